This design comes from an exercise in tuning for small area on the open sky130 flow, not from production work. RTL that was checked went through simulation tests only; none was proved equivalent to the original. The runs stand in the order in which they began. Some may have run side by side, so a run need not build on the results above it, and the first need not be the original design. Some runs may be left out. An edit can pass the tests and still lose a function that they never use. No functional check of the RTL was part of runs 1, 13 and 14. Power figures rest on the tool's default switching activity, not on a simulated workload.

==> flow/design.v <==
module dc_out_cal #(
    parameter int NUM_CH    = 2,
    parameter int IN_W      = 16,
    parameter int DAC_W     = 12,
    parameter int SLOPE_W   = 16,
    parameter int CAL_SCALE = 11,
    parameter int IN_SHIFT  = 3,
    parameter int STEP_W    = 12
) (
    input  logic                      clk,
    input  logic                      reset,
    input  logic                      sample_tick,
    input  logic [NUM_CH-1:0]         enable,
    input  logic [NUM_CH*IN_W-1:0]    dc_ofs,
    input  logic [NUM_CH*SLOPE_W-1:0] slope,
    input  logic [NUM_CH*DAC_W-1:0]   intercept,
    input  logic                      clip_clr,
    input  logic [STEP_W-1:0]         slew_step,
    output logic [NUM_CH*DAC_W-1:0]   dac_word,
    output logic                      dac_valid,
    output logic [NUM_CH-1:0]         clip
);
    localparam int S_W    = IN_W - IN_SHIFT;           
    localparam logic [DAC_W-1:0] MID_CODE = {1'b1, {(DAC_W - 1){1'b0}}};
    logic v1_reg, v2_reg, v3_reg, dac_valid_reg;
    always_ff @(posedge clk or posedge reset) begin
        if (reset) begin
            v1_reg        <= 1'b0;
            v2_reg        <= 1'b0;
            v3_reg        <= 1'b0;
            dac_valid_reg <= 1'b0;
        end else begin
            v1_reg        <= sample_tick;
            v2_reg        <= v1_reg;
            v3_reg        <= v2_reg;
            dac_valid_reg <= v3_reg;
        end
    end
    assign dac_valid = dac_valid_reg;
    genvar gi;
    generate
        for (gi = 0; gi < NUM_CH; gi++) begin : g_lane
            logic [17:0]      u;
            logic             neg, over;
            logic [DAC_W-1:0] tgt;
            logic             sat;
            logic [S_W-1:0]     s1_reg;
            logic [SLOPE_W-1:0] slope1_reg;
            logic [DAC_W-1:0]   icpt1_reg;
            always_ff @(posedge clk) begin
                s1_reg     <= dc_ofs[gi*IN_W + IN_SHIFT +: S_W];
                slope1_reg <= slope[gi*SLOPE_W +: SLOPE_W];
                icpt1_reg  <= intercept[gi*DAC_W +: DAC_W] ^ MID_CODE;
            end
            dc_cal_arith u_arith (
                .a(s1_reg),
                .b(slope1_reg),
                .c(icpt1_reg),
                .q(u)
            );
            always_comb begin
                neg  = u[17];
                over = |u[16:DAC_W];
                sat  = neg | over;
                tgt  = neg ? '0 : (over ? '1 : u[DAC_W-1:0]);
            end
            logic [DAC_W-1:0] tgt2_reg, tgt3_reg;
            logic             sat2_reg, sat3_reg;
            logic             en1_reg, en2_reg, en3_reg;
            always_ff @(posedge clk) begin
                en1_reg  <= enable[gi];
                tgt2_reg <= tgt;
                sat2_reg <= sat;
                en2_reg  <= en1_reg;
                tgt3_reg <= tgt2_reg;
                sat3_reg <= sat2_reg;
                en3_reg  <= en2_reg;
            end
            logic             upd;
            logic [DAC_W-1:0] code_reg;
            logic             clip_reg;
            logic             up, lim;
            logic [DAC_W:0]   mv;
            logic [DAC_W-1:0] code_next;
            always_comb begin
                upd = v3_reg & en3_reg;
                up  = tgt3_reg > code_reg;
                mv  = up ? {1'b0, code_reg} + {1'b0, slew_step}
                         : {1'b0, code_reg} - {1'b0, slew_step};
                lim = (slew_step != '0) && (up ? (mv < {1'b0, tgt3_reg})
                                               : (!mv[DAC_W] && mv[DAC_W-1:0] > tgt3_reg));
                code_next = lim ? mv[DAC_W-1:0] : tgt3_reg;
            end
            always_ff @(posedge clk or posedge reset) begin
                if (reset) begin
                    code_reg <= MID_CODE;
                    clip_reg <= 1'b0;
                end else begin
                    if (upd)
                        code_reg <= code_next;
                    clip_reg <= (clip_reg & ~clip_clr) | (upd & sat3_reg);
                end
            end
            assign dac_word[gi*DAC_W +: DAC_W] = code_reg;
            assign clip[gi]                    = clip_reg;
        end
    endgenerate
endmodule
module dc_cal_arith (
    input  logic [12:0] a,
    input  logic [15:0] b,
    input  logic [11:0] c,
    output logic [17:0] q
);
    wire w0 = (a[0] & b[0]);
    wire w1 = (a[0] & b[1]);
    wire w2 = (a[0] & b[2]);
    wire w3 = (a[0] & b[3]);
    wire w4 = (a[0] & b[4]);
    wire w5 = (a[0] & b[5]);
    wire w6 = (a[0] & b[6]);
    wire w7 = (a[0] & b[7]);
    wire w8 = (a[0] & b[8]);
    wire w9 = (a[0] & b[9]);
    wire w10 = (a[0] & b[10]);
    wire w11 = (a[0] & b[11]);
    wire w12 = (a[0] & b[12]);
    wire w13 = (a[0] & b[13]);
    wire w14 = (a[0] & b[14]);
    wire w15 = ~(a[0] & b[15]);
    wire w16 = (a[1] & b[0]);
    wire w17 = (a[1] & b[1]);
    wire w18 = (a[1] & b[2]);
    wire w19 = (a[1] & b[3]);
    wire w20 = (a[1] & b[4]);
    wire w21 = (a[1] & b[5]);
    wire w22 = (a[1] & b[6]);
    wire w23 = (a[1] & b[7]);
    wire w24 = (a[1] & b[8]);
    wire w25 = (a[1] & b[9]);
    wire w26 = (a[1] & b[10]);
    wire w27 = (a[1] & b[11]);
    wire w28 = (a[1] & b[12]);
    wire w29 = (a[1] & b[13]);
    wire w30 = (a[1] & b[14]);
    wire w31 = ~(a[1] & b[15]);
    wire w32 = (a[2] & b[0]);
    wire w33 = (a[2] & b[1]);
    wire w34 = (a[2] & b[2]);
    wire w35 = (a[2] & b[3]);
    wire w36 = (a[2] & b[4]);
    wire w37 = (a[2] & b[5]);
    wire w38 = (a[2] & b[6]);
    wire w39 = (a[2] & b[7]);
    wire w40 = (a[2] & b[8]);
    wire w41 = (a[2] & b[9]);
    wire w42 = (a[2] & b[10]);
    wire w43 = (a[2] & b[11]);
    wire w44 = (a[2] & b[12]);
    wire w45 = (a[2] & b[13]);
    wire w46 = (a[2] & b[14]);
    wire w47 = ~(a[2] & b[15]);
    wire w48 = (a[3] & b[0]);
    wire w49 = (a[3] & b[1]);
    wire w50 = (a[3] & b[2]);
    wire w51 = (a[3] & b[3]);
    wire w52 = (a[3] & b[4]);
    wire w53 = (a[3] & b[5]);
    wire w54 = (a[3] & b[6]);
    wire w55 = (a[3] & b[7]);
    wire w56 = (a[3] & b[8]);
    wire w57 = (a[3] & b[9]);
    wire w58 = (a[3] & b[10]);
    wire w59 = (a[3] & b[11]);
    wire w60 = (a[3] & b[12]);
    wire w61 = (a[3] & b[13]);
    wire w62 = (a[3] & b[14]);
    wire w63 = ~(a[3] & b[15]);
    wire w64 = (a[4] & b[0]);
    wire w65 = (a[4] & b[1]);
    wire w66 = (a[4] & b[2]);
    wire w67 = (a[4] & b[3]);
    wire w68 = (a[4] & b[4]);
    wire w69 = (a[4] & b[5]);
    wire w70 = (a[4] & b[6]);
    wire w71 = (a[4] & b[7]);
    wire w72 = (a[4] & b[8]);
    wire w73 = (a[4] & b[9]);
    wire w74 = (a[4] & b[10]);
    wire w75 = (a[4] & b[11]);
    wire w76 = (a[4] & b[12]);
    wire w77 = (a[4] & b[13]);
    wire w78 = (a[4] & b[14]);
    wire w79 = ~(a[4] & b[15]);
    wire w80 = (a[5] & b[0]);
    wire w81 = (a[5] & b[1]);
    wire w82 = (a[5] & b[2]);
    wire w83 = (a[5] & b[3]);
    wire w84 = (a[5] & b[4]);
    wire w85 = (a[5] & b[5]);
    wire w86 = (a[5] & b[6]);
    wire w87 = (a[5] & b[7]);
    wire w88 = (a[5] & b[8]);
    wire w89 = (a[5] & b[9]);
    wire w90 = (a[5] & b[10]);
    wire w91 = (a[5] & b[11]);
    wire w92 = (a[5] & b[12]);
    wire w93 = (a[5] & b[13]);
    wire w94 = (a[5] & b[14]);
    wire w95 = ~(a[5] & b[15]);
    wire w96 = (a[6] & b[0]);
    wire w97 = (a[6] & b[1]);
    wire w98 = (a[6] & b[2]);
    wire w99 = (a[6] & b[3]);
    wire w100 = (a[6] & b[4]);
    wire w101 = (a[6] & b[5]);
    wire w102 = (a[6] & b[6]);
    wire w103 = (a[6] & b[7]);
    wire w104 = (a[6] & b[8]);
    wire w105 = (a[6] & b[9]);
    wire w106 = (a[6] & b[10]);
    wire w107 = (a[6] & b[11]);
    wire w108 = (a[6] & b[12]);
    wire w109 = (a[6] & b[13]);
    wire w110 = (a[6] & b[14]);
    wire w111 = ~(a[6] & b[15]);
    wire w112 = (a[7] & b[0]);
    wire w113 = (a[7] & b[1]);
    wire w114 = (a[7] & b[2]);
    wire w115 = (a[7] & b[3]);
    wire w116 = (a[7] & b[4]);
    wire w117 = (a[7] & b[5]);
    wire w118 = (a[7] & b[6]);
    wire w119 = (a[7] & b[7]);
    wire w120 = (a[7] & b[8]);
    wire w121 = (a[7] & b[9]);
    wire w122 = (a[7] & b[10]);
    wire w123 = (a[7] & b[11]);
    wire w124 = (a[7] & b[12]);
    wire w125 = (a[7] & b[13]);
    wire w126 = (a[7] & b[14]);
    wire w127 = ~(a[7] & b[15]);
    wire w128 = (a[8] & b[0]);
    wire w129 = (a[8] & b[1]);
    wire w130 = (a[8] & b[2]);
    wire w131 = (a[8] & b[3]);
    wire w132 = (a[8] & b[4]);
    wire w133 = (a[8] & b[5]);
    wire w134 = (a[8] & b[6]);
    wire w135 = (a[8] & b[7]);
    wire w136 = (a[8] & b[8]);
    wire w137 = (a[8] & b[9]);
    wire w138 = (a[8] & b[10]);
    wire w139 = (a[8] & b[11]);
    wire w140 = (a[8] & b[12]);
    wire w141 = (a[8] & b[13]);
    wire w142 = (a[8] & b[14]);
    wire w143 = ~(a[8] & b[15]);
    wire w144 = (a[9] & b[0]);
    wire w145 = (a[9] & b[1]);
    wire w146 = (a[9] & b[2]);
    wire w147 = (a[9] & b[3]);
    wire w148 = (a[9] & b[4]);
    wire w149 = (a[9] & b[5]);
    wire w150 = (a[9] & b[6]);
    wire w151 = (a[9] & b[7]);
    wire w152 = (a[9] & b[8]);
    wire w153 = (a[9] & b[9]);
    wire w154 = (a[9] & b[10]);
    wire w155 = (a[9] & b[11]);
    wire w156 = (a[9] & b[12]);
    wire w157 = (a[9] & b[13]);
    wire w158 = (a[9] & b[14]);
    wire w159 = ~(a[9] & b[15]);
    wire w160 = (a[10] & b[0]);
    wire w161 = (a[10] & b[1]);
    wire w162 = (a[10] & b[2]);
    wire w163 = (a[10] & b[3]);
    wire w164 = (a[10] & b[4]);
    wire w165 = (a[10] & b[5]);
    wire w166 = (a[10] & b[6]);
    wire w167 = (a[10] & b[7]);
    wire w168 = (a[10] & b[8]);
    wire w169 = (a[10] & b[9]);
    wire w170 = (a[10] & b[10]);
    wire w171 = (a[10] & b[11]);
    wire w172 = (a[10] & b[12]);
    wire w173 = (a[10] & b[13]);
    wire w174 = (a[10] & b[14]);
    wire w175 = ~(a[10] & b[15]);
    wire w176 = (a[11] & b[0]);
    wire w177 = (a[11] & b[1]);
    wire w178 = (a[11] & b[2]);
    wire w179 = (a[11] & b[3]);
    wire w180 = (a[11] & b[4]);
    wire w181 = (a[11] & b[5]);
    wire w182 = (a[11] & b[6]);
    wire w183 = (a[11] & b[7]);
    wire w184 = (a[11] & b[8]);
    wire w185 = (a[11] & b[9]);
    wire w186 = (a[11] & b[10]);
    wire w187 = (a[11] & b[11]);
    wire w188 = (a[11] & b[12]);
    wire w189 = (a[11] & b[13]);
    wire w190 = (a[11] & b[14]);
    wire w191 = ~(a[11] & b[15]);
    wire w192 = ~(a[12] & b[0]);
    wire w193 = ~(a[12] & b[1]);
    wire w194 = ~(a[12] & b[2]);
    wire w195 = ~(a[12] & b[3]);
    wire w196 = ~(a[12] & b[4]);
    wire w197 = ~(a[12] & b[5]);
    wire w198 = ~(a[12] & b[6]);
    wire w199 = ~(a[12] & b[7]);
    wire w200 = ~(a[12] & b[8]);
    wire w201 = ~(a[12] & b[9]);
    wire w202 = ~(a[12] & b[10]);
    wire w203 = ~(a[12] & b[11]);
    wire w204 = ~(a[12] & b[12]);
    wire w205 = ~(a[12] & b[13]);
    wire w206 = ~(a[12] & b[14]);
    wire w207 = (a[12] & b[15]);
    wire w208 = w2 ^ w17;
    wire w209 = w2 & w17;
    wire w210 = w3 ^ w18 ^ w33;
    wire w211 = (w3 & w18) | (w33 & (w3 ^ w18));
    wire w212 = w48 ^ w209;
    wire w213 = w48 & w209;
    wire w214 = w4 ^ w19 ^ w34;
    wire w215 = (w4 & w19) | (w34 & (w4 ^ w19));
    wire w216 = w49 ^ w64 ^ w211;
    wire w217 = (w49 & w64) | (w211 & (w49 ^ w64));
    wire w218 = w214 ^ w213;
    wire w219 = w214 & w213;
    wire w220 = w5 ^ w20 ^ w35;
    wire w221 = (w5 & w20) | (w35 & (w5 ^ w20));
    wire w222 = w50 ^ w65 ^ w80;
    wire w223 = (w50 & w65) | (w80 & (w50 ^ w65));
    wire w224 = w215 ^ w220 ^ w222;
    wire w225 = (w215 & w220) | (w222 & (w215 ^ w220));
    wire w226 = w217 ^ w219;
    wire w227 = w217 & w219;
    wire w228 = w6 ^ w21 ^ w36;
    wire w229 = (w6 & w21) | (w36 & (w6 ^ w21));
    wire w230 = w51 ^ w66 ^ w81;
    wire w231 = (w51 & w66) | (w81 & (w51 ^ w66));
    wire w232 = w96 ^ w221 ^ w223;
    wire w233 = (w96 & w221) | (w223 & (w96 ^ w221));
    wire w234 = w228 ^ w230 ^ w232;
    wire w235 = (w228 & w230) | (w232 & (w228 ^ w230));
    wire w236 = w225 ^ w227;
    wire w237 = w225 & w227;
    wire w238 = w7 ^ w22 ^ w37;
    wire w239 = (w7 & w22) | (w37 & (w7 ^ w22));
    wire w240 = w52 ^ w67 ^ w82;
    wire w241 = (w52 & w67) | (w82 & (w52 ^ w67));
    wire w242 = w97 ^ w112 ^ w229;
    wire w243 = (w97 & w112) | (w229 & (w97 ^ w112));
    wire w244 = w231 ^ w238 ^ w240;
    wire w245 = (w231 & w238) | (w240 & (w231 ^ w238));
    wire w246 = w233 ^ w242 ^ w244;
    wire w247 = (w233 & w242) | (w244 & (w233 ^ w242));
    wire w248 = w235 ^ w237;
    wire w249 = w235 & w237;
    wire w250 = w8 ^ w23 ^ w38;
    wire w251 = (w8 & w23) | (w38 & (w8 ^ w23));
    wire w252 = w53 ^ w68 ^ w83;
    wire w253 = (w53 & w68) | (w83 & (w53 ^ w68));
    wire w254 = w98 ^ w113 ^ w128;
    wire w255 = (w98 & w113) | (w128 & (w98 ^ w113));
    wire w256 = w239 ^ w241 ^ w250;
    wire w257 = (w239 & w241) | (w250 & (w239 ^ w241));
    wire w258 = w252 ^ w254 ^ w243;
    wire w259 = (w252 & w254) | (w243 & (w252 ^ w254));
    wire w260 = w245 ^ w256 ^ w258;
    wire w261 = (w245 & w256) | (w258 & (w245 ^ w256));
    wire w262 = w247 ^ w249;
    wire w263 = w247 & w249;
    wire w264 = w9 ^ w24 ^ w39;
    wire w265 = (w9 & w24) | (w39 & (w9 ^ w24));
    wire w266 = w54 ^ w69 ^ w84;
    wire w267 = (w54 & w69) | (w84 & (w54 ^ w69));
    wire w268 = w99 ^ w114 ^ w129;
    wire w269 = (w99 & w114) | (w129 & (w99 ^ w114));
    wire w270 = w144 ^ w251 ^ w253;
    wire w271 = (w144 & w251) | (w253 & (w144 ^ w251));
    wire w272 = w255 ^ w264 ^ w266;
    wire w273 = (w255 & w264) | (w266 & (w255 ^ w264));
    wire w274 = w268 ^ w270 ^ w257;
    wire w275 = (w268 & w270) | (w257 & (w268 ^ w270));
    wire w276 = w272 ^ w259 ^ w274;
    wire w277 = (w272 & w259) | (w274 & (w272 ^ w259));
    wire w278 = w261 ^ w276;
    wire w279 = w261 & w276;
    wire w280 = w10 ^ w25 ^ w40;
    wire w281 = (w10 & w25) | (w40 & (w10 ^ w25));
    wire w282 = w55 ^ w70 ^ w85;
    wire w283 = (w55 & w70) | (w85 & (w55 ^ w70));
    wire w284 = w100 ^ w115 ^ w130;
    wire w285 = (w100 & w115) | (w130 & (w100 ^ w115));
    wire w286 = w145 ^ w160 ^ w265;
    wire w287 = (w145 & w160) | (w265 & (w145 ^ w160));
    wire w288 = w267 ^ w269 ^ w280;
    wire w289 = (w267 & w269) | (w280 & (w267 ^ w269));
    wire w290 = w282 ^ w284 ^ w271;
    wire w291 = (w282 & w284) | (w271 & (w282 ^ w284));
    wire w292 = w286 ^ w273 ^ w288;
    wire w293 = (w286 & w273) | (w288 & (w286 ^ w273));
    wire w294 = w275 ^ w290 ^ w292;
    wire w295 = (w275 & w290) | (w292 & (w275 ^ w290));
    wire w296 = w277 ^ w294;
    wire w297 = w277 & w294;
    wire w298 = c[0] ^ w11 ^ w26;
    wire w299 = (c[0] & w11) | (w26 & (c[0] ^ w11));
    wire w300 = w41 ^ w56 ^ w71;
    wire w301 = (w41 & w56) | (w71 & (w41 ^ w56));
    wire w302 = w86 ^ w101 ^ w116;
    wire w303 = (w86 & w101) | (w116 & (w86 ^ w101));
    wire w304 = w131 ^ w146 ^ w161;
    wire w305 = (w131 & w146) | (w161 & (w131 ^ w146));
    wire w306 = w176 ^ w281 ^ w283;
    wire w307 = (w176 & w281) | (w283 & (w176 ^ w281));
    wire w308 = w285 ^ w298 ^ w300;
    wire w309 = (w285 & w298) | (w300 & (w285 ^ w298));
    wire w310 = w302 ^ w304 ^ w287;
    wire w311 = (w302 & w304) | (w287 & (w302 ^ w304));
    wire w312 = w306 ^ w289 ^ w308;
    wire w313 = (w306 & w289) | (w308 & (w306 ^ w289));
    wire w314 = w291 ^ w310 ^ w293;
    wire w315 = (w291 & w310) | (w293 & (w291 ^ w310));
    wire w316 = w312 ^ w295 ^ w314;
    wire w317 = (w312 & w295) | (w314 & (w312 ^ w295));
    wire w318 = c[1] ^ 1'b1 ^ w12;
    wire w319 = (c[1] & 1'b1) | (w12 & (c[1] ^ 1'b1));
    wire w320 = w27 ^ w42 ^ w57;
    wire w321 = (w27 & w42) | (w57 & (w27 ^ w42));
    wire w322 = w72 ^ w87 ^ w102;
    wire w323 = (w72 & w87) | (w102 & (w72 ^ w87));
    wire w324 = w117 ^ w132 ^ w147;
    wire w325 = (w117 & w132) | (w147 & (w117 ^ w132));
    wire w326 = w162 ^ w177 ^ w192;
    wire w327 = (w162 & w177) | (w192 & (w162 ^ w177));
    wire w328 = w299 ^ w301 ^ w303;
    wire w329 = (w299 & w301) | (w303 & (w299 ^ w301));
    wire w330 = w305 ^ w318 ^ w320;
    wire w331 = (w305 & w318) | (w320 & (w305 ^ w318));
    wire w332 = w322 ^ w324 ^ w326;
    wire w333 = (w322 & w324) | (w326 & (w322 ^ w324));
    wire w334 = w307 ^ w328 ^ w309;
    wire w335 = (w307 & w328) | (w309 & (w307 ^ w328));
    wire w336 = w330 ^ w332 ^ w311;
    wire w337 = (w330 & w332) | (w311 & (w330 ^ w332));
    wire w338 = w313 ^ w334 ^ w336;
    wire w339 = (w313 & w334) | (w336 & (w313 ^ w334));
    wire w340 = w315 ^ w338;
    wire w341 = w315 & w338;
    wire w342 = c[2] ^ w13 ^ w28;
    wire w343 = (c[2] & w13) | (w28 & (c[2] ^ w13));
    wire w344 = w43 ^ w58 ^ w73;
    wire w345 = (w43 & w58) | (w73 & (w43 ^ w58));
    wire w346 = w88 ^ w103 ^ w118;
    wire w347 = (w88 & w103) | (w118 & (w88 ^ w103));
    wire w348 = w133 ^ w148 ^ w163;
    wire w349 = (w133 & w148) | (w163 & (w133 ^ w148));
    wire w350 = w178 ^ w193 ^ w319;
    wire w351 = (w178 & w193) | (w319 & (w178 ^ w193));
    wire w352 = w321 ^ w323 ^ w325;
    wire w353 = (w321 & w323) | (w325 & (w321 ^ w323));
    wire w354 = w327 ^ w342 ^ w344;
    wire w355 = (w327 & w342) | (w344 & (w327 ^ w342));
    wire w356 = w346 ^ w348 ^ w329;
    wire w357 = (w346 & w348) | (w329 & (w346 ^ w348));
    wire w358 = w350 ^ w352 ^ w331;
    wire w359 = (w350 & w352) | (w331 & (w350 ^ w352));
    wire w360 = w333 ^ w354 ^ w335;
    wire w361 = (w333 & w354) | (w335 & (w333 ^ w354));
    wire w362 = w356 ^ w358 ^ w337;
    wire w363 = (w356 & w358) | (w337 & (w356 ^ w358));
    wire w364 = w360 ^ w339 ^ w362;
    wire w365 = (w360 & w339) | (w362 & (w360 ^ w339));
    wire w366 = c[3] ^ w14 ^ w29;
    wire w367 = (c[3] & w14) | (w29 & (c[3] ^ w14));
    wire w368 = w44 ^ w59 ^ w74;
    wire w369 = (w44 & w59) | (w74 & (w44 ^ w59));
    wire w370 = w89 ^ w104 ^ w119;
    wire w371 = (w89 & w104) | (w119 & (w89 ^ w104));
    wire w372 = w134 ^ w149 ^ w164;
    wire w373 = (w134 & w149) | (w164 & (w134 ^ w149));
    wire w374 = w179 ^ w194 ^ w343;
    wire w375 = (w179 & w194) | (w343 & (w179 ^ w194));
    wire w376 = w345 ^ w347 ^ w349;
    wire w377 = (w345 & w347) | (w349 & (w345 ^ w347));
    wire w378 = w366 ^ w368 ^ w370;
    wire w379 = (w366 & w368) | (w370 & (w366 ^ w368));
    wire w380 = w372 ^ w351 ^ w353;
    wire w381 = (w372 & w351) | (w353 & (w372 ^ w351));
    wire w382 = w374 ^ w376 ^ w355;
    wire w383 = (w374 & w376) | (w355 & (w374 ^ w376));
    wire w384 = w378 ^ w357 ^ w359;
    wire w385 = (w378 & w357) | (w359 & (w378 ^ w357));
    wire w386 = w380 ^ w382 ^ w361;
    wire w387 = (w380 & w382) | (w361 & (w380 ^ w382));
    wire w388 = w384 ^ w363 ^ w386;
    wire w389 = (w384 & w363) | (w386 & (w384 ^ w363));
    wire w390 = c[4] ^ 1'b1 ^ w15;
    wire w391 = (c[4] & 1'b1) | (w15 & (c[4] ^ 1'b1));
    wire w392 = w30 ^ w45 ^ w60;
    wire w393 = (w30 & w45) | (w60 & (w30 ^ w45));
    wire w394 = w75 ^ w90 ^ w105;
    wire w395 = (w75 & w90) | (w105 & (w75 ^ w90));
    wire w396 = w120 ^ w135 ^ w150;
    wire w397 = (w120 & w135) | (w150 & (w120 ^ w135));
    wire w398 = w165 ^ w180 ^ w195;
    wire w399 = (w165 & w180) | (w195 & (w165 ^ w180));
    wire w400 = w367 ^ w369 ^ w371;
    wire w401 = (w367 & w369) | (w371 & (w367 ^ w369));
    wire w402 = w373 ^ w390 ^ w392;
    wire w403 = (w373 & w390) | (w392 & (w373 ^ w390));
    wire w404 = w394 ^ w396 ^ w398;
    wire w405 = (w394 & w396) | (w398 & (w394 ^ w396));
    wire w406 = w375 ^ w377 ^ w400;
    wire w407 = (w375 & w377) | (w400 & (w375 ^ w377));
    wire w408 = w379 ^ w402 ^ w404;
    wire w409 = (w379 & w402) | (w404 & (w379 ^ w402));
    wire w410 = w381 ^ w383 ^ w406;
    wire w411 = (w381 & w383) | (w406 & (w381 ^ w383));
    wire w412 = w408 ^ w385 ^ w410;
    wire w413 = (w408 & w385) | (w410 & (w408 ^ w385));
    wire w414 = w387 ^ w412;
    wire w415 = w387 & w412;
    wire w416 = c[5] ^ w31 ^ w46;
    wire w417 = (c[5] & w31) | (w46 & (c[5] ^ w31));
    wire w418 = w61 ^ w76 ^ w91;
    wire w419 = (w61 & w76) | (w91 & (w61 ^ w76));
    wire w420 = w106 ^ w121 ^ w136;
    wire w421 = (w106 & w121) | (w136 & (w106 ^ w121));
    wire w422 = w151 ^ w166 ^ w181;
    wire w423 = (w151 & w166) | (w181 & (w151 ^ w166));
    wire w424 = w196 ^ w391 ^ w393;
    wire w425 = (w196 & w391) | (w393 & (w196 ^ w391));
    wire w426 = w395 ^ w397 ^ w399;
    wire w427 = (w395 & w397) | (w399 & (w395 ^ w397));
    wire w428 = w416 ^ w418 ^ w420;
    wire w429 = (w416 & w418) | (w420 & (w416 ^ w418));
    wire w430 = w422 ^ w401 ^ w424;
    wire w431 = (w422 & w401) | (w424 & (w422 ^ w401));
    wire w432 = w426 ^ w403 ^ w405;
    wire w433 = (w426 & w403) | (w405 & (w426 ^ w403));
    wire w434 = w428 ^ w407 ^ w409;
    wire w435 = (w428 & w407) | (w409 & (w428 ^ w407));
    wire w436 = w430 ^ w432 ^ w411;
    wire w437 = (w430 & w432) | (w411 & (w430 ^ w432));
    wire w438 = w434 ^ w436 ^ w413;
    wire w439 = (w434 & w436) | (w413 & (w434 ^ w436));
    wire w440 = c[6] ^ w47 ^ w62;
    wire w441 = (c[6] & w47) | (w62 & (c[6] ^ w47));
    wire w442 = w77 ^ w92 ^ w107;
    wire w443 = (w77 & w92) | (w107 & (w77 ^ w92));
    wire w444 = w122 ^ w137 ^ w152;
    wire w445 = (w122 & w137) | (w152 & (w122 ^ w137));
    wire w446 = w167 ^ w182 ^ w197;
    wire w447 = (w167 & w182) | (w197 & (w167 ^ w182));
    wire w448 = w417 ^ w419 ^ w421;
    wire w449 = (w417 & w419) | (w421 & (w417 ^ w419));
    wire w450 = w423 ^ w440 ^ w442;
    wire w451 = (w423 & w440) | (w442 & (w423 ^ w440));
    wire w452 = w444 ^ w446 ^ w425;
    wire w453 = (w444 & w446) | (w425 & (w444 ^ w446));
    wire w454 = w427 ^ w448 ^ w429;
    wire w455 = (w427 & w448) | (w429 & (w427 ^ w448));
    wire w456 = w450 ^ w431 ^ w433;
    wire w457 = (w450 & w431) | (w433 & (w450 ^ w431));
    wire w458 = w452 ^ w454 ^ w435;
    wire w459 = (w452 & w454) | (w435 & (w452 ^ w454));
    wire w460 = w456 ^ w437 ^ w458;
    wire w461 = (w456 & w437) | (w458 & (w456 ^ w437));
    wire w462 = c[7] ^ w63 ^ w78;
    wire w463 = (c[7] & w63) | (w78 & (c[7] ^ w63));
    wire w464 = w93 ^ w108 ^ w123;
    wire w465 = (w93 & w108) | (w123 & (w93 ^ w108));
    wire w466 = w138 ^ w153 ^ w168;
    wire w467 = (w138 & w153) | (w168 & (w138 ^ w153));
    wire w468 = w183 ^ w198 ^ w441;
    wire w469 = (w183 & w198) | (w441 & (w183 ^ w198));
    wire w470 = w443 ^ w445 ^ w447;
    wire w471 = (w443 & w445) | (w447 & (w443 ^ w445));
    wire w472 = w462 ^ w464 ^ w466;
    wire w473 = (w462 & w464) | (w466 & (w462 ^ w464));
    wire w474 = w449 ^ w468 ^ w470;
    wire w475 = (w449 & w468) | (w470 & (w449 ^ w468));
    wire w476 = w451 ^ w472 ^ w453;
    wire w477 = (w451 & w472) | (w453 & (w451 ^ w472));
    wire w478 = w455 ^ w474 ^ w457;
    wire w479 = (w455 & w474) | (w457 & (w455 ^ w474));
    wire w480 = w476 ^ w459 ^ w478;
    wire w481 = (w476 & w459) | (w478 & (w476 ^ w459));
    wire w482 = c[8] ^ w79 ^ w94;
    wire w483 = (c[8] & w79) | (w94 & (c[8] ^ w79));
    wire w484 = w109 ^ w124 ^ w139;
    wire w485 = (w109 & w124) | (w139 & (w109 ^ w124));
    wire w486 = w154 ^ w169 ^ w184;
    wire w487 = (w154 & w169) | (w184 & (w154 ^ w169));
    wire w488 = w199 ^ w463 ^ w465;
    wire w489 = (w199 & w463) | (w465 & (w199 ^ w463));
    wire w490 = w467 ^ w482 ^ w484;
    wire w491 = (w467 & w482) | (w484 & (w467 ^ w482));
    wire w492 = w486 ^ w469 ^ w471;
    wire w493 = (w486 & w469) | (w471 & (w486 ^ w469));
    wire w494 = w488 ^ w473 ^ w490;
    wire w495 = (w488 & w473) | (w490 & (w488 ^ w473));
    wire w496 = w475 ^ w492 ^ w494;
    wire w497 = (w475 & w492) | (w494 & (w475 ^ w492));
    wire w498 = w477 ^ w496 ^ w479;
    wire w499 = (w477 & w496) | (w479 & (w477 ^ w496));
    wire w500 = c[9] ^ w95 ^ w110;
    wire w501 = (c[9] & w95) | (w110 & (c[9] ^ w95));
    wire w502 = w125 ^ w140 ^ w155;
    wire w503 = (w125 & w140) | (w155 & (w125 ^ w140));
    wire w504 = w170 ^ w185 ^ w200;
    wire w505 = (w170 & w185) | (w200 & (w170 ^ w185));
    wire w506 = w483 ^ w485 ^ w487;
    wire w507 = (w483 & w485) | (w487 & (w483 ^ w485));
    wire w508 = w500 ^ w502 ^ w504;
    wire w509 = (w500 & w502) | (w504 & (w500 ^ w502));
    wire w510 = w489 ^ w506 ^ w491;
    wire w511 = (w489 & w506) | (w491 & (w489 ^ w506));
    wire w512 = w508 ^ w493 ^ w495;
    wire w513 = (w508 & w493) | (w495 & (w508 ^ w493));
    wire w514 = w510 ^ w497 ^ w512;
    wire w515 = (w510 & w497) | (w512 & (w510 ^ w497));
    wire w516 = c[10] ^ w111 ^ w126;
    wire w517 = (c[10] & w111) | (w126 & (c[10] ^ w111));
    wire w518 = w141 ^ w156 ^ w171;
    wire w519 = (w141 & w156) | (w171 & (w141 ^ w156));
    wire w520 = w186 ^ w201 ^ w501;
    wire w521 = (w186 & w201) | (w501 & (w186 ^ w201));
    wire w522 = w503 ^ w505 ^ w516;
    wire w523 = (w503 & w505) | (w516 & (w503 ^ w505));
    wire w524 = w518 ^ w507 ^ w520;
    wire w525 = (w518 & w507) | (w520 & (w518 ^ w507));
    wire w526 = w509 ^ w522 ^ w511;
    wire w527 = (w509 & w522) | (w511 & (w509 ^ w522));
    wire w528 = w524 ^ w513 ^ w526;
    wire w529 = (w524 & w513) | (w526 & (w524 ^ w513));
    wire w530 = c[11] ^ w127 ^ w142;
    wire w531 = (c[11] & w127) | (w142 & (c[11] ^ w127));
    wire w532 = w157 ^ w172 ^ w187;
    wire w533 = (w157 & w172) | (w187 & (w157 ^ w172));
    wire w534 = w202 ^ w517 ^ w519;
    wire w535 = (w202 & w517) | (w519 & (w202 ^ w517));
    wire w536 = w530 ^ w532 ^ w521;
    wire w537 = (w530 & w532) | (w521 & (w530 ^ w532));
    wire w538 = w534 ^ w523 ^ w525;
    wire w539 = (w534 & w523) | (w525 & (w534 ^ w523));
    wire w540 = w536 ^ w527 ^ w538;
    wire w541 = (w536 & w527) | (w538 & (w536 ^ w527));
    wire w542 = w143 ^ w158 ^ w173;
    wire w543 = (w143 & w158) | (w173 & (w143 ^ w158));
    wire w544 = w188 ^ w203 ^ w531;
    wire w545 = (w188 & w203) | (w531 & (w188 ^ w203));
    wire w546 = w533 ^ w542 ^ w535;
    wire w547 = (w533 & w542) | (w535 & (w533 ^ w542));
    wire w548 = w544 ^ w537 ^ w546;
    wire w549 = (w544 & w537) | (w546 & (w544 ^ w537));
    wire w550 = w539 ^ w548;
    wire w551 = w539 & w548;
    wire w552 = w159 ^ w174 ^ w189;
    wire w553 = (w159 & w174) | (w189 & (w159 ^ w174));
    wire w554 = w204 ^ w543 ^ w552;
    wire w555 = (w204 & w543) | (w552 & (w204 ^ w543));
    wire w556 = w545 ^ w554 ^ w547;
    wire w557 = (w545 & w554) | (w547 & (w545 ^ w554));
    wire w558 = w549 ^ w556;
    wire w559 = w549 & w556;
    wire w560 = w175 ^ w190 ^ w205;
    wire w561 = (w175 & w190) | (w205 & (w175 ^ w190));
    wire w562 = w553 ^ w560 ^ w555;
    wire w563 = (w553 & w560) | (w555 & (w553 ^ w560));
    wire w564 = w562 ^ w557;
    wire w565 = w562 & w557;
    wire w566 = w191 ^ w206 ^ w561;
    wire w567 = (w191 & w206) | (w561 & (w191 ^ w206));
    wire w568 = w566 ^ w563;
    wire w569 = w566 & w563;
    wire w570 = w207 ^ w567;
    wire w571 = w207 & w567;
    wire [28:0] ra = {1'b1, w570, w568, w564, w558, w550, w529, w515, w514, w498, w461, w439, w415, w389, w365, w341, w317, w297, w279, w263, w260, w246, w234, w224, w218, w210, w32, w1, w0};
    wire [28:0] rb = {w571, w569, w565, w559, w551, w541, w540, w528, w499, w481, w480, w460, w438, w414, w388, w364, w340, w316, w296, w278, w262, w248, w236, w226, w216, w212, w208, w16, 1'b0};
    wire lc0 = (ra[0] & rb[0]) | (1'b0 & (ra[0] | rb[0]));
    wire lc1 = (ra[1] & rb[1]) | (lc0 & (ra[1] | rb[1]));
    wire lc2 = (ra[2] & rb[2]) | (lc1 & (ra[2] | rb[2]));
    wire lc3 = (ra[3] & rb[3]) | (lc2 & (ra[3] | rb[3]));
    wire lc4 = (ra[4] & rb[4]) | (lc3 & (ra[4] | rb[4]));
    wire lc5 = (ra[5] & rb[5]) | (lc4 & (ra[5] | rb[5]));
    wire lc6 = (ra[6] & rb[6]) | (lc5 & (ra[6] | rb[6]));
    wire lc7 = (ra[7] & rb[7]) | (lc6 & (ra[7] | rb[7]));
    wire lc8 = (ra[8] & rb[8]) | (lc7 & (ra[8] | rb[8]));
    wire lc9 = (ra[9] & rb[9]) | (lc8 & (ra[9] | rb[9]));
    wire lc10 = (ra[10] & rb[10]) | (lc9 & (ra[10] | rb[10]));
    wire cin = lc10;
    assign q = ra[28:11] + rb[28:11] + cin;
endmodule
==> flow/run.sh <==
#!/bin/bash
# synth_recipe.tcl (not shown) runs the flow's synth.tcl, then flattens the netlist and writes it again
# the make line also repeats each setting of config.mk as NAME=value (left out here)
make -C /OpenROAD-flow-scripts/flow DESIGN_CONFIG=/design/flow/config.mk WORK_HOME=/design/flow/orfs CLKGATE_MAP_FILE= SYNTH_SCRIPT=/design/flow/synth_recipe.tcl finish
==> flow/config.mk <==
export PLATFORM = sky130hd
export DESIGN_NAME = dc_out_cal
export DESIGN_NICKNAME = dc_out_cal
export VERILOG_FILES = /design/flow/design.v
export SDC_FILE = /design/flow/constraint.sdc
export NUM_CORES = 4
export LEC_CHECK = 0
export CAP_MARGIN = 20
export CORE_MARGIN = 2
export CORE_UTILIZATION = 40
export GPL_TIMING_DRIVEN = 0
export SLEW_MARGIN = 20
==> flow/constraint.sdc <==
create_clock -name core_clock -period 7.0 [get_ports {clk}]
set_input_delay 1.4000 -clock core_clock [delete_from_list [all_inputs] [get_ports {clk}]]
set_output_delay 1.4000 -clock core_clock [all_outputs]
set_load 0.01 [all_outputs]
==> flow_summary.ini, run 1 <==
[cells_and_area]
layout_common_cells = inv_1, fa_1, nand2_1, and2_1, ha_1
n_fill_cell = 4610
nNetsFinal = 2814
area_growth_pct = 14.45
largest_reg_flops = 32
multi_input_area_um2 = 14060
fin_util = 0.4639
drive_gt1_frac = 0.05699
seq_area_um2 = 3571
final_common_cell = inv_1

[cts]
htree_levels = 4
path_clk_slew_ns = 0.07
clockBufferDepth = 2
root_buffer = clkbuf_16
postCtsHoldBufs = 0
cts.sinks = 170
clock_latency_ns = 0.50
numCtsBuffers = 17
cts_tree = built

[synthesis]
yosys-top-cells-area = fa_1, dfxtp_1, ha_1
synth-edff-count = 0
seq_area_frac_synth = 0.1837
yosys_warnings = 1
synth_nets = 2668
syn_area_um2 = 19350
synth_ff_type = dfxtp_1
postSynthAreaPerCell_um2 = 9.273
yosysTopAreaCell = fa_1
ys_seq_elements = 170
async_flop_share = 0.1765
synth_top_area_share = 0.3455
synthCells = 2087
ys_types = 77

[drt]
viasPerCell = 5.110
drtAntennaViolNets = 0
finalWirelength_um = 50620
drc = 0
wire_per_inst_um = 17.69
vias = 14630
first_iter_violations = 891
firstDrtPassIters = 5

[worst_setup_path]
worstSetupPathType = flop to flop
crit_arrival_ns = 7.07
endpoint_kind = flop
worstPathRequired_ns = 7.35
path_max_fanout = 10
cp-start-kind = flop

[placed_design]
place_hpwl_um = 41090
port_buffers = 126
routabilityCongestion = 0.9368

[sta]
timing.final.crit_share = 0.9593
drv_slew = 0
final-hold-violation-count = 0
skew_ns = 0.01503
max_freq_mhz = 148.9
worstMarginPinSlew_ns = 0.7726
period_needed_ns = 6.715
max-slew-margin-rel = 0.4784
setup_viol = 0
rsz0062_at_grt = true

[job]
drv_cap = 0

[die]
die_w_um = 224.0
initial_utilization = 0.4053
coreArea_um2 = 47750
die_y_um = 224.0
rows = 80
boundaryPins = 133
dieArea_um2 = 50160

[grt]
grt_max_degree = 31
grt_pass1_vias = 15930
grt_pass1_wl_um = 83120
track_usage = 0.2162
antenna_found_initial = 0
grt_overflow = 0

[outcome]
status = timing/DRC/antenna clean

[worst_hold_path]
hold_path.class = flop to flop
## worst max-delay path, stage by stage (launching register included)
cell and delay, ns:
dfxtp_1 0.57, clkbuf_2 0.37, nand2_1 0.14, fa_1 0.57, inv_1 0.06, fa_1 0.53, inv_1 0.06, fa_1 0.40
inv_1 0.08, fa_1 0.17, inv_1 0.05, fa_1 0.52, inv_1 0.05, fa_1 0.52, inv_1 0.04, ha_1 0.35
and4_1 0.19, o311ai_0 0.20, nand4_1 0.28, a31oi_1 0.32, o21bai_1 0.09, a21oi_1 0.18, xor2_1 0.34, clkbuf_1 0.38
a21oi_1 0.11
## Yosys cell counts, drive strengths merged (28+ instances only)
cell type,n
inv,383
fa,334
dfrtp,28
and2,158
a21oi,79
xnor2,36
ha,141
nand2,305
clkbuf,66
nor2,73
o21ai,34
dfxtp,140
## per-layer routing
| layer | track usage | vias up | share of wire |
|---|---|---|---|
| met4 | 0.09183 | 0 | 0.037 |
| met2 | 0.3701 | 395 | 0.49 |
| met3 | 0.04407 | 106 | 0.052 |
| li1 | - | 6813 | - |
| met1 | 0.2651 | 7311 | 0.42 |
| met5 | 0 | - | 0 |
## stage by stage
| step | setup TNS, ns | cell area (µm²) | std cells | worst slack (ns) | hold slack [ns] |
|---|---|---|---|---|---|
| finish | 0 | 22150 | 2862 | 0.2849 | 0.3263 |
| global route | -0.02315 | 22150 | 2861 | -0.02315 | 0.3303 |
| CTS | 0 | 22050 | 2860 | 0.003765 | 0.3272 |
| detailed placement | -3.846 | 21380 | 2828 | -0.2092 | 0.3121 |
| global placement | -1.545 | 21380 | 2828 | -0.1069 | 0.3100 |
| floorplan | 0 | 19350 | 2087 | 0.9553 | 0.3096 |
## what timing repair did
item | CTS | global route
setup buffers | 0 | 3
endpoints found under the hold margin | 0 | 0
gates resized for setup | 15 | 84
setup endpoints to repair | 24 | 26
pin swaps | 0 | 2
gates cloned | 0 | 0
## cell families after synthesis
group / synth area share
and+or+nand+nor: 0.1634
adders and majority gates: 0.4387
buffers and inverters: 0.09058
AOI/OAI and AO/OA: 0.09032
DFF: 0.1837
xor gates and xnor gates: 0.02534
muxes: 0.007887
## path summary, 6_finish.rpt
kind,endpoint,start,cells past startpoint,slack (ns)
worst min-delay path,g_lane[0].tgt3_reg[4],g_lane[0].tgt2_reg[4],0,0.33
worst max register to register,g_lane[1].tgt2_reg[7],g_lane[1].s1_reg[12],24,0.28
worst max-delay path,g_lane[1].tgt2_reg[7],g_lane[1].s1_reg[12],24,0.28
min in group asynchronous,g_lane[1].clip_reg,reset,2,1.36
worst min register to register,g_lane[0].tgt3_reg[4],g_lane[0].tgt2_reg[4],0,0.33
max in group asynchronous,g_lane[0].code_reg[7],reset,2,5.14
## final cells by class
cell class / instances / area share
plain buffers: 73 / 0.01712
repair buffers: 129 / 0.05796
clock buffers: 17 / 0.01921
multi-input cells: 1459 / 0.6347
diodes: 1 / 0.0001130
clock inverters: 15 / 0.009999
flip-flops and latches: 170 / 0.1612
inverters: 383 / 0.06491
well taps: 615 / 0.03474
Power of run 1 is not shown: the default activity estimate is doubtful for this run.
==> run 2, diff against run 1 <==
--- a/flow/design.v
+++ b/flow/design.v
@@ -44,18 +44,10 @@
             logic             neg, over;
             logic [DAC_W-1:0] tgt;
             logic             sat;
-            logic [S_W-1:0]     s1_reg;
-            logic [SLOPE_W-1:0] slope1_reg;
-            logic [DAC_W-1:0]   icpt1_reg;
-            always_ff @(posedge clk) begin
-                s1_reg     <= dc_ofs[gi*IN_W + IN_SHIFT +: S_W];
-                slope1_reg <= slope[gi*SLOPE_W +: SLOPE_W];
-                icpt1_reg  <= intercept[gi*DAC_W +: DAC_W] ^ MID_CODE;
-            end
             dc_cal_arith u_arith (
-                .a(s1_reg),
-                .b(slope1_reg),
-                .c(icpt1_reg),
+                .a(dc_ofs[gi*IN_W + IN_SHIFT +: S_W]),
+                .b(slope[gi*SLOPE_W +: SLOPE_W]),
+                .c(intercept[gi*DAC_W +: DAC_W] ^ MID_CODE),
                 .q(u)
             );
             always_comb begin
@@ -64,13 +56,15 @@
                 sat  = neg | over;
                 tgt  = neg ? '0 : (over ? '1 : u[DAC_W-1:0]);
             end
-            logic [DAC_W-1:0] tgt2_reg, tgt3_reg;
-            logic             sat2_reg, sat3_reg;
+            logic [DAC_W-1:0] tgt1_reg, tgt2_reg, tgt3_reg;
+            logic             sat1_reg, sat2_reg, sat3_reg;
             logic             en1_reg, en2_reg, en3_reg;
             always_ff @(posedge clk) begin
+                tgt1_reg <= tgt;
+                sat1_reg <= sat;
                 en1_reg  <= enable[gi];
-                tgt2_reg <= tgt;
-                sat2_reg <= sat;
+                tgt2_reg <= tgt1_reg;
+                sat2_reg <= sat1_reg;
                 en2_reg  <= en1_reg;
                 tgt3_reg <= tgt2_reg;
                 sat3_reg <= sat2_reg;
==> run 2 against run 1 <==
Net effect: still clean; sequential share of layout area decreased by 5.1 points; maximum frequency decreased by 2.6%; flip-flop and latch count shrank 56; synthesized cell count decreased by 2.4%.
==> flow_summary.ini, run 2 <==
[drt]
vias = 14700
first_iter_violations = 1042
drc = 0
wire_per_inst_um = 17.62
firstDrtPassIters = 5
drtAntennaViolNets = 0
viasPerCell = 5.145
finalWirelength_um = 50350

[sta]
final-hold-violation-count = 0
worstMarginPinSlew_ns = 0.7944
max-slew-margin-rel = 0.4635
max_freq_mhz = 145.1
period_needed_ns = 6.893
setup_viol = 0
skew_ns = 0.006869
drv_slew = 0
timing.final.crit_share = 0.9848

[synthesis]
yosysMostFrequentCell = inv_1
synth_compound_area_frac = 0.1002
yosys.area_share.simple = 0.1748
synthAdderAreaFrac = 0.4669
netlist_top_cells_count = inv_1, fa_1, nand2_1
synthCells = 2036
synth_nets = 2617
synthXorXnorAreaFrac = 0.02688
seq_area_frac_synth = 0.1334
ys_seq_elements = 114
synth_ff_type = dfxtp_1
syn_area_um2 = 18250
synth.area.mux_share = 0.001234
postSynthAreaPerCell_um2 = 8.963
yosysTopAreaCell = fa_1
yosys-top-cells-area = fa_1, ha_1, dfxtp_1
synth_top_area_share = 0.3664
synth_comb_area_leader = adder cells
async_flop_share = 0.2632
ys_types = 79
yosys_warnings = 1
synth-edff-count = 0

[placed_design]
dp_cells = 2762
routabilityCongestion = 0.9120
port_buffers = 126
place_hpwl_um = 39680

[cts]
root_buffer = clkbuf_16
path_clk_slew_ns = 0.05
numCtsBuffers = 17
postCtsHoldBufs = 0
clockBufferDepth = 2
clock_latency_ns = 0.42
cts_tree = built
cts.sinks = 114
htree_levels = 4

[worst_setup_path]
worstPathRequired_ns = 7.31
crit_arrival_ns = 7.20
slowest_delay_ns = 0.57
path_max_fanout = 7
crit_slowest_cell = fa_2
worstSetupPathType = input pin to flop
cp-start-kind = input pin
endpoint_kind = flop
crit_chain = buf_4 -> clkbuf_8 -> buf_4 -> buf_6 -> nand2_1 -> fa_2 -> fa_2 -> inv_1 -> fa_2 -> fa_1 -> inv_1 -> fa_1 -> inv_1 -> ha_1 -> ha_2 -> or4_4 -> o221a_1 -> a31o_1 -> o2111a_2 -> a221oi_4 -> nand3_2 -> buf_6 -> o21a_1

[die]
initial_utilization = 0.4039
boundaryPins = 133
die_y_um = 217.6
dieArea_um2 = 47350
die_w_um = 217.6
coreArea_um2 = 45190
rows = 78

[grt]
grt_max_degree = 31
grt_pass1_wl_um = 80410
track_usage = 0.2170
antenna_found_initial = 0
grt_overflow = 0
grt_pass1_vias = 15220

[cells_and_area]
antenna_cells = 0
drive_gt1_frac = 0.1223
instances_no_fill = 2857
layout_common_cells = inv_1, fa_1, nand2_1, and2_1, ha_1
area_growth_pct = 20.95
nNetsFinal = 2825
n_fill_cell = 4322
final_common_cell = inv_1

[job]
drv_cap = 0

[worst_hold_path]
hold_path.class = flop to flop

[outcome]
status = timing/DRC/antenna clean
-- run 2: cell count changes after synthesis, moves of 11 or more --
cell / delta
nand3_1: +12
o21a_1: +17
dfxtp_1: -56
mux2i_1: -13
a31oi_1: +20
nand2_1: -25
a21oi_2: -11
o21ai_1: +17
a21oi_1: -15
-- run 2: area by class of cell --
cell class,count,area [µm²],share of cell area
plain buffers,80,894.6,0.04053
clock buffers,20,489.2,0.02216
clock inverters,12,95.09,0.004308
inverters,381,1430,0.06479
multi-input cells,1460,14340,0.6499
flip-flops and latches,114,2435,0.1103
well taps,600,750.7,0.03401
repair buffers,190,1634,0.07403
-- run 2: path summary, 6_finish.rpt --
| path | startpoint | slack (ns) | endpoint | cells past startpoint |
|---|---|---|---|---|
| worst max register to register | g_lane[0].code_reg[1] | 0.69 | g_lane[0].code_reg[3] | 24 |
| min in group asynchronous | reset | 1.42 | g_lane[0].code_reg[3] | 2 |
| max in group asynchronous | reset | 5.13 | v1_reg | 2 |
| worst max-delay path | dc_ofs[5] | 0.11 | g_lane[0].tgt1_reg[2] | 23 |
| worst min-delay path | g_lane[1].tgt1_reg[5] | 0.32 | g_lane[1].tgt2_reg[5] | 0 |
| worst min register to register | g_lane[1].tgt1_reg[5] | 0.32 | g_lane[1].tgt2_reg[5] | 0 |
-- run 2: cell families after synthesis --
family	count (synthesis)
buffers and inverters	462
xor gates and xnor gates	56
and+or+nand+nor	653
AOI/OAI and AO/OA	267
DFF	114
muxes	2
adders and majority gates	482
-- run 2: through the flow --
step                      hold WS [ns]  TNS [ns]    util  setup WS [ns]  area, µm²
after floorplan                 0.3096         0       -       0.008562      18280
after global placement          0.3109    -37.41  0.4491         -1.694      20290
after detailed placement        0.3121    -38.34  0.4491         -1.682      20290
after CTS                       0.3191         0  0.4843       0.004081      21880
after global routing            0.3267   -0.4608  0.4885       -0.03694      22070
final                           0.3208         0  0.4885         0.1067      22070
-- run 2: worst max-delay path, delay by kind of cell --
| kind | cells | cell delay, ns |
|---|---|---|
| compound gates | 5 | 1.28 |
| buf+inv | 8 | 0.90 |
| fa+ha+maj | 7 | 2.83 |
| simple gates | 3 | 0.77 |
-- run 2: repair_timing --
item / CTS / global route
gates resized for setup: 314 / 105
pin swaps: 35 / 32
cloned: 3 / 0
setup buffers: 47 / 14
endpoints found under the setup margin: 26 / 26
-- run 2: layer usage --
metal | GRT usage | part of all wire
met5 | 0 | 0
met4 | 0.05274 | 0.020
met3 | 0.03975 | 0.068
met2 | 0.3531 | 0.47
met1 | 0.2995 | 0.44
Power of run 2 is not shown: the default activity estimate is doubtful for this run.
==> run 3, diff against run 2 <==
--- a/flow/config.mk
+++ b/flow/config.mk
@@ -8,5 +8,6 @@
 export CAP_MARGIN = 20
 export CORE_MARGIN = 2
 export CORE_UTILIZATION = 40
+export CTS_BUF_LIST = sky130_fd_sc_hd__clkbuf_2 sky130_fd_sc_hd__clkbuf_4
 export GPL_TIMING_DRIVEN = 0
 export SLEW_MARGIN = 20
==> run 3 against run 2 <==
Net effect: highest routed layer unchanged; die area is the same; non-clock buffer count fell by 17; worst hold slack improved by 0.0065 ns; still clean on timing, DRC and antenna; setup slack better by 0.012 ns; core utilization down 1.1 points; largest cell class unchanged.
==> flow_summary.ini, run 3 <==
[outcome]
status = timing/DRC/antenna clean

[sta]
final-hold-violation-count = 0
skew_ns = 0.01895
drv_slew = 0
max_freq_mhz = 145.3
setup_viol = 0
timing.final.crit_share = 0.9830
worstMarginPinSlew_ns = 0.8390
holdWs_ns = 0.3273
max-slew-margin-rel = 0.4333
period_needed_ns = 6.881

[worst_setup_path]
path_max_fanout = 10
worstSetupPathType = input pin to flop
cp_common_cell = fa_1
crit_family = adder cells
crit_chain = dlygate4sd2_1 -> clkbuf_4 -> nand2_1 -> fa_1 -> fa_1 -> inv_1 -> fa_1 -> fa_1 -> fa_1 -> fa_1 -> ha_2 -> or4_4 -> o221a_1 -> a31o_1 -> o2111a_2 -> a221oi_4 -> nand3_2 -> buf_6 -> o21a_1
worstPathRequired_ns = 7.42
crit_arrival_ns = 7.30
endpoint_kind = flop
cp-start-kind = input pin
crit_slowest_cell = or4_4
slowest_delay_ns = 0.54
path_buf_inv = 4
crit_path_start = dc_ofs[14]
reg2reg_from = g_lane[0].code_reg[1]

[cells_and_area]
nNetsFinal = 2808
layout_common_cells = inv_1, fa_1, nand2_1, and2_1, ha_1
drive_gt1_frac = 0.1036
fin_util = 0.4770
area_growth_pct = 18.11
instances_no_fill = 2841
final_common_cell = inv_1

[synthesis]
synth_comb_area_leader = adder cells
synthCells = 2036
synth-edff-count = 0
synth_nets = 2617
netlist_top_cells_count = inv_1, fa_1, nand2_1
ys_seq_elements = 114
yosysTopAreaCell = fa_1
synth_compound_area_frac = 0.1002
yosys-top-cells-area = fa_1, ha_1, dfxtp_1
synth_top_area_share = 0.3664
ys_types = 79
synth_ff_type = dfxtp_1
synthAdderAreaFrac = 0.4669
postSynthAreaPerCell_um2 = 8.963
async_flop_share = 0.2632
yosys.area_share.simple = 0.1748
yosys_warnings = 1
yosysMostFrequentCell = inv_1
synthXorXnorAreaFrac = 0.02688
syn_area_um2 = 18250
synth.area.mux_share = 0.001234
seq_area_frac_synth = 0.1334

[grt]
grt_max_degree = 31
grt_overflow = 0
grt_pass1_wl_um = 79740
track_usage = 0.2147
antenna_found_initial = 1
grt_pass1_vias = 15060

[drt]
viasPerCell = 5.159
firstDrtPassIters = 5
drc = 0
finalWirelength_um = 49660
drtAntennaViolNets = 0
first_iter_violations = 814
vias = 14660
wire_per_inst_um = 17.48

[worst_hold_path]
hold_path.class = flop to flop
min_from = g_lane[1].en2_reg

[die]
die_y_um = 217.6
boundaryPins = 133
coreArea_um2 = 45190
die_w_um = 217.6
dieArea_um2 = 47350
rows = 78
initial_utilization = 0.4039

[cts]
clockBufferDepth = 2
postCtsHoldBufs = 0
numCtsBuffers = 17
clock_latency_ns = 0.54
htree_levels = 4
path_clk_slew_ns = 0.12
cts.sinks = 114
cts_tree = built
root_buffer = clkbuf_4

[placed_design]
port_buffers = 126
place_hpwl_um = 39680
routabilityCongestion = 0.9120
dp_cells = 2762

[job]
drv_cap = 0
run 3: cell counts after synthesis:
No cell type changed its count.
run 3: worst paths after layout:
path / slack (ns) / depth (start not counted) / to
setup / recovery: 0.12 / 19 / g_lane[0].tgt1_reg[9]
hold / removal: 0.33 / 0 / g_lane[1].en3_reg
setup reg to reg: 0.69 / 24 / g_lane[0].code_reg[3]
hold reg to reg: 0.33 / 0 / g_lane[1].en3_reg
max in group asynchronous: 5.24 / 2 / v1_reg
min in group asynchronous: 1.29 / 2 / g_lane[0].code_reg[0]
run 3: worst reg2reg max path, delay by kind of cell, from the launching register on:
family / cells / cell delay (ns)
AOI/OAI and AO/OA: 10 / 2.24
and+or+nand+nor: 6 / 1.26
adders and majority gates: 3 / 0.94
buffers and inverters: 3 / 0.78
DFF: 1 / 0.46
xor gates and xnor gates: 2 / 0.46
run 3: layout make-up:
class / instances / area, µm²
clock buffers: 17 / 127.6
well taps: 600 / 750.7
multi-input cells: 1460 / 14280
diodes: 1 / 2.502
fillers: 4380 / 23630
inverters: 381 / 1430
flip-flops and latches: 114 / 2435
repair buffers: 174 / 1558
clock inverters: 15 / 158.9
plain buffers: 79 / 809.5
run 3: stage by stage:
stage | setup TNS, ns | setup WS (ns) | cell area, µm²
6_report | 0 | 0.1189 | 21550
5_1_grt | -0.003986 | -0.003986 | 21550
4_1_cts | 0 | 0.002007 | 21450
3_5_place_dp | -38.34 | -1.682 | 20290
3_3_place_gp | -37.41 | -1.694 | 20290
2_1_floorplan | 0 | 0.008562 | 18280
run 3: metal layers:
| layer | wire length [µm] | share of wire | vias to the layer above | GRT usage |
|---|---|---|---|---|
| met1 | 21950 | 0.44 | 7345 | 0.2971 |
| met3 | 3225 | 0.065 | 61 | 0.03863 |
| met2 | 23690 | 0.48 | 471 | 0.3519 |
| met5 | 0 | 0 | - | 0 |
| met4 | 792 | 0.016 | 0 | 0.04543 |
| li1 | - | - | 6779 | - |
run 3: repair_timing:
| item | 4_1_cts | 5_1_grt |
|---|---|---|
| gates resized for setup | 263 | 70 |
| endpoints found under the setup margin | 26 | 26 |
| cloned | 3 | 0 |
| setup buffers | 38 | 7 |
| pin swaps | 24 | 30 |
run 3: logic make-up (layout without fill, tap and decap cells):
family                     after synthesis  count (layout)
and+or+nand+nor                        653             653
adders and majority gates              482             482
buffers and inverters                  462             666
AOI/OAI and AO/OA                      267             267
DFF                                    114             114
xor gates and xnor gates                56              56
muxes                                    2               2
other                                    0               1
Power of run 3 is not shown: the default activity estimate is doubtful for this run.
==> run 4, diff against run 3 <==
==> flow/flow/run.sh (new file) <==
#!/bin/bash
# Own layout flow: the standard synthesis, then a polarity clean-up of the full adders in
# its netlist (fapol.py: fewer inverters, same registers, same function), then the standard flow's
# standard layout steps from the clean netlist on.  Each tool's output goes to its own log
# in this folder.
set -euo pipefail
W=$(pwd)
R=$W/orfs/results/$FLOW_PLATFORM/dc_out_cal/base
bash standard.sh synth > "$W/flow_synth.log" 2>&1
cp "$R/1_2_yosys.v" "$W/1_2_yosys.standard.v"
python3 "$W/flow/fapol.py" "$W/1_2_yosys.standard.v" "$W/1_2_yosys.fapol.v" > "$W/flow_fapol.log" 2>&1
cp "$W/1_2_yosys.fapol.v" "$R/1_2_yosys.v"
touch "$R/1_2_yosys.v"
rm -f "$R/1_synth.odb"
bash standard.sh finish > "$W/flow_finish.log" 2>&1
==> flow/flow/fapol.py (new file) <==
#!/usr/bin/env python3
"""Polarity clean-up of a mapped sky130hd netlist (Yosys write_verilog -noattr output).

A full adder is self-dual: FA(~a, ~b, ~c) = (~cout, ~sum).  Yosys's adder extraction often
leaves inverters between chained full adders.  This script picks, for every full adder,
whether it computes its signals in true or complemented form so that as few inverters as
possible are needed, then rebuilds the inverters (one per signal that some load needs in the
other polarity) and folds an inverter into its driving gate where a gate of the opposite
polarity exists and every load wants the inverted value.  The logic function of every
register input and output port is unchanged.

usage: fapol.py IN.v OUT.v
"""
import re, sys, random, os
NOHA = os.environ.get('FAPOL_NOHA'); NOFLIP = os.environ.get('FAPOL_NOFLIP'); NOFOLD = os.environ.get('FAPOL_NOFOLD')

src = open(sys.argv[1]).read()
m_end = src.rindex('endmodule')
cell_re = re.compile(r'^  (sky130_fd_sc_hd__\w+) (\S+)\s*\((.*?)\n  \);\n', re.M | re.S)
pin_re = re.compile(r'\.(\w+)\(([^()]*)\)')
OUTPINS = {'X', 'Y', 'Q', 'Q_N', 'SUM', 'COUT', 'HI', 'LO'}

cells = []          # [type, name, {pin: net}]
first = None
last = None
for m in cell_re.finditer(src):
    if first is None: first = m.start()
    last = m.end()
    pins = {p: n.strip() for p, n in pin_re.findall(m.group(3))}
    cells.append([m.group(1), m.group(2).strip(), pins])
head = src[:first]
tail = src[last:]
assert 'sky130_fd_sc_hd__' not in tail, 'unparsed cells'
assert 'assign' not in src, 'assign statements not supported'

ports_out = set()
for m in re.finditer(r'^\s*output\s+(\[(\d+):(\d+)\]\s+)?(\S+);', head, re.M):
    if m.group(1):
        hi, lo = int(m.group(2)), int(m.group(3))
        for i in range(min(hi, lo), max(hi, lo) + 1):
            ports_out.add('%s[%d]' % (m.group(4), i))
    else:
        ports_out.add(m.group(4))

def is_inv(c):
    return (re.match(r'sky130_fd_sc_hd__(inv|clkinv)_\d+$', c[0]) is not None
            and c[2].get('Y') not in ports_out)
def is_fa(c): return re.match(r'sky130_fd_sc_hd__fa_\d+$', c[0]) is not None
def is_ha(c): return re.match(r'sky130_fd_sc_hd__ha_\d+$', c[0]) is not None

driver = {}
for i, c in enumerate(cells):
    for p, n in c[2].items():
        if p in OUTPINS: driver[n] = (i, p)

def lit(net):
    """(base net, parity) after stripping inverters."""
    par = 0
    seen = 0
    while net in driver and is_inv(cells[driver[net][0]]) and seen < 100:
        net = cells[driver[net][0]][2]['A']
        par ^= 1
        seen += 1
    return net, par

# consumers: (cell index, pin, base, parity); inverters are dropped and rebuilt
cons = []
for i, c in enumerate(cells):
    if is_inv(c): continue
    for p, n in c[2].items():
        if p in OUTPINS: continue
        if n.startswith("1'") or n == '': continue
        b, par = lit(n)
        cons.append((i, p, b, par))
port_cons = []
for n in ports_out:
    b, par = lit(n)
    port_cons.append((n, b, par))

fa_idx = [i for i, c in enumerate(cells) if is_fa(c)]
fa_of_base = {}
for i in fa_idx:
    for p in ('SUM', 'COUT'):
        fa_of_base[cells[i][2][p]] = i
# a full adder whose output is also a port, or feeds a port through inverters, keeps its polarity
locked = set()
for n, b, par in port_cons:
    if b in fa_of_base: locked.add(fa_of_base[b])

flip = {i: 0 for i in fa_idx}
by_base = {}
for k, (i, p, b, par) in enumerate(cons):
    by_base.setdefault(b, []).append(k)
port_by_base = {}
for n, b, par in port_cons:
    port_by_base.setdefault(b, []).append(par)

ha_idx = [i for i, c in enumerate(cells) if is_ha(c)]
ha_set = set(ha_idx)
def need(b):
    """1 if base b needs an inverter given the current flips (half adder inputs excluded)."""
    pol = flip[fa_of_base[b]] if b in fa_of_base else 0
    for k in by_base.get(b, ()):
        i, p, _, par = cons[k]
        if i in ha_set: continue
        want = par ^ (flip[i] if i in flip else 0)
        if want != pol: return 1
    for par in port_by_base.get(b, ()):
        if par != pol: return 1
    return 0

def bases_of(i):
    s = set()
    for p, n in cells[i][2].items():
        if p in OUTPINS: s.add(n)
        else:
            if n.startswith("1'"): continue
            s.add(lit(n)[0])
    return s

fa_bases = {i: bases_of(i) for i in fa_idx}
ha_in = {}
for k, (i, p, b, par) in enumerate(cons):
    if i in ha_set: ha_in.setdefault(i, []).append((b, par))
def ha_cost(h):
    m = 0
    for b, par in ha_in.get(h, ()):
        pol = flip[fa_of_base[b]] if b in fa_of_base else 0
        m += par != pol
    return 1 if m == 1 else 0
fa_has = {}
for i in fa_idx:
    outs = {cells[i][2]['SUM'], cells[i][2]['COUT']}
    fa_has[i] = sorted({h for h in ha_idx for b, par in ha_in.get(h, ()) if b in outs})
def cost_local(i):
    return sum(need(b) for b in fa_bases[i]) + sum(ha_cost(h) for h in fa_has[i])

total0 = sum(need(b) for b in set(by_base) | set(port_by_base))
rng = random.Random(1)
for it in range(0 if NOFLIP else 50):
    changed = 0
    order = list(fa_idx)
    rng.shuffle(order)
    for i in order:
        if i in locked: continue
        before = cost_local(i)
        flip[i] ^= 1
        after = cost_local(i)
        if after < before or (after == before and rng.random() < 0.1 and it < 30):
            changed += after < before
        else:
            flip[i] ^= 1
    if not changed and it >= 30: break
total1 = sum(need(b) for b in set(by_base) | set(port_by_base))

# complementary gates with the same inputs: (type, out pin) -> (type, out pin)
COMP = {}
def pair(a, b):
    COMP[a] = b
    COMP[b] = a
for a, b in [('and2_1', 'nand2_1'), ('or2_1', 'nor2_1'), ('xor2_1', 'xnor2_1'),
             ('and3_1', 'nand3_1'), ('or3_1', 'nor3_1'), ('and4_1', 'nand4_1'), ('or4_1', 'nor4_1'),
             ('a21o_1', 'a21oi_1'), ('o21a_1', 'o21ai_1'), ('a22o_1', 'a22oi_1'),
             ('o22a_1', 'o22ai_1'), ('a31o_1', 'a31oi_1'), ('o31a_1', 'o31ai_1'),
             ('a211o_1', 'a211oi_1'), ('o211a_1', 'o211ai_1'), ('a32o_1', 'a32oi_1'),
             ('o32a_1', 'o32ai_1'), ('a221o_1', 'a221oi_1'), ('o221a_1', 'o221ai_1'),
             ('and2b_1', 'nand2b_1'), ('or2b_1', 'nor2b_1'), ('xor3_1', 'xnor3_1'),
             ('a2bb2o_1', 'a2bb2oi_1'), ('o2bb2a_1', 'o2bb2ai_1'), ('buf_1', 'inv_1')]:
    pair('sky130_fd_sc_hd__' + a, 'sky130_fd_sc_hd__' + b)
# o21ai_0 has the same pins as o21ai_1
COMP['sky130_fd_sc_hd__o21ai_0'] = 'sky130_fd_sc_hd__o21a_1'
# inv_1 <-> buf_1 is handled by the general inverter logic, not here
del COMP['sky130_fd_sc_hd__buf_1']; del COMP['sky130_fd_sc_hd__inv_1']
def outpin(t):
    if 'xnor3' in t: return 'X'
    return 'Y' if re.search(r'__(n\w+|a\w*oi|o\w*ai|xnor\w+|inv)_\d+$', t) else 'X'

# rebuild
pol = {}
def base_pol(b):
    return flip[fa_of_base[b]] if b in fa_of_base else 0
# half adders whose inputs arrive inverted become an xor/xnor and an and-type gate
ha_split = 0
extra = []
split_reads = set()
for h in ha_idx:
    pins = cells[h][2]
    la, lb = lit(pins['A']), lit(pins['B'])
    ma = la[1] ^ base_pol(la[0])
    mb = lb[1] ^ base_pol(lb[0])
    if not (ma or mb) or NOHA: continue
    ha_split += 1
    pa, pb = la[0], lb[0]
    split_reads.update((pa, pb))     # physical nets carry base ^ base_pol
    if ma and mb:
        xs = ['sky130_fd_sc_hd__xor2_1', cells[h][1] + '_s', {'A': pa, 'B': pb, 'X': pins['SUM']}]
        xc = ['sky130_fd_sc_hd__nor2_1', cells[h][1] + '_c', {'A': pa, 'B': pb, 'Y': pins['COUT']}]
    else:
        inv_n, tru_n = (pa, pb) if ma else (pb, pa)
        xs = ['sky130_fd_sc_hd__xnor2_1', cells[h][1] + '_s', {'A': pa, 'B': pb, 'Y': pins['SUM']}]
        xc = ['sky130_fd_sc_hd__and2b_1', cells[h][1] + '_c', {'A_N': inv_n, 'B': tru_n, 'X': pins['COUT']}]
    cells[h] = xs
    extra.append(xc)
# the split cells read physical nets directly: drop their entries from the consumer list
cons = [c for c in cons if c[0] not in ha_set or is_ha(cells[c[0]])]
base0 = len(cells)
cells.extend(extra)
for i in list(range(len(cells))):
    if i in ha_set and not is_ha(cells[i]) or i >= base0:
        for p, n in cells[i][2].items():
            if p in OUTPINS: driver[n] = (i, p)
wants = {}
for k, (i, p, b, par) in enumerate(cons):
    want = par ^ (flip[i] if i in flip else 0)
    wants.setdefault(b, set()).add(want)
for n, b, par in port_cons:
    wants.setdefault(b, set()).add(par)

newcells = []
invnet = {}
newwires = []
swapped = 0
folded_out = set()
for b, ws in wants.items():
    bp = base_pol(b)
    if all(w != bp for w in ws) and b in driver and b not in ports_out and b not in split_reads:
        di, dp = driver[b]
        t = cells[di][0]
        if t in COMP and not is_fa(cells[di]) and not NOFOLD:
            # the gate itself produces the inverted value from now on
            nt = COMP[t]
            pins = cells[di][2]
            del pins[dp]
            pins[outpin(nt)] = b
            cells[di][0] = nt
            folded_out.add(b)
            swapped += 1
            continue
    if any(w != bp for w in ws):
        nn = '_fapol_%d_' % len(invnet)
        invnet[b] = nn
        newwires.append(nn)

def phys(b, want):
    bp = (1 if b in folded_out else 0) ^ base_pol(b)
    if want == bp: return b
    return invnet[b]

for k, (i, p, b, par) in enumerate(cons):
    want = par ^ (flip[i] if i in flip else 0)
    cells[i][2][p] = phys(b, want)
keep = [c for c in cells if not is_inv(c)]
for b, nn in invnet.items():
    keep.append(['sky130_fd_sc_hd__inv_1', '_fapol_inv_%s' % nn.strip('_'), {'A': b, 'Y': nn}])
# ports: an output port net must carry its own value
for n, b, par in port_cons:
    want = par
    src_net = phys(b, want)
    if src_net != n:
        # the port net is driven through a buffer from the right polarity
        keep.append(['sky130_fd_sc_hd__buf_1', '_fapol_buf_%d' % len(keep), {'A': src_net, 'X': n}])

out = [head.rstrip('\n') + '\n']
for nn in newwires:
    out.append('  wire %s;\n' % nn)
for t, name, pins in keep:
    body = ',\n'.join('    .%s(%s%s)' % (p, n, ' ' if n.startswith('\\') else '') for p, n in pins.items())
    out.append('  %s %s (\n%s\n  );\n' % (t, name, body))
out.append(tail)
open(sys.argv[2], 'w').write(''.join(out))
ninv0 = sum(1 for c in cells if is_inv(c))
sys.stderr.write('fapol: %d full adders, %d flipped, %d half adders split, inverters %d -> %d, gates swapped %d\n'
                 % (len(fa_idx), sum(flip.values()), ha_split, ninv0, len(invnet), swapped))
==> flow/standard.sh (new file) <==
#!/bin/bash
# synth_recipe.tcl (not shown) runs the flow's synth.tcl, then flattens the netlist and writes it again
# the make line also repeats each setting of config.mk as NAME=value (left out here)
make -C /OpenROAD-flow-scripts/flow DESIGN_CONFIG=/design/flow/config.mk WORK_HOME=/design/flow/orfs CLKGATE_MAP_FILE= SYNTH_SCRIPT=/design/flow/synth_recipe.tcl "${@:-finish}"
--- a/flow/config.mk
+++ b/flow/config.mk
@@ -8,6 +8,6 @@
 export CAP_MARGIN = 20
 export CORE_MARGIN = 2
 export CORE_UTILIZATION = 40
-export CTS_BUF_LIST = sky130_fd_sc_hd__clkbuf_2 sky130_fd_sc_hd__clkbuf_4
+export CTS_BUF_LIST = sky130_fd_sc_hd__clkbuf_4 sky130_fd_sc_hd__clkbuf_8
 export GPL_TIMING_DRIVEN = 0
 export SLEW_MARGIN = 20
removed: flow/run.sh
==> run 4 against run 3 <==
Net effect: setup slack better by 0.0080 ns; register-to-register slack gained 0.18 ns; critical endpoint is now g_lane[0].tgt1_reg[11]; sequential share of layout area is 0.12 points higher; synthesized area down 3.2%; core utilization grew 0.84 points; final cell count fell by 5.3%; largest cell class unchanged; critical path type unchanged.
==> flow_summary.ini, run 4 <==
[outcome]
status = timing/DRC/antenna clean

[die]
die_w_um = 214.2
dieArea_um2 = 45880
die_y_um = 214.2
coreArea_um2 = 43930
boundaryPins = 133
initial_utilization = 0.4023
rows = 77

[sta]
max_freq_mhz = 145.5
setup_viol = 0
final-hold-violation-count = 0
worstMarginPinSlew_ns = 0.7460
max-slew-margin-rel = 0.4962
drv_slew = 0
skew_ns = 0.01088
period_needed_ns = 6.873
timing.final.crit_share = 0.9819
setup_tns_ns = 0

[cts]
path_clk_slew_ns = 0.07
clockBufferDepth = 2
root_buffer = clkbuf_8
cts.sinks = 114
cts_tree = built
postCtsHoldBufs = 0
clock_latency_ns = 0.43
htree_levels = 4
numCtsBuffers = 17

[cells_and_area]
nNetsFinal = 2603
drive_gt1_frac = 0.1264
layout_common_cells = fa_1, nand2_1, inv_1, and2_1, xnor2_1
final_common_cell = fa_1
area_growth_pct = 20.67

[grt]
grt_pass1_vias = 15100
grt_pass1_wl_um = 80870
antenna_found_initial = 1
grt_overflow = 0
track_usage = 0.2218
grt_max_degree = 31

[worst_setup_path]
worstSetupPathType = input pin to flop
endpoint_kind = flop
path_max_fanout = 10
worstPathRequired_ns = 7.31
cp-start-kind = input pin
crit_arrival_ns = 7.19

[drt]
vias = 14300
firstDrtPassIters = 5
wire_per_inst_um = 18.74
finalWirelength_um = 50410
drc = 0
drtAntennaViolNets = 0
viasPerCell = 5.316
first_iter_violations = 1061

[synthesis]
synth_nets = 2401
yosys_warnings = 1
syn_area_um2 = 17670
postSynthAreaPerCell_um2 = 9.390
synthCells = 1882

[job]
drv_cap = 0

[placed_design]
routabilityCongestion = 0.9167
place_hpwl_um = 39170
port_buffers = 126

[worst_hold_path]
hold_path.class = flop to flop
==> run 4: metrics by stage <==
step	cell area [µm²]	util	setup WS, ns	hold WS, ns	instances
floorplan	17700	-	0.01442	0.3096	1882
global placement	19710	0.4485	-1.635	0.3108	2600
detailed placement	19710	0.4485	-1.714	0.3121	2600
CTS	21160	0.4817	0.0006102	0.3206	2681
global route	21320	0.4853	-0.05368	0.3210	2689
finish	21320	0.4854	0.1269	0.3209	2690
==> run 4: layer usage <==
metal | global-route usage | wire (µm) | share of wire
met5 | 0 | 0 | 0
met3 | 0.03418 | 3502 | 0.069
met2 | 0.3663 | 23930 | 0.47
met4 | 0.05556 | 1051 | 0.021
met1 | 0.3061 | 21930 | 0.44
==> run 4: final cells by class <==
type | instances | area, µm²
diodes | 1 | 2.502
plain buffers | 80 | 874.6
clock buffers | 21 | 289.0
clock inverters | 11 | 151.4
fillers | 4185 | 22610
inverters | 165 | 619.3
multi-input cells | 1523 | 14630
flip-flops and latches | 114 | 2435
well taps | 592 | 740.7
repair buffers | 183 | 1579
==> run 4: final timing paths <==
path	from	slack, ns	to	cells past startpoint
min in group asynchronous	reset	1.55	g_lane[0].clip_reg	2
hold / removal	g_lane[0].tgt1_reg[3]	0.32	g_lane[0].tgt2_reg[3]	0
setup reg to reg	g_lane[1].code_reg[1]	0.87	g_lane[1].code_reg[6]	26
setup / recovery	dc_ofs[13]	0.13	g_lane[0].tgt1_reg[11]	19
max in group asynchronous	reset	4.99	g_lane[1].code_reg[7]	2
hold reg to reg	g_lane[0].tgt1_reg[3]	0.32	g_lane[0].tgt2_reg[3]	0
==> run 4: worst max-delay path: stages <==
cell	delay (ns)
clkdlybuf4s15_2	0.34
clkbuf_4	0.29
nand2_1	0.10
fa_1	0.54
inv_1	0.05
fa_1	0.46
fa_1	0.39
fa_1	0.39
fa_1	0.50
fa_1	0.42
ha_2	0.22
or4_4	0.49
o221a_1	0.28
a31o_1	0.21
o2111a_2	0.28
a221oi_4	0.30
nand3_2	0.16
buf_6	0.17
o21a_1	0.18
==> run 4: repair_timing <==
| action | 4_1_cts | 5_1_grt |
|---|---|---|
| endpoints found under the hold margin | 0 | 0 |
| endpoints found under the setup margin | 26 | 25 |
| gates cloned | 4 | 1 |
| resized for setup | 302 | 103 |
| pin swaps | 26 | 35 |
| setup buffers | 45 | 8 |
Power of run 4 is not shown: the default activity estimate is doubtful for this run.
==> run 5, diff against run 4 <==
--- a/flow/design.v
+++ b/flow/design.v
@@ -53,37 +53,56 @@
             always_comb begin
                 neg  = u[17];
                 over = |u[16:DAC_W];
-                sat  = neg | over;
-                tgt  = neg ? '0 : (over ? '1 : u[DAC_W-1:0]);
             end
-            logic [DAC_W-1:0] tgt1_reg, tgt2_reg, tgt3_reg;
-            logic             sat1_reg, sat2_reg, sat3_reg;
-            logic             en1_reg, en2_reg, en3_reg;
+            logic [DAC_W-1:0] u1_reg, tgt2_reg, tgt3_reg;
+            logic             neg1_reg, over1_reg, en1_reg, sat2_reg, sat3_reg;
+            always_comb begin
+                sat = neg1_reg | over1_reg;
+                tgt = neg1_reg ? '0 : (over1_reg ? '1 : u1_reg);
+                if (!en1_reg) begin
+                    sat    = 1'b1;
+                    tgt[0] = 1'b1;
+                    tgt[1] = 1'b0;
+                end
+            end
             always_ff @(posedge clk) begin
-                tgt1_reg <= tgt;
-                sat1_reg <= sat;
-                en1_reg  <= enable[gi];
-                tgt2_reg <= tgt1_reg;
-                sat2_reg <= sat1_reg;
-                en2_reg  <= en1_reg;
-                tgt3_reg <= tgt2_reg;
-                sat3_reg <= sat2_reg;
-                en3_reg  <= en2_reg;
+                u1_reg    <= u[DAC_W-1:0];
+                neg1_reg  <= neg;
+                over1_reg <= over;
+                en1_reg   <= enable[gi];
+                tgt2_reg  <= tgt;
+                sat2_reg  <= sat;
+                tgt3_reg  <= tgt2_reg;
+                sat3_reg  <= sat2_reg;
             end
+            logic             en3;
             logic             upd;
             logic [DAC_W-1:0] code_reg;
             logic             clip_reg;
-            logic             up, lim;
-            logic [DAC_W:0]   mv;
+            logic [DAC_W:0]   ch, cl;      
+            logic [DAC_W-1:0] hi, lo;      
+            logic [DAC_W:0]   gh, gl;      
+            logic             nz, chi, clo;
             logic [DAC_W-1:0] code_next;
             always_comb begin
-                upd = v3_reg & en3_reg;
-                up  = tgt3_reg > code_reg;
-                mv  = up ? {1'b0, code_reg} + {1'b0, slew_step}
-                         : {1'b0, code_reg} - {1'b0, slew_step};
-                lim = (slew_step != '0) && (up ? (mv < {1'b0, tgt3_reg})
-                                               : (!mv[DAC_W] && mv[DAC_W-1:0] > tgt3_reg));
-                code_next = lim ? mv[DAC_W-1:0] : tgt3_reg;
+                en3   = ~(sat3_reg & tgt3_reg[0] & ~tgt3_reg[1]);
+                upd   = v3_reg & en3;
+                ch[0] = 1'b0;
+                cl[0] = 1'b1;
+                gh[0] = 1'b0;
+                gl[0] = 1'b0;
+                for (int i = 0; i < DAC_W; i++) begin
+                    hi[i]   = code_reg[i] ^ slew_step[i] ^ ch[i];
+                    ch[i+1] = (code_reg[i] & slew_step[i]) | (ch[i] & (code_reg[i] ^ slew_step[i]));
+                    lo[i]   = code_reg[i] ^ ~slew_step[i] ^ cl[i];
+                    cl[i+1] = (code_reg[i] & ~slew_step[i]) | (cl[i] & (code_reg[i] ^ ~slew_step[i]));
+                    gh[i+1] = (tgt3_reg[i] & ~hi[i]) | (gh[i] & (tgt3_reg[i] | ~hi[i]));
+                    gl[i+1] = (~tgt3_reg[i] & lo[i]) | (gl[i] & (~tgt3_reg[i] | lo[i]));
+                end
+                nz        = slew_step != '0;
+                chi       = nz & ~ch[DAC_W] & gh[DAC_W];
+                clo       = nz & cl[DAC_W] & gl[DAC_W];
+                code_next = chi ? hi : (clo ? lo : tgt3_reg);
             end
             always_ff @(posedge clk or posedge reset) begin
                 if (reset) begin
@@ -692,5 +711,66 @@
     wire lc9 = (ra[9] & rb[9]) | (lc8 & (ra[9] | rb[9]));
     wire lc10 = (ra[10] & rb[10]) | (lc9 & (ra[10] | rb[10]));
     wire cin = lc10;
-    assign q = ra[28:11] + rb[28:11] + cin;
+    wire [17:0] pg_p = ra[28:11] ^ rb[28:11];
+    wire [17:0] pg_g = ra[28:11] & rb[28:11];
+    wire pg_G0 = pg_g[0] | (pg_p[0] & cin);
+    wire pg_G1 = pg_g[2] | (pg_p[2] & pg_g[1]);
+    wire pg_P1 = pg_p[2] & pg_p[1];
+    wire pg_G2 = pg_g[4] | (pg_p[4] & pg_g[3]);
+    wire pg_P2 = pg_p[4] & pg_p[3];
+    wire pg_G3 = pg_g[6] | (pg_p[6] & pg_g[5]);
+    wire pg_P3 = pg_p[6] & pg_p[5];
+    wire pg_G4 = pg_g[8] | (pg_p[8] & pg_g[7]);
+    wire pg_P4 = pg_p[8] & pg_p[7];
+    wire pg_G5 = pg_g[10] | (pg_p[10] & pg_g[9]);
+    wire pg_P5 = pg_p[10] & pg_p[9];
+    wire pg_G6 = pg_g[12] | (pg_p[12] & pg_g[11]);
+    wire pg_P6 = pg_p[12] & pg_p[11];
+    wire pg_G7 = pg_g[14] | (pg_p[14] & pg_g[13]);
+    wire pg_P7 = pg_p[14] & pg_p[13];
+    wire pg_G8 = pg_g[16] | (pg_p[16] & pg_g[15]);
+    wire pg_P8 = pg_p[16] & pg_p[15];
+    wire pg_G9 = pg_G1 | (pg_P1 & pg_G0);
+    wire pg_G10 = pg_G3 | (pg_P3 & pg_G2);
+    wire pg_P10 = pg_P3 & pg_P2;
+    wire pg_G11 = pg_G5 | (pg_P5 & pg_G4);
+    wire pg_P11 = pg_P5 & pg_P4;
+    wire pg_G12 = pg_G7 | (pg_P7 & pg_G6);
+    wire pg_P12 = pg_P7 & pg_P6;
+    wire pg_G13 = pg_G10 | (pg_P10 & pg_G9);
+    wire pg_G14 = pg_G12 | (pg_P12 & pg_G11);
+    wire pg_P14 = pg_P12 & pg_P11;
+    wire pg_G15 = pg_G14 | (pg_P14 & pg_G13);
+    wire pg_G16 = pg_G11 | (pg_P11 & pg_G13);
+    wire pg_G17 = pg_G2 | (pg_P2 & pg_G9);
+    wire pg_G18 = pg_G4 | (pg_P4 & pg_G13);
+    wire pg_G19 = pg_G6 | (pg_P6 & pg_G16);
+    wire pg_G20 = pg_G8 | (pg_P8 & pg_G15);
+    wire pg_G21 = pg_g[1] | (pg_p[1] & pg_G0);
+    wire pg_G22 = pg_g[3] | (pg_p[3] & pg_G9);
+    wire pg_G23 = pg_g[5] | (pg_p[5] & pg_G17);
+    wire pg_G24 = pg_g[7] | (pg_p[7] & pg_G13);
+    wire pg_G25 = pg_g[9] | (pg_p[9] & pg_G18);
+    wire pg_G26 = pg_g[11] | (pg_p[11] & pg_G16);
+    wire pg_G27 = pg_g[13] | (pg_p[13] & pg_G19);
+    wire pg_G28 = pg_g[15] | (pg_p[15] & pg_G15);
+    wire pg_G29 = pg_g[17] | (pg_p[17] & pg_G20);
+    assign q[0] = pg_p[0] ^ cin;
+    assign q[1] = pg_p[1] ^ pg_G0;
+    assign q[2] = pg_p[2] ^ pg_G21;
+    assign q[3] = pg_p[3] ^ pg_G9;
+    assign q[4] = pg_p[4] ^ pg_G22;
+    assign q[5] = pg_p[5] ^ pg_G17;
+    assign q[6] = pg_p[6] ^ pg_G23;
+    assign q[7] = pg_p[7] ^ pg_G13;
+    assign q[8] = pg_p[8] ^ pg_G24;
+    assign q[9] = pg_p[9] ^ pg_G18;
+    assign q[10] = pg_p[10] ^ pg_G25;
+    assign q[11] = pg_p[11] ^ pg_G16;
+    assign q[12] = pg_p[12] ^ pg_G26;
+    assign q[13] = pg_p[13] ^ pg_G19;
+    assign q[14] = pg_p[14] ^ pg_G27;
+    assign q[15] = pg_p[15] ^ pg_G15;
+    assign q[16] = pg_p[16] ^ pg_G28;
+    assign q[17] = pg_p[17] ^ pg_G20;
 endmodule
--- a/flow/flow/run.sh
+++ b/flow/flow/run.sh
@@ -12,4 +12,6 @@
 cp "$W/1_2_yosys.fapol.v" "$R/1_2_yosys.v"
 touch "$R/1_2_yosys.v"
 rm -f "$R/1_synth.odb"
-bash standard.sh finish > "$W/flow_finish.log" 2>&1
+# Port buffers: a small plain buffer on every input and output port (the standard flow picks
+# a delay buffer).
+bash standard.sh finish "BUFFER_PORTS_ARGS=-buffer_cell sky130_fd_sc_hd__buf_2" > "$W/flow_finish.log" 2>&1
--- a/flow/config.mk
+++ b/flow/config.mk
@@ -10,4 +10,5 @@
 export CORE_UTILIZATION = 40
 export CTS_BUF_LIST = sky130_fd_sc_hd__clkbuf_4 sky130_fd_sc_hd__clkbuf_8
 export GPL_TIMING_DRIVEN = 0
+export SETUP_SLACK_MARGIN = 0.1
 export SLEW_MARGIN = 20
==> run 5 against run 4 <==
Net effect: still clean on timing, DRC and antenna; critical path depth up 3; routed wire length down 15%; maximum frequency up 1.6%; first-iteration DRC count down 37%; final area down 11%; core utilization down 3.3 points; non-clock buffer count down 60; global-route usage down 1.8 points; critical endpoint is now g_lane[1].neg1_reg.
==> flow_summary.ini, run 5 <==
[outcome]
status = timing/DRC/antenna clean

[sta]
period_needed_ns = 6.762
max-slew-margin-rel = 0.5166
timing.final.crit_share = 0.9661
holdWs_ns = 0.3296
max_freq_mhz = 147.9
worstMarginPinSlew_ns = 0.7241
rsz0062_at_grt = true
final-hold-violation-count = 0
setup_tns_ns = 0
setup_viol = 0
drv_slew = 0
skew_ns = 0.01752

[synthesis]
synth_nets = 2260
syn_area_um2 = 17130
yosys_warnings = 1
postSynthAreaPerCell_um2 = 9.880
synthCells = 1734

[die]
rows = 75
initial_utilization = 0.4066
dieArea_um2 = 44500
die_w_um = 211.0
coreArea_um2 = 42130
boundaryPins = 133
die_y_um = 211.0

[worst_setup_path]
crit_family = adder cells
slowest_delay_ns = 0.58
path_max_fanout = 7
cp-start-kind = input pin
cp_common_cell = fa_1
worstSetupPathType = input pin to flop
crit_chain = clkbuf_4 -> buf_8 -> buf_4 -> and2_1 -> fa_1 -> fa_1 -> fa_1 -> and2_1 -> or2_2 -> a221oi_2 -> nor3_2 -> maj3_1 -> o21a_1 -> fa_2 -> a21o_1 -> a21o_1 -> a21oi_4 -> o22ai_4 -> a211oi_2 -> o31a_1 -> mux2_2 -> nor4_4
crit_slowest_cell = fa_1
path_buf_inv = 3
endpoint_kind = flop
worstPathRequired_ns = 7.26
crit_arrival_ns = 7.03

[grt]
grt_pass1_vias = 13600
grt_max_degree = 31
grt_pass1_wl_um = 70690
track_usage = 0.2034
grt_overflow = 0
antenna_found_initial = 2

[placed_design]
routabilityCongestion = 0.8991
dp_cells = 2399
port_buffers = 126
place_hpwl_um = 36080

[drt]
firstDrtPassIters = 5
drtAntennaViolNets = 0
finalWirelength_um = 42780
drc = 0
wl_met3_um = 2251
first_iter_violations = 672
wire_per_inst_um = 17.68
top_layer = met5
wl_met2_um = 20670
vias = 12290
met1_length_um = 19160
viasPerCell = 5.081

[cells_and_area]
antenna_cells = 0
multi_input_area_um2 = 13780
fin_util = 0.4522
drive_gt1_frac = 0.1324
n_fill_cell = 4030
nNetsFinal = 2401
final_common_cell = fa_1
area_growth_pct = 11.21
instances_no_fill = 2419
layout_common_cells = fa_1, and2_1, inv_1, nand2_1, buf_2
seq_area_um2 = 2395

[cts]
path_clk_slew_ns = 0.11
root_buffer = clkbuf_8
htree_levels = 3
clock_latency_ns = 0.40
cts_tree = built
numCtsBuffers = 9
clockBufferDepth = 2
cts.sinks = 112
postCtsHoldBufs = 0

[worst_hold_path]
hold_path.class = flop to flop

[job]
drv_cap = 0
## run 5: metal layers
layer | GRT usage | vias up
li1 | - | 5604
met1 | 0.2774 | 6332
met2 | 0.3485 | 294
met3 | 0.02840 | 56
met4 | 0.03983 | 4
met5 | 0 | -
## run 5: final timing paths
check / start / endpoint / slack, ns / depth (start not counted)
setup / recovery: dc_ofs[22] / g_lane[1].neg1_reg / 0.24 / 22
hold / removal: g_lane[1].tgt2_reg[6] / g_lane[1].tgt3_reg[6] / 0.33 / 0
setup reg to reg: g_lane[0].code_reg[0] / g_lane[0].code_reg[1] / 0.83 / 21
hold reg to reg: g_lane[1].tgt2_reg[6] / g_lane[1].tgt3_reg[6] / 0.33 / 0
max in group asynchronous: reset / g_lane[1].clip_reg / 5.41 / 2
min in group asynchronous: reset / g_lane[0].code_reg[5] / 1.11 / 2
## run 5: what timing repair did
item                                    CTS  global route
cloned                                    1             0
resized for setup                        52            86
endpoints found under the setup margin   19            30
pin swaps                                 3            21
setup buffers                             2            10
## run 5: worst register-to-register path, cell delays in order (launching register included)
cell and delay, ns:
dfrtp_1 0.46, and2b_1 0.23, fa_1 0.15, inv_1 0.05
fa_1 0.37, fa_2 0.35, fa_2 0.35, fa_2 0.35
fa_2 0.34, fa_2 0.35, fa_2 0.35, fa_2 0.35
fa_2 0.34, fa_1 0.54, inv_1 0.08, a21o_1 0.21
a2111oi_4 0.26, nor3_1 0.13, a21oi_2 0.27, buf_6 0.19
mux2i_2 0.22, o221ai_2 0.10
## run 5: per-stage QoR
stage	worst slack, ns	instance area [µm²]
after global placement	-1.484	18480
final	0.2376	19050
after global routing	0.02620	19050
after floorplan	0.07350	17170
after detailed placement	-1.491	18480
after CTS	0.02282	18810
## run 5: area by class of cell
cell class / count / share of cell area
Tap cell: 539 / 0.03540
Sequential cell: 112 / 0.1257
Multi-Input combinational cell: 1326 / 0.7233
Timing Repair Buffer: 139 / 0.03921
Clock buffer: 12 / 0.008340
Buffer: 64 / 0.02226
Clock inverter: 4 / 0.001839
Inverter: 223 / 0.04394
Power of run 5 is not shown: the default activity estimate is doubtful for this run.
==> run 6, diff against run 5 <==
--- a/flow/flow/fapol.py
+++ b/flow/flow/fapol.py
@@ -86,72 +86,6 @@
 locked = set()
 for n, b, par in port_cons:
     if b in fa_of_base: locked.add(fa_of_base[b])
-
-flip = {i: 0 for i in fa_idx}
-by_base = {}
-for k, (i, p, b, par) in enumerate(cons):
-    by_base.setdefault(b, []).append(k)
-port_by_base = {}
-for n, b, par in port_cons:
-    port_by_base.setdefault(b, []).append(par)
-
-ha_idx = [i for i, c in enumerate(cells) if is_ha(c)]
-ha_set = set(ha_idx)
-def need(b):
-    """1 if base b needs an inverter given the current flips (half adder inputs excluded)."""
-    pol = flip[fa_of_base[b]] if b in fa_of_base else 0
-    for k in by_base.get(b, ()):
-        i, p, _, par = cons[k]
-        if i in ha_set: continue
-        want = par ^ (flip[i] if i in flip else 0)
-        if want != pol: return 1
-    for par in port_by_base.get(b, ()):
-        if par != pol: return 1
-    return 0
-
-def bases_of(i):
-    s = set()
-    for p, n in cells[i][2].items():
-        if p in OUTPINS: s.add(n)
-        else:
-            if n.startswith("1'"): continue
-            s.add(lit(n)[0])
-    return s
-
-fa_bases = {i: bases_of(i) for i in fa_idx}
-ha_in = {}
-for k, (i, p, b, par) in enumerate(cons):
-    if i in ha_set: ha_in.setdefault(i, []).append((b, par))
-def ha_cost(h):
-    m = 0
-    for b, par in ha_in.get(h, ()):
-        pol = flip[fa_of_base[b]] if b in fa_of_base else 0
-        m += par != pol
-    return 1 if m == 1 else 0
-fa_has = {}
-for i in fa_idx:
-    outs = {cells[i][2]['SUM'], cells[i][2]['COUT']}
-    fa_has[i] = sorted({h for h in ha_idx for b, par in ha_in.get(h, ()) if b in outs})
-def cost_local(i):
-    return sum(need(b) for b in fa_bases[i]) + sum(ha_cost(h) for h in fa_has[i])
-
-total0 = sum(need(b) for b in set(by_base) | set(port_by_base))
-rng = random.Random(1)
-for it in range(0 if NOFLIP else 50):
-    changed = 0
-    order = list(fa_idx)
-    rng.shuffle(order)
-    for i in order:
-        if i in locked: continue
-        before = cost_local(i)
-        flip[i] ^= 1
-        after = cost_local(i)
-        if after < before or (after == before and rng.random() < 0.1 and it < 30):
-            changed += after < before
-        else:
-            flip[i] ^= 1
-    if not changed and it >= 30: break
-total1 = sum(need(b) for b in set(by_base) | set(port_by_base))
 
 # complementary gates with the same inputs: (type, out pin) -> (type, out pin)
 COMP = {}
@@ -174,6 +108,100 @@
 def outpin(t):
     if 'xnor3' in t: return 'X'
     return 'Y' if re.search(r'__(n\w+|a\w*oi|o\w*ai|xnor\w+|inv)_\d+$', t) else 'X'
+
+AREA = {'and2_1': 6.256, 'nand2_1': 3.7536, 'or2_1': 6.256, 'nor2_1': 3.7536, 'xor2_1': 8.7584,
+        'xnor2_1': 8.7584, 'and3_1': 6.256, 'nand3_1': 5.0048, 'or3_1': 6.256, 'nor3_1': 5.0048,
+        'and4_1': 7.5072, 'nand4_1': 6.256, 'or4_1': 7.5072, 'nor4_1': 6.256, 'a21o_1': 7.5072,
+        'a21oi_1': 5.0048, 'o21a_1': 7.5072, 'o21ai_1': 5.0048, 'o21ai_0': 5.0048, 'a22o_1': 8.7584,
+        'a22oi_1': 7.5072, 'o22a_1': 8.7584, 'o22ai_1': 6.256, 'a31o_1': 8.7584, 'a31oi_1': 6.256,
+        'o31a_1': 8.7584, 'o31ai_1': 7.5072, 'a211o_1': 8.7584, 'a211oi_1': 7.5072,
+        'o211a_1': 8.7584, 'o211ai_1': 7.5072, 'a32o_1': 10.0096, 'a32oi_1': 8.7584,
+        'o32a_1': 10.0096, 'o32ai_1': 8.7584, 'a221o_1': 10.0096, 'a221oi_1': 8.7584,
+        'o221a_1': 11.2608, 'o221ai_1': 8.7584, 'and2b_1': 7.5072, 'nand2b_1': 7.5072,
+        'or2b_1': 7.5072, 'nor2b_1': 7.5072, 'xor3_1': 23.7728, 'xnor3_1': 22.5216,
+        'a2bb2o_1': 10.0096, 'a2bb2oi_1': 8.7584, 'o2bb2a_1': 8.7584, 'o2bb2ai_1': 8.7584}
+INV = 3.7536
+def fold_delta(t):
+    a0 = AREA.get(t.replace('sky130_fd_sc_hd__', ''))
+    a1 = AREA.get(COMP[t].replace('sky130_fd_sc_hd__', ''))
+    if a0 is None or a1 is None: return INV
+    return a1 - a0
+foldable = {}
+for b0, (di, dp) in driver.items():
+    t = cells[di][0]
+    if t in COMP and not is_fa(cells[di]) and b0 not in ports_out and not NOFOLD:
+        foldable[b0] = fold_delta(t)
+
+flip = {i: 0 for i in fa_idx}
+by_base = {}
+for k, (i, p, b, par) in enumerate(cons):
+    by_base.setdefault(b, []).append(k)
+port_by_base = {}
+for n, b, par in port_cons:
+    port_by_base.setdefault(b, []).append(par)
+
+ha_idx = [i for i, c in enumerate(cells) if is_ha(c)]
+ha_set = set(ha_idx)
+def need(b):
+    """Area (um2) that base b costs given the current flips: an inverter when a load needs the
+    other polarity, or the change of its gate when all loads want it inverted and the gate has
+    a complementary form (half adder inputs are costed by ha_cost)."""
+    pol = flip[fa_of_base[b]] if b in fa_of_base else 0
+    ws = set()
+    for k in by_base.get(b, ()):
+        i, p, _, par = cons[k]
+        if i in ha_set: continue
+        ws.add(par ^ (flip[i] if i in flip else 0))
+    for par in port_by_base.get(b, ()):
+        ws.add(par)
+    if b in foldable:
+        if ws == {1}: return min(foldable[b], INV)
+        return INV if len(ws) == 2 else 0.0
+    return INV if any(w != pol for w in ws) else 0.0
+
+def bases_of(i):
+    s = set()
+    for p, n in cells[i][2].items():
+        if p in OUTPINS: s.add(n)
+        else:
+            if n.startswith("1'"): continue
+            s.add(lit(n)[0])
+    return s
+
+fa_bases = {i: bases_of(i) for i in fa_idx}
+ha_in = {}
+for k, (i, p, b, par) in enumerate(cons):
+    if i in ha_set: ha_in.setdefault(i, []).append((b, par))
+def ha_cost(h):
+    m = 0
+    for b, par in ha_in.get(h, ()):
+        pol = flip[fa_of_base[b]] if b in fa_of_base else 0
+        m += par != pol
+    return INV if m == 1 else 0.0
+fa_has = {}
+for i in fa_idx:
+    outs = {cells[i][2]['SUM'], cells[i][2]['COUT']}
+    fa_has[i] = sorted({h for h in ha_idx for b, par in ha_in.get(h, ()) if b in outs})
+def cost_local(i):
+    return sum(need(b) for b in fa_bases[i]) + sum(ha_cost(h) for h in fa_has[i])
+
+total0 = sum(need(b) for b in set(by_base) | set(port_by_base))
+rng = random.Random(1)
+for it in range(0 if NOFLIP else 50):
+    changed = 0
+    order = list(fa_idx)
+    rng.shuffle(order)
+    for i in order:
+        if i in locked: continue
+        before = cost_local(i)
+        flip[i] ^= 1
+        after = cost_local(i)
+        if after < before - 1e-9 or (abs(after - before) < 1e-9 and rng.random() < 0.1 and it < 30):
+            changed += after < before - 1e-9
+        else:
+            flip[i] ^= 1
+    if not changed and it >= 30: break
+total1 = sum(need(b) for b in set(by_base) | set(port_by_base))
 
 # rebuild
 pol = {}
@@ -226,7 +254,7 @@
     if all(w != bp for w in ws) and b in driver and b not in ports_out and b not in split_reads:
         di, dp = driver[b]
         t = cells[di][0]
-        if t in COMP and not is_fa(cells[di]) and not NOFOLD:
+        if t in COMP and not is_fa(cells[di]) and not NOFOLD and fold_delta(t) < INV:
             # the gate itself produces the inverted value from now on
             nt = COMP[t]
             pins = cells[di][2]
==> run 6 against run 5 <==
Net effect: still clean; routed wire length fell by 1.6%; first-iteration DRC count rose by 18%; synthesized cell count fell by 5.4%; critical path depth rose by 1; flip-flop and latch count did not move; clock-buffer cell count fell by 2; critical path type unchanged.
==> flow_summary.ini, run 6 <==
[worst_setup_path]
path_max_fanout = 10
endpoint_kind = flop
worstSetupPathType = input pin to flop
crit_chain = clkbuf_4 -> buf_6 -> nand2_1 -> fa_1 -> fa_1 -> fa_2 -> and2b_1 -> xnor2_1 -> and2_4 -> or2_4 -> a221oi_4 -> nor3_2 -> maj3_2 -> o21a_1 -> fa_2 -> a21o_1 -> a21o_1 -> a21oi_4 -> o22ai_4 -> a211oi_2 -> o31a_1 -> mux2_4 -> nor4_4
crit_family = adder cells
slowest_delay_ns = 0.48
crit_slowest_cell = fa_1
worstPathRequired_ns = 7.27
path_buf_inv = 2
cp-start-kind = input pin
crit_arrival_ns = 7.02

[grt]
grt_max_degree = 31
grt_pass1_wl_um = 69230
grt_pass1_vias = 13340
antenna_found_initial = 1
track_usage = 0.2114
grt_overflow = 0

[die]
dieArea_um2 = 41990
rows = 73
die_w_um = 204.9
initial_utilization = 0.4055
coreArea_um2 = 39820
die_y_um = 204.9
boundaryPins = 133

[drt]
vias = 12220
firstDrtPassIters = 5
finalWirelength_um = 42110
wire_per_inst_um = 18.11
drtAntennaViolNets = 0
viasPerCell = 5.254
drc = 0
first_iter_violations = 796

[synthesis]
synthCells = 1640
syn_area_um2 = 16150
postSynthAreaPerCell_um2 = 9.846
synth_nets = 2156
yosys_warnings = 1

[cts]
cts_tree = built
numCtsBuffers = 9
path_clk_slew_ns = 0.11
postCtsHoldBufs = 0
root_buffer = clkbuf_8
cts.sinks = 112
clockBufferDepth = 2
htree_levels = 3
clock_latency_ns = 0.40

[job]
drv_cap = 0

[sta]
max_freq_mhz = 148.3
final-hold-violation-count = 0
period_needed_ns = 6.745
worstMarginPinSlew_ns = 0.7348
holdWs_ns = 0.3329
timing.final.crit_share = 0.9635
drv_slew = 0
skew_ns = 0.02114
max-slew-margin-rel = 0.5056
rsz0062_at_grt = true
setup_viol = 0

[cells_and_area]
drive_gt1_frac = 0.1539
area_growth_pct = 13.28
layout_common_cells = nand2_1, fa_1, inv_1, buf_2, nor2_1
nNetsFinal = 2311
antenna_cells = 0
final_common_cell = nand2_1

[worst_hold_path]
hold_path.class = flop to flop

[outcome]
status = timing/DRC/antenna clean

[placed_design]
place_hpwl_um = 34630
port_buffers = 126
routabilityCongestion = 0.9156
## run 6: final timing paths
kind,start,end,slack [ns],depth (start not counted)
setup reg to reg,g_lane[0].code_reg[0],g_lane[0].code_reg[9],0.87,21
hold reg to reg,g_lane[0].sat2_reg,g_lane[0].sat3_reg,0.33,0
min in group asynchronous,reset,g_lane[1].code_reg[2],1.11,2
setup / recovery,dc_ofs[23],g_lane[1].neg1_reg,0.26,23
hold / removal,g_lane[0].sat2_reg,g_lane[0].sat3_reg,0.33,0
max in group asynchronous,reset,v2_reg,5.41,2
## run 6: stage by stage
step	cells	utilization	TNS [ns]	area [µm²]	setup slack, ns
5_1_grt	2325	0.4593	0	18290	0.01570
3_5_place_dp	2291	0.4389	-17.05	17480	-1.535
3_3_place_gp	2291	0.4389	-14.65	17480	-1.461
2_1_floorplan	1640	-	0	16190	0.07350
4_1_cts	2303	0.4478	0	17830	0.07822
6_report	2325	0.4593	0	18290	0.2555
## run 6: per-layer routing
metal / global-route usage / up-vias / routed length [µm]
met1: 0.2878 / 6267 / 18190
li1: - / 5457 / -
met2: 0.3590 / 440 / 20670
met5: 0 / - / 13
met4: 0.05344 / 2 / 727
met3: 0.02625 / 50 / 2506
## run 6: cell type report
class                           count  area (µm²)
Sequential cell                   112        2395
Inverter                          119       446.7
Clock inverter                      6       60.06
Fill cell                        3818       21530
Multi-Input combinational cell   1336       13220
Buffer                             57       422.9
Timing Repair Buffer              160       958.4
Tap cell                          525       656.9
Clock buffer                       10       131.4
## run 6: repair_timing
item                       in CTS  in global routing
setup buffers                   4                 28
gates resized for setup        56                117
setup endpoints to repair      30                 30
gates cloned                    0                  2
pin swaps                       3                 28
## run 6: worst reg2reg max path, delay by kind of cell (launching register included)
kind	cells	cell delay (ns)
AO/OA/AOI/OAI	5	0.98
multiplexers	1	0.22
buffers and inverters	3	0.30
AND/OR/NAND/NOR	1	0.23
adder cells (fa/ha/maj)	11	3.81
flip-flops	1	0.46
Power of run 6 is not shown: the default activity estimate is doubtful for this run.
==> run 7, diff against run 6 <==
--- a/flow/config.mk
+++ b/flow/config.mk
@@ -9,6 +9,7 @@
 export CORE_MARGIN = 2
 export CORE_UTILIZATION = 40
 export CTS_BUF_LIST = sky130_fd_sc_hd__clkbuf_4 sky130_fd_sc_hd__clkbuf_8
+export CTS_CLUSTER_SIZE = 10
 export GPL_TIMING_DRIVEN = 0
 export SETUP_SLACK_MARGIN = 0.1
 export SLEW_MARGIN = 20
==> run 7 against run 6 <==
Net effect: still clean; final cell count stayed put; synthesized area stayed put; sequential share of layout area stayed put; setup slack stayed put; via count stayed put; non-clock buffer count stayed put; die area stayed put; clock skew stayed put.
==> flow_summary.ini, run 7 <==
[sta]
worstMarginPinSlew_ns = 0.7348
final-hold-violation-count = 0
period_needed_ns = 6.745
skew_ns = 0.02114
timing.final.crit_share = 0.9635
drv_slew = 0
rsz0062_at_grt = true
max-slew-margin-rel = 0.5056
max_freq_mhz = 148.3
holdWs_ns = 0.3329
setup_viol = 0

[cts]
numCtsBuffers = 9
clockBufferDepth = 2
postCtsHoldBufs = 0
path_clk_slew_ns = 0.11
root_buffer = clkbuf_8
cts.sinks = 112
cts_tree = built
htree_levels = 3
clock_latency_ns = 0.40

[worst_setup_path]
r2r-end = g_lane[0].code_reg[9]
endpoint_kind = flop
r2r_setup_slack_ns = 0.87
cp-start-kind = input pin
path_max_fanout = 10
reg2reg_from = g_lane[0].code_reg[0]
worstPathRequired_ns = 7.27
ff2ff_path_depth = 21
worstSetupPathType = input pin to flop
crit_arrival_ns = 7.02

[placed_design]
routabilityCongestion = 0.9156
place_hpwl_um = 34630
port_buffers = 126

[die]
rows = 73
die_w_um = 204.9
initial_utilization = 0.4055
boundaryPins = 133
dieArea_um2 = 41990
die_y_um = 204.9
coreArea_um2 = 39820

[drt]
vias = 12220
finalWirelength_um = 42110
drc = 0
first_iter_violations = 796
wire_per_inst_um = 18.11
viasPerCell = 5.254
firstDrtPassIters = 5
drtAntennaViolNets = 0

[synthesis]
yosys_warnings = 1
postSynthAreaPerCell_um2 = 9.846
synth_nets = 2156
synthCells = 1640
syn_area_um2 = 16150

[cells_and_area]
layout_common_cells = nand2_1, fa_1, inv_1, buf_2, nor2_1
antenna_cells = 0
area_growth_pct = 13.28
drive_gt1_frac = 0.1539
nNetsFinal = 2311
final_common_cell = nand2_1
fin_util = 0.4593

[grt]
track_usage = 0.2114
grt_pass1_wl_um = 69230
grt_pass1_vias = 13340
grt_overflow = 0
antenna_found_initial = 1
grt_max_degree = 31

[job]
drv_cap = 0

[worst_hold_path]
holdPathStages = 0
min_from = g_lane[0].sat2_reg
hold_path.class = flop to flop
holdPathEnd = g_lane[0].sat3_reg

[outcome]
status = timing/DRC/antenna clean
run 7: cell counts in the layout (fill, tap and decap cells not counted):
Identical to the previous run, type by type.
run 7: per-layer routing:
metal	global-route usage	wire [µm]
met4	0.05344	727
met3	0.02625	2506
met1	0.2878	18190
met5	0	13
met2	0.3590	20670
run 7: stage by stage:
| stage | instance area, µm² | cells | setup WS (ns) | setup TNS (ns) |
|---|---|---|---|---|
| floorplan | 16190 | 1640 | 0.07350 | 0 |
| global placement | 17480 | 2291 | -1.461 | -14.65 |
| detailed placement | 17480 | 2291 | -1.535 | -17.05 |
| CTS | 17830 | 2303 | 0.07822 | 0 |
| global route | 18290 | 2325 | 0.01570 | 0 |
| finish | 18290 | 2325 | 0.2555 | 0 |
run 7: timing repair:
item,CTS,global route
endpoints found under the hold margin,0,0
pin swaps,3,28
endpoints found under the setup margin,30,30
cloned,0,2
setup buffers,4,28
resized for setup,56,117
run 7: layout make-up:
| type | instances | area (µm²) |
|---|---|---|
| clock inverters | 6 | 60.06 |
| inverters | 119 | 446.7 |
| fillers | 3818 | 21530 |
| multi-input cells | 1336 | 13220 |
| plain buffers | 57 | 422.9 |
| repair buffers | 160 | 958.4 |
| flip-flops and latches | 112 | 2395 |
| well taps | 525 | 656.9 |
| clock buffers | 10 | 131.4 |
run 7: worst max path at each step:
stage / slack, ns / end / startpoint / cells past startpoint
after global routing: 0.02 / g_lane[1].neg1_reg / slope[20] / 23
final: 0.26 / g_lane[1].neg1_reg / dc_ofs[23] / 23
after global placement: -1.46 / g_lane[1].neg1_reg / dc_ofs[21] / 23
after detailed placement: -1.53 / g_lane[1].neg1_reg / dc_ofs[20] / 23
after CTS: 0.08 / g_lane[1].neg1_reg / dc_ofs[19] / 23
after floorplan: 0.07 / g_lane[0].code_reg[1] / slew_step[0] / 21
run 7: worst max-delay path: stages:
cell	delay, ns
clkbuf_4	0.20
buf_6	0.20
nand2_1	0.09
fa_1	0.43
fa_1	0.48
fa_2	0.37
and2b_1	0.23
xnor2_1	0.08
and2_4	0.17
or2_4	0.25
a221oi_4	0.25
nor3_2	0.08
maj3_2	0.30
o21a_1	0.22
fa_2	0.37
a21o_1	0.18
a21o_1	0.21
a21oi_4	0.17
o22ai_4	0.11
a211oi_2	0.28
o31a_1	0.23
mux2_4	0.32
nor4_4	0.37
Power of run 7 is not shown: the default activity estimate is doubtful for this run.
==> run 8, diff against run 7 <==
--- a/flow/flow/run.sh
+++ b/flow/flow/run.sh
@@ -14,4 +14,4 @@
 rm -f "$R/1_synth.odb"
 # Port buffers: a small plain buffer on every input and output port (the standard flow picks
 # a delay buffer).
-bash standard.sh finish "BUFFER_PORTS_ARGS=-buffer_cell sky130_fd_sc_hd__buf_2" > "$W/flow_finish.log" 2>&1
+bash standard.sh finish "BUFFER_PORTS_ARGS=-buffer_cell ${PORT_BUF:-sky130_fd_sc_hd__buf_1}" > "$W/flow_finish.log" 2>&1
--- a/flow/flow/fapol.py
+++ b/flow/flow/fapol.py
@@ -185,22 +185,37 @@
 def cost_local(i):
     return sum(need(b) for b in fa_bases[i]) + sum(ha_cost(h) for h in fa_has[i])
 
-total0 = sum(need(b) for b in set(by_base) | set(port_by_base))
-rng = random.Random(1)
-for it in range(0 if NOFLIP else 50):
-    changed = 0
-    order = list(fa_idx)
-    rng.shuffle(order)
-    for i in order:
-        if i in locked: continue
-        before = cost_local(i)
-        flip[i] ^= 1
-        after = cost_local(i)
-        if after < before - 1e-9 or (abs(after - before) < 1e-9 and rng.random() < 0.1 and it < 30):
-            changed += after < before - 1e-9
-        else:
+all_bases = set(by_base) | set(port_by_base)
+def total_cost():
+    return sum(need(b) for b in all_bases) + sum(ha_cost(h) for h in ha_idx)
+total0 = total_cost()
+best = (total0, dict(flip))
+for restart in range(0 if NOFLIP else 8):
+    rng = random.Random(restart + 1)
+    if restart:
+        for i in fa_idx:
+            if i not in locked: flip[i] = rng.randint(0, 1)
+    temp = 4.0
+    for it in range(80):
+        changed = 0
+        order = list(fa_idx)
+        rng.shuffle(order)
+        for i in order:
+            if i in locked: continue
+            before = cost_local(i)
             flip[i] ^= 1
-    if not changed and it >= 30: break
+            after = cost_local(i)
+            d = after - before
+            if d < -1e-9 or (temp > 0.05 and rng.random() < pow(2.718, -d / temp)):
+                changed += d < -1e-9
+            else:
+                flip[i] ^= 1
+        temp *= 0.9
+        if not changed and temp < 0.05: break
+    c = total_cost()
+    if c < best[0] - 1e-9:
+        best = (c, dict(flip))
+flip = best[1]
 total1 = sum(need(b) for b in set(by_base) | set(port_by_base))
 
 # rebuild
--- a/flow/config.mk
+++ b/flow/config.mk
@@ -11,5 +11,5 @@
 export CTS_BUF_LIST = sky130_fd_sc_hd__clkbuf_4 sky130_fd_sc_hd__clkbuf_8
 export CTS_CLUSTER_SIZE = 10
 export GPL_TIMING_DRIVEN = 0
-export SETUP_SLACK_MARGIN = 0.1
+export SETUP_SLACK_MARGIN = 0.05
 export SLEW_MARGIN = 20
==> run 8 against run 7 <==
Net effect: still clean; register-to-register slack got worse by 0.09 ns; first-iteration DRC count rose by 1.0%; sequential share of layout area rose by 0.20 points; flip-flop and latch count did not move; global-route usage barely moved; clock-buffer cell count fell by 1; final area fell by 1.5%; critical path depth fell by 2; critical path type unchanged; critical endpoint is now g_lane[0].code_reg[4]; largest cell class unchanged; highest routed layer is now met4.
==> flow_summary.ini, run 8 <==
[worst_setup_path]
path_max_fanout = 5
worstPathRequired_ns = 7.28
slowest_delay_ns = 0.57
cp-start-kind = input pin
r2r_setup_slack_ns = 0.78
endpoint_kind = flop
worstSetupPathType = input pin to flop
r2r-end = g_lane[0].code_reg[4]
ff2ff_path_depth = 21
crit_arrival_ns = 7.07
reg2reg_from = g_lane[0].code_reg[0]
crit_chain = buf_2 -> fa_1 -> inv_1 -> fa_1 -> fa_2 -> fa_2 -> fa_2 -> fa_2 -> fa_2 -> fa_2 -> fa_2 -> fa_2 -> fa_2 -> inv_1 -> a21o_1 -> a31oi_1 -> o311ai_2 -> a21oi_2 -> buf_2 -> mux2i_1 -> o21ai_1
cp_common_cell = fa_2
crit_slowest_cell = fa_2

[grt]
grt_pass1_wl_um = 69030
grt_pass1_vias = 13340
grt_overflow = 0
antenna_found_initial = 1
grt_max_degree = 31
track_usage = 0.2114

[sta]
worstMarginPinSlew_ns = 0.7497
skew_ns = 0.01022
max-slew-margin-rel = 0.4956
setup_ws_ns = 0.2115
max_freq_mhz = 147.3
timing.final.crit_share = 0.9698
period_needed_ns = 6.788
setup_viol = 0
drv_slew = 0
final-hold-violation-count = 0
rsz0062_at_grt = true
holdWs_ns = 0.3350

[drt]
finalWirelength_um = 41780
drtAntennaViolNets = 0
first_iter_violations = 804
firstDrtPassIters = 5
wire_per_inst_um = 18.00
viasPerCell = 5.265
drc = 0
vias = 12220

[die]
boundaryPins = 133
initial_utilization = 0.4060
die_y_um = 204.8
die_w_um = 204.8
dieArea_um2 = 41950
rows = 73
coreArea_um2 = 39730

[cells_and_area]
area_growth_pct = 11.67
layout_common_cells = nand2_1, fa_1, inv_1, nor2_1, buf_1
instances_no_fill = 2321
fin_util = 0.4534
drive_gt1_frac = 0.09749
final_common_cell = nand2_1
n_fill_cell = 3826
multi_input_area_um2 = 13180
seq_area_um2 = 2395
nNetsFinal = 2303

[placed_design]
place_hpwl_um = 34740
port_buffers = 126
place_ws_ns = -1.691
routabilityCongestion = 0.9130
dp_cells = 2289

[worst_hold_path]
min_from = g_lane[1].tgt2_reg[3]
holdPathStages = 0
holdPathEnd = g_lane[1].tgt3_reg[3]
hold_path.class = flop to flop

[synthesis]
postSynthAreaPerCell_um2 = 9.848
synthCells = 1638
yosys_warnings = 1
syn_area_um2 = 16130
synth_nets = 2151

[outcome]
status = timing/DRC/antenna clean

[job]
drv_cap = 0

[cts]
clockBufferDepth = 2
postCtsHoldBufs = 0
root_buffer = clkbuf_8
clock_latency_ns = 0.39
path_clk_slew_ns = 0.11
numCtsBuffers = 9
htree_levels = 3
cts_tree = built
cts.sinks = 112
[run 8: timing repair]
| item | in CTS | in global routing |
|---|---|---|
| endpoints found under the setup margin | 34 | 32 |
| gates cloned | 0 | 1 |
| setup buffers | 7 | 7 |
| pin swaps | 3 | 12 |
| resized for setup | 91 | 130 |
[run 8: worst max-delay path by stage]
stage	start	end	slack [ns]
detailed placement	dc_ofs[20]	g_lane[1].neg1_reg	-1.69
global route	slew_step[0]	g_lane[0].code_reg[1]	-0.02
finish	slew_step[1]	g_lane[0].code_reg[4]	0.21
floorplan	slew_step[0]	g_lane[0].code_reg[1]	0.05
global placement	dc_ofs[20]	g_lane[1].neg1_reg	-1.63
CTS	slope[23]	g_lane[1].neg1_reg	0.03
[run 8: area by class of cell]
cell class / instances / area share
diodes: 1 / 0.0001389
inverters: 114 / 0.02375
repair buffers: 141 / 0.03528
clock buffers: 9 / 0.006876
flip-flops and latches: 112 / 0.1329
clock inverters: 7 / 0.003959
well taps: 525 / 0.03646
multi-input cells: 1339 / 0.7316
plain buffers: 73 / 0.02896
[run 8: routing by layer]
layer  wire [µm]  GRT usage  up-vias
met5           0          0        -
met4        1401    0.07505        0
met3        3100    0.03834       89
met2       19610     0.3472      487
met1       17670     0.2806     6197
li1            -          -     5447
[run 8: stage by stage]
stage	TNS, ns	cell area [µm²]
final	0	18010
after global routing	-0.02311	18010
after CTS	0	17760
after detailed placement	-27.69	17310
after global placement	-23.80	17310
after floorplan	0	16180
[run 8: worst max-delay path, delay by kind of cell]
| kind | cells | cell delay [ns] |
|---|---|---|
| AO/OA/AOI/OAI | 5 | 0.90 |
| adder cells (fa/ha/maj) | 11 | 3.94 |
| buffers and inverters | 4 | 0.60 |
| multiplexers | 1 | 0.21 |
Power of run 8 is not shown: the default activity estimate is doubtful for this run.
==> run 9, diff against run 8 <==
--- a/flow/config.mk
+++ b/flow/config.mk
@@ -8,8 +8,7 @@
 export CAP_MARGIN = 20
 export CORE_MARGIN = 2
 export CORE_UTILIZATION = 40
-export CTS_BUF_LIST = sky130_fd_sc_hd__clkbuf_4 sky130_fd_sc_hd__clkbuf_8
-export CTS_CLUSTER_SIZE = 10
+export CTS_BUF_LIST = sky130_fd_sc_hd__clkbuf_16
 export GPL_TIMING_DRIVEN = 0
 export SETUP_SLACK_MARGIN = 0.05
 export SLEW_MARGIN = 20
==> run 9 against run 8 <==
Net effect: synthesized cell count stayed put; clock skew down 0.0034 ns; worst hold slack worse by 0.0076 ns; non-clock buffer count grew 6; synthesized area did not move; final cell count grew 0.26%; setup slack lost 0.099 ns; die area unchanged; critical path depth increased by 2; routed wire length is 0.60% higher.
==> flow_summary.ini, run 9 <==
[grt]
grt_pass1_wl_um = 69260
track_usage = 0.2117
grt_overflow = 0
antenna_found_initial = 1
grt_max_degree = 31
grt_pass1_vias = 13360

[synthesis]
synthCells = 1638
yosys_warnings = 1
postSynthAreaPerCell_um2 = 9.848
synth_nets = 2151
syn_area_um2 = 16130

[drt]
first_iter_violations = 774
wire_per_inst_um = 18.06
viasPerCell = 5.296
vias = 12320
firstDrtPassIters = 5
finalWirelength_um = 42030
drtAntennaViolNets = 0
drc = 0

[worst_setup_path]
worstPathRequired_ns = 7.24
cp_common_cell = fa_2
ff2ff_path_depth = 22
crit_cells = 23
crit_family = adder cells
path_max_fanout = 7
worstSetupPathType = input pin to flop
crit_arrival_ns = 7.12
endpoint_kind = flop
cp-start-kind = input pin
crit_chain = buf_12 -> and2b_1 -> fa_2 -> inv_2 -> fa_2 -> fa_2 -> fa_2 -> fa_2 -> fa_2 -> fa_2 -> fa_2 -> fa_2 -> fa_2 -> fa_2 -> inv_2 -> a21o_1 -> a2111oi_4 -> nor3_1 -> a21oi_2 -> buf_4 -> buf_6 -> mux2i_1 -> o21ai_1
path_buf_inv = 5
slowest_delay_ns = 0.58
crit_slowest_cell = fa_2

[cells_and_area]
layout_common_cells = nand2_1, fa_1, inv_1, nor2_1, buf_1
nNetsFinal = 2309
n_fill_cell = 3806
final_common_cell = nand2_1
drive_gt1_frac = 0.1005
area_growth_pct = 12.78

[sta]
max-slew-margin-rel = 0.5079
rsz0062_at_grt = true
timing.final.crit_share = 0.9840
setup_tns_ns = 0
skew_ns = 0.006779
worstMarginPinSlew_ns = 0.7371
period_needed_ns = 6.888
max_freq_mhz = 145.2
drv_slew = 0
final-hold-violation-count = 0
setup_viol = 0

[worst_hold_path]
holdPathStages = 0
hold_path.class = flop to flop

[job]
drv_cap = 0

[cts]
htree_levels = 3
clockBufferDepth = 2
path_clk_slew_ns = 0.08
numCtsBuffers = 9
root_buffer = clkbuf_16
cts_tree = built
cts.sinks = 112
clock_latency_ns = 0.36

[die]
rows = 73
boundaryPins = 133
die_w_um = 204.8
dieArea_um2 = 41950
initial_utilization = 0.4060
coreArea_um2 = 39730
die_y_um = 204.8

[placed_design]
routabilityCongestion = 0.9130
port_buffers = 126
place_hpwl_um = 34740

[outcome]
status = timing/DRC/antenna clean
-- run 9: layer usage --
| metal | global-route usage | vias to the layer above | wire [µm] |
|---|---|---|---|
| li1 | - | 5460 | - |
| met1 | 0.2819 | 6251 | 17580 |
| met2 | 0.3486 | 509 | 19930 |
| met3 | 0.03468 | 104 | 3083 |
| met4 | 0.07738 | 0 | 1448 |
| met5 | 0 | - | 0 |
-- run 9: worst paths after layout --
path | from | endpoint | slack, ns
max in group asynchronous | reset | g_lane[0].code_reg[10] | 5.38
setup / recovery | slew_step[0] | g_lane[0].code_reg[4] | 0.11
hold reg to reg | g_lane[1].tgt2_reg[3] | g_lane[1].tgt3_reg[3] | 0.33
setup reg to reg | g_lane[0].code_reg[0] | g_lane[0].code_reg[4] | 0.69
min in group asynchronous | reset | g_lane[1].code_reg[3] | 1.14
hold / removal | g_lane[1].tgt2_reg[3] | g_lane[1].tgt3_reg[3] | 0.33
-- run 9: worst register-to-register path, stage by stage, from the launching register on --
cell	delay, ns
dfrtp_1	0.47
and2b_1	0.25
fa_2	0.20
inv_2	0.04
fa_2	0.33
fa_2	0.35
fa_2	0.34
fa_2	0.34
fa_2	0.34
fa_2	0.34
fa_2	0.35
fa_2	0.34
fa_2	0.35
fa_2	0.58
inv_2	0.05
a21o_1	0.19
a2111oi_4	0.39
nor3_1	0.11
a21oi_2	0.26
buf_4	0.17
buf_6	0.12
mux2i_1	0.19
o21ai_1	0.08
-- run 9: stage by stage --
step                      instance area [µm²]  setup slack, ns  hold slack (ns)    util  cells
final                                   18190           0.1123           0.3274  0.4579   2327
after global routing                    18190          -0.1573           0.3340  0.4578   2326
after CTS                               17930       0.00003419           0.3307  0.4514   2315
after detailed placement                17310           -1.691           0.3121  0.4356   2289
after global placement                  17310           -1.628           0.3125  0.4356   2289
after floorplan                         16180          0.05378           0.3096       -   1638
-- run 9: layout make-up --
class                      instances  area (µm²)  share of cell area
clock inverter                     7       71.32            0.003920
inverter                         114       427.9             0.02352
buffer                            73       510.5             0.02806
timing repair buffer             147       688.2             0.03782
antenna                            1       2.502           0.0001375
tap                              525       656.9             0.03610
sequential                       112        2395              0.1316
clock buffer                       9       225.2             0.01238
multi-input combinational       1339       13220              0.7264
-- run 9: what timing repair did --
item                       in CTS  in global routing
resized for setup             111                 94
cloned                          1                  1
pin swaps                       5                 12
hold buffers                    0                  0
setup endpoints to repair      35                 31
setup buffers                   9                 10
Power of run 9 is not shown: the default activity estimate is doubtful for this run.
==> run 10, diff against run 9 <==
--- a/flow/config.mk
+++ b/flow/config.mk
@@ -7,8 +7,9 @@
 export LEC_CHECK = 0
 export CAP_MARGIN = 20
 export CORE_MARGIN = 2
-export CORE_UTILIZATION = 40
-export CTS_BUF_LIST = sky130_fd_sc_hd__clkbuf_16
+export CORE_UTILIZATION = 60
+export CTS_BUF_LIST = sky130_fd_sc_hd__clkbuf_4 sky130_fd_sc_hd__clkbuf_8
+export CTS_CLUSTER_SIZE = 10
 export GPL_TIMING_DRIVEN = 0
 export SETUP_SLACK_MARGIN = 0.05
 export SLEW_MARGIN = 20
==> run 10 against run 9 <==
Net effect: first-iteration DRC count grew 16%; critical path depth fell by 1; synthesized area stayed put; core utilization increased by 22 points; highest routed layer unchanged; final area is 0.25% lower; routed wire length down 4.8%; worst hold slack gained 0.0027 ns; die area is 33% lower; clock-buffer cell count increased by 2; global-route usage rose by 8.8 points; sequential share of layout area about the same; maximum frequency up 1.6%.
==> flow_summary.ini, run 10 <==
[worst_setup_path]
r2r_setup_slack_ns = 0.86
worstPathRequired_ns = 7.26
path_max_fanout = 7
r2r-end = g_lane[0].code_reg[1]
cp-start-kind = input pin
worstSetupPathType = input pin to flop
endpoint_kind = flop
crit_arrival_ns = 7.04
ff2ff_path_depth = 21
reg2reg_from = g_lane[0].code_reg[0]

[synthesis]
yosys_warnings = 1
synth_nets = 2151
postSynthAreaPerCell_um2 = 9.848
syn_area_um2 = 16130
synthCells = 1638

[sta]
timing.final.crit_share = 0.9685
setup_viol = 0
max-slew-margin-rel = 0.5298
skew_ns = 0.02495
period_needed_ns = 6.780
rsz0062_at_grt = false
setup_ws_ns = 0.2202
drv_slew = 0
max_freq_mhz = 147.5
final-hold-violation-count = 0
worstMarginPinSlew_ns = 0.7043
setup_tns_ns = 0

[cells_and_area]
instances_no_fill = 2154
fin_util = 0.6809
nNetsFinal = 2321
final_common_cell = nand2_1
seq_area_um2 = 2395
multi_input_area_um2 = 13240
antenna_cells = 0
layout_common_cells = nand2_1, fa_1, inv_1, nor2_1, buf_1
drive_gt1_frac = 0.1169
n_fill_cell = 2180
area_growth_pct = 12.50

[die]
initial_utilization = 0.6053
coreArea_um2 = 26650
die_w_um = 168.0
die_y_um = 168.0
boundaryPins = 133
rows = 60
dieArea_um2 = 28210

[drt]
finalWirelength_um = 40010
viasPerCell = 5.691
drc = 0
vias = 12260
firstDrtPassIters = 5
wire_per_inst_um = 18.58
first_iter_violations = 898
drtAntennaViolNets = 0

[worst_hold_path]
hold_path.class = flop to flop
holdPathEnd = g_lane[1].tgt3_reg[1]
holdPathStages = 0
min_from = g_lane[1].tgt2_reg[1]

[grt]
grt_pass1_vias = 13000
track_usage = 0.2995
grt_max_degree = 31
grt_pass1_wl_um = 65980
antenna_found_initial = 1
grt_overflow = 0

[placed_design]
port_buffers = 126
routabilityCongestion = 0.9673
dp_cells = 2105
place_hpwl_um = 32850
place_ws_ns = -1.847

[cts]
clock_latency_ns = 0.38
clockBufferDepth = 2
root_buffer = clkbuf_8
htree_levels = 3
cts_tree = built
numCtsBuffers = 9
path_clk_slew_ns = 0.12
cts.sinks = 112

[outcome]
status = timing/DRC/antenna clean

[job]
drv_cap = 0
run 10: repair_timing:
| item | 4_1_cts | 5_1_grt |
|---|---|---|
| hold endpoints to repair | 0 | 0 |
| setup endpoints to repair | 35 | 31 |
| pin swaps | 5 | 20 |
| hold buffers | 0 | 0 |
| setup buffers | 8 | 24 |
| cloned | 0 | 3 |
| gates resized for setup | 116 | 169 |
run 10: final cells by class:
type / count / area share
Buffer: 71 / 0.03296
Clock buffer: 11 / 0.007653
Clock inverter: 5 / 0.003861
Inverter: 114 / 0.02358
Multi-Input combinational cell: 1339 / 0.7295
Sequential cell: 112 / 0.1320
Tap cell: 341 / 0.02351
Timing Repair Buffer: 161 / 0.04695
run 10: layer usage:
| metal | vias up | part of all wire | GRT usage |
|---|---|---|---|
| li1 | 5493 | - | - |
| met2 | 485 | 0.48 | 0.4896 |
| met1 | 6221 | 0.43 | 0.4310 |
| met3 | 59 | 0.077 | 0.04795 |
| met5 | - | 0 | 0 |
| met4 | 0 | 0.017 | 0.06238 |
run 10: how the worst max path moves through the flow:
stage	startpoint	cells after the start	endpoint	slack, ns
floorplan	slew_step[0]	21	g_lane[0].code_reg[1]	0.05
global placement	dc_ofs[21]	23	g_lane[1].neg1_reg	-1.79
detailed placement	dc_ofs[21]	23	g_lane[1].neg1_reg	-1.85
CTS	slew_step[0]	22	g_lane[0].code_reg[10]	0.05
global route	slew_step[0]	22	g_lane[0].code_reg[1]	0.004
finish	slew_step[0]	22	g_lane[0].code_reg[1]	0.22
run 10: metrics by stage:
step	cell area [µm²]	hold slack, ns
global placement	17080	0.3112
finish	18150	0.3301
detailed placement	17080	0.3121
global route	18150	0.3299
floorplan	16180	0.3096
CTS	17650	0.3322
run 10: worst max-delay path, stage by stage:
cell       delay (ns)
buf_4            0.16
and2b_1          0.15
fa_1             0.16
inv_1            0.05
fa_1             0.38
fa_2             0.36
fa_2             0.35
fa_2             0.35
fa_2             0.34
fa_2             0.34
fa_2             0.34
fa_2             0.34
fa_2             0.35
fa_1             0.55
inv_1            0.08
a21o_1           0.19
a2111oi_4        0.24
o311ai_2         0.15
a21oi_2          0.21
buf_6            0.17
mux2i_2          0.24
o221ai_2         0.11
Power of run 10 is not shown: the default activity estimate is doubtful for this run.
==> run 11, diff against run 10 <==
--- a/flow/flow/run.sh
+++ b/flow/flow/run.sh
@@ -14,4 +14,4 @@
 rm -f "$R/1_synth.odb"
 # Port buffers: a small plain buffer on every input and output port (the standard flow picks
 # a delay buffer).
-bash standard.sh finish "BUFFER_PORTS_ARGS=-buffer_cell ${PORT_BUF:-sky130_fd_sc_hd__buf_1}" > "$W/flow_finish.log" 2>&1
+bash standard.sh finish "BUFFER_PORTS_ARGS=-buffer_cell sky130_fd_sc_hd__buf_1" > "$W/flow_finish.log" 2>&1
--- a/flow/config.mk
+++ b/flow/config.mk
@@ -7,7 +7,7 @@
 export LEC_CHECK = 0
 export CAP_MARGIN = 20
 export CORE_MARGIN = 2
-export CORE_UTILIZATION = 60
+export CORE_UTILIZATION = 40
 export CTS_BUF_LIST = sky130_fd_sc_hd__clkbuf_4 sky130_fd_sc_hd__clkbuf_8
 export CTS_CLUSTER_SIZE = 10
 export GPL_TIMING_DRIVEN = 0
==> run 11 against run 10 <==
Net effect: still clean; flip-flop and latch count did not move; register-to-register slack got worse by 0.08 ns; via count fell by 0.31%; final cell count rose by 7.8%; core utilization fell by 23 points; synthesized cell count did not move; synthesized area did not move; worst hold slack improved by 0.0049 ns.
==> flow_summary.ini, run 11 <==
[die]
die_y_um = 204.8
dieArea_um2 = 41950
die_w_um = 204.8
rows = 73
initial_utilization = 0.4060
boundaryPins = 133
coreArea_um2 = 39730

[cts]
path_clk_slew_ns = 0.11
postCtsHoldBufs = 0
root_buffer = clkbuf_8
clock_latency_ns = 0.39
cts.sinks = 112
cts_tree = built
clockBufferDepth = 2
htree_levels = 3
numCtsBuffers = 9

[cells_and_area]
final_common_cell = nand2_1
drive_gt1_frac = 0.09749
layout_common_cells = nand2_1, fa_1, inv_1, nor2_1, buf_1
stdcell_area_um2 = 18010
nNetsFinal = 2303
area_growth_pct = 11.67

[placed_design]
place_area_um2 = 17310
port_buffers = 126
routabilityCongestion = 0.9130
place_hpwl_um = 34740

[drt]
first_iter_violations = 804
viasPerCell = 5.265
drtAntennaViolNets = 0
firstDrtPassIters = 5
drc = 0
finalWirelength_um = 41780
vias = 12220
wire_per_inst_um = 18.00

[synthesis]
synth_nets = 2151
postSynthAreaPerCell_um2 = 9.848
yosys_warnings = 1
synthCells = 1638
syn_area_um2 = 16130

[sta]
worstMarginPinSlew_ns = 0.7497
final-hold-violation-count = 0
setup_viol = 0
skew_ns = 0.01022
period_needed_ns = 6.788
max-slew-margin-rel = 0.4956
drv_slew = 0
rsz0062_at_grt = true
max_freq_mhz = 147.3
timing.final.crit_share = 0.9698

[worst_setup_path]
path_max_fanout = 5
crit_arrival_ns = 7.07
worstSetupPathType = input pin to flop
worstPathRequired_ns = 7.28
endpoint_kind = flop
cp-start-kind = input pin

[grt]
grt_overflow = 0
antenna_found_initial = 1
grt_pass1_wl_um = 69030
grt_max_degree = 31
grt_pass1_vias = 13340
track_usage = 0.2114

[outcome]
status = timing/DRC/antenna clean

[worst_hold_path]
hold_path.class = flop to flop

[job]
drv_cap = 0
-- run 11: layout make-up --
cell class,instances,area [µm²]
fillers,3826,21720
multi-input cells,1339,13180
flip-flops and latches,112,2395
well taps,525,656.9
repair buffers,141,635.6
plain buffers,73,521.8
inverters,114,427.9
clock buffers,9,123.9
clock inverters,7,71.32
diodes,1,2.502
-- run 11: worst max-delay path, stage by stage --
cell	delay, ns
buf_2	0.23
fa_1	0.22
inv_1	0.05
fa_1	0.38
fa_2	0.36
fa_2	0.34
fa_2	0.34
fa_2	0.35
fa_2	0.34
fa_2	0.35
fa_2	0.34
fa_2	0.35
fa_2	0.57
inv_1	0.06
a21o_1	0.19
a31oi_1	0.25
o311ai_2	0.14
a21oi_2	0.24
buf_2	0.26
mux2i_1	0.21
o21ai_1	0.08
-- run 11: stage by stage --
step / setup TNS (ns) / worst slack [ns] / util / instances / hold slack (ns)
floorplan: 0 / 0.05378 / - / 1638 / 0.3096
finish: 0 / 0.2115 / 0.4534 / 2321 / 0.3350
detailed placement: -27.69 / -1.691 / 0.4356 / 2289 / 0.3121
global placement: -23.80 / -1.628 / 0.4356 / 2289 / 0.3125
global route: -0.02311 / -0.01853 / 0.4533 / 2320 / 0.3431
CTS: 0 / 0.03437 / 0.4470 / 2312 / 0.3395
-- run 11: worst paths after layout --
path	startpoint	slack, ns	endpoint	cells after the start
max in group asynchronous	reset	5.40	g_lane[0].code_reg[10]	2
max	slew_step[1]	0.21	g_lane[0].code_reg[4]	21
max reg2reg	g_lane[0].code_reg[0]	0.78	g_lane[0].code_reg[4]	21
min in group asynchronous	reset	1.10	g_lane[1].code_reg[5]	2
min reg2reg	g_lane[1].tgt2_reg[3]	0.34	g_lane[1].tgt3_reg[3]	0
min	g_lane[1].tgt2_reg[3]	0.34	g_lane[1].tgt3_reg[3]	0
-- run 11: timing repair --
item,CTS,global route
endpoints found under the setup margin,34,32
pin swaps,3,12
setup buffers,7,7
resized for setup,91,130
gates cloned,0,1
-- run 11: per-layer routing --
metal / track usage / part of all wire / vias up
met5: 0 / 0 / -
met4: 0.07505 / 0.034 / 0
met3: 0.03834 / 0.074 / 89
met2: 0.3472 / 0.47 / 487
met1: 0.2806 / 0.42 / 6197
li1: - / - / 5447
Power of run 11 is not shown: the default activity estimate is doubtful for this run.
==> run 12, diff against run 11 <==
--- a/flow/config.mk
+++ b/flow/config.mk
@@ -8,8 +8,7 @@
 export CAP_MARGIN = 20
 export CORE_MARGIN = 2
 export CORE_UTILIZATION = 40
-export CTS_BUF_LIST = sky130_fd_sc_hd__clkbuf_4 sky130_fd_sc_hd__clkbuf_8
-export CTS_CLUSTER_SIZE = 10
+export CTS_BUF_LIST = sky130_fd_sc_hd__clkbuf_8
 export GPL_TIMING_DRIVEN = 0
-export SETUP_SLACK_MARGIN = 0.05
+export SETUP_SLACK_MARGIN = 0.02
 export SLEW_MARGIN = 20
==> run 12 against run 11 <==
Net effect: core utilization rose by 0.35 points; flip-flop and latch count is the same; maximum frequency about the same; die area is the same; clock skew increased by 0.0033 ns; highest routed layer is now met5; register-to-register slack better by 0.06 ns; critical path depth is the same.
==> flow_summary.ini, run 12 <==
[outcome]
status = timing/DRC/antenna clean

[synthesis]
yosys_warnings = 1
synthCells = 1638
postSynthAreaPerCell_um2 = 9.848
syn_area_um2 = 16130
synth_nets = 2151

[worst_hold_path]
holdPathStages = 0
holdPathEnd = g_lane[0].tgt3_reg[11]
hold_path.class = flop to flop
min_from = g_lane[0].tgt2_reg[11]

[sta]
setup_viol = 0
drv_slew = 0
period_needed_ns = 6.792
max-slew-margin-rel = 0.4927
timing.final.crit_share = 0.9703
worstMarginPinSlew_ns = 0.7599
skew_ns = 0.01352
final-hold-violation-count = 0
max_freq_mhz = 147.2

[drt]
finalWirelength_um = 41800
drc = 0
vias = 12130
first_iter_violations = 719
drtAntennaViolNets = 0
firstDrtPassIters = 5
wire_per_inst_um = 17.95
viasPerCell = 5.211

[worst_setup_path]
r2r-end = g_lane[0].code_reg[1]
crit_arrival_ns = 7.05
reg2reg_from = g_lane[0].code_reg[0]
endpoint_kind = flop
worstPathRequired_ns = 7.26
r2r_setup_slack_ns = 0.84
crit_path_start = slew_step[0]
cp-start-kind = input pin
worstSetupPathType = input pin to flop
ff2ff_path_depth = 21
path_max_fanout = 10

[cells_and_area]
stdcell_area_um2 = 18150
antenna_cells = 0
final_common_cell = nand2_1
nNetsFinal = 2312
layout_common_cells = nand2_1, fa_1, inv_1, nor2_1, buf_1
drive_gt1_frac = 0.1065
area_growth_pct = 12.54

[die]
coreArea_um2 = 39730
initial_utilization = 0.4060
rows = 73
dieArea_um2 = 41950
boundaryPins = 133
die_y_um = 204.8
die_w_um = 204.8

[cts]
path_clk_slew_ns = 0.11
clock_latency_ns = 0.38
htree_levels = 3
cts_tree = built
cts.sinks = 112
numCtsBuffers = 9
clockBufferDepth = 2
root_buffer = clkbuf_8

[grt]
antenna_found_initial = 2
grt_pass1_vias = 13400
grt_overflow = 0
grt_pass1_wl_um = 69390
track_usage = 0.2115
grt_max_degree = 31

[placed_design]
routabilityCongestion = 0.9047
place_area_um2 = 17300
port_buffers = 126
place_hpwl_um = 34610

[job]
drv_cap = 0
==> run 12: changes by cell type in the layout (fill, tap and decap cells not counted), moves of 3 or more <==
cell and delta:
buf_4 +13, buf_2 -12, clkbuf_2 +11, clkbuf_8 -4, inv_6 -4, buf_8 +3, clkbuf_4 -3
==> run 12: worst max-delay path by stage <==
stage                                  endpoint  cells after the start  slack (ns)
after floorplan           g_lane[0].code_reg[1]                     21        0.04
after global placement       g_lane[1].neg1_reg                     23       -1.65
after detailed placement     g_lane[1].neg1_reg                     23       -1.60
after CTS                    g_lane[1].neg1_reg                     23        0.01
after global routing         g_lane[1].neg1_reg                     23       -0.02
final                     g_lane[1].code_reg[6]                     21        0.21
==> run 12: timing repair <==
item,in CTS,in global routing
setup endpoints to repair,32,30
pin swaps,3,22
hold buffers,0,0
gates resized for setup,80,171
gates cloned,0,1
setup buffers,5,19
==> run 12: per-stage QoR <==
stage	hold slack, ns	TNS, ns	util	cells	worst slack (ns)
floorplan	0.3096	0	-	1638	0.03963
global placement	0.3129	-23.86	0.4355	2289	-1.645
detailed placement	0.3121	-25.16	0.4355	2289	-1.603
CTS	0.3314	0	0.4460	2309	0.01000
global route	0.3400	-0.01598	0.4569	2328	-0.01598
finish	0.3263	0	0.4569	2328	0.2080
==> run 12: area by class of cell <==
type,instances,area (µm²)
fillers,3876,21580
well taps,525,656.9
flip-flops and latches,112,2395
plain buffers,72,510.5
clock inverters,6,68.82
clock buffers,9,123.9
inverters,114,427.9
repair buffers,151,742.0
multi-input cells,1339,13230
==> run 12: worst max-delay path, stage by stage <==
cell	delay [ns]
buf_4	0.16
ha_1	0.21
fa_1	0.39
fa_1	0.40
fa_1	0.40
fa_1	0.40
fa_1	0.39
fa_1	0.38
fa_1	0.38
fa_1	0.38
fa_1	0.36
inv_1	0.07
fa_1	0.45
maj3_1	0.37
a21oi_1	0.12
o2bb2ai_1	0.10
nand3_2	0.15
buf_4	0.21
nor3_1	0.07
a21oi_1	0.14
o21ai_0	0.10
==> run 12: metal layers <==
layer	routed length (µm)	global-route usage	vias up
met4	954	0.05719	2
met1	18330	0.2899	6199
met2	20080	0.3546	385
li1	-	-	5472
met5	8	0	-
met3	2420	0.02609	73
Power of run 12 is not shown: the default activity estimate is doubtful for this run.
==> run 13, diff against run 12 <==
--- a/flow/design.v
+++ b/flow/design.v
@@ -55,11 +55,12 @@
                 over = |u[16:DAC_W];
             end
             logic [DAC_W-1:0] u1_reg, tgt2_reg, tgt3_reg;
-            logic             neg1_reg, over1_reg, en1_reg, sat2_reg, sat3_reg;
+            logic             neg1_reg, over1_reg, en1, sat2_reg, sat3_reg;
+            assign en1 = ~(neg1_reg & ~over1_reg);
             always_comb begin
                 sat = neg1_reg | over1_reg;
                 tgt = neg1_reg ? '0 : (over1_reg ? '1 : u1_reg);
-                if (!en1_reg) begin
+                if (!en1) begin
                     sat    = 1'b1;
                     tgt[0] = 1'b1;
                     tgt[1] = 1'b0;
@@ -67,9 +68,8 @@
             end
             always_ff @(posedge clk) begin
                 u1_reg    <= u[DAC_W-1:0];
-                neg1_reg  <= neg;
-                over1_reg <= over;
-                en1_reg   <= enable[gi];
+                neg1_reg  <= neg | ~enable[gi];
+                over1_reg <= over & enable[gi];
                 tgt2_reg  <= tgt;
                 sat2_reg  <= sat;
                 tgt3_reg  <= tgt2_reg;
@@ -730,47 +730,61 @@
     wire pg_P7 = pg_p[14] & pg_p[13];
     wire pg_G8 = pg_g[16] | (pg_p[16] & pg_g[15]);
     wire pg_P8 = pg_p[16] & pg_p[15];
-    wire pg_G9 = pg_G1 | (pg_P1 & pg_G0);
-    wire pg_G10 = pg_G3 | (pg_P3 & pg_G2);
-    wire pg_P10 = pg_P3 & pg_P2;
-    wire pg_G11 = pg_G5 | (pg_P5 & pg_G4);
-    wire pg_P11 = pg_P5 & pg_P4;
-    wire pg_G12 = pg_G7 | (pg_P7 & pg_G6);
-    wire pg_P12 = pg_P7 & pg_P6;
-    wire pg_G13 = pg_G10 | (pg_P10 & pg_G9);
-    wire pg_G14 = pg_G12 | (pg_P12 & pg_G11);
-    wire pg_P14 = pg_P12 & pg_P11;
-    wire pg_G15 = pg_G14 | (pg_P14 & pg_G13);
-    wire pg_G16 = pg_G11 | (pg_P11 & pg_G13);
-    wire pg_G17 = pg_G2 | (pg_P2 & pg_G9);
-    wire pg_G18 = pg_G4 | (pg_P4 & pg_G13);
-    wire pg_G19 = pg_G6 | (pg_P6 & pg_G16);
-    wire pg_G20 = pg_G8 | (pg_P8 & pg_G15);
-    wire pg_G21 = pg_g[1] | (pg_p[1] & pg_G0);
-    wire pg_G22 = pg_g[3] | (pg_p[3] & pg_G9);
-    wire pg_G23 = pg_g[5] | (pg_p[5] & pg_G17);
-    wire pg_G24 = pg_g[7] | (pg_p[7] & pg_G13);
-    wire pg_G25 = pg_g[9] | (pg_p[9] & pg_G18);
-    wire pg_G26 = pg_g[11] | (pg_p[11] & pg_G16);
-    wire pg_G27 = pg_g[13] | (pg_p[13] & pg_G19);
-    wire pg_G28 = pg_g[15] | (pg_p[15] & pg_G15);
-    wire pg_G29 = pg_g[17] | (pg_p[17] & pg_G20);
+    wire pg_G9 = pg_g[1] | (pg_p[1] & pg_G0);
+    wire pg_G10 = pg_G1 | (pg_P1 & pg_G0);
+    wire pg_G11 = pg_g[5] | (pg_p[5] & pg_G2);
+    wire pg_P11 = pg_p[5] & pg_P2;
+    wire pg_G12 = pg_G3 | (pg_P3 & pg_G2);
+    wire pg_P12 = pg_P3 & pg_P2;
+    wire pg_G13 = pg_g[9] | (pg_p[9] & pg_G4);
+    wire pg_P13 = pg_p[9] & pg_P4;
+    wire pg_G14 = pg_G5 | (pg_P5 & pg_G4);
+    wire pg_P14 = pg_P5 & pg_P4;
+    wire pg_G15 = pg_g[13] | (pg_p[13] & pg_G6);
+    wire pg_P15 = pg_p[13] & pg_P6;
+    wire pg_G16 = pg_G7 | (pg_P7 & pg_G6);
+    wire pg_P16 = pg_P7 & pg_P6;
+    wire pg_G17 = pg_g[17] | (pg_p[17] & pg_G8);
+    wire pg_P17 = pg_p[17] & pg_P8;
+    wire pg_G18 = pg_g[3] | (pg_p[3] & pg_G10);
+    wire pg_G19 = pg_G2 | (pg_P2 & pg_G10);
+    wire pg_G20 = pg_G11 | (pg_P11 & pg_G10);
+    wire pg_G21 = pg_G12 | (pg_P12 & pg_G10);
+    wire pg_G22 = pg_g[11] | (pg_p[11] & pg_G14);
+    wire pg_P22 = pg_p[11] & pg_P14;
+    wire pg_G23 = pg_G6 | (pg_P6 & pg_G14);
+    wire pg_P23 = pg_P6 & pg_P14;
+    wire pg_G24 = pg_G15 | (pg_P15 & pg_G14);
+    wire pg_P24 = pg_P15 & pg_P14;
+    wire pg_G25 = pg_G16 | (pg_P16 & pg_G14);
+    wire pg_P25 = pg_P16 & pg_P14;
+    wire pg_G26 = pg_g[7] | (pg_p[7] & pg_G21);
+    wire pg_G27 = pg_G4 | (pg_P4 & pg_G21);
+    wire pg_G28 = pg_G13 | (pg_P13 & pg_G21);
+    wire pg_G29 = pg_G14 | (pg_P14 & pg_G21);
+    wire pg_G30 = pg_G22 | (pg_P22 & pg_G21);
+    wire pg_G31 = pg_G23 | (pg_P23 & pg_G21);
+    wire pg_G32 = pg_G24 | (pg_P24 & pg_G21);
+    wire pg_G33 = pg_G25 | (pg_P25 & pg_G21);
+    wire pg_G34 = pg_g[15] | (pg_p[15] & pg_G33);
+    wire pg_G35 = pg_G8 | (pg_P8 & pg_G33);
+    wire pg_G36 = pg_G17 | (pg_P17 & pg_G33);
     assign q[0] = pg_p[0] ^ cin;
     assign q[1] = pg_p[1] ^ pg_G0;
-    assign q[2] = pg_p[2] ^ pg_G21;
-    assign q[3] = pg_p[3] ^ pg_G9;
-    assign q[4] = pg_p[4] ^ pg_G22;
-    assign q[5] = pg_p[5] ^ pg_G17;
-    assign q[6] = pg_p[6] ^ pg_G23;
-    assign q[7] = pg_p[7] ^ pg_G13;
-    assign q[8] = pg_p[8] ^ pg_G24;
-    assign q[9] = pg_p[9] ^ pg_G18;
-    assign q[10] = pg_p[10] ^ pg_G25;
-    assign q[11] = pg_p[11] ^ pg_G16;
-    assign q[12] = pg_p[12] ^ pg_G26;
-    assign q[13] = pg_p[13] ^ pg_G19;
-    assign q[14] = pg_p[14] ^ pg_G27;
-    assign q[15] = pg_p[15] ^ pg_G15;
-    assign q[16] = pg_p[16] ^ pg_G28;
-    assign q[17] = pg_p[17] ^ pg_G20;
+    assign q[2] = pg_p[2] ^ pg_G9;
+    assign q[3] = pg_p[3] ^ pg_G10;
+    assign q[4] = pg_p[4] ^ pg_G18;
+    assign q[5] = pg_p[5] ^ pg_G19;
+    assign q[6] = pg_p[6] ^ pg_G20;
+    assign q[7] = pg_p[7] ^ pg_G21;
+    assign q[8] = pg_p[8] ^ pg_G26;
+    assign q[9] = pg_p[9] ^ pg_G27;
+    assign q[10] = pg_p[10] ^ pg_G28;
+    assign q[11] = pg_p[11] ^ pg_G29;
+    assign q[12] = pg_p[12] ^ pg_G30;
+    assign q[13] = pg_p[13] ^ pg_G31;
+    assign q[14] = pg_p[14] ^ pg_G32;
+    assign q[15] = pg_p[15] ^ pg_G33;
+    assign q[16] = pg_p[16] ^ pg_G34;
+    assign q[17] = pg_p[17] ^ pg_G35;
 endmodule
--- a/flow/config.mk
+++ b/flow/config.mk
@@ -8,7 +8,8 @@
 export CAP_MARGIN = 20
 export CORE_MARGIN = 2
 export CORE_UTILIZATION = 40
-export CTS_BUF_LIST = sky130_fd_sc_hd__clkbuf_8
+export CTS_BUF_LIST = sky130_fd_sc_hd__clkbuf_4 sky130_fd_sc_hd__clkbuf_8
+export CTS_CLUSTER_SIZE = 10
 export GPL_TIMING_DRIVEN = 0
-export SETUP_SLACK_MARGIN = 0.02
+export SETUP_SLACK_MARGIN = 0.05
 export SLEW_MARGIN = 20
==> run 13 against run 12 <==
Net effect: the layout now fails its checks (setup timing); first-iteration DRC count rose by 14%; largest cell class unchanged; final cell count rose by 1.2%; worst hold slack got worse by 0.0053 ns; critical endpoint is now g_lane[1].over1_reg; final area rose by 4.9%; die area fell by 0.97%.
==> flow_summary.ini, run 13 <==
[outcome]
status = finished with violations
violations = setup timing

[placed_design]
dp_cells = 2256
place_hpwl_um = 35520
port_buffers = 126
routabilityCongestion = 0.9215

[worst_setup_path]
r2r_setup_slack_ns = 0.92
crit_path_start = dc_ofs[20]
reg2reg_from = g_lane[0].code_reg[0]
worstPathRequired_ns = 7.26
crit_arrival_ns = 7.28
cp-start-kind = input pin
r2r-end = g_lane[0].code_reg[4]
endpoint = g_lane[1].over1_reg
ff2ff_path_depth = 20
path_max_fanout = 4
worstSetupPathType = input pin to flop
crit_slowest_cell = fa_2
slowest_delay_ns = 0.58
endpoint_kind = flop

[sta]
drv_slew = 0
skew_ns = 0.01976
period_needed_ns = 7.020
rsz0062_at_grt = true
setup_viol = 1
setup_ws_ns = -0.01958
worstMarginPinSlew_ns = 0.7199
final-hold-violation-count = 0
holdWs_ns = 0.3210
max-slew-margin-rel = 0.5194
timing.final.crit_share = 1.003
max_freq_mhz = 142.5

[cells_and_area]
layout_common_cells = nand2_1, fa_1, inv_1, nor2_1, buf_4
nNetsFinal = 2333
instances_no_fill = 2357
final_common_cell = nand2_1
antenna_cells = 0
drive_gt1_frac = 0.1823
area_growth_pct = 19.19

[cts]
htree_levels = 3
clock_latency_ns = 0.39
postCtsHoldBufs = 0
path_clk_slew_ns = 0.11
root_buffer = clkbuf_8
clockBufferDepth = 2
cts.sinks = 110
cts_tree = built
numCtsBuffers = 9

[die]
die_w_um = 203.8
initial_utilization = 0.4038
die_y_um = 203.8
dieArea_um2 = 41540
boundaryPins = 133
coreArea_um2 = 39550
rows = 73

[power]
power_density_nw_per_um2 = 450.2
ir_drop_v = 0.0003263
p_leak_nw = 7.611

[synthesis]
syn_area_um2 = 15970
synthCells = 1605
postSynthAreaPerCell_um2 = 9.951
synth_nets = 2111
yosys_warnings = 1

[drt]
first_iter_violations = 822
drc = 0
wire_per_inst_um = 19.06
finalWirelength_um = 44920
vias = 12440
drtAntennaViolNets = 0
firstDrtPassIters = 7
viasPerCell = 5.277

[grt]
antenna_found_initial = 0
grt_max_degree = 31
track_usage = 0.2225
grt_pass1_vias = 13600
grt_pass1_wl_um = 71950
grt_overflow = 0

[worst_hold_path]
hold_path.class = flop to flop

[job]
drv_cap = 0
run 13: changes by cell type in the layout (fill, tap and decap cells not counted), moves of 10 or more:
cell | previous run | this run
fa_1 | 370 | 345
buf_6 | 14 | 25
o21ai_0 | 25 | 15
a221o_1 | 0 | 10
clkbuf_2 | 36 | 14
fa_2 | 20 | 37
nor2_1 | 106 | 96
clkbuf_8 | 9 | 25
buf_2 | 7 | 17
buf_1 | 100 | 78
buf_4 | 37 | 92
run 13: stage by stage:
| stage | instance area, µm² | utilization | power, mW | setup TNS, ns | setup slack [ns] |
|---|---|---|---|---|---|
| floorplan | 16010 | - | 6.178 | 0 | 0.05299 |
| global placement | 17140 | 0.4335 | 7.396 | -19.41 | -1.809 |
| detailed placement | 17140 | 0.4335 | 7.605 | -21.26 | -1.818 |
| CTS | 18390 | 0.4651 | 8.336 | -0.3295 | -0.1672 |
| global route | 19040 | 0.4814 | 9.588 | -0.3644 | -0.1885 |
| finish | 19040 | 0.4814 | 8.570 | -0.01958 | -0.01958 |
run 13: worst min-delay path by stage:
stage | cells past startpoint | slack (ns) | endpoint | startpoint
after global placement | 0 | 0.31 | g_lane[0].tgt3_reg[7] | g_lane[0].tgt2_reg[7]
after global routing | 0 | 0.34 | g_lane[1].tgt3_reg[3] | g_lane[1].tgt2_reg[3]
final | 0 | 0.32 | g_lane[1].tgt3_reg[5] | g_lane[1].tgt2_reg[5]
after CTS | 0 | 0.33 | g_lane[1].tgt3_reg[5] | g_lane[1].tgt2_reg[5]
after floorplan | 0 | 0.31 | g_lane[0].sat3_reg | g_lane[0].sat2_reg
after detailed placement | 0 | 0.31 | g_lane[1].tgt3_reg[5] | g_lane[1].tgt2_reg[5]
run 13: layer usage:
metal | track usage | vias up | part of all wire
li1 | - | 5481 | -
met4 | 0.06100 | 0 | 0.024
met1 | 0.3065 | 6295 | 0.43
met3 | 0.04353 | 91 | 0.084
met5 | 0 | - | 0
met2 | 0.3597 | 572 | 0.46
run 13: critical path: cells and delay by family:
kind	cells	cell delay [ns]
AND/OR/NAND/NOR	6	0.43
buffers and inverters	4	0.47
adder cells (fa/ha/maj)	8	2.82
XOR/XNOR	1	0.15
AO/OA/AOI/OAI	10	2.00
run 13: what timing repair did:
item,in CTS,in global routing
gates resized for setup,243,143
setup endpoints to repair,26,25
cloned,1,1
pin swaps,39,47
setup buffers,43,42
run 13: area by class of cell:
| type | count | area, µm² |
|---|---|---|
| clock buffer | 10 | 131.4 |
| fill | 3697 | 20510 |
| tap | 525 | 656.9 |
| timing repair buffer | 210 | 1364 |
| sequential | 110 | 2355 |
| inverter | 107 | 401.6 |
| buffer | 72 | 833.3 |
| multi-input combinational | 1317 | 13240 |
| clock inverter | 6 | 53.80 |
run 13: where the power goes:
group          internal, mW  total [mW]  switching, mW
clock network         0.141       0.366          0.226
logic                  3.31        7.02           3.72
registers             0.976        1.18          0.203
total                  4.42        8.57           4.15
==> run 14, diff against run 13 <==
--- a/flow/design.v
+++ b/flow/design.v
@@ -55,12 +55,11 @@
                 over = |u[16:DAC_W];
             end
             logic [DAC_W-1:0] u1_reg, tgt2_reg, tgt3_reg;
-            logic             neg1_reg, over1_reg, en1, sat2_reg, sat3_reg;
-            assign en1 = ~(neg1_reg & ~over1_reg);
+            logic             neg1_reg, over1_reg, en1_reg, sat2_reg, sat3_reg;
             always_comb begin
                 sat = neg1_reg | over1_reg;
                 tgt = neg1_reg ? '0 : (over1_reg ? '1 : u1_reg);
-                if (!en1) begin
+                if (!en1_reg) begin
                     sat    = 1'b1;
                     tgt[0] = 1'b1;
                     tgt[1] = 1'b0;
@@ -68,8 +67,9 @@
             end
             always_ff @(posedge clk) begin
                 u1_reg    <= u[DAC_W-1:0];
-                neg1_reg  <= neg | ~enable[gi];
-                over1_reg <= over & enable[gi];
+                neg1_reg  <= neg;
+                over1_reg <= over;
+                en1_reg   <= enable[gi];
                 tgt2_reg  <= tgt;
                 sat2_reg  <= sat;
                 tgt3_reg  <= tgt2_reg;
@@ -83,19 +83,39 @@
             logic [DAC_W-1:0] hi, lo;      
             logic [DAC_W:0]   gh, gl;      
             logic             nz, chi, clo;
+            logic [DAC_W/2-1:0] hs [2], ls [2];
+            logic [DAC_W/2:0]   hc [2], lc [2];
             logic [DAC_W-1:0] code_next;
             always_comb begin
                 en3   = ~(sat3_reg & tgt3_reg[0] & ~tgt3_reg[1]);
                 upd   = v3_reg & en3;
                 ch[0] = 1'b0;
                 cl[0] = 1'b1;
-                gh[0] = 1'b0;
-                gl[0] = 1'b0;
-                for (int i = 0; i < DAC_W; i++) begin
+                for (int i = 0; i < DAC_W / 2; i++) begin
                     hi[i]   = code_reg[i] ^ slew_step[i] ^ ch[i];
                     ch[i+1] = (code_reg[i] & slew_step[i]) | (ch[i] & (code_reg[i] ^ slew_step[i]));
                     lo[i]   = code_reg[i] ^ ~slew_step[i] ^ cl[i];
                     cl[i+1] = (code_reg[i] & ~slew_step[i]) | (cl[i] & (code_reg[i] ^ ~slew_step[i]));
+                end
+                for (int c = 0; c < 2; c++) begin
+                    hc[c][0] = c[0];
+                    lc[c][0] = c[0];
+                    for (int i = 0; i < DAC_W / 2; i++) begin
+                        hs[c][i]   = code_reg[i+DAC_W/2] ^ slew_step[i+DAC_W/2] ^ hc[c][i];
+                        hc[c][i+1] = (code_reg[i+DAC_W/2] & slew_step[i+DAC_W/2])
+                                   | (hc[c][i] & (code_reg[i+DAC_W/2] ^ slew_step[i+DAC_W/2]));
+                        ls[c][i]   = code_reg[i+DAC_W/2] ^ ~slew_step[i+DAC_W/2] ^ lc[c][i];
+                        lc[c][i+1] = (code_reg[i+DAC_W/2] & ~slew_step[i+DAC_W/2])
+                                   | (lc[c][i] & (code_reg[i+DAC_W/2] ^ ~slew_step[i+DAC_W/2]));
+                    end
+                end
+                hi[DAC_W-1:DAC_W/2] = ch[DAC_W/2] ? hs[1] : hs[0];
+                ch[DAC_W]           = ch[DAC_W/2] ? hc[1][DAC_W/2] : hc[0][DAC_W/2];
+                lo[DAC_W-1:DAC_W/2] = cl[DAC_W/2] ? ls[1] : ls[0];
+                cl[DAC_W]           = cl[DAC_W/2] ? lc[1][DAC_W/2] : lc[0][DAC_W/2];
+                gh[0] = 1'b0;
+                gl[0] = 1'b0;
+                for (int i = 0; i < DAC_W; i++) begin
                     gh[i+1] = (tgt3_reg[i] & ~hi[i]) | (gh[i] & (tgt3_reg[i] | ~hi[i]));
                     gl[i+1] = (~tgt3_reg[i] & lo[i]) | (gl[i] & (~tgt3_reg[i] | lo[i]));
                 end
@@ -730,61 +750,47 @@
     wire pg_P7 = pg_p[14] & pg_p[13];
     wire pg_G8 = pg_g[16] | (pg_p[16] & pg_g[15]);
     wire pg_P8 = pg_p[16] & pg_p[15];
-    wire pg_G9 = pg_g[1] | (pg_p[1] & pg_G0);
-    wire pg_G10 = pg_G1 | (pg_P1 & pg_G0);
-    wire pg_G11 = pg_g[5] | (pg_p[5] & pg_G2);
-    wire pg_P11 = pg_p[5] & pg_P2;
-    wire pg_G12 = pg_G3 | (pg_P3 & pg_G2);
-    wire pg_P12 = pg_P3 & pg_P2;
-    wire pg_G13 = pg_g[9] | (pg_p[9] & pg_G4);
-    wire pg_P13 = pg_p[9] & pg_P4;
-    wire pg_G14 = pg_G5 | (pg_P5 & pg_G4);
-    wire pg_P14 = pg_P5 & pg_P4;
-    wire pg_G15 = pg_g[13] | (pg_p[13] & pg_G6);
-    wire pg_P15 = pg_p[13] & pg_P6;
-    wire pg_G16 = pg_G7 | (pg_P7 & pg_G6);
-    wire pg_P16 = pg_P7 & pg_P6;
-    wire pg_G17 = pg_g[17] | (pg_p[17] & pg_G8);
-    wire pg_P17 = pg_p[17] & pg_P8;
-    wire pg_G18 = pg_g[3] | (pg_p[3] & pg_G10);
-    wire pg_G19 = pg_G2 | (pg_P2 & pg_G10);
-    wire pg_G20 = pg_G11 | (pg_P11 & pg_G10);
-    wire pg_G21 = pg_G12 | (pg_P12 & pg_G10);
-    wire pg_G22 = pg_g[11] | (pg_p[11] & pg_G14);
-    wire pg_P22 = pg_p[11] & pg_P14;
-    wire pg_G23 = pg_G6 | (pg_P6 & pg_G14);
-    wire pg_P23 = pg_P6 & pg_P14;
-    wire pg_G24 = pg_G15 | (pg_P15 & pg_G14);
-    wire pg_P24 = pg_P15 & pg_P14;
-    wire pg_G25 = pg_G16 | (pg_P16 & pg_G14);
-    wire pg_P25 = pg_P16 & pg_P14;
-    wire pg_G26 = pg_g[7] | (pg_p[7] & pg_G21);
-    wire pg_G27 = pg_G4 | (pg_P4 & pg_G21);
-    wire pg_G28 = pg_G13 | (pg_P13 & pg_G21);
-    wire pg_G29 = pg_G14 | (pg_P14 & pg_G21);
-    wire pg_G30 = pg_G22 | (pg_P22 & pg_G21);
-    wire pg_G31 = pg_G23 | (pg_P23 & pg_G21);
-    wire pg_G32 = pg_G24 | (pg_P24 & pg_G21);
-    wire pg_G33 = pg_G25 | (pg_P25 & pg_G21);
-    wire pg_G34 = pg_g[15] | (pg_p[15] & pg_G33);
-    wire pg_G35 = pg_G8 | (pg_P8 & pg_G33);
-    wire pg_G36 = pg_G17 | (pg_P17 & pg_G33);
+    wire pg_G9 = pg_G1 | (pg_P1 & pg_G0);
+    wire pg_G10 = pg_G3 | (pg_P3 & pg_G2);
+    wire pg_P10 = pg_P3 & pg_P2;
+    wire pg_G11 = pg_G5 | (pg_P5 & pg_G4);
+    wire pg_P11 = pg_P5 & pg_P4;
+    wire pg_G12 = pg_G7 | (pg_P7 & pg_G6);
+    wire pg_P12 = pg_P7 & pg_P6;
+    wire pg_G13 = pg_G10 | (pg_P10 & pg_G9);
+    wire pg_G14 = pg_G12 | (pg_P12 & pg_G11);
+    wire pg_P14 = pg_P12 & pg_P11;
+    wire pg_G15 = pg_G14 | (pg_P14 & pg_G13);
+    wire pg_G16 = pg_G11 | (pg_P11 & pg_G13);
+    wire pg_G17 = pg_G2 | (pg_P2 & pg_G9);
+    wire pg_G18 = pg_G4 | (pg_P4 & pg_G13);
+    wire pg_G19 = pg_G6 | (pg_P6 & pg_G16);
+    wire pg_G20 = pg_G8 | (pg_P8 & pg_G15);
+    wire pg_G21 = pg_g[1] | (pg_p[1] & pg_G0);
+    wire pg_G22 = pg_g[3] | (pg_p[3] & pg_G9);
+    wire pg_G23 = pg_g[5] | (pg_p[5] & pg_G17);
+    wire pg_G24 = pg_g[7] | (pg_p[7] & pg_G13);
+    wire pg_G25 = pg_g[9] | (pg_p[9] & pg_G18);
+    wire pg_G26 = pg_g[11] | (pg_p[11] & pg_G16);
+    wire pg_G27 = pg_g[13] | (pg_p[13] & pg_G19);
+    wire pg_G28 = pg_g[15] | (pg_p[15] & pg_G15);
+    wire pg_G29 = pg_g[17] | (pg_p[17] & pg_G20);
     assign q[0] = pg_p[0] ^ cin;
     assign q[1] = pg_p[1] ^ pg_G0;
-    assign q[2] = pg_p[2] ^ pg_G9;
-    assign q[3] = pg_p[3] ^ pg_G10;
-    assign q[4] = pg_p[4] ^ pg_G18;
-    assign q[5] = pg_p[5] ^ pg_G19;
-    assign q[6] = pg_p[6] ^ pg_G20;
-    assign q[7] = pg_p[7] ^ pg_G21;
-    assign q[8] = pg_p[8] ^ pg_G26;
-    assign q[9] = pg_p[9] ^ pg_G27;
-    assign q[10] = pg_p[10] ^ pg_G28;
-    assign q[11] = pg_p[11] ^ pg_G29;
-    assign q[12] = pg_p[12] ^ pg_G30;
-    assign q[13] = pg_p[13] ^ pg_G31;
-    assign q[14] = pg_p[14] ^ pg_G32;
-    assign q[15] = pg_p[15] ^ pg_G33;
-    assign q[16] = pg_p[16] ^ pg_G34;
-    assign q[17] = pg_p[17] ^ pg_G35;
+    assign q[2] = pg_p[2] ^ pg_G21;
+    assign q[3] = pg_p[3] ^ pg_G9;
+    assign q[4] = pg_p[4] ^ pg_G22;
+    assign q[5] = pg_p[5] ^ pg_G17;
+    assign q[6] = pg_p[6] ^ pg_G23;
+    assign q[7] = pg_p[7] ^ pg_G13;
+    assign q[8] = pg_p[8] ^ pg_G24;
+    assign q[9] = pg_p[9] ^ pg_G18;
+    assign q[10] = pg_p[10] ^ pg_G25;
+    assign q[11] = pg_p[11] ^ pg_G16;
+    assign q[12] = pg_p[12] ^ pg_G26;
+    assign q[13] = pg_p[13] ^ pg_G19;
+    assign q[14] = pg_p[14] ^ pg_G27;
+    assign q[15] = pg_p[15] ^ pg_G15;
+    assign q[16] = pg_p[16] ^ pg_G28;
+    assign q[17] = pg_p[17] ^ pg_G20;
 endmodule
==> run 14 against run 13 <==
Net effect: global-route usage rose by 0.39 points; clock-buffer cell count unchanged; the run now finishes clean; maximum frequency up 3.1%; first-iteration DRC count increased by 25%; synthesized cell count up 4.2%.
==> flow_summary.ini, run 14 <==
[sta]
holdWs_ns = 0.3286
max_freq_mhz = 146.8
drv_slew = 0
setup_tns_ns = 0
final-hold-violation-count = 0
worstMarginPinSlew_ns = 0.6621
skew_ns = 0.01413
rsz0062_at_grt = true
period_needed_ns = 6.810
setup_viol = 0
timing.final.crit_share = 0.9729
max-slew-margin-rel = 0.5580

[synthesis]
synthCells = 1673
synth_nets = 2183
postSynthAreaPerCell_um2 = 9.727
syn_area_um2 = 16270
yosys_warnings = 9

[drt]
met1_length_um = 19670
drc = 0
wire_per_inst_um = 19.26
viasPerCell = 5.337
firstDrtPassIters = 5
wl_met3_um = 3604
top_layer = met4
drtAntennaViolNets = 0
wl_met2_um = 21280
vias = 12610
first_iter_violations = 1027
finalWirelength_um = 45480

[cts]
postCtsHoldBufs = 0
clockBufferDepth = 2
cts_tree = built
path_clk_slew_ns = 0.11
clock_latency_ns = 0.40
htree_levels = 3
cts.sinks = 112
numCtsBuffers = 9
root_buffer = clkbuf_8

[worst_setup_path]
path_max_fanout = 5
worstPathRequired_ns = 7.20
crit_arrival_ns = 7.01
crit_chain = clkbuf_2 -> buf_8 -> and2_4 -> fa_1 -> fa_1 -> fa_2 -> fa_2 -> fa_1 -> fa_2 -> xor2_2 -> nand3_1 -> a211oi_2 -> and3b_2 -> o31ai_4 -> a21oi_2 -> nor2b_4 -> fa_2 -> xnor2_2 -> nor2_1 -> nand4_1
crit_slowest_cell = fa_2
worstSetupPathType = input pin to flop
cp-start-kind = input pin
slowest_delay_ns = 0.60
cp_common_cell = fa_2
endpoint_kind = flop

[cells_and_area]
layout_common_cells = nand2_1, fa_1, inv_1, nor2_1, dfxtp_1
instances_no_fill = 2362
antenna_cells = 0
area_growth_pct = 14.10
nNetsFinal = 2342
final_common_cell = nand2_1
drive_gt1_frac = 0.1252

[die]
die_y_um = 205.7
rows = 73
die_w_um = 205.7
coreArea_um2 = 39910
boundaryPins = 133
dieArea_um2 = 42310
initial_utilization = 0.4077

[worst_hold_path]
hold_path.class = flop to flop

[grt]
track_usage = 0.2265
grt_max_degree = 31
antenna_found_initial = 0
grt_pass1_wl_um = 73730
grt_overflow = 0
grt_pass1_vias = 13890

[outcome]
status = timing/DRC/antenna clean

[job]
drv_cap = 0

[placed_design]
routabilityCongestion = 0.9281
place_hpwl_um = 36930
dp_cells = 2324
port_buffers = 126
==> run 14: final cells by class <==
cell class | count | area (µm²)
Clock inverter | 6 | 75.07
Tap cell | 525 | 656.9
Sequential cell | 112 | 2395
Multi-Input combinational cell | 1360 | 13310
Inverter | 125 | 469.2
Timing Repair Buffer | 148 | 749.5
Fill cell | 3787 | 21350
Buffer | 76 | 780.7
Clock buffer | 10 | 131.4
==> run 14: worst paths after layout <==
path,start,end,slack [ns],cells past startpoint
worst max-delay path,slope[19],g_lane[1].over1_reg,0.19,20
worst min-delay path,g_lane[0].tgt2_reg[1],g_lane[0].tgt3_reg[1],0.33,0
worst max register to register,g_lane[0].code_reg[0],g_lane[0].code_reg[7],0.97,18
worst min register to register,g_lane[0].tgt2_reg[1],g_lane[0].tgt3_reg[1],0.33,0
max in group asynchronous,reset,g_lane[1].code_reg[0],5.51,2
min in group asynchronous,reset,g_lane[1].code_reg[7],1.06,2
==> run 14: through the flow <==
step | setup slack [ns] | utilization | cell area (µm²)
2_1_floorplan | 0.06748 | - | 16280
3_3_place_gp | -1.372 | 0.4363 | 17410
3_5_place_dp | -1.387 | 0.4363 | 17410
4_1_cts | 0.03571 | 0.4514 | 18020
5_1_grt | 0.02546 | 0.4652 | 18570
6_report | 0.1898 | 0.4652 | 18570
==> run 14: layer usage <==
metal / up-vias / GRT usage
met4: 0 / 0.06449
met3: 79 / 0.04276
met2: 561 / 0.3694
met1: 6396 / 0.3083
met5: - / 0
li1: 5569 / -
==> run 14: critical path: cells and delay by family <==
kind	cells	cell delay, ns
fa+ha+maj	7	3.31
simple gates	6	0.99
buf+inv	2	0.29
xor+xnor	2	0.33
compound gates	3	0.70
==> run 14: what timing repair did <==
item                                    CTS  global route
gates resized for setup                 143           224
gates cloned                              1             1
pin swaps                                 8            33
setup buffers                             5            15
endpoints found under the setup margin   29            27
Power of run 14 is not shown: the default activity estimate is doubtful for this run.
==> run 15, diff against run 14 <==
--- a/flow/design.v
+++ b/flow/design.v
@@ -83,39 +83,19 @@
             logic [DAC_W-1:0] hi, lo;      
             logic [DAC_W:0]   gh, gl;      
             logic             nz, chi, clo;
-            logic [DAC_W/2-1:0] hs [2], ls [2];
-            logic [DAC_W/2:0]   hc [2], lc [2];
             logic [DAC_W-1:0] code_next;
             always_comb begin
                 en3   = ~(sat3_reg & tgt3_reg[0] & ~tgt3_reg[1]);
                 upd   = v3_reg & en3;
                 ch[0] = 1'b0;
                 cl[0] = 1'b1;
-                for (int i = 0; i < DAC_W / 2; i++) begin
+                gh[0] = 1'b0;
+                gl[0] = 1'b0;
+                for (int i = 0; i < DAC_W; i++) begin
                     hi[i]   = code_reg[i] ^ slew_step[i] ^ ch[i];
                     ch[i+1] = (code_reg[i] & slew_step[i]) | (ch[i] & (code_reg[i] ^ slew_step[i]));
                     lo[i]   = code_reg[i] ^ ~slew_step[i] ^ cl[i];
                     cl[i+1] = (code_reg[i] & ~slew_step[i]) | (cl[i] & (code_reg[i] ^ ~slew_step[i]));
-                end
-                for (int c = 0; c < 2; c++) begin
-                    hc[c][0] = c[0];
-                    lc[c][0] = c[0];
-                    for (int i = 0; i < DAC_W / 2; i++) begin
-                        hs[c][i]   = code_reg[i+DAC_W/2] ^ slew_step[i+DAC_W/2] ^ hc[c][i];
-                        hc[c][i+1] = (code_reg[i+DAC_W/2] & slew_step[i+DAC_W/2])
-                                   | (hc[c][i] & (code_reg[i+DAC_W/2] ^ slew_step[i+DAC_W/2]));
-                        ls[c][i]   = code_reg[i+DAC_W/2] ^ ~slew_step[i+DAC_W/2] ^ lc[c][i];
-                        lc[c][i+1] = (code_reg[i+DAC_W/2] & ~slew_step[i+DAC_W/2])
-                                   | (lc[c][i] & (code_reg[i+DAC_W/2] ^ ~slew_step[i+DAC_W/2]));
-                    end
-                end
-                hi[DAC_W-1:DAC_W/2] = ch[DAC_W/2] ? hs[1] : hs[0];
-                ch[DAC_W]           = ch[DAC_W/2] ? hc[1][DAC_W/2] : hc[0][DAC_W/2];
-                lo[DAC_W-1:DAC_W/2] = cl[DAC_W/2] ? ls[1] : ls[0];
-                cl[DAC_W]           = cl[DAC_W/2] ? lc[1][DAC_W/2] : lc[0][DAC_W/2];
-                gh[0] = 1'b0;
-                gl[0] = 1'b0;
-                for (int i = 0; i < DAC_W; i++) begin
                     gh[i+1] = (tgt3_reg[i] & ~hi[i]) | (gh[i] & (tgt3_reg[i] | ~hi[i]));
                     gl[i+1] = (~tgt3_reg[i] & lo[i]) | (gl[i] & (~tgt3_reg[i] | lo[i]));
                 end
--- a/flow/flow/fapol.py
+++ b/flow/flow/fapol.py
@@ -48,6 +48,25 @@
 def is_fa(c): return re.match(r'sky130_fd_sc_hd__fa_\d+$', c[0]) is not None
 def is_ha(c): return re.match(r'sky130_fd_sc_hd__ha_\d+$', c[0]) is not None
 
+# plain buffers from synthesis are dropped (their loads read the buffer's input); placement-aware
+# repair buffers the nets that need it
+def is_buf(c):
+    return re.match(r'sky130_fd_sc_hd__(clk)?buf_\d+$', c[0]) is not None and c[2].get('X') not in ports_out
+if not os.environ.get('FAPOL_KEEPBUF'):
+    bufmap = {c[2]['X']: c[2]['A'] for c in cells if is_buf(c)}
+    def resolve(n):
+        k = 0
+        while n in bufmap and k < 100:
+            n = bufmap[n]; k += 1
+        return n
+    cells = [c for c in cells if not is_buf(c)]
+    for c in cells:
+        for p, n in list(c[2].items()):
+            if p not in OUTPINS and n in bufmap:
+                c[2][p] = resolve(n)
+    nbuf_removed = len(bufmap)
+else:
+    nbuf_removed = 0
 driver = {}
 for i, c in enumerate(cells):
     for p, n in c[2].items():
@@ -312,5 +331,6 @@
 out.append(tail)
 open(sys.argv[2], 'w').write(''.join(out))
 ninv0 = sum(1 for c in cells if is_inv(c))
+sys.stderr.write('fapol: %d buffers removed, ' % nbuf_removed)
 sys.stderr.write('fapol: %d full adders, %d flipped, %d half adders split, inverters %d -> %d, gates swapped %d\n'
                  % (len(fa_idx), sum(flip.values()), ha_split, ninv0, len(invnet), swapped))
==> run 15 against run 14 <==
Net effect: worst hold slack worse by 0.0020 ns; global-route usage decreased by 2.3 points; still clean; sequential share of layout area is 0.63 points higher; setup slack worse by 0.012 ns; final cell count down 4.8%; synthesized area shrank 2.6%; synthesized cell count down 6.3%; non-clock buffer count is 77 lower; die area fell by 2.5%; largest cell class unchanged; first-iteration DRC count is 32% lower; critical endpoint is now g_lane[0].code_reg[7].
==> flow_summary.ini, run 15 <==
[outcome]
status = timing/DRC/antenna clean

[cts]
numCtsBuffers = 9
root_buffer = clkbuf_8
cts.sinks = 112
postCtsHoldBufs = 0
clockBufferDepth = 2
htree_levels = 3
path_clk_slew_ns = 0.10
cts_tree = built
clock_latency_ns = 0.39

[sta]
final-hold-violation-count = 0
period_needed_ns = 6.822
drv_slew = 0
timing.final.crit_share = 0.9746
setup_tns_ns = 0
max-slew-margin-rel = 0.3945
skew_ns = 0.009874
setup_ws_ns = 0.1777
max_freq_mhz = 146.6
setup_viol = 0
rsz0062_at_grt = true
worstMarginPinSlew_ns = 0.9083

[die]
coreArea_um2 = 38920
rows = 72
die_w_um = 203.1
dieArea_um2 = 41250
die_y_um = 203.1
initial_utilization = 0.4074
boundaryPins = 133

[cells_and_area]
nNetsFinal = 2238
n_fill_cell = 3790
antenna_cells = 0
layout_common_cells = nand2_1, fa_1, inv_1, nor2_1, dfxtp_1
area_growth_pct = 11.65
drive_gt1_frac = 0.08844
fin_util = 0.4549
final_common_cell = nand2_1

[placed_design]
routabilityCongestion = 0.8438
place_ws_ns = -1.208
port_buffers = 126
place_hpwl_um = 30890

[grt]
antenna_found_initial = 1
grt_overflow = 0
grt_max_degree = 31
track_usage = 0.2037
grt_pass1_vias = 13020
grt_pass1_wl_um = 66670

[worst_setup_path]
endpoint_kind = flop
cp_common_cell = fa_2
crit_path_start = slew_step[0]
crit_arrival_ns = 7.10
worstSetupPathType = input pin to flop
cp-start-kind = input pin
worstPathRequired_ns = 7.28
crit_chain = buf_6 -> and2b_1 -> fa_2 -> inv_1 -> fa_2 -> fa_2 -> fa_2 -> fa_2 -> fa_2 -> fa_2 -> fa_2 -> fa_2 -> fa_2 -> fa_2 -> inv_1 -> a21o_1 -> a2111oi_4 -> o311ai_2 -> a21oi_4 -> buf_12 -> buf_8 -> mux2i_1 -> o21ai_1
reg2reg_from = g_lane[0].code_reg[0]
slowest_delay_ns = 0.55
path_max_fanout = 7
crit_slowest_cell = fa_2

[synthesis]
synthCells = 1567
yosys_warnings = 1
synth_nets = 2080
postSynthAreaPerCell_um2 = 10.12
syn_area_um2 = 15860

[worst_hold_path]
hold_path.class = flop to flop
min_from = g_lane[0].tgt2_reg[6]

[drt]
vias = 11970
drtAntennaViolNets = 0
top_layer = met5
finalWirelength_um = 40210
first_iter_violations = 700
wl_met3_um = 3165
firstDrtPassIters = 6
met1_length_um = 17370
wl_met2_um = 18910
wire_per_inst_um = 17.88
drc = 0
viasPerCell = 5.325

[job]
drv_cap = 0
run 15: cell types whose count changed in the layout (fill, tap and decap cells not counted), moves of 15 or more:
cell	previous run	this run
nand2_1	397	382
buf_8	17	1
clkbuf_2	32	12
fa_1	355	374
fa_2	31	16
buf_6	24	6
run 15: per-stage QoR:
stage / hold WS [ns] / instances / cell area (µm²)
after global routing: 0.3378 / 2248 / 17700
after global placement: 0.3118 / 2211 / 17040
after detailed placement: 0.3121 / 2211 / 17040
after floorplan: 0.3096 / 1567 / 15910
final: 0.3266 / 2248 / 17700
after CTS: 0.3332 / 2230 / 17460
run 15: what timing repair did:
| action | CTS | global route |
|---|---|---|
| gates cloned | 1 | 1 |
| resized for setup | 72 | 67 |
| endpoints found under the setup margin | 33 | 32 |
| setup buffers | 2 | 17 |
| pin swaps | 1 | 11 |
run 15: layout make-up:
| cell class | count | area (µm²) | share of cell area |
|---|---|---|---|
| well taps | 518 | 648.1 | 0.03661 |
| clock inverters | 4 | 51.30 | 0.002898 |
| plain buffers | 2 | 15.01 | 0.0008481 |
| repair buffers | 145 | 773.2 | 0.04367 |
| clock buffers | 12 | 165.2 | 0.009329 |
| flip-flops and latches | 112 | 2395 | 0.1353 |
| inverters | 114 | 427.9 | 0.02417 |
| multi-input cells | 1341 | 13230 | 0.7472 |
run 15: worst paths after layout:
check	end	slack [ns]	depth (start not counted)
max reg2reg	g_lane[0].code_reg[7]	0.75	22
max in group asynchronous	v2_reg	5.43	2
min reg2reg	g_lane[0].tgt3_reg[6]	0.33	0
max	g_lane[0].code_reg[7]	0.18	23
min in group asynchronous	g_lane[0].code_reg[5]	1.10	2
min	g_lane[0].tgt3_reg[6]	0.33	0
run 15: worst max-delay path: cells and delay by family:
kind	cells	cell delay [ns]
compound gates	5	1.02
fa+ha+maj	11	3.80
buf+inv	5	0.51
mux	1	0.22
simple gates	1	0.14
run 15: per-layer routing:
metal / GRT usage / vias up
met5: 0 / -
met2: 0.3343 / 420
met1: 0.2781 / 6188
met4: 0.04640 / 2
li1: - / 5301
met3: 0.04398 / 60
Power of run 15 is not shown: the default activity estimate is doubtful for this run.
==> run 16, diff against run 15 <==
--- a/flow/flow/fapol.py
+++ b/flow/flow/fapol.py
@@ -6,8 +6,10 @@
 whether it computes its signals in true or complemented form so that as few inverters as
 possible are needed, then rebuilds the inverters (one per signal that some load needs in the
 other polarity) and folds an inverter into its driving gate where a gate of the opposite
-polarity exists and every load wants the inverted value.  The logic function of every
-register input and output port is unchanged.
+polarity exists and every load wants the inverted value.  Plain buffers that synthesis put in
+(other than ones driving output ports) are dropped, so that placement-aware repair buffers only
+the nets that need it.  Registers are untouched, and the logic function of every register
+input and output port is unchanged.
 
 usage: fapol.py IN.v OUT.v
 """
==> run 16 against run 15 <==
Net effect: critical endpoint unchanged; synthesized cell count unchanged; final area unchanged; final cell count unchanged.
==> flow_summary.ini, run 16 <==
[synthesis]
postSynthAreaPerCell_um2 = 10.12
syn_area_um2 = 15860
synth_nets = 2080
yosys_warnings = 1
synthCells = 1567

[cts]
clockBufferDepth = 2
postCtsHoldBufs = 0
htree_levels = 3
path_clk_slew_ns = 0.10
clock_latency_ns = 0.39
cts.sinks = 112
numCtsBuffers = 9
root_buffer = clkbuf_8
cts_tree = built

[sta]
skew_ns = 0.009874
worstMarginPinSlew_ns = 0.9083
drv_slew = 0
final-hold-violation-count = 0
timing.final.crit_share = 0.9746
max-slew-margin-rel = 0.3945
setup_viol = 0
period_needed_ns = 6.822
rsz0062_at_grt = true
setup_tns_ns = 0
max_freq_mhz = 146.6

[placed_design]
dp_cells = 2211
routabilityCongestion = 0.8438
place_hpwl_um = 30890
port_buffers = 126

[worst_setup_path]
crit_arrival_ns = 7.10
path_max_fanout = 7
cp-start-kind = input pin
worstSetupPathType = input pin to flop
endpoint_kind = flop
worstPathRequired_ns = 7.28

[drt]
vias = 11970
wl_met2_um = 18910
wl_met3_um = 3165
firstDrtPassIters = 6
top_layer = met5
drc = 0
met1_length_um = 17370
wire_per_inst_um = 17.88
viasPerCell = 5.325
drtAntennaViolNets = 0
first_iter_violations = 700
finalWirelength_um = 40210

[cells_and_area]
drive_gt1_frac = 0.08844
instances_no_fill = 2248
final_common_cell = nand2_1
n_fill_cell = 3790
antenna_cells = 0
area_growth_pct = 11.65
layout_common_cells = nand2_1, fa_1, inv_1, nor2_1, dfxtp_1
nNetsFinal = 2238

[die]
die_y_um = 203.1
coreArea_um2 = 38920
dieArea_um2 = 41250
die_w_um = 203.1
rows = 72
initial_utilization = 0.4074
boundaryPins = 133

[grt]
grt_max_degree = 31
grt_pass1_wl_um = 66670
track_usage = 0.2037
antenna_found_initial = 1
grt_overflow = 0
grt_pass1_vias = 13020

[outcome]
status = timing/DRC/antenna clean

[worst_hold_path]
hold_path.class = flop to flop

[job]
drv_cap = 0
## run 16: cell type report
class	instances	area, µm²	share of cell area
timing repair buffer	145	773.2	0.04367
inverter	114	427.9	0.02417
clock inverter	4	51.30	0.002898
sequential	112	2395	0.1353
clock buffer	12	165.2	0.009329
multi-input combinational	1341	13230	0.7472
buffer	2	15.01	0.0008481
tap	518	648.1	0.03661
## run 16: what timing repair did
action	4_1_cts	5_1_grt
cloned	1	1
pin swaps	1	11
resized for setup	72	67
hold endpoints to repair	0	0
setup endpoints to repair	33	32
setup buffers	2	17
## run 16: layer usage
layer	global-route usage	up-vias
met2	0.3343	420
met5	0	-
met3	0.04398	60
li1	-	5301
met4	0.04640	2
met1	0.2781	6188
## run 16: path summary, 6_finish.rpt
path	slack [ns]	to	depth (start not counted)	startpoint
max reg2reg	0.75	g_lane[0].code_reg[7]	22	g_lane[0].code_reg[0]
min	0.33	g_lane[0].tgt3_reg[6]	0	g_lane[0].tgt2_reg[6]
min in group asynchronous	1.10	g_lane[0].code_reg[5]	2	reset
max	0.18	g_lane[0].code_reg[7]	23	slew_step[0]
min reg2reg	0.33	g_lane[0].tgt3_reg[6]	0	g_lane[0].tgt2_reg[6]
max in group asynchronous	5.43	v2_reg	2	reset
## run 16: critical path, stage by stage
cell	delay [ns]
buf_6	0.11
and2b_1	0.14
fa_2	0.18
inv_1	0.05
fa_2	0.33
fa_2	0.34
fa_2	0.35
fa_2	0.34
fa_2	0.34
fa_2	0.34
fa_2	0.35
fa_2	0.34
fa_2	0.34
fa_2	0.55
inv_1	0.07
a21o_1	0.20
a2111oi_4	0.40
o311ai_2	0.17
a21oi_4	0.17
buf_12	0.15
buf_8	0.13
mux2i_1	0.22
o21ai_1	0.08
## run 16: through the flow
stage / cell area (µm²) / util / hold slack, ns / worst slack (ns)
floorplan: 15910 / - / 0.3096 / 0.07134
global placement: 17040 / 0.4377 / 0.3118 / -1.244
detailed placement: 17040 / 0.4377 / 0.3121 / -1.208
CTS: 17460 / 0.4485 / 0.3332 / 0.05286
global route: 17700 / 0.4549 / 0.3378 / 0.02243
finish: 17700 / 0.4549 / 0.3266 / 0.1777
Power of run 16 is not shown: the default activity estimate is doubtful for this run.
==> run 17, diff against run 16 <==
--- a/flow/config.mk
+++ b/flow/config.mk
@@ -10,6 +10,6 @@
 export CORE_UTILIZATION = 40
 export CTS_BUF_LIST = sky130_fd_sc_hd__clkbuf_4 sky130_fd_sc_hd__clkbuf_8
 export CTS_CLUSTER_SIZE = 10
-export GPL_TIMING_DRIVEN = 0
+export GPL_TIMING_DRIVEN = 1
 export SETUP_SLACK_MARGIN = 0.05
 export SLEW_MARGIN = 20
==> run 17 against run 16 <==
Net effect: critical path type unchanged; critical path depth did not move; register-to-register slack about the same; final cell count is 5.5% higher; setup slack got worse by 0.026 ns; die area is the same; synthesized cell count is the same; critical endpoint is now g_lane[1].code_reg[0]; routed wire length increased by 1.4%; still clean on timing, DRC and antenna; core utilization rose by 2.3 points; first-iteration DRC count fell by 1.7%.
==> flow_summary.ini, run 17 <==
[outcome]
status = timing/DRC/antenna clean

[grt]
grt_max_degree = 31
grt_overflow = 0
grt_pass1_wl_um = 68450
antenna_found_initial = 1
grt_pass1_vias = 13360
track_usage = 0.2093

[drt]
wl_met2_um = 19310
drc = 0
top_layer = met5
first_iter_violations = 688
viasPerCell = 5.192
firstDrtPassIters = 5
wire_per_inst_um = 17.20
met1_length_um = 17960
wl_met3_um = 2983
drtAntennaViolNets = 0
finalWirelength_um = 40770
vias = 12310

[sta]
period_needed_ns = 6.848
setup_viol = 0
setup_tns_ns = 0
worstMarginPinSlew_ns = 0.8965
skew_ns = 0.01517
final-hold-violation-count = 0
max_freq_mhz = 146.0
rsz0062_at_grt = true
timing.final.crit_share = 0.9783
setup_ws_ns = 0.1516
drv_slew = 0
max-slew-margin-rel = 0.4009

[placed_design]
routabilityCongestion = 0.8734
place_hpwl_um = 34300
place_ws_ns = -0.3757
port_buffers = 126

[cts]
clock_latency_ns = 0.40
root_buffer = clkbuf_8
clockBufferDepth = 2
numCtsBuffers = 9
cts_tree = built
htree_levels = 3
postCtsHoldBufs = 0
path_clk_slew_ns = 0.11
cts.sinks = 112

[synthesis]
synth_nets = 2080
synthCells = 1567
yosys_warnings = 1
postSynthAreaPerCell_um2 = 10.12
syn_area_um2 = 15860

[die]
dieArea_um2 = 41250
boundaryPins = 133
coreArea_um2 = 38920
die_y_um = 203.1
rows = 72
die_w_um = 203.1
initial_utilization = 0.4074

[worst_setup_path]
crit_arrival_ns = 7.11
worstPathRequired_ns = 7.26
worstSetupPathType = input pin to flop
endpoint_kind = flop
r2r_setup_slack_ns = 0.76
path_max_fanout = 15
cp-start-kind = input pin

[cells_and_area]
seq_area_um2 = 2395
drive_gt1_frac = 0.1230
layout_common_cells = nand2_1, fa_1, buf_4, buf_1, inv_1
multi_input_area_um2 = 13180
final_common_cell = nand2_1
antenna_cells = 0
n_fill_cell = 3710
nNetsFinal = 2361
area_growth_pct = 17.29

[job]
drv_cap = 0

[worst_hold_path]
hold_path.class = flop to flop
## run 17: per-layer routing
metal	vias up	global-route usage
li1	5547	-
met1	6345	0.2893
met2	375	0.3464
met3	42	0.04205
met4	2	0.03728
met5	-	0
## run 17: path summary, 6_finish.rpt
| path | start | to | depth (start not counted) |
|---|---|---|---|
| min in group asynchronous | reset | g_lane[0].clip_reg | 3 |
| max in group asynchronous | reset | g_lane[0].code_reg[11] | 3 |
| setup / recovery | slew_step[0] | g_lane[1].code_reg[0] | 23 |
| setup reg to reg | g_lane[0].code_reg[0] | g_lane[0].code_reg[9] | 21 |
| hold / removal | g_lane[1].tgt2_reg[9] | g_lane[1].tgt3_reg[9] | 0 |
| hold reg to reg | g_lane[1].tgt2_reg[9] | g_lane[1].tgt3_reg[9] | 0 |
## run 17: worst max-delay path, stage by stage
cell and delay [ns]:
buf_4 0.13, buf_4 0.15, ha_1 0.20, fa_1 0.38, fa_1 0.39, fa_1 0.39, fa_1 0.39, fa_1 0.38
fa_1 0.38, fa_1 0.39, fa_1 0.38, fa_1 0.37, inv_1 0.08, fa_1 0.20, fa_2 0.47, o22ai_1 0.16
a211oi_1 0.07, o2bb2ai_1 0.16, nand3_1 0.12, buf_12 0.16, a31oi_1 0.08, a41oi_1 0.17, o21ai_0 0.10
## run 17: metrics by stage
stage / instances / util / area (µm²) / hold slack, ns
floorplan: 1567 / - / 15910 / 0.3096
finish: 2371 / 0.4779 / 18600 / 0.3301
CTS: 2362 / 0.4728 / 18400 / 0.3366
global route: 2371 / 0.4779 / 18600 / 0.3380
global placement: 2346 / 0.4673 / 18190 / 0.3119
detailed placement: 2346 / 0.4673 / 18190 / 0.3128
## run 17: timing repair
| action | in CTS | in global routing |
|---|---|---|
| setup buffers | 0 | 6 |
| endpoints found under the setup margin | 1 | 28 |
| pin swaps | 0 | 9 |
| endpoints found under the hold margin | 0 | 0 |
| gates cloned | 0 | 3 |
| gates resized for setup | 1 | 41 |
## run 17: layout make-up
cell class	count	area share
Multi-Input combinational cell	1340	0.7089
Clock inverter	7	0.004508
Tap cell	518	0.03485
Clock buffer	9	0.006660
Sequential cell	112	0.1288
Timing Repair Buffer	271	0.09331
Inverter	114	0.02301
Power of run 17 is not shown: the default activity estimate is doubtful for this run.

[separate check: timing with driven ports]
The results above use ideal ports. As a check the final layouts listed here were re-extracted and re-timed, cells and wires unchanged. Step 1 assumes that a clkbuf_16 drives the clock port and a buf_2 every other input. Step 2 times the ports against the registers' clock, not the clock port: input delays grow and output delays shrink by t, the midpoint of the rising clock arrivals with the driver on. a / b / c = ideal / step 1 / step 2; a / b = the first two.
run | t, ns | setup WS [ns] | hold WS [ns] | latest minus earliest clock arrival (ns)
run 1 | 0.544 | 0.285 / 0.285 / 0.285 | 0.326 / 0.326 / 0.326 | 0.022 / 0.022
run 2 | 0.457 | 0.107 / 0.124 / -0.333 | 0.321 / 0.321 / 0.321 | 0.009 / 0.010
run 3 | 0.565 | 0.119 / 0.130 / -0.434 | 0.327 / 0.327 / 0.327 | 0.022 / 0.021
run 4 | 0.463 | 0.127 / 0.148 / -0.314 | 0.321 / 0.321 / 0.321 | 0.012 / 0.013
run 5 | 0.422 | 0.238 / 0.250 / -0.172 | 0.330 / 0.330 / 0.330 | 0.020 / 0.019
run 6 | 0.431 | 0.255 / 0.235 / -0.196 | 0.333 / 0.333 / 0.333 | 0.021 / 0.021
run 7 | 0.431 | 0.255 / 0.235 / -0.196 | 0.333 / 0.333 / 0.333 | 0.021 / 0.021
run 8 | 0.426 | 0.212 / 0.218 / -0.208 | 0.335 / 0.335 / 0.335 | 0.011 / 0.010
run 9 | 0.397 | 0.112 / 0.090 / -0.306 | 0.327 / 0.327 / 0.327 | 0.008 / 0.007
run 10 | 0.405 | 0.220 / 0.228 / -0.177 | 0.330 / 0.330 / 0.330 | 0.025 / 0.025
run 11 | 0.426 | 0.212 / 0.218 / -0.208 | 0.335 / 0.335 / 0.335 | 0.011 / 0.010
run 12 | 0.409 | 0.208 / 0.218 / -0.191 | 0.326 / 0.326 / 0.326 | 0.014 / 0.015
run 13 | 0.420 | -0.020 / -0.043 / -0.463 | 0.321 / 0.321 / 0.321 | 0.020 / 0.020
run 14 | 0.436 | 0.190 / 0.187 / -0.249 | 0.329 / 0.329 / 0.329 | 0.015 / 0.014
run 15 | 0.421 | 0.178 / 0.169 / -0.253 | 0.327 / 0.327 / 0.327 | 0.011 / 0.011
run 16 | 0.421 | 0.178 / 0.169 / -0.253 | 0.327 / 0.327 / 0.327 | 0.011 / 0.011
run 17 | 0.431 | 0.152 / 0.170 / -0.261 | 0.330 / 0.330 / 0.330 | 0.016 / 0.016
With both steps, setup timing fails in 15 of these runs, where it was met with ideal ports. For run 3, which loses most, drivers alone change the setup slack by +0.011 ns; drivers and shift together by -0.553 ns.
